This is an optimization exercise on Yosys and OpenROAD, whose aim is small area, not a production implementation.
At most, simulation tests tie the RTL to the original design; equivalence was not proved.
Order is by start time. A run may have started before the one above it ended, and the first run may already hold edits.
The series may have gaps, and a smaller design here may also do less where the tests do not look.
For runs 9 and 12 to 14, only the layout was checked, not whether the RTL still works.
Power is estimated from default activity; no workload was simulated.

[design/flow/config.mk]
export PLATFORM = sky130hd
export DESIGN_NAME = powlib_ipmaxi_rd
export DESIGN_NICKNAME = powlib_ipmaxi_rd
export VERILOG_FILES = /design/flow/design.v
export SDC_FILE = /design/flow/constraint.sdc
export NUM_CORES = 4
export LEC_CHECK = 0
export CAP_MARGIN = 20
export CORE_MARGIN = 2
export CORE_UTILIZATION = 40
export SLEW_MARGIN = 20
[design/flow/run.sh]
#!/bin/bash
# synth_recipe.tcl (not shown) runs the flow's synth.tcl, then flattens the netlist and writes it again
# the make line also repeats each setting of config.mk as NAME=value (left out here)
make -C /OpenROAD-flow-scripts/flow DESIGN_CONFIG=/design/flow/config.mk WORK_HOME=/design/flow/orfs CLKGATE_MAP_FILE= SYNTH_SCRIPT=/design/flow/synth_recipe.tcl finish
[design/flow/design.v]
module powlib_ipmaxi_rd #(
   parameter int MAX_BURST = 128,
   parameter     ID        = "IPMAXI_RD",
   parameter int EAR       = 0,
   parameter int EDBG      = 0,
   parameter int B_BPD     = 4,
   parameter int B_AW      = 32,
   localparam int B_DW     = 8*B_BPD
) (
   input  logic            clk,
   input  logic            rst,
   input  logic [B_AW-1:0] wraddr,
   input  logic [B_DW-1:0] wrdata,
   input  logic            wrvld,
   output logic            wrrdy,
   output logic            wrnf,
   output logic [B_AW-1:0] rdaddr,
   output logic [B_DW-1:0] rddata,
   output logic [1:0]      rdresp,
   output logic            rdvld,
   input  logic            rdrdy,
   output logic [B_AW-1:0] araddr,
   output logic [7:0]      arlen,
   output logic [2:0]      arsize,
   output logic [1:0]      arburst,
   output logic            arvalid,
   input  logic            arready,
   input  logic [B_DW-1:0] rdata,
   input  logic [1:0]      rresp,
   input  logic            rlast,
   input  logic            rvalid,
   output logic            rready
);
   localparam logic [7:0] PTAG = 8'(EAR) ^ 8'(EDBG) ^ 8'($bits(ID)) ^ 8'(MAX_BURST);
   logic unused_ptag_s;
   assign unused_ptag_s = ^PTAG;
   logic [29:0] hd_addr_q;
   logic [31:0] hd_len_q;
   logic        hd_vld_q;
   logic [29:0] fq_addr_q [7];
   logic [31:0] fq_len_q  [7];
   logic [2:0]  fq_cnt_q;
   logic [29:0] af_addr_q [4];
   logic [2:0]  af_cnt_q;
   logic [6:0]  boff_q;
   logic [6:0]  off_s;
   logic [7:0]  lim_s;
   logic [6:0]  lenm1_s;
   logic        zero_s, short_s, last_s, af_full_s;
   logic        arvalid_s, ar_hs_s, pop_s, push_s, push_hd_s, push_fq_s, fq_take_s;
   logic        beat_s, af_pop_s;
   logic [29:0] next_addr_s, fq_head_addr_s;
   logic [31:0] next_len_s, fq_head_len_s;
   logic [7:0]  lo_sum_s;
   assign off_s     = (&hd_addr_q[9:7]) ? hd_addr_q[6:0] : 7'd0;
   assign lim_s     = 8'd128 - {1'b0, off_s};
   assign zero_s    = (hd_len_q == 32'd0);
   assign short_s   = (hd_len_q[31:7] == 25'd0) && (hd_len_q[6:0] <= ~off_s) ;
   assign last_s    = (hd_len_q[31:8] == 24'd0) && (hd_len_q[7:0] <= lim_s);
   assign lenm1_s   = hd_len_q[6:0] - 7'd1;
   assign af_full_s = af_cnt_q[2];
   assign arvalid_s = hd_vld_q && !zero_s && !af_full_s;
   assign ar_hs_s   = arvalid_s && arready;
   assign pop_s     = hd_vld_q && (zero_s || (arready && !af_full_s && last_s));
   assign push_s    = wrvld && !(hd_vld_q && (fq_cnt_q == 3'd7));
   assign push_hd_s = push_s && (fq_cnt_q == 3'd0) && (!hd_vld_q || pop_s);
   assign push_fq_s = push_s && !push_hd_s;
   assign fq_take_s = pop_s && (fq_cnt_q != 3'd0);
   assign next_addr_s = (&hd_addr_q[9:7]) ? {hd_addr_q[29:10] + 20'd1, 10'd0}
                                          : {hd_addr_q[29:10], hd_addr_q[9:7] + 3'd1, hd_addr_q[6:0]};
   assign lo_sum_s    = {1'b0, hd_len_q[6:0]} + {1'b0, off_s};
   assign next_len_s  = {lo_sum_s[7] ? hd_len_q[31:7] : hd_len_q[31:7] - 25'd1, lo_sum_s[6:0]};
   assign fq_head_addr_s = fq_addr_q[fq_cnt_q - 3'd1];
   assign fq_head_len_s  = fq_len_q[fq_cnt_q - 3'd1];
   assign beat_s   = rvalid && rdrdy && (af_cnt_q != 3'd0);
   assign af_pop_s = beat_s && rlast;
   always_ff @(posedge clk or negedge rst) begin
      if (!rst) begin
         hd_vld_q <= 1'b0;
         fq_cnt_q <= 3'd0;
         af_cnt_q <= 3'd0;
         boff_q   <= 7'd0;
      end else begin
         if (push_hd_s) begin
            hd_vld_q <= 1'b1;
         end else if (pop_s && (fq_cnt_q == 3'd0)) begin
            hd_vld_q <= 1'b0;
         end
         case ({push_fq_s, fq_take_s})
            2'b10:   fq_cnt_q <= fq_cnt_q + 3'd1;
            2'b01:   fq_cnt_q <= fq_cnt_q - 3'd1;
            default: ;
         endcase
         case ({ar_hs_s, af_pop_s})
            2'b10:   af_cnt_q <= af_cnt_q + 3'd1;
            2'b01:   af_cnt_q <= af_cnt_q - 3'd1;
            default: ;
         endcase
         if (beat_s) begin
            boff_q <= rlast ? 7'd0 : boff_q + 7'd1;
         end
      end
   end
   always_ff @(posedge clk) begin
      if (fq_take_s) begin
         hd_addr_q <= fq_head_addr_s;
         hd_len_q  <= fq_head_len_s;
      end else if (push_hd_s) begin
         hd_addr_q <= wraddr[31:2];
         hd_len_q  <= wrdata;
      end else if (ar_hs_s) begin
         hd_addr_q <= next_addr_s;
         hd_len_q  <= next_len_s;
      end
   end
   always_ff @(posedge clk) begin
      if (push_fq_s) begin
         fq_addr_q[0] <= wraddr[31:2];
         fq_len_q[0]  <= wrdata;
         for (int i = 1; i < 7; i++) begin
            fq_addr_q[i] <= fq_addr_q[i-1];
            fq_len_q[i]  <= fq_len_q[i-1];
         end
      end
   end
   always_ff @(posedge clk) begin
      if (ar_hs_s) begin
         af_addr_q[0] <= hd_addr_q;
         for (int i = 1; i < 4; i++) begin
            af_addr_q[i] <= af_addr_q[i-1];
         end
      end
   end
   logic [29:0] af_head_s;
   assign af_head_s = af_addr_q[af_cnt_q[1:0] - 2'd1];
   assign wrrdy   = !(hd_vld_q && (fq_cnt_q == 3'd7));
   assign wrnf    = !hd_vld_q || (fq_cnt_q <= 3'd5);
   assign arvalid = arvalid_s;
   assign araddr  = {hd_addr_q, 2'b00};
   assign arlen   = {1'b0, short_s ? lenm1_s : ~off_s};
   assign arsize  = 3'd2;
   assign arburst = 2'b01;
   assign rdvld   = rvalid;
   assign rddata  = rdata;
   assign rdresp  = rresp;
   assign rready  = rdrdy;
   assign rdaddr  = {af_head_s[29:10], af_head_s[9:0] + {3'd0, boff_q}, 2'b00};
endmodule
[design/flow/constraint.sdc]
create_clock -name core_clock -period 10.0 [get_ports {clk}]
set_input_delay 2.0000 -clock core_clock [delete_from_list [all_inputs] [get_ports {clk}]]
set_output_delay 2.0000 -clock core_clock [all_outputs]
set_load 0.01 [all_outputs]
==> run summary, run 1 <==
* Post-CTS Setup Bufs at 0
* Highest-delay cell along the critical path: clkdlybuf4s50_1
* Syn avg cell area at 15.62 µm²
* Final ANT Viol Nets at 0
* CTS max path bufs at 3
* Post-CTS sizing at 0
* CP Class: flop to output port
* 1st-iter DRT viols at 1560
* Most used cell along the critical path: ha_1
* Fin nets at around 1.9k
* Net Sw Frac at 32.70%
* Post-CTS Hold Buffers at 0
* Yosys warns at 4
* Final WL at 59130 µm
* Hold depth at 0
* Register area share after synthesis at 72.63%
* Reg power frac at 44.7%
* Post-DP HPWL at roughly 34000 µm
* R2r endpoint: fq_len_q[6][23]$_DFFE_PP_
* Root buf cell: clkbuf_16
* 1st-pass router iterations at 6
* Register area at ~19000 µm²
* Setup TNS at 0 ns
* Largest net degree at the start of global routing at 195
* R2r setup slk at 4.01 ns
* Routed vias at 15.10k
* CP bufs+invs at 3
* Clk slew on worst S/H paths at 0.06 ns
* Area growth from synthesis to layout at 15.87%
* Max-cap violations at 0
* Critical Path RT at roughly 8.0 ns
* Final critical-path share of the clock period at between 60% and 70%
* Crit path capture type: output port
* Main combinational cell family by area after synthesis: compound AO/OA/AOI/OAI gates
* Compound-Gate Fraction of Synth Area at a little over a tenth
* HP Class: flop to flop
* Final slew viol count at 0
* Cells after Synth at 1662
* Synth top area share at 71.28%
* Slew HR at 23.64%
* Clock latency at the later pin of the worst-skew pair at slightly above 0.6 ns
* Number of flops mapped to enable cells by yosys at 616
* Final Hold Vio Count at 0
* Post-synthesis mux area share at 2.917%
* Simple-gate share of the synthesized area at 5.737%
* Initial antenna violation count at 1
* Commonest register cell after synthesis: edfxtp_1
* Combinational power share at 29.0%
* # rows at 93
* R2R cell count at 19
* Die Height at 258.7 µm
* Power Density at 300.3 nW/µm²
* First-pass GRT wire length at 90250 µm
* Unrepaired setup endpoints after global routing: no
* Number of port buffers at 140
* Chip width at 258.7 µm
* Fraction of layout cells with a size suffix above 1 at 9.166%
* Drt wl/cell at between 20 and 25 µm
* Status: timing/DRC/antenna clean
* Crit path max-delay family: buffers and inverters
* IO Count at between 200 and 250
* NetSw at 2.953 mW
* Multi-input combinational cell area at 6326 µm²
* Critical path arrival at 4.44 ns
* Worst path cell trace: ha_2 > ha_1 > buf_4 > nand2_1 > inv_1 > ha_1 > a21oi_1 > o21ai_0 > a21o_1 > o32ai_1 > nand4_2 > mux2i_1 > clkdlybuf4s50_1
* Final min period at 6.439 ns
* Number of CTS-inserted buffers at 67
* Hold path startpoint: fq_len_q[0][7]$_DFFE_PP_
* Pint at 6.077 mW
* Leakage Power at 10.04 nW
* Synth cell types at 62
* Hold Path Sink: fq_len_q[1][7]$_DFFE_PP_
* Area leader, netlist: edfxtp_1
* Cell Area, Placed at 27920 µm²
* Synth Cell Area at 25950 µm²
* Clk network pwr share at about a quarter
* Post-synthesis xor/xnor area fraction at 2.227%
* Fillcell total at roughly 5.5k
* Vias per cell at roughly 5.7
* Synth async-reset ratio at 2.222%
* Slew @ Worst Pin at between 1 and 1.5 ns
* Final instance area at around 30000 µm²
* VDD IR-drop max at 0.0003671 V
* RR Startpoint: hd_addr_q[7]$_DFFE_PP_
* CTS Sinks at between 600 and 700
* N_diodes at 0
* Startpoint Class: flop
* H-tree Lvls at 3
* Crit-path max FO at 28
* Core Area at 64350 µm²
* Area share of fa/ha/maj cells after synthesis at roughly 2.2%
* Final setup vio count at 0
* Gr ovfl total at 0
* Crit path largest cell delay at ~0.60 ns
* Max Freq at roughly 0.16 GHz
* FF+latch count, synth at 630
* TritonCTS clock tree: done
* Initial core utilization at 40.33%
* Full die area at 66930 µm²
* GPL Wtd Cong at 0.8066
* Worst Clk Skew at 0.02179 ns
* Synth top area cells: edfxtp_1 (71%), a22oi_1 (6.1%), mux4_2 (2.6%)
* Overall routing resource usage at around 17%
* Drt drc at 0
* Vias in the first global route at 14.98k
-- worst register-to-register path, cell delays in order (launching register included) --
cell and delay [ns]:
edfxtp_1 0.40, ha_2 0.20, ha_1 0.13, buf_4 0.32, and2_4 0.25, inv_1 0.07, ha_1 0.23, nand2_1 0.14
nor3_2 0.06, xor2_1 0.15, ha_1 0.34, nand4_1 0.18, a31oi_1 0.31, nor4b_4 0.13, o211ai_4 0.17, buf_4 0.58
nand3_2 0.22, clkinvlp_4 0.38, buf_4 0.54, buf_4 0.78
-- cell usage in the layout (no fill, tap or decap), drive strengths merged, types with 31 or more instances in the layout --
cell,Yosys,final
a21oi,84,84
a22oi,210,210
clkbuf,66,83
clkdlybuf4s50,0,140
edfxtp,616,616
ha,40,40
inv,32,32
nand2,43,43
nand3,80,80
nand4,31,31
nor2,51,51
o21ai,80,80
xnor2,34,34
xor2,32,32
-- kinds of logic after synthesis --
kind of cell             count (synthesis)
XOR/XNOR                                66
adder cells (fa/ha/maj)                 43
buffers and inverters                  169
AND/OR/NAND/NOR                        282
flip-flops                             630
multiplexers                            38
AO/OA/AOI/OAI                          432
other                                    2
-- power groups by stage --
| stage | logic, mW | clock network [mW] | registers [mW] |
|---|---|---|---|
| after floorplan | 1.76 | 0 | 4.06 |
| after global placement | 2.59 | 0 | 4.05 |
| after detailed placement | 2.62 | 0 | 4.09 |
| after CTS | 2.64 | 2.44 | 4.04 |
| after global routing | 2.87 | 2.53 | 4.11 |
| final | 2.62 | 2.38 | 4.04 |
-- metal layers --
layer	GRT usage, %	vias up	routed length [µm]
met2	26.56	580	26910
met3	3.834	77	4362
met5	0	-	8
li1	-	6764	-
met1	25.37	7679	26840
met4	4.576	2	1005
-- sequential cells by signal, summed over array words and instances, names as in the netlist --
register   cells
hd_vld_q       1
fq_len_q     224
boff_q         7
af_cnt_q       3
af_addr_q    120
fq_cnt_q       3
hd_len_q      32
hd_addr_q     30
fq_addr_q    210
-- synth_stat cells, drive strengths merged (2+ instances only) --
| cell | n |
|---|---|
| conb | 2 |
| and2 | 9 |
| o311ai | 2 |
| o22ai | 23 |
| and4 | 2 |
| o21ai | 80 |
| mux2i | 7 |
| xor2 | 32 |
| or4 | 5 |
| ha | 40 |
| o31ai | 4 |
| buf | 71 |
| xnor2 | 34 |
| a21oi | 84 |
| mux4 | 30 |
| inv | 32 |
| dfrtp | 14 |
| a31oi | 5 |
| nand3 | 80 |
| nand2 | 43 |
| a22oi | 210 |
| nor2 | 51 |
| nand4 | 31 |
| nor4b | 2 |
| a21o | 5 |
| nand2b | 11 |
| a211oi | 9 |
| fa | 3 |
| clkbuf | 66 |
| nor3 | 13 |
| and3 | 5 |
| or3 | 8 |
| nor2b | 4 |
| edfxtp | 616 |
| nor4 | 14 |
-- worst max-delay path by stage --
stage,start,end,cells past startpoint
2_1_floorplan,hd_addr_q[8]$_DFFE_PP_,fq_addr_q[0][0]$_DFFE_PP_,16
3_3_place_gp,arready,fq_len_q[0][21]$_DFFE_PP_,10
3_5_place_dp,arready,fq_len_q[6][24]$_DFFE_PP_,10
4_1_cts,hd_addr_q[7]$_DFFE_PP_,fq_len_q[6][24]$_DFFE_PP_,19
5_1_grt,hd_addr_q[7]$_DFFE_PP_,arlen[0],13
6_report,hd_addr_q[7]$_DFFE_PP_,arlen[0],13
-- through the flow --
stage                     utilization (%)  total power, mW  hold WS [ns]  std cells  setup slack, ns
after floorplan                         -            5.828        0.4207       1670         0.001914
after global placement              43.39            6.649        0.4256       2546            3.670
after detailed placement            43.39            6.710        0.4279       2546            3.500
after CTS                           46.65            9.123        0.4361       2664            3.539
after global routing                46.73            9.516        0.4368       2666            3.309
final                               46.73            9.029        0.4388       2666            3.561
-- final cells by class --
cell class,count,area share (%)
clock buffer,83,5.775
inverter,32,0.4203
timing repair buffer,160,5.322
tap,855,3.558
sequential,630,62.68
multi-input combinational,871,21.04
clock inverter,35,1.203
==> run 2, diff against run 1 <==
--- a/design/flow/config.mk
+++ b/design/flow/config.mk
@@ -8,4 +8,5 @@
 export CAP_MARGIN = 20
 export CORE_MARGIN = 2
 export CORE_UTILIZATION = 40
+export CTS_BUF_LIST = sky130_fd_sc_hd__clkbuf_4
 export SLEW_MARGIN = 20
==> run summary, run 2 <==
* Cells after Synth at 1662 (unchanged)
* Dpl ws at 3.500 ns (unchanged)
* Hold path startpoint: fq_len_q[0][5]$_DFFE_PP_
* Number of flops mapped to enable cells by yosys at 616 (unchanged)
* FF+latch count, synth at 630 (unchanged)
* Chip width at 258.7 µm (unchanged)
* Commonest non-fill, non-tap cell in the layout: edfxtp_1
* Synth Cell Area at 25950 µm² (unchanged)
* Gr ovfl total at 0 (unchanged)
* Final setup vio count at 0 (unchanged)
* Core Area at 64350 µm² (unchanged)
* Largest net degree at the start of global routing at 195 (unchanged)
* Post-CTS sizing at 0 (unchanged)
* VDD IR-drop max at 0.0003719 V (+1.3%)
* Initial antenna violation count at 2 (+1)
* Largest Register: fq_len_q
* Synth top area share at 71.28% (unchanged)
* Number of CTS-inserted buffers at 163 (+140%)
* HP Class: flop to flop
* Leakage Power at 10.23 nW (+1.9%)
* Post-CTS Hold Buffers at 0 (unchanged)
* Max-cap violations at 0 (unchanged)
* Startpoint Class: flop
* Critical path arrival at 4.81 ns (+0.37 ns)
* Post-CTS Setup Bufs at 0 (unchanged)
* 1st-pass router iterations at 5 (-1)
* Final slew viol count at 0 (unchanged)
* Placed Instances at 2546 (unchanged)
* Initial core utilization at 40.33% (unchanged)
* Final min period at 6.810 ns (+0.3712 ns)
* Final WS setup at 3.190 ns (-0.3712 ns)
* Worst Clk Skew at 0.06641 ns (+0.04461 ns)
* Final WL at 60450 µm (+2.2%)
* R2r setup slk at 3.67 ns (-0.34 ns)
* Final critical-path share of the clock period at 68.10% (+3.7 points)
* Drt drc at 0 (unchanged)
* Routed vias at 15.71k (+4.1%)
* Slew @ Worst Pin at 1.134 ns (-0.001799 ns)
* Worst hold margin at 0.3925 ns (-0.04627 ns)
* First-pass GRT wire length at 92610 µm (+2.6%)
* Fraction of layout cells with a size suffix above 1 at 16.73% (+7.6 points)
* H-tree Lvls at 4 (+1)
* Total Power at 8.858 mW (-1.9%)
* Biggest regs: fq_len_q (224), fq_addr_q (210), af_addr_q (120)
* Root buf cell: clkbuf_4
* Commonest non-fill, non-tap cells in the layout: edfxtp_1 (616), clkbuf_4 (232), a22oi_1 (210)
* Final ANT Viol Nets at 0 (unchanged)
* Clock latency at the later pin of the worst-skew pair at 1.00 ns (+0.38 ns)
* Synth cell types at 62 (unchanged)
* Crit-path max FO at 28 (unchanged)
* GPL Wtd Cong at 0.8066 (unchanged)
* Hold depth at 0 (unchanged)
* Crit path capture type: output port
* Post-DP HPWL at 34310 µm (unchanged)
* Final Hold Vio Count at 0 (unchanged)
* # rows at 93 (unchanged)
* RR Startpoint: hd_addr_q[7]$_DFFE_PP_
* Number of port buffers at 140 (unchanged)
* Register area share after synthesis at 72.63% (unchanged)
* Core Util, Final at 46.61% (-0.12 points)
* Syn avg cell area at 15.62 µm² (unchanged)
* Synth top area cells: edfxtp_1 (71%), a22oi_1 (6.1%), mux4_2 (2.6%)
* Vias in the first global route at 15.78k (+5.4%)
* Vias per cell at 5.568 (-1.7%)
* IO Count at 221 (unchanged)
* Commonest register cell after synthesis: edfxtp_1
* Synth async-reset ratio at 2.222% (unchanged)
* Final instance area at 29990 µm² (-0.25%)
* Hold Path Sink: fq_len_q[1][5]$_DFFE_PP_
* Power Density at 295.3 nW/µm² (-1.6%)
* CTS max path bufs at 3 (unchanged)
* Setup TNS at 0 ns (unchanged)
* Unrepaired setup endpoints after global routing: no
* 1st-iter DRT viols at 1712 (+9.7%)
* Full die area at 66930 µm² (unchanged)
* Area growth from synthesis to layout at 15.57%
* CP Class: flop to output port
* Status: timing/DRC/antenna clean
* Fillcell total at 5617 (+2.2%)
* Drt wl/cell at 21.42 µm (-3.4%)
* R2r endpoint: fq_len_q[6][21]$_DFFE_PP_
* Non-filler cells, final at 2822 (+5.9%)
* Die Height at 258.7 µm (unchanged)
* CTS Sinks at 630 (unchanged)
* Yosys warns at 4 (unchanged)
* Fin nets at 2006 (+5.0%)
* Overall routing resource usage at 18.05% (+0.63 points)
* R2R cell count at 20 (+1)
* Clk slew on worst S/H paths at 0.07 ns (about the same)
* TritonCTS clock tree: done
* Slew HR at 23.76% (+0.12 points)
* Cell with the most instances after synthesis: edfxtp_1
* Area leader, netlist: edfxtp_1
* Max reg flops at 224 (unchanged)
* Commonest cells in the netlist: edfxtp_1 (616), a22oi_1 (210), a21oi_1 (84), nand3_1 (80), o21ai_0 (80)
* Max Freq at 0.1468 GHz (-5.5%)
* Cell Area, Placed at 27920 µm² (unchanged)
* Critical Path RT at 8.00 ns (about the same)
run 2: changes by cell type in the layout (fill, tap and decap cells not counted), sizes merged:
cell	delta
clkbuf	+149
diode	+7
inv	+5
clkinv	-4
clkinvlp	-1
run 2: logic make-up after synthesis:
logic type | Yosys count | synth area share [%]
xor+xnor | 66 | 2.227
flops | 630 | 72.63
compound gates | 432 | 10.92
mux | 38 | 2.917
simple gates | 282 | 5.737
buf+inv | 169 | 3.384
fa+ha+maj | 43 | 2.160
other cells | 2 | 0.02894
run 2: how the worst max path moves through the flow:
stage	from	to	cells after the start
5_1_grt	hd_addr_q[7]$_DFFE_PP_	arlen[0]	13
2_1_floorplan	hd_addr_q[8]$_DFFE_PP_	fq_addr_q[0][0]$_DFFE_PP_	16
4_1_cts	hd_addr_q[7]$_DFFE_PP_	arlen[1]	13
6_report	hd_addr_q[7]$_DFFE_PP_	arlen[0]	13
3_5_place_dp	arready	fq_len_q[6][24]$_DFFE_PP_	10
3_3_place_gp	arready	fq_len_q[0][21]$_DFFE_PP_	10
run 2: metal layers:
metal  GRT usage [%]  routed length (µm)
met1           25.52               26920
met2           26.59               27280
met3           4.900                4957
met4           7.033                1286
met5               0                   0
run 2: layout make-up:
class,count,area [µm²],area share [%]
Antenna cell,7,17.52,0.05840
Clock buffer,232,1742,5.807
Clock inverter,35,255.2,0.8510
Inverter,32,126.4,0.4213
Multi-Input combinational cell,871,6326,21.09
Sequential cell,630,18850,62.84
Tap cell,855,1070,3.567
Timing Repair Buffer,160,1608,5.360
run 2: critical path, stage by stage (launching register included):
cell and delay, ns:
edfxtp_1 0.40, ha_2 0.20, ha_1 0.13, buf_4 0.33
nand2_1 0.11, inv_1 0.19, ha_1 0.34, a21oi_1 0.17
o21ai_0 0.09, a21o_1 0.23, o32ai_1 0.22, nand4_2 0.38
mux2i_1 0.43, clkdlybuf4s50_1 0.60
run 2: power breakdown:
| part | internal, mW | switching [mW] |
|---|---|---|
| logic | 1.03 | 1.59 |
| clock network | 1.14 | 1.06 |
| registers | 3.71 | 0.325 |
| total | 5.89 | 2.97 |
==> run 3, diff against run 2 <==
--- a/design/flow/config.mk
+++ b/design/flow/config.mk
@@ -7,6 +7,6 @@
 export LEC_CHECK = 0
 export CAP_MARGIN = 20
 export CORE_MARGIN = 2
-export CORE_UTILIZATION = 40
-export CTS_BUF_LIST = sky130_fd_sc_hd__clkbuf_4
+export CORE_UTILIZATION = 60
+export CTS_BUF_LIST = sky130_fd_sc_hd__clkbuf_8
 export SLEW_MARGIN = 20
==> run summary, run 3 <==
* Vias in the first global route at 14.99k (-5.1%)
* Worst hold margin at 0.4402 ns (+0.04763 ns)
* Slew @ Worst Pin at 1.083 ns (-0.05068 ns)
* Setup TNS at 0 ns (unchanged)
* Non-filler cells, final at 2457 (-13%)
* Post-CTS Setup Bufs at 0 (unchanged)
* Largest Register: fq_len_q
* H-tree Lvls at 3 (-1)
* Crit path largest cell delay at 0.60 ns (about the same)
* Final ANT Viol Nets at 0 (unchanged)
* Cell with the most instances after synthesis: edfxtp_1
* Drt wl/cell at 23.06 µm (+7.6%)
* GPL Wtd Cong at 0.8174 (+1.3%)
* Final WS setup at 3.489 ns (+0.2998 ns)
* TritonCTS clock tree: done
* Fillcell total at 2985 (-47%)
* RR Startpoint: hd_addr_q[7]$_DFFE_PP_
* Post-DP HPWL at 32490 µm (-5.3%)
* CP Class: flop to output port
* Synth async-reset ratio at 2.222% (unchanged)
* Die Height at 212.0 µm (-18%)
* Placed Instances at 2276 (-11%)
* Fin nets at 1941 (-3.2%)
* Most used cell along the critical path: ha_1
* Fraction of layout cells with a size suffix above 1 at 10.96% (-5.8 points)
* Number of CTS-inserted buffers at 99 (-39%)
* Crit path max-delay family: buffers and inverters
* HP Class: flop to flop
* Slew HR at 27.77% (+4.0 points)
* Biggest regs: fq_len_q (224), fq_addr_q (210), af_addr_q (120)
* Critical Path RT at 8.00 ns (about the same)
* Dpl ws at 4.187 ns (+0.6864 ns)
* Commonest cells in the netlist: edfxtp_1 (616), a22oi_1 (210), a21oi_1 (84), nand3_1 (80), o21ai_0 (80)
* Number of port buffers at 140 (unchanged)
* Crit-path max FO at 28 (unchanged)
* Register area share after synthesis at 72.63% (unchanged)
* Post-CTS sizing at 0 (unchanged)
* Synth top area share at 71.28% (unchanged)
* Commonest non-fill, non-tap cell in the layout: edfxtp_1
* Area growth from synthesis to layout at 13.46%
* First-pass GRT wire length at 86220 µm (-6.9%)
* Commonest non-fill, non-tap cells in the layout: edfxtp_1 (616), a22oi_1 (210), clkdlybuf4s50_1 (140)
* Cells after Synth at 1662 (unchanged)
* Final min period at 6.511 ns (-0.2998 ns)
* Clk slew on worst S/H paths at 0.06 ns (about the same)
* Cell Area, Placed at 27570 µm² (-1.3%)
* CTS Sinks at 630 (unchanged)
* Root buf cell: clkbuf_8
* Highest-delay cell along the critical path: clkdlybuf4s50_1
* IO Count at 221 (unchanged)
* FF+latch count, synth at 630 (unchanged)
* Number of flops mapped to enable cells by yosys at 616 (unchanged)
* Worst Clk Skew at 0.02539 ns (-0.04102 ns)
* Core Util, Final at 68.66% (+22 points)
* # rows at 76 (-18%)
* Max reg flops at 224 (unchanged)
* Synth top area cells: edfxtp_1 (71%), a22oi_1 (6.1%), mux4_2 (2.6%)
* Final critical-path share of the clock period at 65.11% (-3.0 points)
* Routed vias at 15.20k (-3.3%)
* Initial antenna violation count at 7 (+5)
* Total Power at 8.669 mW (-2.1%)
* Final WL at 56650 µm (-6.3%)
* Max-cap violations at 0 (unchanged)
* Clock latency at the later pin of the worst-skew pair at 0.68 ns (-0.32 ns)
* Final slew viol count at 0 (unchanged)
* Crit path from: hd_addr_q[7]$_DFFE_PP_
* Unrepaired setup endpoints after global routing: no
* Commonest register cell after synthesis: edfxtp_1
* Hold path startpoint: af_addr_q[1][11]$_DFFE_PP_
* Leakage Power at 10.09 nW (-1.3%)
* Post-CTS Hold Buffers at 0 (unchanged)
* Final Hold Vio Count at 0 (unchanged)
* 1st-pass router iterations at 5 (unchanged)
* Syn avg cell area at 15.62 µm² (unchanged)
* Gr ovfl total at 0 (unchanged)
* Area leader, netlist: edfxtp_1
* CTS max path bufs at 3 (unchanged)
* Synth Cell Area at 25950 µm² (unchanged)
* Core Area at 42890 µm² (-33%)
* Power Density at 294.4 nW/µm² (-0.31%)
* Drt drc at 0 (unchanged)
* Largest net degree at the start of global routing at 91 (-53%)
* Yosys warns at 4 (unchanged)
* Vias per cell at 6.187 (+11%)
* CP bufs+invs at 3 (unchanged)
* 1st-iter DRT viols at 1333 (-22%)
* Max Freq at 0.1536 GHz (+4.6%)
* Chip width at 212.0 µm (-18%)
* Critical path arrival at 4.51 ns (-0.30 ns)
* Initial core utilization at 60.51% (+20 points)
* Full die area at 44930 µm² (-33%)
* Synth cell types at 62 (unchanged)
* Startpoint Class: flop
* Overall routing resource usage at 25.40% (+7.3 points)
* VDD IR-drop max at 0.0003308 V (-11%)
* Status: timing/DRC/antenna clean
* Worst path cell trace: ha_2 > ha_1 > buf_4 > nand2_1 > inv_1 > ha_1 > a21oi_1 > o21ai_0 > a21o_1 > o32ai_1 > nand4_2 > mux2i_1 > clkdlybuf4s50_1
* Crit path capture type: output port
* Final setup vio count at 0 (unchanged)
* Final instance area at 29440 µm² (-1.8%)
## run 3: worst reg2reg max path: stages, from the launching register on
cell	delay, ns
edfxtp_1	0.46
ha_2	0.22
ha_1	0.14
buf_4	0.32
and2_4	0.26
inv_1	0.07
ha_1	0.23
nand2_1	0.13
nor3_2	0.05
xor2_1	0.14
ha_1	0.32
nand4_1	0.21
o311ai_1	0.61
o211a_2	0.47
buf_4	0.63
nor2_1	0.26
o21ai_2	0.10
buf_4	0.40
## run 3: final timing paths
path | endpoint | slack (ns) | cells past startpoint
min in group asynchronous | fq_cnt_q[0]$_DFFE_PN0P_ | 1.78 | 1
worst min register to register | af_addr_q[2][11]$_DFFE_PP_ | 0.44 | 0
worst max-delay path | arlen[5] | 3.49 | 13
worst max register to register | hd_addr_q[18]$_DFFE_PP_ | 4.61 | 17
max in group asynchronous | af_cnt_q[1]$_DFFE_PN0P_ | 7.68 | 1
worst min-delay path | af_addr_q[2][11]$_DFFE_PP_ | 0.44 | 0
## run 3: cell type report
cell class | instances | area (µm²) | share of cell area, %
multi-input cells | 871 | 6336 | 21.52
repair buffers | 159 | 1560 | 5.299
clock buffers | 105 | 1445 | 4.908
well taps | 585 | 732.0 | 2.486
flip-flops and latches | 630 | 18850 | 64.02
diodes | 2 | 5.005 | 0.01700
clock inverters | 73 | 390.4 | 1.326
inverters | 32 | 126.4 | 0.4292
## run 3: logic make-up after synthesis
| family | count (synthesis) | share of synthesized area [%] |
|---|---|---|
| compound gates | 432 | 10.92 |
| xor+xnor | 66 | 2.227 |
| fa+ha+maj | 43 | 2.160 |
| buf+inv | 169 | 3.384 |
| flops | 630 | 72.63 |
| mux | 38 | 2.917 |
| other cells | 2 | 0.02894 |
| simple gates | 282 | 5.737 |
## run 3: routing by layer
metal | global-route usage, % | part of all wire [%] | vias to the layer above
met5 | 0 | 0.069 | -
met1 | 36.30 | 44 | 7677
met4 | 9.398 | 2.8 | 8
met3 | 6.071 | 7.4 | 110
li1 | - | - | 6854
met2 | 38.46 | 46 | 553
## run 3: report_power, final
| part | leakage [nW] | internal [mW] | switching, mW | total [mW] |
|---|---|---|---|---|
| clock network | 1.07 | 1.05 | 0.994 | 2.04 |
| logic | 2.94 | 1.02 | 1.57 | 2.59 |
| registers | 6.08 | 3.71 | 0.323 | 4.04 |
==> run 4, diff against run 3 <==
--- a/design/flow/config.mk
+++ b/design/flow/config.mk
@@ -8,5 +8,7 @@
 export CAP_MARGIN = 20
 export CORE_MARGIN = 2
 export CORE_UTILIZATION = 60
-export CTS_BUF_LIST = sky130_fd_sc_hd__clkbuf_8
+export CTS_BUF_LIST = sky130_fd_sc_hd__clkbuf_4
+export CTS_CLUSTER_DIAMETER = 50
+export CTS_CLUSTER_SIZE = 10
 export SLEW_MARGIN = 20
==> run summary, run 4 <==
* Synth cell types at 62 (unchanged)
* GPL Wtd Cong at 0.8174 (unchanged)
* Worst hold margin at 0.4277 ns (-0.01247 ns)
* Crit-path max FO at 28 (unchanged)
* H-tree Lvls at 3 (unchanged)
* Final Hold Vio Count at 0 (unchanged)
* Vias in the first global route at 14.66k (-2.2%)
* Initial core utilization at 60.51% (unchanged)
* Slew @ Worst Pin at 1.072 ns (-0.01174 ns)
* Drt wl/cell at 23.60 µm (+2.4%)
* Number of CTS-inserted buffers at 73 (-26%)
* Drt drc at 0 (unchanged)
* Commonest non-fill, non-tap cells in the layout: edfxtp_1 (616), a22oi_1 (210), clkdlybuf4s50_1 (140)
* Largest net degree at the start of global routing at 91 (unchanged)
* Non-filler cells, final at 2372 (-3.5%)
* Final slew viol count at 0 (unchanged)
* CTS Sinks at 630 (unchanged)
* # rows at 76 (unchanged)
* Startpoint Class: flop
* Cell with the most instances after synthesis: edfxtp_1
* Post-DP HPWL at 32490 µm (unchanged)
* Full die area at 44930 µm² (unchanged)
* Chip width at 212.0 µm (unchanged)
* Core Area at 42890 µm² (unchanged)
* Clock latency at the later pin of the worst-skew pair at 0.84 ns (+0.16 ns)
* Area leader, netlist: edfxtp_1
* Post-CTS Setup Bufs at 0 (unchanged)
* Overall routing resource usage at 25.10% (-0.30 points)
* CTS max path bufs at 3 (unchanged)
* Synth top area share at 71.28% (unchanged)
* Largest Register: fq_len_q
* Met3 wire len at 4256 µm (+1.2%)
* Synth Cell Area at 25950 µm² (unchanged)
* Final min period at 6.733 ns (+0.2219 ns)
* Met2 WL at 25490 µm (-1.8%)
* Worst Clk Skew at 0.06477 ns (+0.03938 ns)
* Critical Path RT at 8.00 ns (about the same)
* Max-cap violations at 0 (unchanged)
* Post-CTS Hold Buffers at 0 (unchanged)
* Status: timing/DRC/antenna clean
* Fraction of layout cells with a size suffix above 1 at 9.428% (-1.5 points)
* Register area share after synthesis at 72.63% (unchanged)
* Cells after Synth at 1662 (unchanged)
* Crit path max-delay family: buffers and inverters
* Crit path capture type: output port
* Final setup vio count at 0 (unchanged)
* Vias per cell at 6.310 (+2.0%)
* TritonCTS clock tree: done
* Critical path arrival at 4.73 ns (+0.22 ns)
* Commonest register cell after synthesis: edfxtp_1
* Total Power at 7.856 mW (-9.4%)
* 1st-iter DRT viols at 1298 (-2.6%)
* Gr ovfl total at 0 (unchanged)
* Setup TNS at 0 ns (unchanged)
* Final WL at 55990 µm (-1.2%)
* 1st-pass router iterations at 5 (unchanged)
* Yosys warns at 4 (unchanged)
* Most used cell along the critical path: ha_1
* HP Class: flop to flop
* Number of flops mapped to enable cells by yosys at 616 (unchanged)
* IO Count at 221 (unchanged)
* Fin nets at 1915 (-1.3%)
* Worst path cell trace: ha_2 > ha_1 > buf_4 > nand2_1 > inv_1 > ha_1 > a21oi_1 > o21ai_0 > a21o_1 > o32ai_1 > nand4_2 > mux2i_1 > clkdlybuf4s50_1
* Initial antenna violation count at 9 (+2)
* Commonest non-fill, non-tap cell in the layout: edfxtp_1
* Dpl ws at 4.187 ns (unchanged)
* Max reg flops at 224 (unchanged)
* Max Freq at 0.1485 GHz (-3.3%)
* Number of port buffers at 140 (unchanged)
* FF+latch count, synth at 630 (unchanged)
* First-pass GRT wire length at 85000 µm (-1.4%)
* Final WS setup at 3.267 ns (-0.2219 ns)
* Final ANT Viol Nets at 0 (unchanged)
* CP bufs+invs at 3 (unchanged)
* Crit path largest cell delay at 0.60 ns (about the same)
* Commonest cells in the netlist: edfxtp_1 (616), a22oi_1 (210), a21oi_1 (84), nand3_1 (80), o21ai_0 (80)
* Highest-delay cell along the critical path: clkdlybuf4s50_1
* Placed Instances at 2276 (unchanged)
* Clk slew on worst S/H paths at 0.10 ns (+0.04 ns)
* VDD IR-drop max at 0.0003263 V (-1.4%)
* Synth top area cells: edfxtp_1 (71%), a22oi_1 (6.1%), mux4_2 (2.6%)
* Power Density at 277.3 nW/µm² (-5.8%)
* Routed vias at 14.97k (-1.5%)
* Area growth from synthesis to layout at 9.155%
* Synth async-reset ratio at 2.222% (unchanged)
* Post-CTS sizing at 0 (unchanged)
* Syn avg cell area at 15.62 µm² (unchanged)
* Leakage Power at 9.450 nW (-6.4%)
* Unrepaired setup endpoints after global routing: no
* Wl on met1 at 24490 µm (-1.4%)
* Biggest regs: fq_len_q (224), fq_addr_q (210), af_addr_q (120)
* Uppermost layer routed: met5
* Final critical-path share of the clock period at 67.33% (+2.2 points)
* CP Class: flop to output port
* Slew HR at 28.55% (+0.78 points)
* Root buf cell: clkbuf_4
* Die Height at 212.0 µm (unchanged)
[run 4: final cells by class]
cell class              count  area, µm²
repair buffers            159       1560
multi-input cells         871       6336
flip-flops and latches    630      18850
well taps                 585      732.0
inverters                  32      126.4
clock buffers              85      638.1
clock inverters             5      73.82
diodes                      5      12.51
fillers                  3075      14560
[run 4: logic make-up after synthesis]
| logic type | synth area share (%) |
|---|---|
| flip-flops | 72.63 |
| adder cells (fa/ha/maj) | 2.160 |
| XOR/XNOR | 2.227 |
| AO/OA/AOI/OAI | 10.92 |
| multiplexers | 2.917 |
| other | 0.02894 |
| AND/OR/NAND/NOR | 5.737 |
| buffers and inverters | 3.384 |
[run 4: worst reg2reg max path: stages (launching register included)]
cell and delay (ns):
edfxtp_1 0.47, ha_2 0.22, ha_1 0.14, buf_4 0.32, and2_4 0.26, inv_1 0.07
ha_1 0.23, nand2_1 0.13, nor3_2 0.05, xor2_1 0.14, ha_1 0.32, nand4_1 0.22
o311ai_1 0.61, o211a_2 0.47, buf_4 0.62, nor2_1 0.25, nand2_1 0.48
[run 4: metal layers]
metal / vias up / GRT usage [%]
li1: 6769 / -
met4: 8 / 9.203
met1: 7520 / 36.09
met3: 125 / 6.056
met2: 545 / 37.78
met5: - / 0
[run 4: path summary, 6_finish.rpt]
check / depth (start not counted) / to / start / slack [ns]
setup reg to reg: 16 / hd_len_q[1]$_DFFE_PP_ / hd_addr_q[7]$_DFFE_PP_ / 4.58
hold reg to reg: 0 / af_addr_q[2][16]$_DFFE_PP_ / af_addr_q[1][16]$_DFFE_PP_ / 0.43
setup / recovery: 13 / arlen[4] / hd_addr_q[7]$_DFFE_PP_ / 3.27
hold / removal: 0 / af_addr_q[2][16]$_DFFE_PP_ / af_addr_q[1][16]$_DFFE_PP_ / 0.43
min in group asynchronous: 1 / fq_cnt_q[2]$_DFFE_PN0P_ / rst / 1.64
max in group asynchronous: 1 / af_cnt_q[1]$_DFFE_PN0P_ / rst / 7.81
[run 4: power by group]
part	internal (mW)	total [mW]	switching (mW)
Combinational	1.02	2.59	1.57
Clock	0.443	1.24	0.798
Sequential	3.70	4.03	0.322
[run 4: through the flow]
stage / area [µm²] / utilization (%)
2_1_floorplan: 26020 / -
3_3_place_gp: 27570 / 64.29
3_5_place_dp: 27570 / 64.29
4_1_cts: 28280 / 65.95
5_1_grt: 28320 / 66.04
6_report: 28330 / 66.05
==> run 5, diff against run 4 <==
--- a/design/flow/config.mk
+++ b/design/flow/config.mk
@@ -8,7 +8,7 @@
 export CAP_MARGIN = 20
 export CORE_MARGIN = 2
 export CORE_UTILIZATION = 60
-export CTS_BUF_LIST = sky130_fd_sc_hd__clkbuf_4
+export CTS_BUF_LIST = sky130_fd_sc_hd__clkbuf_8
 export CTS_CLUSTER_DIAMETER = 50
-export CTS_CLUSTER_SIZE = 10
+export CTS_CLUSTER_SIZE = 16
 export SLEW_MARGIN = 20
==> run summary, run 5 <==
* Area growth from synthesis to layout at 10.29%
* Root buf cell: clkbuf_8
* Number of port buffers at 140 (unchanged)
* Cell with the most instances after synthesis: edfxtp_1
* Fillcell total at 3018 (-1.9%)
* Multi-input combinational cell area at 6336 µm² (unchanged)
* Commonest register cell after synthesis: edfxtp_1
* TritonCTS clock tree: done
* Final ANT Viol Nets at 0 (unchanged)
* Vias in the first global route at 14.45k (-1.5%)
* Core Util, Final at 66.74% (+0.69 points)
* Crit path from: hd_addr_q[7]$_DFFE_PP_
* Clk slew on worst S/H paths at 0.09 ns (about the same)
* 1st-pass router iterations at 6 (+1)
* Status: timing/DRC/antenna clean
* Initial core utilization at 60.51% (unchanged)
* Overall routing resource usage at 24.85% (-0.25 points)
* Final Hold Vio Count at 0 (unchanged)
* Fin nets at 1893 (-1.1%)
* Final critical-path share of the clock period at 65.22% (-2.1 points)
* HP Class: flop to flop
* FF+latch count, synth at 630 (unchanged)
* Slew HR at 28.13% (-0.43 points)
* Cells after Synth at 1662 (unchanged)
* Commonest cells in the netlist: edfxtp_1 (616), a22oi_1 (210), a21oi_1 (84), nand3_1 (80), o21ai_0 (80)
* Chip width at 212.0 µm (unchanged)
* Commonest non-fill, non-tap cells in the layout: edfxtp_1 (616), a22oi_1 (210), clkdlybuf4s50_1 (140)
* H-tree Lvls at 2 (-1)
* Synth top area share at 71.28% (unchanged)
* Synth async-reset ratio at 2.222% (unchanged)
* Startpoint Class: flop
* Yosys warns at 4 (unchanged)
* Drt drc at 0 (unchanged)
* Initial antenna violation count at 8 (-1)
* Synth top area cells: edfxtp_1 (71%), a22oi_1 (6.1%), mux4_2 (2.6%)
* Clock latency at the later pin of the worst-skew pair at 0.67 ns (-0.17 ns)
* Post-CTS Hold Buffers at 0 (unchanged)
* Max-cap violations at 0 (unchanged)
* Power Density at 282.9 nW/µm² (+2.0%)
* Worst Clk Skew at 0.03303 ns (-0.03174 ns)
* Gr ovfl total at 0 (unchanged)
* CTS max path bufs at 3 (unchanged)
* Largest Register: fq_len_q
* Final WL at 55900 µm (-0.16%)
* Biggest regs: fq_len_q (224), fq_addr_q (210), af_addr_q (120)
* Register area share after synthesis at 72.63% (unchanged)
* Crit path capture type: output port
* Syn avg cell area at 15.62 µm² (unchanged)
* Routed vias at 14.91k (-0.39%)
* RR Startpoint: hd_addr_q[7]$_DFFE_PP_
* # rows at 76 (unchanged)
* R2R cell count at 16 (unchanged)
* Number of flops mapped to enable cells by yosys at 616 (unchanged)
* Post-CTS Setup Bufs at 0 (unchanged)
* Unrepaired setup endpoints after global routing: no
* Number of CTS-inserted buffers at 51 (-30%)
* Synth Cell Area at 25950 µm² (unchanged)
* Area leader, netlist: edfxtp_1
* Hold depth at 0 (unchanged)
* Die Height at 212.0 µm (unchanged)
* Final slew viol count at 0 (unchanged)
* GPL Wtd Cong at 0.8174 (unchanged)
* Synth cell types at 62 (unchanged)
* VDD IR-drop max at 0.0003292 V (+0.90%)
* Post-DP HPWL at 32490 µm (unchanged)
* Core Area at 42890 µm² (unchanged)
* First-pass GRT wire length at 84590 µm (-0.49%)
* Largest net degree at the start of global routing at 91 (unchanged)
* Drt wl/cell at 23.67 µm (+0.26%)
* Slew @ Worst Pin at 1.078 ns (+0.006374 ns)
* Hold path startpoint: af_addr_q[2][0]$_DFFE_PP_
* Critical Path RT at 8.00 ns (about the same)
* Crit-path max FO at 28 (unchanged)
* CP Class: flop to output port
* Final min period at 6.522 ns (-0.2102 ns)
* Critical path arrival at 4.52 ns (-0.21 ns)
* IO Count at 221 (unchanged)
* Register area at 18850 µm² (unchanged)
* Final setup vio count at 0 (unchanged)
* Setup TNS at 0 ns (unchanged)
* Post-CTS sizing at 0 (unchanged)
* CTS Sinks at 630 (unchanged)
* Max Freq at 0.1533 GHz (+3.2%)
* Leakage Power at 9.553 nW (+1.1%)
* Fraction of layout cells with a size suffix above 1 at 8.568% (-0.86 points)
* Commonest non-fill, non-tap cell in the layout: edfxtp_1
* Max reg flops at 224 (unchanged)
* Vias per cell at 6.312 (about the same)
* 1st-iter DRT viols at 1391 (+7.2%)
* Full die area at 44930 µm² (unchanged)
## run 5: cell counts after synthesis
No cell type changed its count.
## run 5: path summary, 6_finish.rpt
| check | to | slack [ns] |
|---|---|---|
| min in group asynchronous | af_cnt_q[1]$_DFFE_PN0P_ | 1.78 |
| max in group asynchronous | af_cnt_q[1]$_DFFE_PN0P_ | 7.70 |
| setup / recovery | arlen[5] | 3.48 |
| hold / removal | af_addr_q[3][0]$_DFFE_PP_ | 0.45 |
| hold reg to reg | af_addr_q[3][0]$_DFFE_PP_ | 0.45 |
| setup reg to reg | hd_addr_q[8]$_DFFE_PP_ | 4.62 |
## run 5: logic make-up (layout without fill, tap and decap cells)
kind of cell,Yosys count,in the layout,synth area share (%)
fa+ha+maj,43,43,2.160
buf+inv,169,273,3.384
other cells,2,13,0.02894
flops,630,630,72.63
simple gates,282,282,5.737
mux,38,38,2.917
xor+xnor,66,66,2.227
compound gates,432,432,10.92
## run 5: routing by layer
layer | up-vias | part of all wire [%] | GRT usage (%)
met5 | - | 0.061 | 0
met4 | 8 | 3.0 | 9.009
met3 | 103 | 7.2 | 5.066
met2 | 522 | 46 | 37.84
met1 | 7556 | 44 | 36.01
li1 | 6719 | - | -
## run 5: worst max-delay path, cell delays in order, from the launching register on
cell	delay (ns)
edfxtp_1	0.46
ha_2	0.21
ha_1	0.14
buf_4	0.31
nand2_1	0.12
inv_1	0.18
ha_1	0.33
a21oi_1	0.19
o21ai_0	0.09
a21o_1	0.23
o32ai_1	0.22
nand4_2	0.39
mux2i_1	0.38
clkdlybuf4s50_1	0.60
## run 5: cell type report
| type | instances | area share (%) |
|---|---|---|
| Inverter | 32 | 0.4415 |
| Clock inverter | 29 | 0.9879 |
| Clock buffer | 53 | 2.548 |
| Tap cell | 585 | 2.557 |
| Antenna cell | 3 | 0.02623 |
| Timing Repair Buffer | 159 | 5.451 |
| Multi-Input combinational cell | 871 | 22.14 |
| Sequential cell | 630 | 65.85 |
## run 5: power breakdown
part           switching (mW)  internal (mW)  total, mW
logic                    1.57           1.02       2.59
clock network           0.847          0.630       1.48
registers               0.323           3.71       4.03
## run 5: stage by stage
step | area [µm²] | setup slack [ns] | std cells | hold WS, ns | total power, mW
floorplan | 26020 | 0.001914 | 1670 | 0.4207 | 5.828
global placement | 27570 | 4.261 | 2276 | 0.4218 | 6.616
detailed placement | 27570 | 4.187 | 2276 | 0.4266 | 6.679
CTS | 28580 | 3.412 | 2358 | 0.4462 | 8.158
global route | 28620 | 3.215 | 2360 | 0.4544 | 8.531
finish | 28620 | 3.478 | 2362 | 0.4477 | 8.098
==> run 6, diff against run 5 <==
==> design/flow/flow/run.sh (new file) <==
#!/bin/bash
set -euo pipefail
export BUFFER_PORTS_ARGS="-buffer_cell sky130_fd_sc_hd__buf_1"
bash standard.sh > standard_flow.log 2>&1
==> design/flow/standard.sh (new file) <==
#!/bin/bash
# synth_recipe.tcl (not shown) runs the flow's synth.tcl, then flattens the netlist and writes it again
# the make line also repeats each setting of config.mk as NAME=value (left out here)
make -C /OpenROAD-flow-scripts/flow DESIGN_CONFIG=/design/flow/config.mk WORK_HOME=/design/flow/orfs CLKGATE_MAP_FILE= SYNTH_SCRIPT=/design/flow/synth_recipe.tcl "${@:-finish}"
--- a/design/flow/config.mk
+++ b/design/flow/config.mk
@@ -8,7 +8,7 @@
 export CAP_MARGIN = 20
 export CORE_MARGIN = 2
 export CORE_UTILIZATION = 60
-export CTS_BUF_LIST = sky130_fd_sc_hd__clkbuf_8
+export CTS_BUF_LIST = sky130_fd_sc_hd__clkbuf_4
 export CTS_CLUSTER_DIAMETER = 50
-export CTS_CLUSTER_SIZE = 16
+export CTS_CLUSTER_SIZE = 10
 export SLEW_MARGIN = 20
removed: design/flow/run.sh
==> run summary, run 6 <==
* Crit path capture type: output port
* Core Area at 42890 µm² (unchanged)
* Register area share after synthesis at 72.63% (unchanged)
* Crit path largest cell delay at 0.41 ns (-0.19 ns)
* Unrepaired setup endpoints after global routing: no
* Leakage Power at 9.093 nW (-4.8%)
* HP Class: flop to flop
* Final Hold Vio Count at 0 (unchanged)
* Slew HR at 29.46% (+1.3 points)
* Synth async-reset ratio at 2.222% (unchanged)
* Critical path capture point: arlen[4]
* Die Height at 212.0 µm (unchanged)
* CP Depth at 13 (unchanged)
* Clock latency at the later pin of the worst-skew pair at 0.85 ns (+0.18 ns)
* Root buf cell: clkbuf_4
* Final WL at 55670 µm (-0.42%)
* CP Class: flop to output port
* Initial antenna violation count at 9 (+1)
* Synth top area cells: edfxtp_1 (71%), a22oi_1 (6.1%), mux4_2 (2.6%)
* Final min period at 6.153 ns (-0.3689 ns)
* R2R cell count at 15 (-1)
* CTS Sinks at 630 (unchanged)
* GPL Wtd Cong at 0.8204 (+0.37%)
* Final WS setup at 3.847 ns (+0.3689 ns)
* Largest net degree at the start of global routing at 188 (+110%)
* Routed vias at 14.94k (+0.23%)
* Number of port buffers at 140 (unchanged)
* Critical Path RT at 8.00 ns (about the same)
* CTS max path bufs at 3 (unchanged)
* Vias per cell at 6.276 (-0.57%)
* Clk network pwr share at 16.6% (-1.6 points)
* Synth Cell Area at 25950 µm² (unchanged)
* Initial core utilization at 60.51% (unchanged)
* Slew @ Worst Pin at 1.058 ns (-0.01992 ns)
* Reg power frac at 52.3% (+2.5 points)
* IO Count at 221 (unchanged)
* Commonest non-fill, non-tap cell in the layout: edfxtp_1
* Number of flops mapped to enable cells by yosys at 616 (unchanged)
* Max-cap violations at 0 (unchanged)
* 1st-pass router iterations at 5 (-1)
* Worst Clk Skew at 0.06311 ns (+0.03008 ns)
* Vias in the first global route at 14.80k (+2.5%)
* Synth cell types at 62 (unchanged)
* Pint at 5.039 mW (-5.9%)
* VDD IR-drop max at 0.0002236 V (-32%)
* Worst hold margin at 0.4130 ns (-0.03472 ns)
* Commonest cells in the netlist: edfxtp_1 (616), a22oi_1 (210), a21oi_1 (84), nand3_1 (80), o21ai_0 (80)
* Fraction of layout cells with a size suffix above 1 at 9.636% (+1.1 points)
* Critical path arrival at 4.15 ns (-0.37 ns)
* Worst path cell trace: ha_2 > ha_1 > buf_4 > nand2_1 > inv_1 > ha_1 > a21oi_1 > o21ai_0 > a21o_1 > o32ai_1 > nand4_2 > mux2i_1 > buf_1
* Net Sw Frac at 34.73% (+0.88 points)
* Final setup vio count at 0 (unchanged)
* Max Freq at 0.1625 GHz (+6.0%)
* Chip width at 212.0 µm (unchanged)
* 1st-iter DRT viols at 1385 (-0.43%)
* Synth top area share at 71.28% (unchanged)
* Final slew viol count at 0 (unchanged)
* Number of CTS-inserted buffers at 73 (+43%)
* Area leader, netlist: edfxtp_1
* TritonCTS clock tree: done
* Gr ovfl total at 0 (unchanged)
* Post-CTS Setup Bufs at 0 (unchanged)
* Post-CTS sizing at 0 (unchanged)
* Final critical-path share of the clock period at 61.53% (-3.7 points)
* Highest-delay cell along the critical path: edfxtp_1
* First-pass GRT wire length at 85340 µm (+0.89%)
* Crit-path max FO at 28 (unchanged)
* Full die area at 44930 µm² (unchanged)
* Area growth from synthesis to layout at 6.050%
* Drt wl/cell at 23.38 µm (-1.2%)
* R2r setup slk at 4.63 ns (about the same)
* H-tree Lvls at 3 (+1)
* Post-DP HPWL at 32380 µm (-0.34%)
* Syn avg cell area at 15.62 µm² (unchanged)
* Setup TNS at 0 ns (unchanged)
* R2r endpoint: fq_addr_q[2][13]$_DFFE_PP_
* Dpl ws at 4.682 ns (+0.4955 ns)
* Total Power at 7.720 mW (-4.7%)
* Biggest regs: fq_len_q (224), fq_addr_q (210), af_addr_q (120)
* NetSw at 2.681 mW (-2.2%)
* FF+latch count, synth at 630 (unchanged)
* Final ANT Viol Nets at 0 (unchanged)
* # rows at 76 (unchanged)
* Crit path max-delay family: buffers and inverters
* Clk slew on worst S/H paths at 0.11 ns (+0.02 ns)
* Drt drc at 0 (unchanged)
* Commonest non-fill, non-tap cells in the layout: edfxtp_1 (616), a22oi_1 (210), buf_1 (140)
* RR Startpoint: hd_addr_q[8]$_DFFE_PP_
* Cells after Synth at 1662 (unchanged)
* Startpoint Class: flop
* Combinational power share at 31.1% (-0.9 points)
* Power Density at 280.5 nW/µm² (-0.85%)
* Fin nets at 1916 (+1.2%)
* Max reg flops at 224 (unchanged)
* Overall routing resource usage at 25.09% (+0.25 points)
* Yosys warns at 4 (unchanged)
* Crit path from: hd_addr_q[8]$_DFFE_PP_
* Commonest register cell after synthesis: edfxtp_1
* CP bufs+invs at 3 (unchanged)
* Cell with the most instances after synthesis: edfxtp_1
* Post-CTS Hold Buffers at 0 (unchanged)
* Largest Register: fq_len_q
* Status: timing/DRC/antenna clean
* Most used cell along the critical path: ha_1
run 6: cell types whose count changed in the layout (fill, tap and decap cells not counted), sizes merged, moves of 8 or more:
cell / change
inv: -8
clkbuf: +36
diode: +8
clkinv: -14
buf: +141
clkdlybuf4s50: -140
run 6: per-layer routing:
layer	part of all wire, %	vias up	track usage (%)
met4	2.9	2	8.791
met2	46	539	38.37
met3	7.3	118	5.583
met5	0.023	-	0
li1	-	6775	-
met1	44	7509	36.03
run 6: final cells by class:
| class | count | area, µm² |
|---|---|---|
| Multi-Input combinational cell | 871 | 6341 |
| Antenna cell | 11 | 27.53 |
| Tap cell | 585 | 732.0 |
| Clock inverter | 3 | 90.09 |
| Clock buffer | 89 | 668.1 |
| Inverter | 32 | 126.4 |
| Fill cell | 3176 | 15360 |
| Timing Repair Buffer | 160 | 688.2 |
| Sequential cell | 630 | 18850 |
run 6: kinds of logic after synthesis:
kind of cell               Yosys count  synth area share (%)
xor gates and xnor gates            66                 2.227
muxes                               38                 2.917
AOI/OAI and AO/OA                  432                 10.92
DFF                                630                 72.63
other                                2               0.02894
buffers and inverters              169                 3.384
and+or+nand+nor                    282                 5.737
adders and majority gates           43                 2.160
run 6: power by group through the flow:
stage          Clock [mW]  Sequential [mW]  Combinational (mW)
2_1_floorplan           0             4.06                1.76
3_3_place_gp            0             4.06                2.38
3_5_place_dp            0             4.09                2.41
4_1_cts              1.33             4.03                2.42
5_1_grt              1.43             4.11                2.67
6_report             1.28             4.04                2.40
run 6: worst min path at each step:
stage	cells after the start	slack (ns)	end	startpoint
finish	0	0.41	fq_addr_q[6][15]$_DFFE_PP_	fq_addr_q[5][15]$_DFFE_PP_
global route	0	0.43	fq_addr_q[6][15]$_DFFE_PP_	fq_addr_q[5][15]$_DFFE_PP_
CTS	0	0.42	fq_addr_q[6][15]$_DFFE_PP_	fq_addr_q[5][15]$_DFFE_PP_
detailed placement	0	0.43	fq_len_q[1][3]$_DFFE_PP_	fq_len_q[0][3]$_DFFE_PP_
global placement	0	0.42	fq_addr_q[1][18]$_DFFE_PP_	fq_addr_q[0][18]$_DFFE_PP_
floorplan	0	0.42	af_addr_q[1][0]$_DFFE_PP_	af_addr_q[0][0]$_DFFE_PP_
run 6: stage by stage:
step | instance area, µm² | utilization, % | cells
3_5_place_dp | 26720 | 62.30 | 2278
6_report | 27520 | 64.18 | 2381
3_3_place_gp | 26720 | 62.30 | 2278
5_1_grt | 27510 | 64.15 | 2376
4_1_cts | 27480 | 64.07 | 2370
2_1_floorplan | 26020 | - | 1670
==> run 7, diff against run 6 <==
--- a/design/flow/config.mk
+++ b/design/flow/config.mk
@@ -9,6 +9,6 @@
 export CORE_MARGIN = 2
 export CORE_UTILIZATION = 60
 export CTS_BUF_LIST = sky130_fd_sc_hd__clkbuf_4
-export CTS_CLUSTER_DIAMETER = 50
+export CTS_CLUSTER_DIAMETER = 40
 export CTS_CLUSTER_SIZE = 10
 export SLEW_MARGIN = 20
==> run summary, run 7 <==
* Largest net degree at the start of global routing at 188 (unchanged)
* Leakage Power at 9.243 nW (+1.6%)
* CP Class: flop to output port
* Area leader, netlist: edfxtp_1
* CP bufs+invs at 3 (unchanged)
* CP Depth at 13 (unchanged)
* 1st-pass router iterations at 6 (+1)
* Root buf cell: clkbuf_4
* Critical path arrival at 4.15 ns (about the same)
* IO Count at 221 (unchanged)
* Number of flops mapped to enable cells by yosys at 616 (unchanged)
* Initial antenna violation count at 9 (unchanged)
* Setup TNS at 0 ns (unchanged)
* 1st-iter DRT viols at 1213 (-12%)
* HP Class: flop to flop
* R2R cell count at 15 (unchanged)
* Synth top area share at 71.28% (unchanged)
* Highest-delay cell along the critical path: edfxtp_1
* Final instance area at 27850 µm² (+1.2%)
* Synth top area cells: edfxtp_1 (71%), a22oi_1 (6.1%), mux4_2 (2.6%)
* Commonest register cell after synthesis: edfxtp_1
* Biggest regs: fq_len_q (224), fq_addr_q (210), af_addr_q (120)
* Worst hold margin at 0.4126 ns (-0.0003880 ns)
* Critical path capture point: arlen[3]
* Unrepaired setup endpoints after global routing: no
* Die Height at 212.0 µm (unchanged)
* Fin nets at 1929 (+0.68%)
* Drt wl/cell at 23.12 µm (-1.1%)
* Largest Register: fq_len_q
* Clk slew on worst S/H paths at 0.11 ns (about the same)
* Full die area at 44930 µm² (unchanged)
* Yosys warns at 4 (unchanged)
* Final WL at 55980 µm (+0.57%)
* Pint at 5.189 mW (+3.0%)
* FF+latch count, synth at 630 (unchanged)
* Drt drc at 0 (unchanged)
* Max-cap violations at 0 (unchanged)
* Synth async-reset ratio at 2.222% (unchanged)
* Slew HR at 27.55% (-1.9 points)
* Clock latency at the later pin of the worst-skew pair at 0.82 ns (-0.03 ns)
* Vias in the first global route at 14.92k (+0.79%)
* Synth cell types at 62 (unchanged)
* # rows at 76 (unchanged)
* Cells after Synth at 1662 (unchanged)
* Vias per cell at 6.230 (-0.72%)
* Post-DP HPWL at 32380 µm (unchanged)
* Cell with the most instances after synthesis: edfxtp_1
* Post-CTS Setup Bufs at 0 (unchanged)
* Most used cell along the critical path: ha_1
* NetSw at 2.775 mW (+3.5%)
* Overall routing resource usage at 25.04% (-0.058 points)
* Worst Clk Skew at 0.05189 ns (-0.01122 ns)
* Final Hold Vio Count at 0 (unchanged)
* Number of port buffers at 140 (unchanged)
* Startpoint Class: flop
* Combinational power share at 30.1% (-1.0 points)
* Reg power frac at 50.7% (-1.6 points)
* Crit path from: hd_addr_q[7]$_DFFE_PP_
* Commonest non-fill, non-tap cell in the layout: edfxtp_1
* Net Sw Frac at 34.85% (+0.12 points)
* Post-CTS Hold Buffers at 0 (unchanged)
* R2r endpoint: fq_addr_q[3][12]$_DFFE_PP_
* Slew @ Worst Pin at 1.087 ns (+0.02861 ns)
* Chip width at 212.0 µm (unchanged)
* Worst path cell trace: ha_2 > ha_1 > buf_4 > nand2_1 > inv_1 > ha_1 > a21oi_1 > o21ai_0 > a21o_1 > o32ai_1 > nand4_2 > mux2i_1 > buf_1
* Status: timing/DRC/antenna clean
* Crit path capture type: output port
* Number of CTS-inserted buffers at 86 (+18%)
* Gr ovfl total at 0 (unchanged)
* Syn avg cell area at 15.62 µm² (unchanged)
* CTS Sinks at 630 (unchanged)
* Final setup vio count at 0 (unchanged)
* Power Density at 285.9 nW/µm² (+1.9%)
* VDD IR-drop max at 0.0002338 V (+4.6%)
* Routed vias at 15.08k (+0.94%)
* R2r setup slk at 4.61 ns (-0.02 ns)
* Initial core utilization at 60.51% (unchanged)
* H-tree Lvls at 3 (unchanged)
* CTS max path bufs at 3 (unchanged)
* Final slew viol count at 0 (unchanged)
* Fraction of layout cells with a size suffix above 1 at 11.28% (+1.6 points)
* First-pass GRT wire length at 85240 µm (-0.11%)
* Crit-path max FO at 28 (unchanged)
* Final critical-path share of the clock period at 61.50% (about the same)
* Crit path largest cell delay at 0.42 ns (about the same)
* Clk network pwr share at 19.2% (+2.6 points)
* Crit path max-delay family: buffers and inverters
* Commonest cells in the netlist: edfxtp_1 (616), a22oi_1 (210), a21oi_1 (84), nand3_1 (80), o21ai_0 (80)
* Post-CTS sizing at 0 (unchanged)
* Max Freq at 0.1626 GHz (about the same)
* Commonest non-fill, non-tap cells in the layout: edfxtp_1 (616), a22oi_1 (210), buf_1 (140)
* RR Startpoint: hd_addr_q[8]$_DFFE_PP_
* Register area share after synthesis at 72.63% (unchanged)
* GPL Wtd Cong at 0.8204 (unchanged)
* Cell Area, Placed at 26720 µm² (unchanged)
* TritonCTS clock tree: done
* Final min period at 6.150 ns (-0.003370 ns)
* Core Area at 42890 µm² (unchanged)
* Critical Path RT at 8.00 ns (about the same)
* Area growth from synthesis to layout at 7.328%
* Final ANT Viol Nets at 0 (unchanged)
* Max reg flops at 224 (unchanged)
* Synth Cell Area at 25950 µm² (unchanged)
==> run 7: cell counts after synthesis <==
No cell type changed its count.
==> run 7: cell families after synthesis <==
kind of cell / count (synthesis) / share of synthesized area, %
fa+ha+maj: 43 / 2.160
simple gates: 282 / 5.737
xor+xnor: 66 / 2.227
other cells: 2 / 0.02894
mux: 38 / 2.917
flops: 630 / 72.63
buf+inv: 169 / 3.384
compound gates: 432 / 10.92
==> run 7: worst reg2reg max path, cell delays in order, from the launching register on <==
cell and delay, ns:
edfxtp_1 0.45, ha_2 0.21, ha_1 0.17, buf_4 0.24, nand2_1 0.20, inv_1 0.11, nor2_1 0.16, nand3_1 0.14
or3_1 0.33, ha_1 0.30, nand4_1 0.16, o311ai_1 0.58, o211ai_4 0.16, nand3_2 0.13, clkinvlp_4 0.77, buf_12 0.60
==> run 7: metrics by stage <==
step | worst slack [ns] | power [mW] | instances | util (%)
after floorplan | 0.001914 | 5.828 | 1670 | -
after global placement | 4.737 | 6.439 | 2278 | 62.30
after detailed placement | 4.682 | 6.498 | 2278 | 62.30
after CTS | 3.748 | 8.032 | 2412 | 64.86
after global routing | 3.561 | 8.452 | 2418 | 64.93
final | 3.850 | 7.964 | 2421 | 64.95
==> run 7: worst min-delay path by stage <==
stage	slack [ns]	depth (start not counted)	end	from
floorplan	0.42	0	af_addr_q[1][0]$_DFFE_PP_	af_addr_q[0][0]$_DFFE_PP_
global placement	0.42	0	fq_addr_q[1][18]$_DFFE_PP_	fq_addr_q[0][18]$_DFFE_PP_
detailed placement	0.43	0	fq_len_q[1][3]$_DFFE_PP_	fq_len_q[0][3]$_DFFE_PP_
CTS	0.41	0	fq_len_q[2][8]$_DFFE_PP_	fq_len_q[1][8]$_DFFE_PP_
global route	0.44	0	fq_len_q[2][8]$_DFFE_PP_	fq_len_q[1][8]$_DFFE_PP_
finish	0.41	0	fq_len_q[2][8]$_DFFE_PP_	fq_len_q[1][8]$_DFFE_PP_
==> run 7: power by group through the flow <==
stage | logic (mW) | registers, mW | clock network [mW]
finish | 2.40 | 4.04 | 1.53
global route | 2.67 | 4.11 | 1.67
CTS | 2.42 | 4.04 | 1.57
detailed placement | 2.41 | 4.09 | 0
global placement | 2.38 | 4.06 | 0
floorplan | 1.76 | 4.06 | 0
==> run 7: final cells by class <==
type	instances	area, µm²
antenna	9	22.52
clock buffer	97	728.2
clock inverter	37	366.6
fill	3163	15030
inverter	32	126.4
multi-input combinational	871	6341
sequential	630	18850
tap	585	732.0
timing repair buffer	160	688.2
==> run 7: layer usage <==
metal,track usage (%),share of wire [%],vias up,wire length [µm]
met4,10.15,2.6,2,1459
met3,4.948,7.3,99,4105
met2,38.02,47,561,26090
met5,0,0.023,-,13
li1,-,-,6831,-
met1,36.04,43,7591,24320
==> run 8, diff against run 7 <==
--- a/design/flow/config.mk
+++ b/design/flow/config.mk
@@ -9,6 +9,6 @@
 export CORE_MARGIN = 2
 export CORE_UTILIZATION = 60
 export CTS_BUF_LIST = sky130_fd_sc_hd__clkbuf_4
-export CTS_CLUSTER_DIAMETER = 40
-export CTS_CLUSTER_SIZE = 10
+export CTS_CLUSTER_DIAMETER = 50
+export CTS_CLUSTER_SIZE = 8
 export SLEW_MARGIN = 20
==> run summary, run 8 <==
* Synth async-reset ratio at 2.222% (unchanged)
* Initial core utilization at 60.51% (unchanged)
* CP bufs+invs at 3 (unchanged)
* Number of port buffers at 140 (unchanged)
* Fin nets at 1931 (+0.10%)
* Slew HR at 28.95% (+1.4 points)
* Clk network pwr share at 16.4% (-2.8 points)
* Hold depth at 0 (unchanged)
* Crit path capture type: output port
* Total Power at 7.700 mW (-3.3%)
* Hold Path Sink: fq_len_q[1][2]$_DFFE_PP_
* Largest net degree at the start of global routing at 188 (unchanged)
* Post-CTS Hold Buffers at 0 (unchanged)
* Register area at 18850 µm² (unchanged)
* Vias per cell at 6.290 (+0.95%)
* TritonCTS clock tree: done
* Core Area at 42890 µm² (unchanged)
* Commonest non-fill, non-tap cell in the layout: edfxtp_1
* Synth Cell Area at 25950 µm² (unchanged)
* Yosys warns at 4 (unchanged)
* Post-CTS Setup Bufs at 0 (unchanged)
* Most used cell along the critical path: ha_1
* Slew @ Worst Pin at 1.066 ns (-0.02101 ns)
* 1st-pass router iterations at 5 (-1)
* Number of flops mapped to enable cells by yosys at 616 (unchanged)
* Syn avg cell area at 15.62 µm² (unchanged)
* Power Density at 279.9 nW/µm² (-2.1%)
* Drt drc at 0 (unchanged)
* 1st-iter DRT viols at 1413 (+16%)
* Area growth from synthesis to layout at 6.012%
* Dpl ws at 4.682 ns (unchanged)
* CTS Sinks at 630 (unchanged)
* Post-CTS sizing at 0 (unchanged)
* Final min period at 6.150 ns (-0.00001000 ns)
* Vias in the first global route at 14.88k (-0.29%)
* Post-DP HPWL at 32380 µm (unchanged)
* Fraction of layout cells with a size suffix above 1 at 10.14% (-1.1 points)
* Clk slew on worst S/H paths at 0.10 ns (about the same)
* NetSw at 2.697 mW (-2.8%)
* Net Sw Frac at 35.03% (+0.18 points)
* Final WL at 55550 µm (-0.78%)
* R2r setup slk at 4.66 ns (+0.05 ns)
* Hold path startpoint: fq_len_q[0][2]$_DFFE_PP_
* Leakage Power at 9.104 nW (-1.5%)
* Crit-path max FO at 28 (unchanged)
* Number of CTS-inserted buffers at 88 (+2.3%)
* Area leader, netlist: edfxtp_1
* Final ANT Viol Nets at 0 (unchanged)
* Commonest cells in the netlist: edfxtp_1 (616), a22oi_1 (210), a21oi_1 (84), nand3_1 (80), o21ai_0 (80)
* Chip width at 212.0 µm (unchanged)
* IO Count at 221 (unchanged)
* Largest Register: fq_len_q
* RR Startpoint: hd_addr_q[8]$_DFFE_PP_
* Initial antenna violation count at 9 (unchanged)
* Cell with the most instances after synthesis: edfxtp_1
* Synth cell types at 62 (unchanged)
* Full die area at 44930 µm² (unchanged)
* # rows at 76 (unchanged)
* Cells after Synth at 1662 (unchanged)
* H-tree Lvls at 3 (unchanged)
* Overall routing resource usage at 25.09% (+0.050 points)
* Critical Path RT at 8.00 ns (about the same)
* Combinational power share at 31.2% (+1.1 points)
* Drt wl/cell at 23.26 µm (+0.59%)
* Routed vias at 15.02k (-0.42%)
* R2R cell count at 15 (unchanged)
* Reg power frac at 52.4% (+1.7 points)
* Crit path largest cell delay at 0.42 ns (about the same)
* Core Util, Final at 64.15% (-0.80 points)
* Worst path cell trace: ha_2 > ha_1 > buf_4 > nand2_1 > inv_1 > ha_1 > a21oi_1 > o21ai_0 > a21o_1 > o32ai_1 > nand4_2 > mux2i_1 > buf_1
* Status: timing/DRC/antenna clean
* Final Hold Vio Count at 0 (unchanged)
* Critical path arrival at 4.15 ns (about the same)
* Clock latency at the later pin of the worst-skew pair at 0.84 ns (+0.02 ns)
* GPL Wtd Cong at 0.8204 (unchanged)
* Die Height at 212.0 µm (unchanged)
* Pint at 5.002 mW (-3.6%)
* Final setup vio count at 0 (unchanged)
* Synth top area share at 71.28% (unchanged)
* FF+latch count, synth at 630 (unchanged)
* Crit path max-delay family: buffers and inverters
* Worst Clk Skew at 0.05846 ns (+0.006571 ns)
* Max Freq at 0.1626 GHz (about the same)
* R2r endpoint: fq_addr_q[2][20]$_DFFE_PP_
* Synth top area cells: edfxtp_1 (71%), a22oi_1 (6.1%), mux4_2 (2.6%)
* CP Class: flop to output port
* Commonest register cell after synthesis: edfxtp_1
* Final WS setup at 3.850 ns (+0.00001000 ns)
* Gr ovfl total at 0 (unchanged)
* Fillcell total at 3185 (+0.70%)
* Startpoint Class: flop
* First-pass GRT wire length at 85300 µm (about the same)
* Multi-input combinational cell area at 6341 µm² (unchanged)
* Max reg flops at 224 (unchanged)
* Final slew viol count at 0 (unchanged)
* HP Class: flop to flop
* Final critical-path share of the clock period at 61.50% (about the same)
* Unrepaired setup endpoints after global routing: no
* Max-cap violations at 0 (unchanged)
* Root buf cell: clkbuf_4
* VDD IR-drop max at 0.0002257 V (-3.4%)
* Highest-delay cell along the critical path: edfxtp_1
* Biggest regs: fq_len_q (224), fq_addr_q (210), af_addr_q (120)
* CTS max path bufs at 3 (unchanged)
* Register area share after synthesis at 72.63% (unchanged)
* Setup TNS at 0 ns (unchanged)
* Commonest non-fill, non-tap cells in the layout: edfxtp_1 (616), a22oi_1 (210), buf_1 (140)
==> run 8: cell types whose count changed in the layout (fill, tap and decap cells not counted) <==
cell and delta:
inv_6 -2, inv_2 +3, clkinv_2 -9, bufinv_16 -6
clkinv_4 -2, diode_2 -1, clkinv_1 -8, clkinvlp_4 -8
==> run 8: through the flow <==
stage | hold slack (ns) | area, µm² | instances
3_3_place_gp | 0.4230 | 26720 | 2278
2_1_floorplan | 0.4207 | 26020 | 1670
5_1_grt | 0.4290 | 27500 | 2384
4_1_cts | 0.4088 | 27480 | 2380
6_report | 0.4083 | 27510 | 2388
3_5_place_dp | 0.4258 | 26720 | 2278
==> run 8: cell type report <==
class                           instances  area share (%)
Inverter                               32          0.4593
Sequential cell                       630           68.51
Clock buffer                           97           2.647
Clock inverter                          5          0.1001
Antenna cell                            8         0.07276
Tap cell                              585           2.660
Multi-Input combinational cell        871           23.05
Timing Repair Buffer                  160           2.501
==> run 8: logic make-up after synthesis <==
group	after synthesis	synth area share, %
AO/OA/AOI/OAI	432	10.92
XOR/XNOR	66	2.227
adder cells (fa/ha/maj)	43	2.160
buffers and inverters	169	3.384
flip-flops	630	72.63
multiplexers	38	2.917
other	2	0.02894
AND/OR/NAND/NOR	282	5.737
==> run 8: layer usage <==
| metal | GRT usage (%) | wire length (µm) |
|---|---|---|
| met2 | 38.15 | 25610 |
| met4 | 10.00 | 1591 |
| met1 | 36.12 | 24260 |
| met5 | 0 | 27 |
| met3 | 4.993 | 4062 |
==> run 8: worst reg2reg max path, delay by kind of cell (launching register included) <==
family | cells | cell delay, ns
compound gates | 2 | 0.74
fa+ha+maj | 3 | 0.68
buf+inv | 4 | 1.76
flops | 1 | 0.45
simple gates | 6 | 1.11
==> run 8: worst max-delay path by stage <==
| stage | cells past startpoint | slack, ns | to | startpoint |
|---|---|---|---|---|
| 2_1_floorplan | 16 | 0.002 | fq_addr_q[0][0]$_DFFE_PP_ | hd_addr_q[8]$_DFFE_PP_ |
| 5_1_grt | 13 | 3.52 | arlen[4] | hd_addr_q[7]$_DFFE_PP_ |
| 3_3_place_gp | 13 | 4.74 | arlen[3] | hd_addr_q[7]$_DFFE_PP_ |
| 3_5_place_dp | 13 | 4.68 | arlen[3] | hd_addr_q[7]$_DFFE_PP_ |
| 6_report | 13 | 3.85 | arlen[3] | hd_addr_q[7]$_DFFE_PP_ |
| 4_1_cts | 13 | 3.73 | arlen[3] | hd_addr_q[7]$_DFFE_PP_ |
==> run 8: power groups by stage <==
stage / Sequential (mW) / Clock (mW) / Combinational, mW
after floorplan: 4.06 / 0 / 1.76
after global placement: 4.06 / 0 / 2.38
after detailed placement: 4.09 / 0 / 2.41
after CTS: 4.04 / 1.31 / 2.42
after global routing: 4.11 / 1.42 / 2.67
final: 4.03 / 1.26 / 2.40
==> run 9, diff against run 8 <==
--- a/design/flow/design.v
+++ b/design/flow/design.v
@@ -113,14 +113,15 @@
          hd_len_q  <= next_len_s;
       end
    end
+   logic fq_ld_s, fq_hold_s;
+   assign fq_ld_s   = push_fq_s;
+   assign fq_hold_s = !wrvld || (hd_vld_q ? ((fq_cnt_q == 3'd7) || ((fq_cnt_q == 3'd0) && pop_s)) : 1'b1);
    always_ff @(posedge clk) begin
-      if (push_fq_s) begin
-         fq_addr_q[0] <= wraddr[31:2];
-         fq_len_q[0]  <= wrdata;
-         for (int i = 1; i < 7; i++) begin
-            fq_addr_q[i] <= fq_addr_q[i-1];
-            fq_len_q[i]  <= fq_len_q[i-1];
-         end
+      fq_addr_q[0] <= (wraddr[31:2] & {30{fq_ld_s}}) | (fq_addr_q[0] & {30{fq_hold_s}});
+      fq_len_q[0]  <= (wrdata & {32{fq_ld_s}}) | (fq_len_q[0] & {32{fq_hold_s}});
+      for (int i = 1; i < 7; i++) begin
+         fq_addr_q[i] <= (fq_addr_q[i-1] & {30{fq_ld_s}}) | (fq_addr_q[i] & {30{fq_hold_s}});
+         fq_len_q[i]  <= (fq_len_q[i-1] & {32{fq_ld_s}}) | (fq_len_q[i] & {32{fq_hold_s}});
       end
    end
    always_ff @(posedge clk) begin
==> run summary, run 9 <==
* Status: timing/DRC/antenna clean
* Final setup vio count at 0 (unchanged)
* Crit path from: hd_addr_q[7]$_DFFE_PP_
* Final ANT Viol Nets at 0 (unchanged)
* Cells after Synth at 2312 (+39%)
* Core Area at 44120 µm² (+2.9%)
* H-tree Lvls at 3 (unchanged)
* Gr ovfl total at 0 (unchanged)
* Number of port buffers at 140 (unchanged)
* HP Class: flop to flop
* Clock latency at the later pin of the worst-skew pair at 0.85 ns (about the same)
* Clk network pwr share at 15.4% (-1.0 points)
* Max-cap violations at 0 (unchanged)
* Post-CTS sizing at 0 (unchanged)
* CP bufs+invs at 2 (-1)
* Die Height at 215.2 µm (+1.5%)
* Commonest register cell after synthesis: dfxtp_1
* R2R cell count at 18 (+3)
* Power Density at 338.1 nW/µm² (+21%)
* Full die area at 46330 µm² (+3.1%)
* Startpoint Class: flop
* Final slew viol count at 0 (unchanged)
* Synth top area cells: dfxtp_1 (32%), edfxtp_1 (20%), a22o_1 (14%)
* Largest Register: fq_len_q
* # rows at 77 (+1.3%)
* Initial core utilization at 60.68% (+0.16 points)
* Hold Path Sink: af_addr_q[2][2]$_DFFE_PP_
* Worst Clk Skew at 0.05276 ns (-0.005704 ns)
* VDD IR-drop max at 0.0002589 V (+15%)
* Final Hold Vio Count at 0 (unchanged)
* Crit path largest cell delay at 0.85 ns (+0.43 ns)
* Leakage Power at 10.48 nW (+15%)
* Root buf cell: clkbuf_4
* Crit-path max FO at 30 (+7.1%)
* Post-CTS Setup Bufs at 0 (unchanged)
* Post-CTS Hold Buffers at 0 (unchanged)
* Number of CTS-inserted buffers at 89 (+1.1%)
* Syn avg cell area at 11.58 µm² (-26%)
* Final WL at 70660 µm (+27%)
* Vias per cell at 6.738 (+7.1%)
* Fraction of layout cells with a size suffix above 1 at 10.47% (+0.34 points)
* NetSw at 3.765 mW (+40%)
* Non-filler cells, final at 2953 (+24%)
* Hold depth at 0 (unchanged)
* 1st-iter DRT viols at 2167 (+53%)
* TritonCTS clock tree: done
* Placed Instances at 2817 (+24%)
* CTS max path bufs at 3 (unchanged)
* R2r setup slk at 3.65 ns (-1.01 ns)
* CP Class: flop to output port
* 1st-pass router iterations at 6 (+1)
* Pint at 5.753 mW (+15%)
* Routed vias at 19.90k (+32%)
* Drt wl/cell at 23.93 µm (+2.9%)
* Commonest non-fill, non-tap cell in the layout: a22o_1
* RR Startpoint: hd_addr_q[7]$_DFFE_PP_
* Final critical-path share of the clock period at 65.91% (+4.4 points)
* GPL Wtd Cong at 0.9431 (+15%)
* R2r endpoint: hd_len_q[2]$_DFFE_PP_
* Area leader, netlist: dfxtp_1
* Post-DP HPWL at 42790 µm (+32%)
* Setup TNS at 0 ns (unchanged)
* Slew HR at 17.87% (-11 points)
* Area growth from synthesis to layout at 5.169%
* Crit path max-delay family: adder cells
* Number of flops mapped to enable cells by yosys at 182 (-70%)
* First-pass GRT wire length at 109900 µm (+29%)
* Cell with the most instances after synthesis: a22o_1
* Crit path capture type: output port
* Critical Path RT at 8.00 ns (about the same)
* Synth cell types at 65 (+4.8%)
* Synth async-reset ratio at 2.222% (unchanged)
* Chip width at 215.2 µm (+1.5%)
* Hold path startpoint: af_addr_q[1][2]$_DFFE_PP_
* FF+latch count, synth at 630 (unchanged)
* Highest-delay cell along the critical path: ha_1
* Biggest regs: fq_len_q (224), fq_addr_q (210), af_addr_q (120)
* Net Sw Frac at 39.56% (+4.5 points)
* IO Count at 221 (unchanged)
* Worst path cell trace: ha_1 > ha_1 > nand2_1 > inv_1 > ha_1 > a21oi_1 > o21bai_1 > a21oi_1 > o21ai_0 > a211o_1 > mux2i_1 > buf_1
* Register area share after synthesis at 54.17% (-18 points)
* Vias in the first global route at 18.78k (+26%)
* Unrepaired setup endpoints after global routing: no
* Synth top area share at 32.45% (-39 points)
* CTS Sinks at 630 (unchanged)
* Most used cell along the critical path: ha_1
* Max reg flops at 224 (unchanged)
* Drt drc at 0 (unchanged)
* Max Freq at 0.1517 GHz (-6.7%)
* Commonest cells in the netlist: a22o_1 (437), dfxtp_1 (434), edfxtp_1 (182), clkbuf_1 (143), a22oi_1 (140)
* Commonest non-fill, non-tap cells in the layout: a22o_1 (437), dfxtp_1 (434), edfxtp_1 (182)
* Synth Cell Area at 26770 µm² (+3.2%)
* Final min period at 6.591 ns (+0.4413 ns)
* Initial antenna violation count at 3 (-6)
* Overall routing resource usage at 30.09% (+5.0 points)
* Clk slew on worst S/H paths at 0.11 ns (about the same)
* Largest net degree at the start of global routing at 247 (+31%)
* Yosys warns at 4 (unchanged)
* Fin nets at 2464 (+28%)
* Combinational power share at 39.0% (+7.8 points)
* Reg power frac at 45.5% (-6.9 points)
* Critical path arrival at 4.59 ns (+0.44 ns)
* Slew @ Worst Pin at 1.232 ns (+0.1662 ns)
[run 9: changes by cell type in the layout (fill, tap and decap cells not counted), sizes merged, moves of 30 or more]
cell	previous run	this run
a22oi	210	140
edfxtp	616	182
clkbuf	97	127
a22o	0	437
nor3	13	65
o21ai	80	29
a21oi	84	40
dfxtp	0	434
a31oi	5	37
[run 9: logic make-up after synthesis]
logic type | Yosys count | share of synthesized area, %
flip-flops | 630 | 54.17
XOR/XNOR | 67 | 2.192
multiplexers | 68 | 4.084
other | 2 | 0.02805
AO/OA/AOI/OAI | 827 | 24.80
AND/OR/NAND/NOR | 381 | 7.515
buffers and inverters | 294 | 5.113
adder cells (fa/ha/maj) | 43 | 2.094
[run 9: worst reg2reg max path: cells and delay by family (launching register included)]
family | cells | cell delay, ns
buffers and inverters | 5 | 1.97
and+or+nand+nor | 6 | 1.75
adders and majority gates | 4 | 1.29
DFF | 1 | 0.48
AOI/OAI and AO/OA | 2 | 0.39
xor gates and xnor gates | 1 | 0.14
[run 9: cell type report]
type | count | area, µm²
fillers | 3601 | 15970
repair buffers | 170 | 775.7
diodes | 3 | 7.507
well taps | 592 | 740.7
inverters | 29 | 111.4
flip-flops and latches | 630 | 14510
multi-input cells | 1396 | 11000
clock inverters | 6 | 62.56
clock buffers | 127 | 953.4
[run 9: power groups by stage]
| stage | clock [mW] | sequential (mW) | combinational [mW] |
|---|---|---|---|
| after floorplan | 0 | 4.16 | 2.75 |
| after global placement | 0 | 4.33 | 3.60 |
| after detailed placement | 0 | 4.36 | 3.66 |
| after CTS | 1.50 | 4.32 | 3.68 |
| after global routing | 1.61 | 4.45 | 4.01 |
| final | 1.47 | 4.33 | 3.71 |
[run 9: routing by layer]
metal / share of wire [%] / wire (µm) / track usage (%) / up-vias
li1: - / - / - / 9039
met1: 46 / 32580 / 45.20 / 9884
met2: 43 / 30080 / 43.01 / 860
met3: 9.0 / 6371 / 7.403 / 112
met4: 2.3 / 1610 / 8.759 / 2
met5: 0.023 / 16 / 0 / -
[run 9: worst max-delay path by stage]
stage          slack (ns)                       to  depth (start not counted)
2_1_floorplan        3.99   hd_len_q[10]$_DFFE_PP_                          4
3_3_place_gp         3.77  hd_addr_q[11]$_DFFE_PP_                         17
3_5_place_dp         3.71  hd_addr_q[14]$_DFFE_PP_                         17
4_1_cts              3.38                 arlen[3]                         12
5_1_grt              3.04                 arlen[5]                         12
6_report             3.41                 arlen[1]                         12
[run 9: metrics by stage]
step                setup slack, ns  hold WS [ns]  power [mW]  instance area, µm²  utilization [%]
global placement              3.768        0.4247       7.932               27130            61.48
global route                  3.036        0.4488       10.08               28150            63.81
CTS                           3.381        0.4485       9.500               28150            63.79
floorplan                     3.986        0.4207       6.911               26800                -
finish                        3.409        0.4455       9.519               28160            63.81
detailed placement            3.709        0.4316       8.023               27130            61.48
==> run 10, diff against run 9 <==
--- a/design/flow/design.v
+++ b/design/flow/design.v
@@ -101,19 +101,33 @@
          end
       end
    end
-   always_ff @(posedge clk) begin
-      if (fq_take_s) begin
-         hd_addr_q <= fq_head_addr_s;
-         hd_len_q  <= fq_head_len_s;
-      end else if (push_hd_s) begin
-         hd_addr_q <= wraddr[31:2];
-         hd_len_q  <= wrdata;
-      end else if (ar_hs_s) begin
-         hd_addr_q <= next_addr_s;
-         hd_len_q  <= next_len_s;
+   logic        hd_take_s, hd_in_s, hd_nx_s, hd_hold_s;
+   logic        fq_ld_s, fq_hold_s, af_ld_s, af_hold_s;
+   logic [6:0]  fq_sel_s;
+   logic [29:0] hd_addr_d;
+   logic [31:0] hd_len_d;
+   assign hd_in_s   = push_hd_s;
+   assign hd_nx_s   = ar_hs_s && !last_s;
+   assign hd_hold_s = hd_vld_q && !zero_s && (!arready || (af_cnt_q == 3'd4));
+   always_comb begin
+      for (int k = 0; k < 7; k++) begin
+         fq_sel_s[k] = pop_s && (fq_cnt_q == 3'(k + 1));
       end
    end
-   logic fq_ld_s, fq_hold_s;
+   always_comb begin
+      hd_addr_d = (wraddr[31:2] & {30{hd_in_s}}) | (next_addr_s & {30{hd_nx_s}})
+                | (hd_addr_q & {30{hd_hold_s}});
+      hd_len_d  = (wrdata & {32{hd_in_s}}) | (next_len_s & {32{hd_nx_s}})
+                | (hd_len_q & {32{hd_hold_s}});
+      for (int k = 0; k < 7; k++) begin
+         hd_addr_d = hd_addr_d | (fq_addr_q[k] & {30{fq_sel_s[k]}});
+         hd_len_d  = hd_len_d | (fq_len_q[k] & {32{fq_sel_s[k]}});
+      end
+   end
+   always_ff @(posedge clk) begin
+      hd_addr_q <= hd_addr_d;
+      hd_len_q  <= hd_len_d;
+   end
    assign fq_ld_s   = push_fq_s;
    assign fq_hold_s = !wrvld || (hd_vld_q ? ((fq_cnt_q == 3'd7) || ((fq_cnt_q == 3'd0) && pop_s)) : 1'b1);
    always_ff @(posedge clk) begin
@@ -124,12 +138,12 @@
          fq_len_q[i]  <= (fq_len_q[i-1] & {32{fq_ld_s}}) | (fq_len_q[i] & {32{fq_hold_s}});
       end
    end
+   assign af_ld_s   = ar_hs_s;
+   assign af_hold_s = !arready || !hd_vld_q || zero_s || (af_cnt_q == 3'd4);
    always_ff @(posedge clk) begin
-      if (ar_hs_s) begin
-         af_addr_q[0] <= hd_addr_q;
-         for (int i = 1; i < 4; i++) begin
-            af_addr_q[i] <= af_addr_q[i-1];
-         end
+      af_addr_q[0] <= (hd_addr_q & {30{af_ld_s}}) | (af_addr_q[0] & {30{af_hold_s}});
+      for (int i = 1; i < 4; i++) begin
+         af_addr_q[i] <= (af_addr_q[i-1] & {30{af_ld_s}}) | (af_addr_q[i] & {30{af_hold_s}});
       end
    end
    logic [29:0] af_head_s;
==> run summary, run 10 <==
* 1st-pass router iterations at 6 (unchanged)
* Crit path from: hd_addr_q[7]$_DFF_P_
* H-tree Lvls at 3 (unchanged)
* Cell with the most instances after synthesis: dfxtp_1
* Dpl ws at 4.603 ns (+0.8942 ns)
* Routed vias at 20.70k (+4.0%)
* Commonest register cell after synthesis: dfxtp_1
* Hold path startpoint: fq_len_q[6][9]$_DFF_P_
* Number of CTS-inserted buffers at 89 (unchanged)
* Full die area at 44760 µm² (-3.4%)
* FF+latch count, synth at 630 (unchanged)
* Power Density at 332.6 nW/µm² (-1.6%)
* Commonest cells in the netlist: dfxtp_1 (616), a22o_1 (593), a22oi_1 (95), nand2_1 (92), clkbuf_1 (89)
* Combinational power share at 35.0% (-4.0 points)
* Pint at 5.412 mW (-5.9%)
* Status: timing/DRC/antenna clean
* Fillcell total at 3587 (-0.39%)
* Biggest regs: fq_len_q (224), fq_addr_q (210), af_addr_q (120)
* RR Startpoint: hd_addr_q[7]$_DFF_P_
* CTS Sinks at 630 (unchanged)
* Final ANT Viol Nets at 0 (unchanged)
* Synth top area share at 47.71% (+15 points)
* HP Class: flop to flop
* Largest net degree at the start of global routing at 275 (+11%)
* Vias in the first global route at 19.23k (+2.4%)
* Setup TNS at 0 ns (unchanged)
* Area leader, netlist: dfxtp_1
* Placed Instances at 2830 (+0.46%)
* GPL Wtd Cong at 0.9464 (+0.35%)
* Critical path arrival at 4.34 ns (-0.25 ns)
* Final slew viol count at 0 (unchanged)
* R2r endpoint: fq_len_q[4][0]$_DFF_P_
* Cells after Synth at 2345 (+1.4%)
* Area growth from synthesis to layout at 4.400%
* Final min period at 6.344 ns (-0.2470 ns)
* CP Class: flop to output port
* Post-CTS sizing at 0 (unchanged)
* Chip width at 211.6 µm (-1.7%)
* Startpoint Class: flop
* Fraction of layout cells with a size suffix above 1 at 8.790% (-1.7 points)
* Slew HR at 9.833% (-8.0 points)
* Final WL at 73310 µm (+3.7%)
* Max Freq at 0.1576 GHz (+3.9%)
* Synth cell types at 75 (+15%)
* Critical Path RT at 8.00 ns (about the same)
* Vias per cell at 7.032 (+4.4%)
* Post-CTS Hold Buffers at 0 (unchanged)
* Final Hold Vio Count at 0 (unchanged)
* Die Height at 211.6 µm (-1.7%)
* R2R cell count at 18 (unchanged)
* Slew @ Worst Pin at 1.353 ns (+0.1206 ns)
* Net Sw Frac at 39.70% (+0.14 points)
* Final WS setup at 3.656 ns (+0.2470 ns)
* Unrepaired setup endpoints after global routing: no
* Max-cap violations at 0 (unchanged)
* Crit path capture type: output port
* Leakage Power at 10.65 nW (+1.6%)
* Drt wl/cell at 24.91 µm (+4.1%)
* Synth Cell Area at 25850 µm² (-3.5%)
* Initial antenna violation count at 5 (+2)
* R2r setup slk at 4.51 ns (+0.86 ns)
* Max reg flops at 224 (unchanged)
* First-pass GRT wire length at 112200 µm (+2.2%)
* Syn avg cell area at 11.02 µm² (-4.8%)
* Overall routing resource usage at 32.15% (+2.1 points)
* 1st-iter DRT viols at 2443 (+13%)
* Initial core utilization at 60.41% (-0.27 points)
* CTS max path bufs at 3 (unchanged)
* Drt drc at 0 (unchanged)
* Number of port buffers at 140 (unchanged)
* NetSw at 3.563 mW (-5.4%)
* Root buf cell: clkbuf_4
* Synth top area cells: dfxtp_1 (48%), a22o_1 (20%), a22oi_1 (2.8%)
* Reg power frac at 50.3% (+4.8 points)
* Commonest non-fill, non-tap cells in the layout: dfxtp_1 (616), a22o_1 (593), buf_1 (140)
* # rows at 76 (-1.3%)
* Core Area at 42790 µm² (-3.0%)
* Worst Clk Skew at 0.04847 ns (-0.004284 ns)
* Number of flops mapped to enable cells by yosys at 0 (-100%)
* TritonCTS clock tree: done
* Critical path capture point: arlen[6]
* Clk slew on worst S/H paths at 0.10 ns (about the same)
* Core Util, Final at 63.06% (-0.75 points)
* Yosys warns at 4 (unchanged)
* Gr ovfl total at 0 (unchanged)
* Clock latency at the later pin of the worst-skew pair at 0.87 ns (+0.02 ns)
* Crit-path max FO at 15 (-50%)
* Final critical-path share of the clock period at 63.44% (-2.5 points)
* VDD IR-drop max at 0.0002150 V (-17%)
* Register area share after synthesis at 49.06% (-5.1 points)
* Final setup vio count at 0 (unchanged)
* Clk network pwr share at 14.7% (-0.7 points)
* Fin nets at 2523 (+2.4%)
* Post-DP HPWL at 44390 µm (+3.7%)
* Post-CTS Setup Bufs at 0 (unchanged)
* Synth async-reset ratio at 2.222% (unchanged)
* Largest Register: fq_len_q
* IO Count at 221 (unchanged)
* Non-filler cells, final at 2943 (-0.34%)
* Commonest non-fill, non-tap cell in the layout: dfxtp_1
[run 10: cell type report]
cell class | count | area (µm²) | area share [%]
Antenna cell | 8 | 20.02 | 0.07418
Clock buffer | 99 | 743.2 | 2.754
Clock inverter | 5 | 45.04 | 0.1669
Inverter | 28 | 105.1 | 0.3895
Multi-Input combinational cell | 1438 | 11770 | 43.61
Sequential cell | 630 | 12680 | 47.00
Tap cell | 546 | 683.2 | 2.532
Timing Repair Buffer | 189 | 938.4 | 3.477
[run 10: worst max-delay path: stages, from the launching register on]
cell	delay, ns
dfxtp_1	0.37
ha_1	0.22
ha_1	0.18
buf_4	0.19
and2_1	0.29
ha_1	0.43
a21oi_1	0.12
o21ai_1	0.53
o32ai_1	0.24
nand3_1	0.38
mux2i_1	0.33
buf_1	0.19
[run 10: worst min-delay path by stage]
stage          slack (ns)  depth (start not counted)                       end
2_1_floorplan        0.43                          2     hd_addr_q[19]$_DFF_P_
3_3_place_gp         0.45                          1  af_addr_q[3][10]$_DFF_P_
3_5_place_dp         0.45                          1  af_addr_q[3][23]$_DFF_P_
4_1_cts              0.47                          1       hd_len_q[9]$_DFF_P_
5_1_grt              0.49                          1  af_addr_q[3][15]$_DFF_P_
6_report             0.46                          1       hd_len_q[9]$_DFF_P_
[run 10: logic make-up (layout without fill, tap and decap cells)]
kind of cell / after synthesis / after routing / share of synthesized area [%]
adders and majority gates: 42 / 42 / 2.120
buffers and inverters: 285 / 321 / 5.750
DFF: 630 / 630 / 49.06
xor gates and xnor gates: 50 / 50 / 1.694
muxes: 38 / 38 / 2.938
AOI/OAI and AO/OA: 955 / 955 / 31.49
other: 2 / 18 / 0.02905
and+or+nand+nor: 343 / 343 / 6.917
[run 10: routing by layer]
| layer | vias to the layer above | GRT usage [%] | part of all wire (%) |
|---|---|---|---|
| li1 | 9302 | - | - |
| met1 | 10220 | 45.77 | 44 |
| met4 | 2 | 12.99 | 3.4 |
| met2 | 993 | 48.08 | 44 |
| met5 | - | 0 | 0.018 |
| met3 | 179 | 6.186 | 8.9 |
[run 10: power groups by stage]
| stage | registers (mW) | logic, mW | clock network (mW) |
|---|---|---|---|
| after floorplan | 4.23 | 2.43 | 0 |
| after global placement | 4.49 | 3.01 | 0 |
| after detailed placement | 4.52 | 3.09 | 0 |
| after CTS | 4.48 | 3.10 | 1.35 |
| after global routing | 4.63 | 3.39 | 1.45 |
| final | 4.51 | 3.14 | 1.32 |
[run 10: per-stage QoR]
step           total power [mW]  instance area (µm²)  hold WS (ns)
2_1_floorplan             6.656                25880        0.4265
3_3_place_gp              7.500                26150        0.4513
3_5_place_dp              7.608                26150        0.4543
4_1_cts                   8.928                26940        0.4716
5_1_grt                   9.480                26980        0.4913
6_report                  8.975                26990        0.4629
==> run 11, diff against run 10 <==
--- a/design/flow/design.v
+++ b/design/flow/design.v
@@ -42,7 +42,6 @@
    logic [2:0]  fq_cnt_q;
    logic [29:0] af_addr_q [4];
    logic [2:0]  af_cnt_q;
-   logic [6:0]  boff_q;
    logic [6:0]  off_s;
    logic [7:0]  lim_s;
    logic [6:0]  lenm1_s;
@@ -79,7 +78,6 @@
          hd_vld_q <= 1'b0;
          fq_cnt_q <= 3'd0;
          af_cnt_q <= 3'd0;
-         boff_q   <= 7'd0;
       end else begin
          if (push_hd_s) begin
             hd_vld_q <= 1'b1;
@@ -96,9 +94,6 @@
             2'b01:   af_cnt_q <= af_cnt_q - 3'd1;
             default: ;
          endcase
-         if (beat_s) begin
-            boff_q <= rlast ? 7'd0 : boff_q + 7'd1;
-         end
       end
    end
    logic        hd_take_s, hd_in_s, hd_nx_s, hd_hold_s;
@@ -138,16 +133,30 @@
          fq_len_q[i]  <= (fq_len_q[i-1] & {32{fq_ld_s}}) | (fq_len_q[i] & {32{fq_hold_s}});
       end
    end
-   assign af_ld_s   = ar_hs_s;
-   assign af_hold_s = !arready || !hd_vld_q || zero_s || (af_cnt_q == 3'd4);
-   always_ff @(posedge clk) begin
-      af_addr_q[0] <= (hd_addr_q & {30{af_ld_s}}) | (af_addr_q[0] & {30{af_hold_s}});
-      for (int i = 1; i < 4; i++) begin
-         af_addr_q[i] <= (af_addr_q[i-1] & {30{af_ld_s}}) | (af_addr_q[i] & {30{af_hold_s}});
+   logic [3:0]  af_sh_s, af_wr_s, af_hd_s;
+   logic        af_inc_s;
+   logic [9:0]  af_lo_inc_s;
+   always_comb begin
+      for (int i = 0; i < 4; i++) begin
+         af_wr_s[i] = ar_hs_s && (af_pop_s ? (af_cnt_q == 3'(i + 1)) : (af_cnt_q == 3'(i)));
+         af_sh_s[i] = af_pop_s && !(ar_hs_s && (af_cnt_q == 3'(i + 1)));
+      end
+      af_inc_s = beat_s && !rlast;
+      af_hd_s[0] = !rvalid || !rdrdy || !af_cnt_q[2] && !af_cnt_q[1] && !af_cnt_q[0] || !rlast;
+      for (int i = 0; i < 4; i++) begin
+         af_hd_s[i] = (i == 0 ? af_hd_s[0] : (!rvalid || !rdrdy || !rlast))
+                    && !(arvalid_s && arready && (af_cnt_q == 3'(i)));
       end
    end
-   logic [29:0] af_head_s;
-   assign af_head_s = af_addr_q[af_cnt_q[1:0] - 2'd1];
+   assign af_lo_inc_s = af_addr_q[0][9:0] + 10'd1;
+   always_ff @(posedge clk) begin
+      for (int i = 0; i < 4; i++) begin
+         af_addr_q[i] <= (hd_addr_q & {30{af_wr_s[i]}})
+                       | ((i < 3 ? af_addr_q[(i + 1) % 4] : hd_addr_q) & {30{af_sh_s[i] && (i < 3)}})
+                       | (af_addr_q[i] & {{20{af_hd_s[i]}}, {10{af_hd_s[i] && !(i == 0 && af_inc_s)}}})
+                       | ({20'd0, (i == 0) ? af_lo_inc_s : 10'd0} & {30{(i == 0) && af_inc_s}});
+      end
+   end
    assign wrrdy   = !(hd_vld_q && (fq_cnt_q == 3'd7));
    assign wrnf    = !hd_vld_q || (fq_cnt_q <= 3'd5);
    assign arvalid = arvalid_s;
@@ -159,5 +168,5 @@
    assign rddata  = rdata;
    assign rdresp  = rresp;
    assign rready  = rdrdy;
-   assign rdaddr  = {af_head_s[29:10], af_head_s[9:0] + {3'd0, boff_q}, 2'b00};
+   assign rdaddr  = {af_addr_q[0], 2'b00};
 endmodule
==> run summary, run 11 <==
* Max Freq at 0.1512 GHz (-4.1%)
* Unrepaired setup endpoints after global routing: no
* Synth top area cells: dfxtp_1 (49%), a22o_1 (17%), a222oi_1 (5.2%)
* Met3 GRT Util at 7.018% (+0.83 points)
* Synth cell types at 74 (-1.3%)
* Core Area at 41850 µm² (-2.2%)
* Overall routing resource usage at 33.06% (+0.91 points)
* Drt drc at 0 (unchanged)
* Synth top area share at 48.56% (+0.85 points)
* 1st-iter DRT viols at 2780 (+14%)
* Chip width at 209.7 µm (-0.87%)
* Crit path max-delay family: adder cells
* Commonest non-fill, non-tap cells in the layout: dfxtp_1 (616), a22o_1 (507), buf_1 (140)
* VDD IR-drop max at 0.0002167 V (+0.78%)
* Fin nets at 2590 (+2.7%)
* Power Density at 353.5 nW/µm² (+6.3%)
* Post-CTS Hold Buffers at 0 (unchanged)
* Register area share after synthesis at 49.25% (+0.19 points)
* Final setup vio count at 0 (unchanged)
* Routed vias at 21.14k (+2.1%)
* Crit path capture type: output port
* Vias per cell at 7.048 (+0.22%)
* Final Hold Vio Count at 0 (unchanged)
* Most used cell along the critical path: ha_1
* Final slew viol count at 0 (unchanged)
* Worst path cell trace: ha_1 > ha_1 > and2_1 > ha_1 > a21oi_1 > o21a_1 > o21ai_0 > o31ai_1 > and3_1 > mux2i_1 > buf_1
* Highest-delay cell along the critical path: dfxtp_1
* Commonest register cell after synthesis: dfxtp_1
* Critical Path RT at 8.00 ns (about the same)
* TritonCTS clock tree: done
* First-pass GRT wire length at 114500 µm (+2.0%)
* Root buf cell: clkbuf_4
* CP Class: flop to output port
* Slew HR at 29.57% (+20 points)
* Final WL at 74280 µm (+1.3%)
* Max reg flops at 224 (unchanged)
* Setup TNS at 0 ns (unchanged)
* Syn avg cell area at 10.40 µm² (-5.7%)
* Worst Clk Skew at 0.04472 ns (-0.003749 ns)
* GPL Wtd Cong at 0.8648 (-8.6%)
* Biggest regs: fq_len_q (224), fq_addr_q (210), af_addr_q (120)
* Yosys warns at 4 (unchanged)
* Largest Register: fq_len_q
* # rows at 75 (-1.3%)
* Post-CTS sizing at 0 (unchanged)
* Slew @ Worst Pin at 1.056 ns (-0.2961 ns)
* Full die area at 43980 µm² (-1.7%)
* CP bufs+invs at 1 (-1)
* IO Count at 221 (unchanged)
* Final ANT Viol Nets at 0 (unchanged)
* Critical path arrival at 4.61 ns (+0.27 ns)
* Die Height at 209.7 µm (-0.87%)
* Initial antenna violation count at 2 (-3)
* Final critical-path share of the clock period at 66.13% (+2.7 points)
* Area leader, netlist: dfxtp_1
* Largest net degree at the start of global routing at 267 (-2.9%)
* Vias in the first global route at 19.76k (+2.7%)
* CTS Sinks at 623 (-1.1%)
* Max-cap violations at 0 (unchanged)
* Post-CTS Setup Bufs at 0 (unchanged)
* Met1 Usage GRT at 45.82% (+0.048 points)
* Gr busiest metal: met2
* Initial core utilization at 60.68% (+0.27 points)
* Synth async-reset ratio at 1.124% (-1.1 points)
* Met2 GRT Util at 50.29% (+2.2 points)
* Post-DP HPWL at 45430 µm (+2.4%)
* Clk slew on worst S/H paths at 0.09 ns (about the same)
* 1st-pass router iterations at 8 (+2)
* Number of flops mapped to enable cells by yosys at 0 (unchanged)
* Core Util, Final at 63.19% (+0.13 points)
* Final min period at 6.613 ns (+0.2688 ns)
* Drt wl/cell at 24.77 µm (-0.56%)
* Crit path largest cell delay at 0.60 ns (+0.07 ns)
* Gr ovfl total at 0 (unchanged)
* Fraction of layout cells with a size suffix above 1 at 7.702% (-1.1 points)
* Leakage Power at 10.82 nW (+1.6%)
* Number of CTS-inserted buffers at 88 (-1.1%)
* Synth Cell Area at 25390 µm² (-1.8%)
* Crit-path max FO at 14 (-1)
* Number of port buffers at 140 (unchanged)
* Cell with the most instances after synthesis: dfxtp_1
* FF+latch count, synth at 623 (-1.1%)
* H-tree Lvls at 3 (unchanged)
* Status: timing/DRC/antenna clean
* CTS max path bufs at 3 (unchanged)
* Area growth from synthesis to layout at 4.144%
* Startpoint Class: flop
* Cells after Synth at 2442 (+4.1%)
* HP Class: flop to flop
* Clock latency at the later pin of the worst-skew pair at 0.85 ns (-0.02 ns)
* Commonest cells in the netlist: dfxtp_1 (616), a22o_1 (507), a222oi_1 (132), clkbuf_1 (125), inv_1 (102)
* Commonest non-fill, non-tap cell in the layout: dfxtp_1
==> run 11: changes by cell type after synthesis, sizes merged, moves of 30 or more <==
cell,before,now
inv,28,102
a222oi,47,132
mux4,30,0
clkbuf,89,125
a22o,593,507
a21oi,35,78
==> run 11: worst reg2reg max path: stages, from the launching register on <==
cell      delay [ns]
dfxtp_1         0.46
ha_1            0.28
ha_1            0.39
nand2_1         0.21
inv_1           0.12
nor2_1          0.19
or4b_2          0.62
xnor2_1         0.16
ha_1            0.31
a41o_1          0.24
a21oi_1         0.32
o21ai_1         0.36
nor3_1          0.25
nand2_1         0.11
nand4b_1        0.17
buf_4           0.62
buf_12          0.45
buf_16          0.51
a22o_1          0.36
==> run 11: path summary, 6_finish.rpt <==
check / from / to / slack [ns] / depth (start not counted)
worst max-delay path: hd_addr_q[7]$_DFF_P_ / arlen[3] / 3.39 / 11
worst min-delay path: af_addr_q[3][27]$_DFF_P_ / af_addr_q[2][27]$_DFF_P_ / 0.47 / 2
worst max register to register: hd_addr_q[7]$_DFF_P_ / fq_addr_q[4][24]$_DFF_P_ / 3.80 / 18
worst min register to register: af_addr_q[3][27]$_DFF_P_ / af_addr_q[2][27]$_DFF_P_ / 0.47 / 2
max in group asynchronous: rst / fq_cnt_q[2]$_DFFE_PN0P_ / 8.60 / 1
min in group asynchronous: rst / af_cnt_q[2]$_DFFE_PN0P_ / 1.06 / 1
==> run 11: power by group <==
group / internal [mW] / total (mW) / switching [mW]
clock: 0.509 / 1.34 / 0.829
combinational: 1.46 / 3.43 / 1.97
sequential: 3.58 / 4.58 / 0.997
==> run 11: cell families after synthesis <==
group                    Yosys count  synth area share (%)
AND/OR/NAND/NOR                  371                 7.622
buffers and inverters            381                 7.420
AO/OA/AOI/OAI                    977                 31.87
other                              2               0.02957
multiplexers                      19                0.8081
XOR/XNOR                          29                 1.000
flip-flops                       623                 49.25
adder cells (fa/ha/maj)           40                 2.000
==> run 11: routing by layer <==
metal	wire, µm	share of wire, %
met2	32960	44
met1	32150	43
met5	0	0
met3	6600	8.9
met4	2578	3.5
==> run 11: area by class of cell <==
type                       count  area (µm²)
sequential                   623       12510
clock inverter                 5       98.84
tap                          539       674.4
clock buffer                  94       705.7
timing repair buffer         182       873.3
inverter                     104       390.4
antenna                        6       15.01
fill                        3538       15410
multi-input combinational   1446       11180
==> run 11: stage by stage <==
stage	hold slack (ns)	cell area, µm²	worst slack, ns	std cells	power (mW)
2_1_floorplan	0.4280	25420	4.830	2450	6.894
3_3_place_gp	0.4427	25590	4.053	2893	7.831
3_5_place_dp	0.4512	25600	3.941	2893	7.952
4_1_cts	0.4706	26400	3.314	2992	9.284
5_1_grt	0.4899	26440	3.109	2996	9.895
6_report	0.4718	26450	3.387	2999	9.350
==> run 12, diff against run 11 <==
--- a/design/flow/design.v
+++ b/design/flow/design.v
@@ -48,8 +48,8 @@
    logic        zero_s, short_s, last_s, af_full_s;
    logic        arvalid_s, ar_hs_s, pop_s, push_s, push_hd_s, push_fq_s, fq_take_s;
    logic        beat_s, af_pop_s;
-   logic [29:0] next_addr_s, fq_head_addr_s;
-   logic [31:0] next_len_s, fq_head_len_s;
+   logic [29:0] next_addr_s;
+   logic [31:0] next_len_s;
    logic [7:0]  lo_sum_s;
    assign off_s     = (&hd_addr_q[9:7]) ? hd_addr_q[6:0] : 7'd0;
    assign lim_s     = 8'd128 - {1'b0, off_s};
@@ -65,12 +65,13 @@
    assign push_hd_s = push_s && (fq_cnt_q == 3'd0) && (!hd_vld_q || pop_s);
    assign push_fq_s = push_s && !push_hd_s;
    assign fq_take_s = pop_s && (fq_cnt_q != 3'd0);
-   assign next_addr_s = (&hd_addr_q[9:7]) ? {hd_addr_q[29:10] + 20'd1, 10'd0}
-                                          : {hd_addr_q[29:10], hd_addr_q[9:7] + 3'd1, hd_addr_q[6:0]};
-   assign lo_sum_s    = {1'b0, hd_len_q[6:0]} + {1'b0, off_s};
-   assign next_len_s  = {lo_sum_s[7] ? hd_len_q[31:7] : hd_len_q[31:7] - 25'd1, lo_sum_s[6:0]};
-   assign fq_head_addr_s = fq_addr_q[fq_cnt_q - 3'd1];
-   assign fq_head_len_s  = fq_len_q[fq_cnt_q - 3'd1];
+   logic lastwin_s;
+   assign lastwin_s   = &hd_addr_q[9:7];
+   assign next_addr_s = {hd_addr_q[29:10] + {19'd0, ar_hs_s && lastwin_s},
+                         (ar_hs_s && lastwin_s) ? 10'd0
+                                                : {hd_addr_q[9:7] + {2'd0, ar_hs_s}, hd_addr_q[6:0]}};
+   assign lo_sum_s    = {1'b0, hd_len_q[6:0]} + {1'b0, off_s & {7{ar_hs_s}}};
+   assign next_len_s  = {hd_len_q[31:7] - {24'd0, ar_hs_s && !lo_sum_s[7]}, lo_sum_s[6:0]};
    assign beat_s   = rvalid && rdrdy && (af_cnt_q != 3'd0);
    assign af_pop_s = beat_s && rlast;
    always_ff @(posedge clk or negedge rst) begin
@@ -96,24 +97,21 @@
          endcase
       end
    end
-   logic        hd_take_s, hd_in_s, hd_nx_s, hd_hold_s;
-   logic        fq_ld_s, fq_hold_s, af_ld_s, af_hold_s;
+   logic        hd_in_s, hd_nx_s;
+   logic        fq_ld_s, fq_hold_s;
    logic [6:0]  fq_sel_s;
    logic [29:0] hd_addr_d;
    logic [31:0] hd_len_d;
    assign hd_in_s   = push_hd_s;
-   assign hd_nx_s   = ar_hs_s && !last_s;
-   assign hd_hold_s = hd_vld_q && !zero_s && (!arready || (af_cnt_q == 3'd4));
+   assign hd_nx_s   = hd_vld_q && !zero_s && !(arready && !af_cnt_q[2] && last_s);
    always_comb begin
       for (int k = 0; k < 7; k++) begin
          fq_sel_s[k] = pop_s && (fq_cnt_q == 3'(k + 1));
       end
    end
    always_comb begin
-      hd_addr_d = (wraddr[31:2] & {30{hd_in_s}}) | (next_addr_s & {30{hd_nx_s}})
-                | (hd_addr_q & {30{hd_hold_s}});
-      hd_len_d  = (wrdata & {32{hd_in_s}}) | (next_len_s & {32{hd_nx_s}})
-                | (hd_len_q & {32{hd_hold_s}});
+      hd_addr_d = (wraddr[31:2] & {30{hd_in_s}}) | (next_addr_s & {30{hd_nx_s}});
+      hd_len_d  = (wrdata & {32{hd_in_s}}) | (next_len_s & {32{hd_nx_s}});
       for (int k = 0; k < 7; k++) begin
          hd_addr_d = hd_addr_d | (fq_addr_q[k] & {30{fq_sel_s[k]}});
          hd_len_d  = hd_len_d | (fq_len_q[k] & {32{fq_sel_s[k]}});
@@ -148,13 +146,13 @@
                     && !(arvalid_s && arready && (af_cnt_q == 3'(i)));
       end
    end
-   assign af_lo_inc_s = af_addr_q[0][9:0] + 10'd1;
+   assign af_lo_inc_s = af_addr_q[0][9:0] + {9'd0, af_inc_s};
    always_ff @(posedge clk) begin
       for (int i = 0; i < 4; i++) begin
          af_addr_q[i] <= (hd_addr_q & {30{af_wr_s[i]}})
                        | ((i < 3 ? af_addr_q[(i + 1) % 4] : hd_addr_q) & {30{af_sh_s[i] && (i < 3)}})
-                       | (af_addr_q[i] & {{20{af_hd_s[i]}}, {10{af_hd_s[i] && !(i == 0 && af_inc_s)}}})
-                       | ({20'd0, (i == 0) ? af_lo_inc_s : 10'd0} & {30{(i == 0) && af_inc_s}});
+                       | ({af_addr_q[i][29:10], (i == 0) ? af_lo_inc_s : af_addr_q[i][9:0]}
+                          & {30{af_hd_s[i]}});
       end
    end
    assign wrrdy   = !(hd_vld_q && (fq_cnt_q == 3'd7));
==> run summary, run 12 <==
* Clk slew on worst S/H paths at 0.09 ns (about the same)
* First-pass GRT wire length at 114200 µm (-0.26%)
* Dpl ws at 2.932 ns (-1.009 ns)
* CTS Sinks at 623 (unchanged)
* Synth top area share at 48.82% (+0.26 points)
* Leakage Power at 10.68 nW (-1.3%)
* Crit path largest cell delay at 0.70 ns (+0.10 ns)
* HP Class: flop to flop
* Reg power frac at 50.9% (+1.9 points)
* Post-CTS sizing at 0 (unchanged)
* Routed vias at 20.47k (-3.2%)
* Unrepaired setup endpoints after global routing: no
* Post-CTS Hold Buffers at 0 (unchanged)
* Largest Register: fq_len_q
* Drt drc at 0 (unchanged)
* Power Density at 323.0 nW/µm² (-8.6%)
* Vias per cell at 6.844 (-2.9%)
* Crit path capture type: flop
* Final Hold Vio Count at 0 (unchanged)
* Overall routing resource usage at 32.94% (-0.12 points)
* Fillcell total at 3536 (-0.057%)
* Status: timing/DRC/antenna clean
* Synth Cell Area at 25260 µm² (-0.53%)
* TritonCTS clock tree: done
* CP Class: flop to flop
* Syn avg cell area at 10.42 µm² (+0.21%)
* Synth top area cells: dfxtp_1 (49%), a22o_1 (17%), a222oi_1 (3.6%)
* Core Area at 41760 µm² (-0.22%)
* Yosys warns at 4 (unchanged)
* Max-cap violations at 0 (unchanged)
* Cell with the most instances after synthesis: dfxtp_1
* Fin nets at 2584 (-0.23%)
* Final setup vio count at 0 (unchanged)
* Net Sw Frac at 38.84% (-1.7 points)
* Commonest non-fill, non-tap cells in the layout: dfxtp_1 (616), a22o_1 (481), nand2_1 (162)
* Chip width at 209.2 µm (-0.26%)
* Post-CTS Setup Bufs at 0 (unchanged)
* Crit-path max FO at 8 (-6)
* Combinational power share at 33.7% (-3.0 points)
* Register area share after synthesis at 49.51% (+0.26 points)
* Final critical-path share of the clock period at 62.99% (-3.1 points)
* Worst Clk Skew at 0.05469 ns (+0.009970 ns)
* GPL Wtd Cong at 0.8871 (+2.6%)
* Largest net degree at the start of global routing at 280 (+4.9%)
* VDD IR-drop max at 0.0001665 V (-23%)
* 1st-pass router iterations at 7 (-1)
* Final WL at 73470 µm (-1.1%)
* Final WS setup at 3.701 ns (+0.3141 ns)
* Clk network pwr share at 15.4% (+1.1 points)
* Number of flops mapped to enable cells by yosys at 0 (unchanged)
* Initial core utilization at 60.49% (-0.18 points)
* Gr ovfl total at 0 (unchanged)
* Drt wl/cell at 24.57 µm (-0.80%)
* Slew @ Worst Pin at 1.329 ns (+0.2729 ns)
* Highest-delay cell along the critical path: nor4_1
* Critical Path RT at 10.76 ns (+2.76 ns)
* Initial antenna violation count at 2 (unchanged)
* IO Count at 221 (unchanged)
* Commonest non-fill, non-tap cell in the layout: dfxtp_1
* CTS max path bufs at 3 (unchanged)
* Vias in the first global route at 19.45k (-1.5%)
* # rows at 75 (unchanged)
* Post-DP HPWL at 43340 µm (-4.6%)
* Startpoint Class: flop
* Final slew viol count at 0 (unchanged)
* Final ANT Viol Nets at 0 (unchanged)
* Max reg flops at 224 (unchanged)
* Full die area at 43760 µm² (-0.51%)
* Fraction of layout cells with a size suffix above 1 at 8.108% (+0.41 points)
* Final min period at 6.299 ns (-0.3141 ns)
* Biggest regs: fq_len_q (224), fq_addr_q (210), af_addr_q (120)
* Pint at 5.222 mW (-6.0%)
* Commonest register cell after synthesis: dfxtp_1
* Critical path arrival at 7.06 ns (+2.45 ns)
* Cells after Synth at 2424 (-0.74%)
* H-tree Lvls at 3 (unchanged)
* Setup TNS at 0 ns (unchanged)
* Max Freq at 0.1588 GHz (+5.0%)
* FF+latch count, synth at 623 (unchanged)
* Number of port buffers at 140 (unchanged)
* Slew HR at 11.38% (-18 points)
* Worst hold margin at 0.4468 ns (-0.02492 ns)
* Synth cell types at 71 (-4.1%)
* Number of CTS-inserted buffers at 87 (-1.1%)
* Die Height at 209.2 µm (-0.26%)
* Commonest cells in the netlist: dfxtp_1 (616), a22o_1 (481), nand2_1 (163), clkbuf_1 (143), a22oi_1 (113)
* Area growth from synthesis to layout at 4.666%
* Worst path cell trace: nor4_1 > and4_1 > a31oi_1 > and3_1 > nand2_1 > inv_1 > ha_1 > a21o_1 > a21oi_1 > o21bai_1 > a21oi_1 > o21bai_1 > a211oi_1 > ha_1 > ha_1 > or3b_1 > nor4_1 > nand2_1 > o21ai_0 > a21oi_1 > mux2_2 > a221o_1
* NetSw at 3.317 mW (-13%)
* 1st-iter DRT viols at 2363 (-15%)
* Synth async-reset ratio at 1.124% (unchanged)
* Root buf cell: clkbuf_4
* Area leader, netlist: dfxtp_1
* Clock latency at the later pin of the worst-skew pair at 0.88 ns (+0.03 ns)
[run 12: power groups by stage]
stage          clock (mW)  combinational (mW)  sequential, mW
6_report             1.31                2.88            4.35
5_1_grt              1.42                3.13            4.46
4_1_cts              1.33                2.85            4.31
3_5_place_dp            0                2.84            4.36
3_3_place_gp            0                2.78            4.33
2_1_floorplan           0                2.12            4.10
[run 12: per-stage QoR]
stage               area [µm²]  utilization [%]  total power, mW  instances
global route             26440            63.31            9.014       2989
global placement         25620            61.35            7.112       2880
floorplan                25290                -            6.221       2432
detailed placement       25620            61.35            7.197       2880
CTS                      26390            63.19            8.500       2980
finish                   26440            63.31            8.539       2990
[run 12: area by class of cell]
| class | count | area, µm² | share of cell area [%] |
|---|---|---|---|
| Clock inverter | 2 | 33.78 | 0.1278 |
| Tap cell | 539 | 674.4 | 2.551 |
| Inverter | 52 | 195.2 | 0.7383 |
| Multi-Input combinational cell | 1487 | 11400 | 43.11 |
| Clock buffer | 98 | 735.7 | 2.783 |
| Timing Repair Buffer | 180 | 870.8 | 3.294 |
| Sequential cell | 623 | 12510 | 47.31 |
| Antenna cell | 9 | 22.52 | 0.08518 |
[run 12: worst paths after layout]
check | from | endpoint | slack, ns | cells past startpoint
worst max register to register | hd_len_q[14]$_DFF_P_ | hd_len_q[21]$_DFF_P_ | 3.70 | 22
max in group asynchronous | rst | hd_vld_q$_DFFE_PN0P_ | 8.52 | 1
worst max-delay path | hd_len_q[14]$_DFF_P_ | hd_len_q[21]$_DFF_P_ | 3.70 | 22
min in group asynchronous | rst | fq_cnt_q[2]$_DFFE_PN0P_ | 1.08 | 1
worst min register to register | af_addr_q[1][12]$_DFF_P_ | af_addr_q[1][12]$_DFF_P_ | 0.45 | 2
worst min-delay path | af_addr_q[1][12]$_DFF_P_ | af_addr_q[1][12]$_DFF_P_ | 0.45 | 2
[run 12: logic make-up after synthesis]
logic type                 Yosys count  synth area share (%)
adders and majority gates           48                 2.407
DFF                                623                 49.51
muxes                               62                 2.551
xor gates and xnor gates            64                 2.219
AOI/OAI and AO/OA                  957                 30.86
other                                2               0.02973
and+or+nand+nor                    346                 6.553
buffers and inverters              322                 5.865
[run 12: layer usage]
layer / wire length [µm] / up-vias / GRT usage [%]
li1: - / 9318 / -
met1: 31760 / 10090 / 45.71
met2: 34030 / 909 / 52.40
met3: 5689 / 145 / 5.410
met4: 1992 / 0 / 11.06
met5: 0 / - / 0
[run 12: worst max-delay path: cells and delay by family, from the launching register on]
| kind | cells | cell delay [ns] |
|---|---|---|
| simple gates | 7 | 2.72 |
| compound gates | 10 | 2.02 |
| fa+ha+maj | 3 | 0.77 |
| flops | 1 | 0.37 |
| mux | 1 | 0.28 |
| buf+inv | 1 | 0.05 |
==> run 13, diff against run 12 <==
--- a/design/flow/config.mk
+++ b/design/flow/config.mk
@@ -5,10 +5,10 @@
 export SDC_FILE = /design/flow/constraint.sdc
 export NUM_CORES = 4
 export LEC_CHECK = 0
-export CAP_MARGIN = 20
+export CAP_MARGIN = 5
 export CORE_MARGIN = 2
 export CORE_UTILIZATION = 60
 export CTS_BUF_LIST = sky130_fd_sc_hd__clkbuf_4
 export CTS_CLUSTER_DIAMETER = 50
 export CTS_CLUSTER_SIZE = 8
-export SLEW_MARGIN = 20
+export SLEW_MARGIN = 5
==> run summary, run 13 <==
* Biggest regs: fq_len_q (224), fq_addr_q (210), af_addr_q (120)
* CP Class: flop to flop
* Critical Path RT at 10.77 ns (about the same)
* H-tree Lvls at 3 (unchanged)
* Slew @ Worst Pin at 1.445 ns (+0.1154 ns)
* Full die area at 43760 µm² (unchanged)
* Number of CTS-inserted buffers at 87 (unchanged)
* CP bufs+invs at 1 (unchanged)
* Area leader, netlist: dfxtp_1
* Max reg flops at 224 (unchanged)
* Syn avg cell area at 10.42 µm² (unchanged)
* Vias per cell at 6.858 (+0.19%)
* Synth async-reset ratio at 1.124% (unchanged)
* Crit path capture type: flop
* Vias in the first global route at 19.45k (unchanged)
* NetSw at 3.317 mW (about the same)
* Crit path max-delay family: simple AND/OR/NAND/NOR gates
* Max Freq at 0.1596 GHz (+0.51%)
* Crit path largest cell delay at 0.66 ns (-0.04 ns)
* Largest Register: fq_len_q
* FF+latch count, synth at 623 (unchanged)
* Synth cell types at 71 (unchanged)
* Die Height at 209.2 µm (unchanged)
* Synth top area share at 48.82% (unchanged)
* Fin nets at 2583 (-0.039%)
* Clock latency at the later pin of the worst-skew pair at 0.87 ns (about the same)
* VDD IR-drop max at 0.0001893 V (+14%)
* RR Startpoint: hd_len_q[16]$_DFF_P_
* GPL Wtd Cong at 0.8871 (unchanged)
* Commonest non-fill, non-tap cells in the layout: dfxtp_1 (616), a22o_1 (481), nand2_1 (162)
* Post-DP HPWL at 43340 µm (unchanged)
* Non-filler cells, final at 2989 (-0.033%)
* Chip width at 209.2 µm (unchanged)
* Clk network pwr share at 15.4% (about the same)
* Commonest register cell after synthesis: dfxtp_1
* Crit path from: hd_len_q[16]$_DFF_P_
* Core Area at 41760 µm² (unchanged)
* Unrepaired setup endpoints after global routing: no
* Initial antenna violation count at 2 (unchanged)
* Highest-delay cell along the critical path: nor4_1
* Yosys warns at 4 (unchanged)
* Commonest cells in the netlist: dfxtp_1 (616), a22o_1 (481), nand2_1 (163), clkbuf_1 (143), a22oi_1 (113)
* Crit-path max FO at 8 (unchanged)
* Root buf cell: clkbuf_4
* Register area share after synthesis at 49.51% (unchanged)
* Placed Instances at 2880 (unchanged)
* Number of flops mapped to enable cells by yosys at 0 (unchanged)
* 1st-iter DRT viols at 2467 (+4.4%)
* Cell with the most instances after synthesis: dfxtp_1
* Startpoint Class: flop
* Final critical-path share of the clock period at 62.67% (-0.32 points)
* Routed vias at 20.50k (+0.16%)
* Slew HR at 3.688% (-7.7 points)
* Final WS setup at 3.733 ns (+0.03177 ns)
* Clk slew on worst S/H paths at 0.09 ns (about the same)
* Fillcell total at 3544 (+0.23%)
* Largest net degree at the start of global routing at 280 (unchanged)
* 1st-pass router iterations at 9 (+2)
* Cells after Synth at 2424 (unchanged)
* Final setup vio count at 0 (unchanged)
* Gr ovfl total at 0 (unchanged)
* Final ANT Viol Nets at 0 (unchanged)
* Synth Cell Area at 25260 µm² (unchanged)
* Overall routing resource usage at 32.94% (unchanged)
* Post-CTS sizing at 0 (unchanged)
* Pint at 5.219 mW (about the same)
* # rows at 75 (unchanged)
* Drt wl/cell at 24.58 µm (about the same)
* Critical path arrival at 7.04 ns (-0.02 ns)
* Hold path startpoint: af_addr_q[1][24]$_DFF_P_
* Max-cap violations at 0 (unchanged)
* Initial core utilization at 60.49% (unchanged)
* Worst Clk Skew at 0.05291 ns (-0.001783 ns)
* Area growth from synthesis to layout at 4.557%
* Worst path cell trace: nor4_4 > and4_1 > a31oi_1 > and3_1 > nand2_1 > inv_1 > ha_1 > a21o_1 > a21oi_1 > o21bai_1 > a21oi_1 > o21bai_1 > a211oi_1 > ha_1 > ha_1 > or3b_1 > nor4_1 > nand2_1 > o21ai_0 > a21oi_1 > mux2_2 > a221o_1
* Combinational power share at 33.7% (about the same)
* Synth top area cells: dfxtp_1 (49%), a22o_1 (17%), a222oi_1 (3.6%)
* Total Power at 8.536 mW (about the same)
* Commonest non-fill, non-tap cell in the layout: dfxtp_1
* Number of port buffers at 140 (unchanged)
* TritonCTS clock tree: done
* Leakage Power at 10.67 nW (-0.12%)
* IO Count at 221 (unchanged)
* Final Hold Vio Count at 0 (unchanged)
* Drt drc at 0 (unchanged)
* Status: timing/DRC/antenna clean
* Final WL at 73460 µm (about the same)
* Net Sw Frac at 38.86% (about the same)
* CTS max path bufs at 3 (unchanged)
* Final slew viol count at 0 (unchanged)
* Setup TNS at 0 ns (unchanged)
* Fraction of layout cells with a size suffix above 1 at 8.070% (-0.038 points)
* Reg power frac at 50.9% (about the same)
* First-pass GRT wire length at 114200 µm (unchanged)
* Power Density at 323.2 nW/µm² (about the same)
* CTS Sinks at 623 (unchanged)
* Post-CTS Setup Bufs at 0 (unchanged)
* Post-CTS Hold Buffers at 0 (unchanged)
* Dpl ws at 2.932 ns (unchanged)
* Final min period at 6.267 ns (-0.03177 ns)
* HP Class: flop to flop
* Core Util, Final at 63.25% (-0.066 points)
[run 13: path summary, 6_finish.rpt]
kind                                            endpoint  slack, ns  cells after the start
worst max register to register      hd_len_q[21]$_DFF_P_       3.73                     22
worst min register to register  af_addr_q[1][24]$_DFF_P_       0.45                      2
worst min-delay path            af_addr_q[1][24]$_DFF_P_       0.45                      2
worst max-delay path                hd_len_q[21]$_DFF_P_       3.73                     22
max in group asynchronous           hd_vld_q$_DFFE_PN0P_       8.49                      1
min in group asynchronous        fq_cnt_q[2]$_DFFE_PN0P_       1.08                      1
[run 13: worst register-to-register path, delay by kind of cell (launching register included)]
family / cells / cell delay [ns]
AO/OA/AOI/OAI: 10 / 2.03
adder cells (fa/ha/maj): 3 / 0.78
buffers and inverters: 1 / 0.05
flip-flops: 1 / 0.38
multiplexers: 1 / 0.28
AND/OR/NAND/NOR: 7 / 2.67
[run 13: power by group through the flow]
| stage | combinational [mW] | clock (mW) | sequential (mW) |
|---|---|---|---|
| 2_1_floorplan | 2.12 | 0 | 4.10 |
| 3_3_place_gp | 2.78 | 0 | 4.33 |
| 3_5_place_dp | 2.84 | 0 | 4.36 |
| 4_1_cts | 2.85 | 1.33 | 4.31 |
| 5_1_grt | 3.13 | 1.42 | 4.46 |
| 6_report | 2.88 | 1.31 | 4.34 |
[run 13: final cells by class]
type | count | area (µm²) | share of cell area, %
Antenna cell | 9 | 22.52 | 0.08527
Clock buffer | 98 | 735.7 | 2.786
Clock inverter | 2 | 33.78 | 0.1279
Inverter | 52 | 195.2 | 0.7390
Multi-Input combinational cell | 1487 | 11400 | 43.15
Sequential cell | 623 | 12510 | 47.36
Tap cell | 539 | 674.4 | 2.553
Timing Repair Buffer | 179 | 843.3 | 3.193
[run 13: metrics by stage]
step / hold slack, ns / instance area, µm²
final: 0.4472 / 26410
after global routing: 0.4628 / 26410
after CTS: 0.4476 / 26390
after detailed placement: 0.4334 / 25620
after global placement: 0.4290 / 25620
after floorplan: 0.4218 / 25290
[run 13: logic make-up (layout without fill, tap and decap cells)]
logic type / count (synthesis) / count (layout) / synth area share (%)
AO/OA/AOI/OAI: 957 / 957 / 30.86
flip-flops: 623 / 623 / 49.51
AND/OR/NAND/NOR: 346 / 346 / 6.553
buffers and inverters: 322 / 331 / 5.865
XOR/XNOR: 64 / 64 / 2.219
multiplexers: 62 / 62 / 2.551
adder cells (fa/ha/maj): 48 / 48 / 2.407
other: 2 / 19 / 0.02973
[run 13: layer usage]
| layer | routed length, µm | share of wire (%) | GRT usage [%] | up-vias |
|---|---|---|---|---|
| li1 | - | - | - | 9321 |
| met1 | 31790 | 43 | 45.71 | 10150 |
| met2 | 33930 | 46 | 52.40 | 876 |
| met3 | 5647 | 7.7 | 5.410 | 155 |
| met4 | 2095 | 2.9 | 11.06 | 0 |
| met5 | 0 | 0 | 0 | - |
==> run 14, diff against run 13 <==
==> design/flow/config.mk (replaced) <==
export PLATFORM = sky130hd
export DESIGN_NAME = powlib_ipmaxi_rd
export DESIGN_NICKNAME = powlib_ipmaxi_rd
export VERILOG_FILES = /design/flow/design.v
export SDC_FILE = /design/flow/constraint.sdc
export NUM_CORES = 4
export LEC_CHECK = 0
export CAP_MARGIN = 20
export CORE_MARGIN = 2
export CORE_UTILIZATION = 60
export CTS_BUF_LIST = sky130_fd_sc_hd__clkbuf_8
export CTS_CLUSTER_DIAMETER = 40
export CTS_CLUSTER_SIZE = 20
export SLEW_MARGIN = 20
==> run summary, run 14 <==
* FF+latch count, synth at 623 (unchanged)
* CTS Sinks at 623 (unchanged)
* Commonest register cell after synthesis: dfxtp_1
* Number of flops mapped to enable cells by yosys at 0 (unchanged)
* Worst Clk Skew at 0.03257 ns (-0.02034 ns)
* Final min period at 6.474 ns (+0.2070 ns)
* Drt drc at 0 (unchanged)
* Commonest cells in the netlist: dfxtp_1 (616), a22o_1 (481), nand2_1 (163), clkbuf_1 (143), a22oi_1 (113)
* Die Height at 209.2 µm (unchanged)
* CTS max path bufs at 3 (unchanged)
* Power Density at 337.6 nW/µm² (+4.5%)
* Register area at 12510 µm² (unchanged)
* Gr ovfl total at 0 (unchanged)
* 1st-pass router iterations at 9 (unchanged)
* Post-DP HPWL at 43340 µm (unchanged)
* Final WL at 73340 µm (-0.16%)
* Multi-input combinational cell area at 11400 µm² (about the same)
* Root buf cell: clkbuf_8
* Number of CTS-inserted buffers at 74 (-15%)
* Critical Path RT at 10.57 ns (-0.20 ns)
* Slew HR at 4.712% (+1.0 points)
* HP Class: flop to flop
* Commonest non-fill, non-tap cell in the layout: dfxtp_1
* Syn avg cell area at 10.42 µm² (unchanged)
* Fin nets at 2571 (-0.46%)
* Synth top area cells: dfxtp_1 (49%), a22o_1 (17%), a222oi_1 (3.6%)
* Area leader, netlist: dfxtp_1
* Synth top area share at 48.82% (unchanged)
* Routed vias at 20.52k (+0.11%)
* Crit path largest cell delay at 0.67 ns (about the same)
* Met2 WL at 34290 µm (+1.1%)
* Vias in the first global route at 19.42k (-0.14%)
* Fillcell total at 3445 (-2.8%)
* Core Area at 41760 µm² (unchanged)
* Startpoint Class: primary input
* Largest Register: fq_len_q
* IO Count at 221 (unchanged)
* Wl on met1 at 32020 µm (+0.73%)
* Crit-path max FO at 8 (unchanged)
* Hold depth at 2 (unchanged)
* Largest net degree at the start of global routing at 280 (unchanged)
* Full die area at 43760 µm² (unchanged)
* Status: timing/DRC/antenna clean
* Compound-Gate Fraction of Synth Area at 30.86% (unchanged)
* Post-synthesis mux area share at 2.551% (unchanged)
* # rows at 75 (unchanged)
* Final setup vio count at 0 (unchanged)
* GPL Wtd Cong at 0.8871 (unchanged)
* Initial antenna violation count at 0 (-2)
* Initial core utilization at 60.49% (unchanged)
* Number of port buffers at 140 (unchanged)
* Max reg flops at 224 (unchanged)
* Final slew viol count at 0 (unchanged)
* Biggest regs: fq_len_q (224), fq_addr_q (210), af_addr_q (120)
* Area share of fa/ha/maj cells after synthesis at 2.407% (unchanged)
* Core Util, Final at 65.45% (+2.2 points)
* Cell with the most instances after synthesis: dfxtp_1
* Chip width at 209.2 µm (unchanged)
* Area growth from synthesis to layout at 8.193%
* Simple-gate share of the synthesized area at 6.553% (unchanged)
* Register area share after synthesis at 49.51% (unchanged)
* Synth Cell Area at 25260 µm² (unchanged)
* Met3 wire len at 5446 µm (-3.6%)
* Vias per cell at 6.802 (-0.82%)
* First-pass GRT wire length at 114300 µm (about the same)
* Uppermost layer routed: met4
* Clk slew on worst S/H paths at 0.08 ns (about the same)
* Unrepaired setup endpoints after global routing: no
* Main combinational cell family by area after synthesis: compound AO/OA/AOI/OAI gates
* Post-CTS Setup Bufs at 0 (unchanged)
* TritonCTS clock tree: done
* Final critical-path share of the clock period at 64.74% (+2.1 points)
* 1st-iter DRT viols at 2531 (+2.6%)
* Setup TNS at 0 ns (unchanged)
* Commonest non-fill, non-tap cells in the layout: dfxtp_1 (616), a22o_1 (481), nand2_1 (162)
* Synth cell types at 71 (unchanged)
* Max Freq at 0.1545 GHz (-3.2%)
* Synth async-reset ratio at 1.124% (unchanged)
* Final ANT Viol Nets at 0 (unchanged)
* Max-cap violations at 0 (unchanged)
* Final Hold Vio Count at 0 (unchanged)
* R2R cell count at 22 (unchanged)
* Drt wl/cell at 24.31 µm (-1.1%)
* Critical path arrival at 7.05 ns (about the same)
* Cells after Synth at 2424 (unchanged)
* Slew @ Worst Pin at 1.429 ns (-0.01536 ns)
* Crit path capture type: flop
* Leakage Power at 11.09 nW (+4.0%)
* H-tree Lvls at 3 (unchanged)
* CP Class: primary input to flop
* Overall routing resource usage at 33.00% (+0.062 points)
* Post-CTS sizing at 0 (unchanged)
* VDD IR-drop max at 0.0001743 V (-7.9%)
* Clock latency at the later pin of the worst-skew pair at 0.68 ns (-0.19 ns)
* Fraction of layout cells with a size suffix above 1 at 9.003% (+0.93 points)
* Post-synthesis xor/xnor area fraction at 2.219% (unchanged)
* Post-CTS Hold Buffers at 0 (unchanged)
* Worst path cell trace: buf_1 > nor2b_1 > and3_1 > nand2_1 > inv_1 > ha_1 > a21o_1 > a21oi_1 > o21bai_1 > a21oi_1 > o21bai_1 > a211oi_1 > ha_1 > ha_1 > or3b_1 > nor4_1 > nand2_1 > o21ai_0 > a21oi_1 > mux2_2 > a221o_1
* Yosys warns at 4 (unchanged)
* Highest-delay cell along the critical path: nor4_1
[run 14: worst paths after layout]
kind	start	endpoint	slack [ns]
setup / recovery	arready	hd_len_q[21]$_DFF_P_	3.53
hold reg to reg	af_addr_q[1][12]$_DFF_P_	af_addr_q[1][12]$_DFF_P_	0.44
hold / removal	af_addr_q[1][12]$_DFF_P_	af_addr_q[1][12]$_DFF_P_	0.44
min in group asynchronous	rst	af_cnt_q[1]$_DFFE_PN0P_	1.28
setup reg to reg	hd_len_q[14]$_DFF_P_	hd_len_q[21]$_DFF_P_	3.68
max in group asynchronous	rst	fq_cnt_q[2]$_DFFE_PN0P_	8.30
[run 14: area by class of cell]
class                           instances  area share [%]
Timing Repair Buffer                  180           3.186
Multi-Input combinational cell       1487           41.72
Clock inverter                         53           2.005
Sequential cell                       623           45.77
Tap cell                              539           2.468
Inverter                               52          0.7142
Antenna cell                            1        0.009156
Clock buffer                           82           4.129
[run 14: where the power goes]
group	internal [mW]	leakage, nW	switching [mW]
clock network	0.984	0.880	1.01
logic	1.29	5.03	1.59
registers	3.46	5.18	0.885
total	5.74	11.1	3.49
[run 14: layer usage]
metal,vias to the layer above,track usage (%)
met1,10210,45.49
met5,-,0
met2,873,53.20
met4,0,9.655
li1,9313,-
met3,125,5.861
[run 14: per-stage QoR]
| step | hold slack [ns] | cells | cell area (µm²) | power (mW) | setup WS [ns] |
|---|---|---|---|---|---|
| floorplan | 0.4218 | 2432 | 25290 | 6.221 | 4.028 |
| global placement | 0.4290 | 2880 | 25620 | 7.112 | 3.119 |
| detailed placement | 0.4334 | 2880 | 25620 | 7.197 | 2.932 |
| CTS | 0.4460 | 3015 | 27300 | 9.199 | 3.651 |
| global route | 0.4585 | 3016 | 27330 | 9.719 | 3.187 |
| finish | 0.4443 | 3017 | 27330 | 9.227 | 3.526 |
[run 14: cell families after synthesis]
family / count (synthesis)
and+or+nand+nor: 346
DFF: 623
xor gates and xnor gates: 64
other: 2
adders and majority gates: 48
AOI/OAI and AO/OA: 957
buffers and inverters: 322
muxes: 62
[run 14: critical path: cells and delay by family]
kind	cells	cell delay, ns
fa+ha+maj	3	0.72
simple gates	6	2.09
compound gates	9	1.76
buf+inv	2	0.19
mux	1	0.28
==> run 15, diff against run 14 <==
--- a/design/flow/design.v
+++ b/design/flow/design.v
@@ -40,7 +40,6 @@
    logic [29:0] fq_addr_q [7];
    logic [31:0] fq_len_q  [7];
    logic [2:0]  fq_cnt_q;
-   logic [29:0] af_addr_q [4];
    logic [2:0]  af_cnt_q;
    logic [6:0]  off_s;
    logic [7:0]  lim_s;
@@ -131,28 +130,35 @@
          fq_len_q[i]  <= (fq_len_q[i-1] & {32{fq_ld_s}}) | (fq_len_q[i] & {32{fq_hold_s}});
       end
    end
-   logic [3:0]  af_sh_s, af_wr_s, af_hd_s;
-   logic        af_inc_s;
+   logic [29:0] af_cur_q;
+   logic [29:0] af_wait_q [3];
+   logic [2:0]  af_take_s;
+   logic        af_cur_h_s, af_keep_s, af_inc_s, af_ld_s, af_hold_s;
    logic [9:0]  af_lo_inc_s;
+   logic [29:0] af_cur_d;
    always_comb begin
-      for (int i = 0; i < 4; i++) begin
-         af_wr_s[i] = ar_hs_s && (af_pop_s ? (af_cnt_q == 3'(i + 1)) : (af_cnt_q == 3'(i)));
-         af_sh_s[i] = af_pop_s && !(ar_hs_s && (af_cnt_q == 3'(i + 1)));
+      for (int k = 0; k < 3; k++) begin
+         af_take_s[k] = af_pop_s && (af_cnt_q == 3'(k + 2));
       end
-      af_inc_s = beat_s && !rlast;
-      af_hd_s[0] = !rvalid || !rdrdy || !af_cnt_q[2] && !af_cnt_q[1] && !af_cnt_q[0] || !rlast;
-      for (int i = 0; i < 4; i++) begin
-         af_hd_s[i] = (i == 0 ? af_hd_s[0] : (!rvalid || !rdrdy || !rlast))
-                    && !(arvalid_s && arready && (af_cnt_q == 3'(i)));
+      af_cur_h_s = ar_hs_s && ((af_cnt_q == 3'd0) || ((af_cnt_q == 3'd1) && af_pop_s));
+      af_keep_s  = !(rvalid && rdrdy && rlast) && (af_cnt_q != 3'd0);
+      af_inc_s   = beat_s && !rlast;
+      af_ld_s    = ar_hs_s && !af_cur_h_s;
+      af_hold_s  = !arready || !hd_vld_q || zero_s || (af_cnt_q == 3'd4) || (af_cnt_q == 3'd0)
+                 || ((af_cnt_q == 3'd1) && rvalid && rdrdy && rlast);
+   end
+   assign af_lo_inc_s = af_cur_q[9:0] + {9'd0, af_inc_s};
+   always_comb begin
+      af_cur_d = (hd_addr_q & {30{af_cur_h_s}}) | ({af_cur_q[29:10], af_lo_inc_s} & {30{af_keep_s}});
+      for (int k = 0; k < 3; k++) begin
+         af_cur_d = af_cur_d | (af_wait_q[k] & {30{af_take_s[k]}});
       end
    end
-   assign af_lo_inc_s = af_addr_q[0][9:0] + {9'd0, af_inc_s};
    always_ff @(posedge clk) begin
-      for (int i = 0; i < 4; i++) begin
-         af_addr_q[i] <= (hd_addr_q & {30{af_wr_s[i]}})
-                       | ((i < 3 ? af_addr_q[(i + 1) % 4] : hd_addr_q) & {30{af_sh_s[i] && (i < 3)}})
-                       | ({af_addr_q[i][29:10], (i == 0) ? af_lo_inc_s : af_addr_q[i][9:0]}
-                          & {30{af_hd_s[i]}});
+      af_cur_q     <= af_cur_d;
+      af_wait_q[0] <= (hd_addr_q & {30{af_ld_s}}) | (af_wait_q[0] & {30{af_hold_s}});
+      for (int i = 1; i < 3; i++) begin
+         af_wait_q[i] <= (af_wait_q[i-1] & {30{af_ld_s}}) | (af_wait_q[i] & {30{af_hold_s}});
       end
    end
    assign wrrdy   = !(hd_vld_q && (fq_cnt_q == 3'd7));
@@ -166,5 +172,5 @@
    assign rddata  = rdata;
    assign rdresp  = rresp;
    assign rready  = rdrdy;
-   assign rdaddr  = {af_addr_q[0], 2'b00};
+   assign rdaddr  = {af_cur_q, 2'b00};
 endmodule
==> design/flow/config.mk (replaced) <==
export PLATFORM = sky130hd
export DESIGN_NAME = powlib_ipmaxi_rd
export DESIGN_NICKNAME = powlib_ipmaxi_rd
export VERILOG_FILES = /design/flow/design.v
export SDC_FILE = /design/flow/constraint.sdc
export NUM_CORES = 4
export LEC_CHECK = 0
export CAP_MARGIN = 20
export CORE_MARGIN = 2
export CORE_UTILIZATION = 70
export CTS_BUF_LIST = sky130_fd_sc_hd__clkbuf_4
export CTS_CLUSTER_DIAMETER = 50
export CTS_CLUSTER_SIZE = 8
export SLEW_MARGIN = 20
==> run summary, run 15 <==
* 1st-iter DRT viols at 2033 (-20%)
* Critical path arrival at 7.30 ns (+0.25 ns)
* Worst Clk Skew at 0.03062 ns (-0.001942 ns)
* Multi-input combinational cell area at 10830 µm² (-5.0%)
* Crit path max-delay family: simple AND/OR/NAND/NOR gates
* Commonest non-fill, non-tap cell in the layout: dfxtp_1
* Clock latency at the later pin of the worst-skew pair at 0.81 ns (+0.13 ns)
* Met3 wire len at 5440 µm (-0.11%)
* Fillcell total at 2590 (-25%)
* Main combinational cell family by area after synthesis: compound AO/OA/AOI/OAI gates
* Status: timing/DRC/antenna clean
* CP Class: primary input to flop
* Final ANT Viol Nets at 0 (unchanged)
* Post-CTS sizing at 0 (unchanged)
* Final Hold Vio Count at 0 (unchanged)
* Final WS setup at 3.395 ns (-0.1304 ns)
* Final critical-path share of the clock period at 66.05% (+1.3 points)
* Synth top area cells: dfxtp_1 (50%), a22o_1 (19%), a22oi_1 (4.1%)
* Initial antenna violation count at 6 (+6)
* Synth Cell Area at 24690 µm² (-2.3%)
* Met2 WL at 28300 µm (-17%)
* Commonest non-fill, non-tap cells in the layout: dfxtp_1 (616), a22o_1 (533), nand2_1 (152)
* Synth cell types at 58 (-18%)
* Worst path cell trace: buf_1 > nor2b_1 > nand2_1 > nor2_1 > nand2_1 > inv_1 > ha_1 > a21o_1 > a21oi_1 > o21bai_1 > a21oi_1 > o21bai_1 > a211oi_1 > ha_1 > ha_1 > or3b_2 > nor4_1 > nand2_1 > nor4_1 > xor2_1 > and3_1 > a221o_1
* Routed vias at 19.52k (-4.9%)
* Crit-path max FO at 11 (+3)
* Max reg flops at 224 (unchanged)
* Commonest register cell after synthesis: dfxtp_1
* HP Class: flop to flop
* Final WL at 63000 µm (-14%)
* Setup TNS at 0 ns (unchanged)
* Final min period at 6.605 ns (+0.1304 ns)
* First-pass GRT wire length at 98810 µm (-14%)
* Crit path largest cell delay at 0.53 ns (-0.14 ns)
* Register area at 12510 µm² (about the same)
* Wl on met1 at 27690 µm (-14%)
* Power Density at 329.6 nW/µm² (-2.4%)
* Critical Path RT at 10.70 ns (+0.13 ns)
* Initial core utilization at 71.30% (+11 points)
* Non-filler cells, final at 2806 (-7.0%)
* Total Power at 8.430 mW (-8.6%)
* Synth async-reset ratio at 1.124% (unchanged)
* Placed Instances at 2700 (-6.3%)
* Gr ovfl total at 0 (unchanged)
* Root buf cell: clkbuf_4
* Highest-delay cell along the critical path: nor2_1
* Post-synthesis mux area share at 0.5271% (-2.0 points)
* Commonest cells in the netlist: dfxtp_1 (616), a22o_1 (533), nand2_1 (152), a22oi_1 (135), clkbuf_1 (108)
* Area leader, netlist: dfxtp_1
* # rows at 68 (-9.3%)
* Uppermost layer routed: met5
* Vias in the first global route at 18.24k (-6.1%)
* Overall routing resource usage at 33.56% (+0.56 points)
* Compound-Gate Fraction of Synth Area at 30.32% (-0.55 points)
* Yosys warns at 4 (unchanged)
* R2R cell count at 22 (unchanged)
* Post-CTS Setup Bufs at 0 (unchanged)
* Final slew viol count at 0 (unchanged)
* CTS Sinks at 623 (unchanged)
* Post-DP HPWL at 37600 µm (-13%)
* Vias per cell at 6.957 (+2.3%)
* Chip width at 191.8 µm (-8.3%)
* Syn avg cell area at 10.65 µm² (+2.2%)
* Clk slew on worst S/H paths at 0.08 ns (about the same)
* Drt wl/cell at 22.45 µm (-7.6%)
* Critical path capture point: hd_len_q[29]$_DFF_P_
* Final instance area at 25570 µm² (-6.4%)
* Register area share after synthesis at 50.66% (+1.1 points)
* CP Depth at 22 (+4.8%)
* Area growth from synthesis to layout at 3.588%
* Final setup vio count at 0 (unchanged)
* Core Area at 34630 µm² (-17%)
* Crit path capture type: flop
* Startpoint Class: primary input
* Fraction of layout cells with a size suffix above 1 at 6.610% (-2.4 points)
* Area share of fa/ha/maj cells after synthesis at 2.463% (+0.056 points)
* CTS max path bufs at 3 (unchanged)
* Biggest regs: fq_len_q (224), fq_addr_q (210), af_wait_q (90)
* Post-synthesis xor/xnor area fraction at 2.306% (+0.087 points)
* Post-CTS Hold Buffers at 0 (unchanged)
* Slew HR at 16.86% (+12 points)
* Cells after Synth at 2319 (-4.3%)
* Number of port buffers at 140 (unchanged)
* Slew @ Worst Pin at 1.247 ns (-0.1822 ns)
* RR Startpoint: hd_len_q[16]$_DFF_P_
* Max-cap violations at 0 (unchanged)
* Cell Area, Placed at 24790 µm² (-3.2%)
* Die Height at 191.8 µm (-8.3%)
* R2r endpoint: hd_len_q[29]$_DFF_P_
* TritonCTS clock tree: done
* Leakage Power at 10.37 nW (-6.5%)
* IO Count at 221 (unchanged)
* Largest net degree at the start of global routing at 265 (-5.4%)
* 1st-pass router iterations at 6 (-3)
* Crit path from: arready
* Number of CTS-inserted buffers at 88 (+19%)
* R2r setup slk at 3.47 ns (-0.21 ns)
* FF+latch count, synth at 623 (unchanged)
* Max Freq at 0.1514 GHz (-2.0%)
* Unrepaired setup endpoints after global routing: no
* Number of flops mapped to enable cells by yosys at 0 (unchanged)
* Simple-gate share of the synthesized area at 7.683% (+1.1 points)
* Drt drc at 0 (unchanged)
* H-tree Lvls at 3 (unchanged)
* GPL Wtd Cong at 0.9274 (+4.5%)
* VDD IR-drop max at 0.0002506 V (+44%)
* Synth top area share at 49.95% (+1.1 points)
* CP bufs+invs at 2 (unchanged)
* Dpl ws at 2.649 ns (-0.2836 ns)
* Fin nets at 2488 (-3.2%)
* Cell with the most instances after synthesis: dfxtp_1
* Largest Register: fq_len_q
* Full die area at 36790 µm² (-16%)
## run 15: layout make-up
| cell class | count | area share [%] |
|---|---|---|
| multi-input combinational | 1420 | 42.34 |
| clock buffer | 94 | 2.759 |
| antenna | 6 | 0.05871 |
| sequential | 623 | 48.90 |
| timing repair buffer | 173 | 3.087 |
| tap | 455 | 2.226 |
| clock inverter | 6 | 0.1957 |
| inverter | 29 | 0.4256 |
## run 15: per-stage QoR
step           util [%]  hold WS, ns
3_5_place_dp      71.59       0.4544
2_1_floorplan         -       0.4399
5_1_grt           73.84       0.4933
6_report          73.85       0.4796
4_1_cts           73.78       0.4804
3_3_place_gp      71.59       0.4510
## run 15: power breakdown
part / internal, mW / switching (mW)
clock network: 0.459 / 0.801
logic: 1.27 / 1.38
registers: 3.57 / 0.949
total: 5.30 / 3.13
## run 15: how the worst min path moves through the flow
stage                             start                        to  cells after the start
3_5_place_dp   fq_addr_q[6][27]$_DFF_P_  fq_addr_q[6][27]$_DFF_P_                      1
6_report        fq_len_q[6][21]$_DFF_P_   fq_len_q[6][21]$_DFF_P_                      1
5_1_grt         fq_len_q[6][21]$_DFF_P_   fq_len_q[6][21]$_DFF_P_                      1
3_3_place_gp    fq_addr_q[6][6]$_DFF_P_      hd_addr_q[6]$_DFF_P_                      2
2_1_floorplan   fq_addr_q[6][1]$_DFF_P_      hd_addr_q[1]$_DFF_P_                      2
4_1_cts         fq_len_q[6][25]$_DFF_P_   fq_len_q[6][25]$_DFF_P_                      1
## run 15: routing by layer
layer | GRT usage [%] | vias to the layer above
li1 | - | 8976
met1 | 47.36 | 9524
met2 | 51.21 | 873
met3 | 6.633 | 146
met4 | 12.13 | 2
met5 | 0 | -
## run 15: cell families (layout without fill, tap and decap cells)
family,Yosys count,after routing
buffers and inverters,284,302
other,2,16
flip-flops,623,623
adder cells (fa/ha/maj),48,48
AND/OR/NAND/NOR,397,397
XOR/XNOR,65,65
AO/OA/AOI/OAI,887,887
multiplexers,13,13
==> run 16, diff against run 15 <==
--- a/design/flow/config.mk
+++ b/design/flow/config.mk
@@ -7,7 +7,7 @@
 export LEC_CHECK = 0
 export CAP_MARGIN = 20
 export CORE_MARGIN = 2
-export CORE_UTILIZATION = 70
+export CORE_UTILIZATION = 60
 export CTS_BUF_LIST = sky130_fd_sc_hd__clkbuf_4
 export CTS_CLUSTER_DIAMETER = 50
 export CTS_CLUSTER_SIZE = 8
==> run summary, run 16 <==
* R2r endpoint: hd_len_q[29]$_DFF_P_
* Setup TNS at 0 ns (unchanged)
* Cells after Synth at 2319 (unchanged)
* Yosys warns at 4 (unchanged)
* Placed Instances at 2774 (+2.7%)
* Die Height at 206.9 µm (+7.8%)
* First-pass GRT wire length at 100500 µm (+1.7%)
* Number of port buffers at 140 (unchanged)
* Post-CTS Setup Bufs at 0 (unchanged)
* Clk slew on worst S/H paths at 0.09 ns (about the same)
* Chip width at 206.9 µm (+7.8%)
* Status: timing/DRC/antenna clean
* Post-synthesis mux area share at 0.5271% (unchanged)
* Slew @ Worst Pin at 1.132 ns (-0.1147 ns)
* Area share of fa/ha/maj cells after synthesis at 2.463% (unchanged)
* CTS max path bufs at 3 (unchanged)
* Final Hold Vio Count at 0 (unchanged)
* Startpoint Class: primary input
* Max-cap violations at 0 (unchanged)
* 1st-pass router iterations at 7 (+1)
* Final slew viol count at 0 (unchanged)
* FF+latch count, synth at 623 (unchanged)
* Max reg flops at 224 (unchanged)
* GPL Wtd Cong at 0.9045 (-2.5%)
* Synth async-reset ratio at 1.124% (unchanged)
* Worst Clk Skew at 0.04906 ns (+0.01844 ns)
* R2r setup slk at 3.24 ns (-0.23 ns)
* Crit path from: arready
* Unrepaired setup endpoints after global routing: no
* Crit-path max FO at 11 (unchanged)
* Non-filler cells, final at 2880 (+2.6%)
* # rows at 74 (+8.8%)
* TritonCTS clock tree: done
* Area leader, netlist: dfxtp_1
* H-tree Lvls at 3 (unchanged)
* Largest net degree at the start of global routing at 248 (-6.4%)
* Final setup vio count at 0 (unchanged)
* Commonest non-fill, non-tap cell in the layout: dfxtp_1
* Root buf cell: clkbuf_4
* Number of CTS-inserted buffers at 88 (unchanged)
* Commonest cells in the netlist: dfxtp_1 (616), a22o_1 (533), nand2_1 (152), a22oi_1 (135), clkbuf_1 (108)
* CP Class: primary input to flop
* Compound-Gate Fraction of Synth Area at 30.32% (unchanged)
* Vias per cell at 6.723 (-3.4%)
* Area growth from synthesis to layout at 4.039%
* Synth cell types at 58 (unchanged)
* Commonest non-fill, non-tap cells in the layout: dfxtp_1 (616), a22o_1 (533), nand2_1 (152)
* Drt wl/cell at 22.35 µm (-0.43%)
* Final critical-path share of the clock period at 69.02% (+3.0 points)
* Syn avg cell area at 10.65 µm² (unchanged)
* Critical path capture point: hd_len_q[29]$_DFF_P_
* Dpl ws at 2.357 ns (-0.2913 ns)
* Post-CTS sizing at 0 (unchanged)
* Total Power at 8.466 mW (+0.42%)
* Full die area at 42790 µm² (+16%)
* HP Class: flop to flop
* 1st-iter DRT viols at 1982 (-2.5%)
* Gr ovfl total at 0 (unchanged)
* Final WS setup at 3.098 ns (-0.2978 ns)
* Post-synthesis xor/xnor area fraction at 2.306% (unchanged)
* IO Count at 221 (unchanged)
* Critical path arrival at 7.61 ns (+0.31 ns)
* Largest Register: fq_len_q
* Main combinational cell family by area after synthesis: compound AO/OA/AOI/OAI gates
* Crit path capture type: flop
* Slew HR at 24.50% (+7.6 points)
* Leakage Power at 10.37 nW (about the same)
* Core Area at 40740 µm² (+18%)
* Final min period at 6.902 ns (+0.2978 ns)
* Register area share after synthesis at 50.66% (unchanged)
* Clock latency at the later pin of the worst-skew pair at 0.81 ns (about the same)
* Power Density at 329.6 nW/µm² (about the same)
* Initial antenna violation count at 4 (-2)
* Biggest regs: fq_len_q (224), fq_addr_q (210), af_wait_q (90)
* Initial core utilization at 60.60% (-11 points)
* Synth top area share at 49.95% (unchanged)
* Max Freq at 0.1449 GHz (-4.3%)
* Core Util, Final at 63.05% (-11 points)
* Synth Cell Area at 24690 µm² (unchanged)
* Post-DP HPWL at 38000 µm (+1.0%)
* Commonest register cell after synthesis: dfxtp_1
* Fin nets at 2485 (-0.12%)
* Final WL at 64380 µm (+2.2%)
* Routed vias at 19.36k (-0.81%)
* Critical Path RT at 10.70 ns (about the same)
* Final ANT Viol Nets at 0 (unchanged)
* Post-CTS Hold Buffers at 0 (unchanged)
* Number of flops mapped to enable cells by yosys at 0 (unchanged)
* VDD IR-drop max at 0.0001817 V (-27%)
* Simple-gate share of the synthesized area at 7.683% (unchanged)
* Fraction of layout cells with a size suffix above 1 at 6.655% (+0.045 points)
* Overall routing resource usage at 29.53% (-4.0 points)
* RR Startpoint: hd_len_q[16]$_DFF_P_
* Cell with the most instances after synthesis: dfxtp_1
* R2R cell count at 22 (unchanged)
* Drt drc at 0 (unchanged)
* Synth top area cells: dfxtp_1 (50%), a22o_1 (19%), a22oi_1 (4.1%)
* CTS Sinks at 623 (unchanged)
* Vias in the first global route at 17.94k (-1.7%)
==> run 16: cell type report <==
| class | count | area, µm² |
|---|---|---|
| clock buffers | 94 | 705.7 |
| well taps | 532 | 665.6 |
| inverters | 29 | 108.9 |
| flip-flops and latches | 623 | 12510 |
| clock inverters | 8 | 90.09 |
| fillers | 3477 | 15050 |
| multi-input cells | 1420 | 10820 |
| repair buffers | 170 | 775.7 |
| diodes | 4 | 10.01 |
==> run 16: how the worst min path moves through the flow <==
stage                                         from                        to  cells after the start
after floorplan            fq_addr_q[6][1]$_DFF_P_      hd_addr_q[1]$_DFF_P_                      2
after global placement     fq_addr_q[6][4]$_DFF_P_      hd_addr_q[4]$_DFF_P_                      2
after detailed placement  fq_addr_q[6][26]$_DFF_P_  fq_addr_q[6][26]$_DFF_P_                      1
after CTS                  fq_addr_q[6][1]$_DFF_P_      hd_addr_q[1]$_DFF_P_                      2
after global routing       fq_len_q[5][15]$_DFF_P_      hd_len_q[15]$_DFF_P_                      2
final                     fq_addr_q[6][12]$_DFF_P_  fq_addr_q[6][12]$_DFF_P_                      1
==> run 16: critical path, cell delays in order <==
cell and delay, ns:
buf_1 0.29, nor2b_1 0.28, nand2_1 0.36, nor2_1 0.56
nand2_1 0.17, inv_1 0.09, ha_1 0.22, a21o_1 0.15
a21oi_1 0.22, o21bai_1 0.09, a21oi_1 0.22, o21bai_1 0.09
a211oi_1 0.25, ha_1 0.33, ha_1 0.22, or3b_2 0.52
nor4_1 0.47, nand2_1 0.24, nor4_1 0.27, xor2_1 0.11
and3_1 0.20, a221o_1 0.25
==> run 16: stage by stage <==
step                      hold WS, ns  instance area (µm²)
final                          0.4788                25690
after global routing           0.4985                25680
after CTS                      0.4675                25680
after detailed placement       0.4534                24880
after global placement         0.4503                24880
after floorplan                0.4399                24720
==> run 16: cell families after synthesis <==
group | count (synthesis)
other | 2
muxes | 13
buffers and inverters | 284
adders and majority gates | 48
DFF | 623
and+or+nand+nor | 397
AOI/OAI and AO/OA | 887
xor gates and xnor gates | 65
==> run 16: where the power goes <==
part | internal (mW) | switching [mW]
registers | 3.57 | 0.946
logic | 1.26 | 1.38
clock network | 0.487 | 0.811
==> run 16: per-layer routing <==
layer | wire length [µm] | global-route usage (%) | vias to the layer above
met5 | 0 | 0 | -
met4 | 1499 | 9.347 | 0
met3 | 4967 | 6.327 | 118
met2 | 28350 | 44.40 | 789
met1 | 29560 | 42.38 | 9475
li1 | - | - | 8980
==> run 17, diff against run 16 <==
==> design/flow/flow/run.sh (replaced) <==
#!/bin/bash
# The standard layout (standard.sh) with two changes:
#  - ABC maps the combinational logic with an area-oriented script (flow/abc_area_nf.script)
#    in place of ORFS's speed script; the rest of the synthesis (synth_recipe.tcl, sourced
#    unchanged) and every register stay as the standard synthesis makes them;
#  - the port buffers are made from the smallest buffer cell.
# Each tool's output stays in ORFS's own logs under orfs/logs; make's output goes to
# standard_flow.log.
set -euo pipefail
here=$(pwd)
cat > "$here/area_synth.tcl" <<TCL
proc abc {args} {
  set i [lsearch -exact \$args -script]
  if { \$i >= 0 } { lset args [expr { \$i + 1 }] $here/flow/abc_area_nf.script }
  yosys abc {*}\$args
}
source $here/synth_recipe.tcl
TCL
sed "s#SYNTH_SCRIPT=[^ ]*#SYNTH_SCRIPT=$here/area_synth.tcl #" standard.sh > "$here/area_standard.sh"
grep -q "SYNTH_SCRIPT=$here/area_synth.tcl" "$here/area_standard.sh"
export BUFFER_PORTS_ARGS="-buffer_cell sky130_fd_sc_hd__buf_1"
bash "$here/area_standard.sh" > standard_flow.log 2>&1
==> design/flow/flow/abc_area_nf.script (new file) <==
&get -n
&st
&dch
&nf -R 1000
&put
==> run summary, run 17 <==
* Status: timing/DRC/antenna clean
* H-tree Lvls at 3 (unchanged)
* Max-cap violations at 0 (unchanged)
* First-pass GRT wire length at 97420 µm (-3.0%)
* Fin nets at 2433 (-2.1%)
* Critical Path RT at 10.67 ns (-0.03 ns)
* Core Util, Final at 66.69% (+3.6 points)
* Final critical-path share of the clock period at 79.86% (+11 points)
* Drt wl/cell at 21.63 µm (-3.2%)
* Cells after Synth at 2057 (-11%)
* Final instance area at 25240 µm² (-1.7%)
* 1st-pass router iterations at 8 (+1)
* GPL Wtd Cong at 0.8775 (-3.0%)
* Met2 GRT Util at 46.38% (+2.0 points)
* Drt drc at 0 (unchanged)
* Worst Clk Skew at 0.02731 ns (-0.02175 ns)
* Commonest cells in the netlist: dfxtp_1 (616), a22o_1 (539), nand2_1 (128), nand3_1 (95), a22oi_1 (87)
* Gr busiest metal: met2
* Chip width at 200.5 µm (-3.1%)
* Max Freq at 0.1252 GHz (-14%)
* Area leader, netlist: dfxtp_1
* Slew @ Worst Pin at 1.102 ns (-0.03019 ns)
* Vias per cell at 6.717 (about the same)
* Fraction of layout cells with a size suffix above 1 at 6.809% (+0.15 points)
* Leakage Power at 10.29 nW (-0.75%)
* Overall routing resource usage at 29.45% (-0.078 points)
* Post-CTS sizing at 0 (unchanged)
* CTS Sinks at 623 (unchanged)
* Final Hold Vio Count at 0 (unchanged)
* Synth Cell Area at 23180 µm² (-6.1%)
* Commonest register cell after synthesis: dfxtp_1
* Post-CTS Setup Bufs at 0 (unchanged)
* Max reg flops at 224 (unchanged)
* Area growth from synthesis to layout at 8.902%
* CTS max path bufs at 3 (unchanged)
* Dpl ws at 2.026 ns (-0.3314 ns)
* Largest Register: fq_len_q
* IO Count at 221 (unchanged)
* Final slew viol count at 0 (unchanged)
* Root buf cell: clkbuf_4
* Multi-input combinational cell area at 10340 µm² (-4.5%)
* Post-CTS Hold Buffers at 0 (unchanged)
* Unrepaired setup endpoints after global routing: no
* HP Class: flop to flop
* Full die area at 40210 µm² (-6.0%)
* Largest net degree at the start of global routing at 182 (-27%)
* Setup TNS at 0 ns (unchanged)
* Synth top area cells: dfxtp_1 (53%), a22o_1 (20%), a22oi_1 (2.8%)
* Number of CTS-inserted buffers at 89 (+1.1%)
* Synth cell types at 44 (-24%)
* Syn avg cell area at 11.27 µm² (+5.8%)
* Commonest non-fill, non-tap cell in the layout: dfxtp_1
* Critical path arrival at 8.65 ns (+1.04 ns)
* Die Height at 200.5 µm (-3.1%)
* Cell with the most instances after synthesis: dfxtp_1
* CP Class: flop to flop
* Power Density at 324.0 nW/µm² (-1.7%)
* Synth top area share at 53.21% (+3.3 points)
* Vias in the first global route at 18.11k (+0.93%)
* Initial core utilization at 61.24% (+0.64 points)
* Number of flops mapped to enable cells by yosys at 0 (unchanged)
* Synth async-reset ratio at 1.124% (unchanged)
* 1st-iter DRT viols at 1711 (-14%)
* Final WS setup at 2.014 ns (-1.084 ns)
* RR Startpoint: hd_len_q[25]$_DFF_P_
* Final setup vio count at 0 (unchanged)
* Gr ovfl total at 0 (unchanged)
* Met3 GRT Util at 5.162% (-1.2 points)
* Final min period at 7.986 ns (+1.084 ns)
* Most used cell along the critical path: nand2_1
* Total Power at 8.176 mW (-3.4%)
* Hold path startpoint: fq_addr_q[6][12]$_DFF_P_
* TritonCTS clock tree: done
* Yosys warns at 4 (unchanged)
* Met1 Usage GRT at 40.86% (-1.5 points)
* Routed vias at 18.85k (-2.7%)
* Highest-delay cell along the critical path: or4_1
* VDD IR-drop max at 0.0001521 V (-16%)
* Initial antenna violation count at 3 (-1)
* Crit path capture type: flop
* Startpoint Class: flop
* Slew HR at 26.52% (+2.0 points)
* Core Area at 37840 µm² (-7.1%)
* FF+latch count, synth at 623 (unchanged)
* Crit path from: hd_len_q[25]$_DFF_P_
* Number of port buffers at 140 (unchanged)
* Crit-path max FO at 11 (unchanged)
* Register area share after synthesis at 53.97% (+3.3 points)
* # rows at 71 (-4.1%)
* Cell Area, Placed at 24390 µm² (-2.0%)
* Fillcell total at 3096 (-11%)
* Commonest non-fill, non-tap cells in the layout: dfxtp_1 (613), a22o_1 (539), buf_1 (140)
* Post-DP HPWL at 35810 µm (-5.8%)
* Final ANT Viol Nets at 0 (unchanged)
* Final WL at 60700 µm (-5.7%)
* Clk slew on worst S/H paths at 0.08 ns (about the same)
* Crit path largest cell delay at 0.53 ns (-0.03 ns)
* Biggest regs: fq_len_q (224), fq_addr_q (210), af_wait_q (90)
* Clock latency at the later pin of the worst-skew pair at 0.81 ns (about the same)
* Register area at 12510 µm² (about the same)
run 17: metal layers:
metal | routed length, µm | vias to the layer above
met5 | 0 | -
li1 | - | 8780
met3 | 4164 | 121
met1 | 27270 | 9253
met4 | 1502 | 0
met2 | 27760 | 693
run 17: stage by stage:
stage          cells  hold WS, ns
3_3_place_gp    2699       0.4554
2_1_floorplan   2065       0.4373
4_1_cts         2801       0.4733
3_5_place_dp    2699       0.4561
6_report        2806       0.4801
5_1_grt         2805       0.4911
run 17: worst max-delay path, delay by kind of cell (launching register included):
| family | cells | cell delay, ns |
|---|---|---|
| AND/OR/NAND/NOR | 20 | 4.30 |
| flip-flops | 1 | 0.34 |
| buffers and inverters | 4 | 0.84 |
| adder cells (fa/ha/maj) | 3 | 0.96 |
| AO/OA/AOI/OAI | 8 | 1.39 |
run 17: area by class of cell:
class	instances	share of cell area, %
Sequential cell	623	49.57
Antenna cell	4	0.03966
Clock inverter	5	0.3123
Tap cell	511	2.533
Inverter	40	0.5949
Clock buffer	97	2.885
Timing Repair Buffer	170	3.103
Multi-Input combinational cell	1356	40.96
run 17: path summary, 6_finish.rpt:
path	to	slack, ns	cells past startpoint
max reg2reg	hd_len_q[25]$_DFF_P_	2.01	35
max in group asynchronous	fq_cnt_q[2]$_DFFE_PN0P_	8.61	1
min	fq_addr_q[6][12]$_DFF_P_	0.48	1
min reg2reg	fq_addr_q[6][12]$_DFF_P_	0.48	1
max	hd_len_q[25]$_DFF_P_	2.01	35
min in group asynchronous	fq_cnt_q[1]$_DFFE_PN0P_	1.10	1
run 17: logic make-up after synthesis:
family,count (synthesis),share of synthesized area [%]
AND/OR/NAND/NOR,377,7.515
XOR/XNOR,52,1.965
adder cells (fa/ha/maj),48,2.624
AO/OA/AOI/OAI,869,31.76
other,2,0.03240
flip-flops,623,53.97
buffers and inverters,86,2.138
run 17: power breakdown:
| group | leakage [nW] | switching (mW) | total (mW) | internal [mW] |
|---|---|---|---|---|
| Clock | 0.476 | 0.809 | 1.31 | 0.498 |
| Sequential | 5.20 | 0.938 | 4.56 | 3.62 |
| Combinational | 4.62 | 1.13 | 2.31 | 1.18 |
==> run 18, diff against run 17 <==
--- a/design/flow/config.mk
+++ b/design/flow/config.mk
@@ -8,7 +8,7 @@
 export CAP_MARGIN = 20
 export CORE_MARGIN = 2
 export CORE_UTILIZATION = 60
-export CTS_BUF_LIST = sky130_fd_sc_hd__clkbuf_4
+export CTS_BUF_LIST = sky130_fd_sc_hd__clkbuf_2 sky130_fd_sc_hd__clkbuf_4
 export CTS_CLUSTER_DIAMETER = 50
 export CTS_CLUSTER_SIZE = 8
 export SLEW_MARGIN = 20
==> run summary, run 18 <==
* Status: timing/DRC/antenna clean
* Gr ovfl total at 0 (unchanged)
* Number of port buffers at 140 (unchanged)
* GPL Wtd Cong at 0.8775 (unchanged)
* 1st-iter DRT viols at 1711 (unchanged)
* Synth top area share at 53.21% (unchanged)
* Drt drc at 0 (unchanged)
* R2r setup slk at 2.01 ns (about the same)
* Core Util, Final at 66.69% (unchanged)
* Post-CTS Setup Bufs at 0 (unchanged)
* Final Hold Vio Count at 0 (unchanged)
* Largest net degree at the start of global routing at 182 (unchanged)
* Post-synthesis xor/xnor area fraction at 1.965% (unchanged)
* Root buf cell: clkbuf_4
* Overall routing resource usage at 29.45% (unchanged)
* CP bufs+invs at 4 (unchanged)
* R2R cell count at 35 (unchanged)
* Compound-Gate Fraction of Synth Area at 31.76% (unchanged)
* Chip width at 200.5 µm (unchanged)
* Largest Register: fq_len_q
* Crit path capture type: flop
* Synth cell types at 44 (unchanged)
* Register area share after synthesis at 53.97% (unchanged)
* Fin nets at 2433 (unchanged)
* Area share of fa/ha/maj cells after synthesis at 2.624% (unchanged)
* Worst hold margin at 0.4801 ns (unchanged)
* Cell Area, Placed at 24390 µm² (unchanged)
* # rows at 71 (unchanged)
* Vias per cell at 6.717 (unchanged)
* Most used cell along the critical path: nand2_1
* Full die area at 40210 µm² (unchanged)
* Post-CTS sizing at 0 (unchanged)
* Commonest register cell after synthesis: dfxtp_1
* Max reg flops at 224 (unchanged)
* Final slew viol count at 0 (unchanged)
* Final setup vio count at 0 (unchanged)
* Fraction of layout cells with a size suffix above 1 at 6.809% (unchanged)
* Hold path startpoint: fq_addr_q[6][12]$_DFF_P_
* Slew @ Worst Pin at 1.102 ns (unchanged)
* Total Power at 8.176 mW (unchanged)
* Cell with the most instances after synthesis: dfxtp_1
* Biggest regs: fq_len_q (224), fq_addr_q (210), af_wait_q (90)
* Simple-gate share of the synthesized area at 7.515% (unchanged)
* Syn avg cell area at 11.27 µm² (unchanged)
* Initial core utilization at 61.24% (unchanged)
* Worst Clk Skew at 0.02731 ns (unchanged)
* Unrepaired setup endpoints after global routing: no
* Main combinational cell family by area after synthesis: compound AO/OA/AOI/OAI gates
* Fillcell total at 3096 (unchanged)
* Synth Cell Area at 23180 µm² (unchanged)
* Yosys warns at 4 (unchanged)
* H-tree Lvls at 3 (unchanged)
* Placed Instances at 2699 (unchanged)
* FF+latch count, synth at 623 (unchanged)
* Cells after Synth at 2057 (unchanged)
* Initial antenna violation count at 3 (unchanged)
* Final critical-path share of the clock period at 79.86% (unchanged)
* Highest-delay cell along the critical path: or4_1
* Drt wl/cell at 21.63 µm (unchanged)
* Critical path arrival at 8.65 ns (about the same)
* Synth top area cells: dfxtp_1 (53%), a22o_1 (20%), a22oi_1 (2.8%)
* Post-CTS Hold Buffers at 0 (unchanged)
* Synth async-reset ratio at 1.124% (unchanged)
* Routed vias at 18.85k (unchanged)
* Commonest non-fill, non-tap cells in the layout: dfxtp_1 (613), a22o_1 (539), buf_1 (140)
* Max-cap violations at 0 (unchanged)
* Critical Path RT at 10.67 ns (about the same)
* CTS Sinks at 623 (unchanged)
* Area growth from synthesis to layout at 8.902% (unchanged)
* RR Startpoint: hd_len_q[25]$_DFF_P_
* Number of CTS-inserted buffers at 89 (unchanged)
* Post-DP HPWL at 35810 µm (unchanged)
* Hold depth at 1 (unchanged)
* Setup TNS at 0 ns (unchanged)
* Commonest non-fill, non-tap cell in the layout: dfxtp_1
* Area leader, netlist: dfxtp_1
* Final WL at 60700 µm (unchanged)
* HP Class: flop to flop
* Hold Path Sink: fq_addr_q[6][12]$_DFF_P_
* Number of flops mapped to enable cells by yosys at 0 (unchanged)
* Crit path largest cell delay at 0.53 ns (about the same)
* Crit-path max FO at 11 (unchanged)
* TritonCTS clock tree: done
* Crit path max-delay family: simple AND/OR/NAND/NOR gates
* CP Class: flop to flop
* Die Height at 200.5 µm (unchanged)
* Non-filler cells, final at 2806 (unchanged)
* Core Area at 37840 µm² (unchanged)
* Max Freq at 0.1252 GHz (unchanged)
* Final WS setup at 2.014 ns (unchanged)
* Final ANT Viol Nets at 0 (unchanged)
* Post-synthesis mux area share at 0% (unchanged)
* Startpoint Class: flop
* IO Count at 221 (unchanged)
* VDD IR-drop max at 0.0001521 V (unchanged)
* Clock latency at the later pin of the worst-skew pair at 0.81 ns (about the same)
* Commonest cells in the netlist: dfxtp_1 (616), a22o_1 (539), nand2_1 (128), nand3_1 (95), a22oi_1 (87)
* Final instance area at 25240 µm² (unchanged)
* CTS max path bufs at 3 (unchanged)
* Power Density at 324.0 nW/µm² (unchanged)
* Final min period at 7.986 ns (unchanged)
* Vias in the first global route at 18.11k (unchanged)
* Clk slew on worst S/H paths at 0.08 ns (about the same)
* 1st-pass router iterations at 8 (unchanged)
* First-pass GRT wire length at 97420 µm (unchanged)
* R2r endpoint: hd_len_q[25]$_DFF_P_
* Slew HR at 26.52% (unchanged)
* Leakage Power at 10.29 nW (unchanged)
* Dpl ws at 2.026 ns (unchanged)
[run 18: cell counts after synthesis]
No cell type changed its count.
[run 18: how the worst max path moves through the flow]
stage	startpoint	end	slack [ns]	cells past startpoint
after floorplan	arready	fq_cnt_q[2]$_DFFE_PN0P_	-8.02	9
after global placement	arready	hd_len_q[25]$_DFF_P_	2.17	29
after detailed placement	arready	hd_len_q[25]$_DFF_P_	2.03	29
after CTS	hd_len_q[25]$_DFF_P_	hd_len_q[25]$_DFF_P_	2.03	35
after global routing	hd_len_q[25]$_DFF_P_	hd_len_q[25]$_DFF_P_	1.27	35
final	hd_len_q[25]$_DFF_P_	hd_len_q[25]$_DFF_P_	2.01	35
[run 18: where the power goes]
part	switching, mW	total [mW]	internal [mW]
Sequential	0.938	4.56	3.62
Clock	0.809	1.31	0.498
Combinational	1.13	2.31	1.18
[run 18: area by class of cell]
| class | instances | area [µm²] | share of cell area (%) |
|---|---|---|---|
| clock buffer | 97 | 728.2 | 2.885 |
| antenna | 4 | 10.01 | 0.03966 |
| multi-input combinational | 1356 | 10340 | 40.96 |
| timing repair buffer | 170 | 783.3 | 3.103 |
| clock inverter | 5 | 78.83 | 0.3123 |
| sequential | 623 | 12510 | 49.57 |
| tap | 511 | 639.4 | 2.533 |
| inverter | 40 | 150.1 | 0.5949 |
[run 18: worst register-to-register path: cells and delay by family, from the launching register on]
family / cells / cell delay, ns
compound gates: 8 / 1.39
buf+inv: 4 / 0.84
simple gates: 20 / 4.32
fa+ha+maj: 3 / 0.97
flops: 1 / 0.34
[run 18: cells by family (layout without fill, tap and decap cells)]
logic type | after synthesis | in the layout
compound gates | 869 | 869
buf+inv | 86 | 312
simple gates | 377 | 377
other cells | 2 | 14
flops | 623 | 623
fa+ha+maj | 48 | 48
xor+xnor | 52 | 52
[run 18: layer usage]
metal / global-route usage [%] / part of all wire [%] / vias up
met2: 46.38 / 46 / 693
met1: 40.86 / 45 / 9253
li1: - / - / 8780
met3: 5.162 / 6.9 / 121
met5: 0 / 0 / -
met4: 10.56 / 2.5 / 0

## static timing again, ports no longer ideal
No port has a modelled driver above. Below, the same layouts with a new extraction and two added sets of constraints. Step 1 assumes that a clkbuf_16 drives the clock port and a buf_2 every other input. Step 2 adds t to the input delays and takes it off the output delays; t is the mean of the earliest and latest rising clock arrival at the registers after step 1. Input paths then give back, and output paths get back, about the clock's delay inside the block. Slacks: no drivers / after step 1 / after step 2; pairs: no drivers / after step 1.
| run | shift t [ns] | setup slack, ns | worst hold slack (ns) | worst slew at a driven data input, ns |
|---|---|---|---|---|
| run 1 | 0.665 | 3.561 / 3.500 / 3.962 | 0.439 / 0.439 / 0.439 | 0.12 |
| run 2 | 1.022 | 3.190 / 3.137 / 3.659 | 0.393 / 0.393 / 0.393 | 0.12 |
| run 3 | 0.728 | 3.489 / 3.433 / 4.161 | 0.440 / 0.440 / 0.440 | 0.13 |
| run 4 | 0.860 | 3.267 / 3.211 / 4.071 | 0.428 / 0.428 / 0.428 | 0.12 |
| run 5 | 0.704 | 3.478 / 3.425 / 4.130 | 0.448 / 0.448 / 0.448 | 0.13 |
| run 6 | 0.875 | 3.847 / 3.791 / 4.625 | 0.413 / 0.413 / 0.413 | 0.16 |
| run 7 | 0.848 | 3.850 / 3.792 / 4.613 | 0.413 / 0.413 / 0.413 | 0.17 |
| run 8 | 0.873 | 3.850 / 3.791 / 4.658 | 0.408 / 0.408 / 0.408 | 0.14 |
| run 9 | 0.877 | 3.409 / 3.355 / 3.654 | 0.446 / 0.446 / 0.446 | 0.12 |
| run 10 | 0.899 | 3.656 / 3.599 / 4.498 | 0.463 / 0.463 / 0.463 | 0.10 |
| run 11 | 0.885 | 3.387 / 3.332 / 3.801 | 0.472 / 0.472 / 0.472 | 0.09 |
| run 12 | 0.901 | 3.701 / 3.694 / 2.826 | 0.447 / 0.447 / 0.447 | 0.07 |
| run 13 | 0.897 | 3.733 / 3.729 / 2.889 | 0.447 / 0.447 / 0.447 | 0.08 |
| run 14 | 0.715 | 3.526 / 3.534 / 2.819 | 0.444 / 0.444 / 0.444 | 0.07 |
| run 15 | 0.853 | 3.395 / 3.414 / 2.561 | 0.480 / 0.480 / 0.480 | 0.10 |
| run 16 | 0.843 | 3.098 / 3.129 / 2.287 | 0.479 / 0.479 / 0.479 | 0.11 |
| run 17 | 0.847 | 2.014 / 2.014 / 1.954 | 0.480 / 0.480 / 0.480 | 0.09 |
| run 18 | 0.847 | 2.014 / 2.014 / 1.954 | 0.480 / 0.480 / 0.480 | 0.09 |
After both steps every run listed still meets setup and hold. For run 12, which loses most, drivers alone change the setup slack by -0.007 ns; drivers and shift together by -0.875 ns.
